What follows belongs to an exercise in optimizing a design on an open flow for small area, a short achievable clock period and few clock cycles per item; a production flow would make more cautious choices. At most, simulation tests tie the RTL to the original design; equivalence was not proved. Order is by start time. A run may have started before the one above it ended, and the first run may already hold edits. Not every run is shown, and edits may drop behaviour that the tests do not exercise. For run 2, only the layout was checked, not whether the RTL still works.

==> flow/design.v <==
package fpsf_pkg;
	localparam int unsigned COUNT_W    = 32;
	localparam int unsigned FRAC_W     = 16;
	localparam int unsigned POS_W      = COUNT_W + FRAC_W;
	localparam int unsigned SPEED_W    = 24;
	localparam int unsigned DUTY_W     = 16;
	localparam int unsigned POINT_W    = SPEED_W + DUTY_W;
	localparam int unsigned PHASE_W    = 4;
	localparam int unsigned PHASES     = 5;
	localparam int unsigned CFG_IDX_W  = 3;
	localparam int unsigned TABLE_REGS = 6;
	localparam int unsigned PT_IDX_W   = $clog2(TABLE_REGS);
	localparam logic [CFG_IDX_W-1:0] REG_STEP_LIMIT  = 3'd0;
	localparam logic [CFG_IDX_W-1:0] REG_POINT_FIRST = 3'd1;
	localparam logic [CFG_IDX_W-1:0] REG_POINT_LAST  = 3'd6;
	localparam logic [PHASE_W-1:0] PHASE_FIRST = 4'd0;
	localparam logic [PHASE_W-1:0] PHASE_LAST  = 4'd9;
	localparam int unsigned        PHASE_STATES = 10;
endpackage
import fpsf_pkg::*;
module five_phase_stepper_follower #(
	parameter int unsigned CURVE_POINTS = 6
) (
	input  logic                      clk,
	input  logic                      arst_n,
	input  logic                      item_valid,
	output logic                      item_ready,
	input  logic signed [COUNT_W-1:0] item_target_count,
	output logic                      result_valid,
	input  logic                      result_ready,
	output logic signed [COUNT_W-1:0] result_position,
	output logic [PHASE_W-1:0]        result_phase_index,
	output logic [DUTY_W-1:0]         result_duty_a,
	output logic [DUTY_W-1:0]         result_duty_b,
	output logic [DUTY_W-1:0]         result_duty_c,
	output logic [DUTY_W-1:0]         result_duty_d,
	output logic [DUTY_W-1:0]         result_duty_e,
	input  logic                      cfg_valid,
	output logic                      cfg_ready,
	input  logic [CFG_IDX_W-1:0]      cfg_index,
	input  logic [POINT_W-1:0]        cfg_data
);
	function automatic logic [PHASES-1:0] phase_pattern(input logic [PHASE_W-1:0] idx);
		case (idx)
			4'd0:    phase_pattern = 5'b00011;
			4'd1:    phase_pattern = 5'b00010;
			4'd2:    phase_pattern = 5'b00110;
			4'd3:    phase_pattern = 5'b00100;
			4'd4:    phase_pattern = 5'b01100;
			4'd5:    phase_pattern = 5'b01000;
			4'd6:    phase_pattern = 5'b11000;
			4'd7:    phase_pattern = 5'b10000;
			4'd8:    phase_pattern = 5'b10001;
			4'd9:    phase_pattern = 5'b00001;
			default: phase_pattern = 5'b00000;
		endcase
	endfunction
	function automatic logic signed [COUNT_W-1:0] trunc_int(input logic signed [POS_W-1:0] x);
		logic signed [COUNT_W-1:0] fl;
		fl = x[POS_W-1:FRAC_W];
		if (x[POS_W-1] && (x[FRAC_W-1:0] != '0)) begin
			fl = fl + 32'sd1;
		end
		trunc_int = fl;
	endfunction
	localparam logic [PT_IDX_W-1:0] LAST_PT = PT_IDX_W'(CURVE_POINTS - 1);
	localparam int unsigned DIV_STEPS = 16;
	localparam logic [3:0] DIV_LAST = 4'(DIV_STEPS - 1);
	typedef enum logic [3:0] {
		S_IDLE, S_MOVE, S_CLAMP, S_UPDATE, S_SEARCH, S_MUL, S_DIV, S_FIN, S_OUT
	} state_t;
	state_t state_q;
	logic [SPEED_W-1:0] step_limit_q;
	logic [POINT_W-1:0] point_q [TABLE_REGS];
	logic signed [POS_W-1:0] tp_q;
	logic [PHASE_W-1:0]      idx_q;
	logic signed [POS_W-1:0]   target_q;
	logic signed [POS_W:0]     diff_q;
	logic [SPEED_W-1:0]        lim_q;
	logic signed [SPEED_W:0]   d_q;
	logic [SPEED_W-1:0]        s_q;
	logic signed [COUNT_W-1:0] new_int_q;
	logic [PT_IDX_W-1:0]       k_q;
	logic [SPEED_W-1:0]        prev_sp_q;
	logic [DUTY_W-1:0]         prev_du_q;
	logic [SPEED_W-1:0]        dx_q;
	logic [SPEED_W-1:0]        ds_q;
	logic signed [DUTY_W:0]    dy_q;
	logic [DUTY_W-1:0]         y1_q;
	logic                      neg_q;
	logic [SPEED_W-1:0]        rem_q;
	logic [DUTY_W-1:0]         dvd_q;
	logic [DUTY_W-1:0]         quo_q;
	logic [3:0]                cnt_q;
	logic [DUTY_W-1:0]         duty_q;
	logic                      res_valid_q;
	logic signed [COUNT_W-1:0] res_pos_q;
	logic [PHASE_W-1:0]        res_phase_q;
	logic [DUTY_W-1:0]         res_duty_q [PHASES];
	logic [POINT_W-1:0]        pt_cur;
	logic [SPEED_W-1:0]        pt_sp;
	logic [DUTY_W-1:0]         pt_du;
	logic [SPEED_W-1:0]        last_sp;
	logic signed [POS_W-1:0]   tp_next;
	logic signed [COUNT_W-1:0] old_int;
	logic signed [COUNT_W-1:0] new_int;
	logic signed [POS_W:0]     lim_pos;
	logic signed [POS_W:0]     lim_neg;
	logic [DUTY_W-1:0]         dy_mag;
	logic [POINT_W-1:0]        prod;
	logic [SPEED_W:0]          trial;
	logic                      trial_ge;
	logic                      item_acc;
	logic                      out_free;
	logic [PHASES-1:0]         pat;
	assign item_ready = (state_q == S_IDLE);
	assign cfg_ready  = 1'b1;
	assign item_acc   = item_valid && item_ready;
	assign out_free   = !res_valid_q || result_ready;
	assign result_valid       = res_valid_q;
	assign result_position    = res_pos_q;
	assign result_phase_index = res_phase_q;
	assign result_duty_a      = res_duty_q[0];
	assign result_duty_b      = res_duty_q[1];
	assign result_duty_c      = res_duty_q[2];
	assign result_duty_d      = res_duty_q[3];
	assign result_duty_e      = res_duty_q[4];
	assign pt_cur  = point_q[k_q];
	assign pt_sp   = pt_cur[POINT_W-1:DUTY_W];
	assign pt_du   = pt_cur[DUTY_W-1:0];
	assign last_sp = point_q[LAST_PT][POINT_W-1:DUTY_W];
	assign tp_next = tp_q + POS_W'(d_q);
	assign old_int = trunc_int(tp_q);
	assign new_int = trunc_int(tp_next);
	assign lim_pos = $signed({{(POS_W + 1 - SPEED_W){1'b0}}, lim_q});
	assign lim_neg = -lim_pos;
	assign dy_mag = dy_q[DUTY_W] ? DUTY_W'(-dy_q) : DUTY_W'(dy_q);
	assign prod   = POINT_W'(dy_mag) * POINT_W'(ds_q);
	assign trial    = {rem_q, dvd_q[DUTY_W-1]};
	assign trial_ge = (trial >= {1'b0, dx_q});
	assign pat = phase_pattern(idx_q);
	always_ff @(posedge clk or negedge arst_n) begin
		if (!arst_n) begin
			step_limit_q <= '0;
			for (int i = 0; i < TABLE_REGS; i++) begin
				point_q[i] <= '0;
			end
		end else if (cfg_valid && cfg_ready) begin
			if (cfg_index == REG_STEP_LIMIT) begin
				step_limit_q <= cfg_data[SPEED_W-1:0];
			end else if (cfg_index >= REG_POINT_FIRST && cfg_index <= REG_POINT_LAST) begin
				point_q[PT_IDX_W'(cfg_index - REG_POINT_FIRST)] <= cfg_data;
			end
		end
	end
	always_ff @(posedge clk or negedge arst_n) begin
		if (!arst_n) begin
			state_q     <= S_IDLE;
			tp_q        <= '0;
			idx_q       <= PHASE_FIRST;
			k_q         <= '0;
			cnt_q       <= '0;
			res_valid_q <= 1'b0;
		end else begin
			if (state_q == S_OUT && out_free) begin
				res_valid_q <= 1'b1;
			end else if (result_ready) begin
				res_valid_q <= 1'b0;
			end
			unique case (state_q)
				S_IDLE: begin
					if (item_acc) begin
						state_q <= S_MOVE;
					end
				end
				S_MOVE: begin
					state_q <= S_CLAMP;
				end
				S_CLAMP: begin
					state_q <= S_UPDATE;
				end
				S_UPDATE: begin
					tp_q <= tp_next;
					if (old_int != new_int) begin
						if (d_q[SPEED_W]) begin
							idx_q <= (idx_q == PHASE_FIRST) ? PHASE_LAST : idx_q - 4'd1;
						end else begin
							idx_q <= (idx_q >= PHASE_LAST) ? PHASE_FIRST : idx_q + 4'd1;
						end
					end
					k_q     <= '0;
					state_q <= S_SEARCH;
				end
				S_SEARCH: begin
					if (s_q < pt_sp) begin
						state_q <= (k_q == '0) ? S_OUT : S_MUL;
					end else if (k_q == LAST_PT) begin
						state_q <= S_OUT;
					end else begin
						k_q <= k_q + PT_IDX_W'(1);
					end
				end
				S_MUL: begin
					cnt_q   <= '0;
					state_q <= S_DIV;
				end
				S_DIV: begin
					cnt_q <= cnt_q + 4'd1;
					if (cnt_q == DIV_LAST) begin
						state_q <= S_FIN;
					end
				end
				S_FIN: begin
					state_q <= S_OUT;
				end
				S_OUT: begin
					if (out_free) begin
						state_q <= S_IDLE;
					end
				end
				default: begin
					state_q <= S_IDLE;
				end
			endcase
		end
	end
	always_ff @(posedge clk) begin
		unique case (state_q)
			S_IDLE: begin
				if (item_acc) begin
					target_q <= {item_target_count, {FRAC_W{1'b0}}};
				end
			end
			S_MOVE: begin
				diff_q <= (POS_W + 1)'(target_q) - (POS_W + 1)'(tp_q);
				lim_q  <= (step_limit_q > last_sp) ? last_sp : step_limit_q;
			end
			S_CLAMP: begin
				if (diff_q > lim_pos) begin
					d_q <= (SPEED_W + 1)'(lim_pos);
				end else if (diff_q < lim_neg) begin
					d_q <= (SPEED_W + 1)'(lim_neg);
				end else begin
					d_q <= diff_q[SPEED_W:0];
				end
			end
			S_UPDATE: begin
				new_int_q <= new_int;
				s_q       <= d_q[SPEED_W] ? SPEED_W'(-d_q) : SPEED_W'(d_q);
			end
			S_SEARCH: begin
				if (s_q < pt_sp) begin
					duty_q <= pt_du;
					dx_q   <= pt_sp - prev_sp_q;
					ds_q   <= s_q - prev_sp_q;
					dy_q   <= $signed({1'b0, pt_du}) - $signed({1'b0, prev_du_q});
					y1_q   <= prev_du_q;
				end else begin
					duty_q    <= pt_du;
					prev_sp_q <= pt_sp;
					prev_du_q <= pt_du;
				end
			end
			S_MUL: begin
				rem_q <= prod[POINT_W-1:DUTY_W];
				dvd_q <= prod[DUTY_W-1:0];
				quo_q <= '0;
				neg_q <= dy_q[DUTY_W];
			end
			S_DIV: begin
				rem_q <= trial_ge ? SPEED_W'(trial - {1'b0, dx_q}) : trial[SPEED_W-1:0];
				quo_q <= {quo_q[DUTY_W-2:0], trial_ge};
				dvd_q <= {dvd_q[DUTY_W-2:0], 1'b0};
			end
			S_FIN: begin
				duty_q <= neg_q ? (y1_q - quo_q) : (y1_q + quo_q);
			end
			S_OUT: begin
				if (out_free) begin
					res_pos_q   <= new_int_q;
					res_phase_q <= idx_q;
					for (int j = 0; j < PHASES; j++) begin
						res_duty_q[j] <= pat[j] ? duty_q : '0;
					end
				end
			end
			default: begin
			end
		endcase
	end
endmodule
==> flow/run.sh <==
#!/bin/bash
# synth_recipe.tcl (not shown) runs the flow's synth.tcl, then flattens the netlist and writes it again
# the make line also repeats each setting of config.mk as NAME=value (left out here)
make -C /OpenROAD-flow-scripts/flow DESIGN_CONFIG=/design/flow/config.mk WORK_HOME=/design/flow/orfs CLKGATE_MAP_FILE= SYNTH_SCRIPT=/design/flow/synth_recipe.tcl finish
==> flow/config.mk <==
export PLATFORM = sky130hd
export DESIGN_NAME = five_phase_stepper_follower
export DESIGN_NICKNAME = five_phase_stepper_follower
export VERILOG_FILES = /design/flow/design.v
export SDC_FILE = /design/flow/constraint.sdc
export NUM_CORES = 4
export LEC_CHECK = 0
export CAP_MARGIN = 20
export CORE_MARGIN = 2
export CORE_UTILIZATION = 40
export SLEW_MARGIN = 20
==> flow/constraint.sdc <==
create_clock -name core_clock -period 11.0 [get_ports {clk}]
set_input_delay 2.2000 -clock core_clock [delete_from_list [all_inputs] [get_ports {clk}]]
set_output_delay 2.2000 -clock core_clock [all_outputs]
set_load 0.01 [all_outputs]
==> results.toml, run 1 <==
[timing]
final.setup.tns_ps = 0
slew_headroom_pct = 22.8
tightest_slew_ps = 1150
final-setup-viol-count = 0
grt_setup_unrepaired = "no"
final.period_utilization_pct = 88.4
fmax_mhz = 103
slew_viol_final = 0
final_hold_viol_count = 0
shortest_period_the_worst_path_allows_ps = 9720
fin_worst_skew_ps = 75.6

[grt]
globalRouteTotalUtil_pct = 21.8
first_pass_grt_wire_length_um = 258000
grt_pass1_vias = 43700
antenna_found_initial = 2
maximum_number_of_pins_on_one_net_before_global_route_repair = 77
grt.overflow.total = 0

[yosys]
postSynthNetCount = 6635
gate_count_of_the_mapped_netlist = 5812
ys_warn_count = 3
yosysSeqAreaShare_pct = 38.8
postSynth.topFlopCell = "sky130_fd_sc_hd__edfxtp_1"
synth.ff_latch_count = 824
post_synth_instance_area_um2 = 59500
number_of_flops_mapped_to_enable_cells_by_yosys = 496
yosysUniqueCellTypes = 103
synthesis.area_per_instance_um2 = 10.2
async_reset_ff_share_pct = 39.8

[floorplanning]
die_height_um = 390
initial_core_util_pct = 40.3
core_area_um2 = 148000
num_rows = 141
boundaryPins = 199
fp.dieArea_um2 = 152000
die-width_um = 390

[routing]
number_of_vias_per_cell_after_detailed_routing = 5.45
dr_total_vias = 43500
drt_pre_antenna_iters = 6
drtAntennaViolNets = 0
route.detailed.drc = 0
final_wirelength_um = 165000
detail_route.wl_per_cell_um = 20.7
detailedRoute.firstIterationViolations = 3123

[worst_setup_path]
cp_required_ps = 11470
worst_setup_path_start_kind = "flip-flop"
crit_top_cell = "sky130_fd_sc_hd__fa_1"
cp_max_fo = 15
worst-setup-path-type = "flip-flop to flip-flop"
critPathSlowestCell = "sky130_fd_sc_hd__fa_1"
cp_data_arrival_time_ps = 10190
worst_setup_path_end_kind = "flip-flop"
critical-path-max-stage-delay_ps = 580

[final_layout]
antenna_cells = 0
layout.cells.most_common_list = "sky130_fd_sc_hd__inv_1, sky130_fd_sc_hd__nand2_1, sky130_fd_sc_hd__edfxtp_1"
fill_cells = 13800
leading_cell_type_in_the_layout_fill_and_taps_excluded = "sky130_fd_sc_hd__inv_1"
design.final.nets = 6792
drive_above_1_share_pct = 9.80
flow.area_growth_from_synthesis_pct = 13.1

[cts]
clk_root_buffer_cell = "sky130_fd_sc_hd__clkbuf_16"
tritoncts_num_sinks = 824
cts_inserted_buffers = 94
ctsResizeCount = 0
postCtsSetupRepairBufs = 0
insertion_delay_ps = 760
hold_buffers = 0
cts.htree.levels = 3
clk_pin_slew_ps = 60
cts_tree = "done"
cts.path.max_buffers = 3

[placed_design]
place_congestion = 0.918
detailedPlacementHpwl_um = 124000
port_buffers = 197

[min_path]
worst_min_path_class = "flip-flop to flip-flop"

[run_status]
outcome = "no timing/DRC/antenna violations"

[run]
maxCapViolations = 0
## critical path, delay by kind of cell, from the launching register on
| family | cells | cell delay [ps] |
|---|---|---|
| and+or+nand+nor | 8 | 1750 |
| DFF | 1 | 440 |
| buffers and inverters | 4 | 470 |
| AOI/OAI and AO/OA | 12 | 2970 |
| adders and majority gates | 7 | 3510 |
| xor gates and xnor gates | 1 | 350 |
## logic make-up (layout without fill, tap and decap cells)
| logic type | count (synthesis) | after routing | share of synthesized area (%) |
|---|---|---|---|
| AOI/OAI and AO/OA | 1045 | 1045 | 11.5 |
| xor gates and xnor gates | 315 | 315 | 4.88 |
| adders and majority gates | 743 | 743 | 19.6 |
| buffers and inverters | 878 | 1115 | 5.58 |
| DFF | 824 | 824 | 38.8 |
| muxes | 304 | 304 | 5.70 |
| other | 1 | 1 | 0.00630 |
| and+or+nand+nor | 1702 | 1702 | 14.0 |
## registers in the layout, indices dropped and copies added (netlist names), 25 cells and up
register / cells
point_q: 240
res_duty_q: 80
target_q: 32
res_pos_q: 32
d_q: 25
new_int_q: 32
diff_q: 49
tp_q: 48
## synthesized netlist by cell type, types with 102 or more instances
library cell	n	share of area, %
sky130_fd_sc_hd__inv_1	663	4.2
sky130_fd_sc_hd__nand2_1	604	3.8
sky130_fd_sc_hd__edfxtp_1	496	25
sky130_fd_sc_hd__ha_1	431	9.1
sky130_fd_sc_hd__dfrtp_1	328	14
sky130_fd_sc_hd__fa_1	312	11
sky130_fd_sc_hd__nor2_1	308	1.9
sky130_fd_sc_hd__mux2_2	279	5.3
sky130_fd_sc_hd__a21oi_1	267	2.2
sky130_fd_sc_hd__o21ai_0	252	2.1
sky130_fd_sc_hd__xnor2_1	243	3.6
sky130_fd_sc_hd__and2_1	235	2.5
sky130_fd_sc_hd__clkbuf_1	188	1.2
sky130_fd_sc_hd__nand3_1	103	0.87
sky130_fd_sc_hd__nor3_1	102	0.86
## final cells by class
type                            count  area (µm²)  area share [%]
Inverter                          665        2500            3.71
Clock inverter                     49         689            1.03
Tap cell                         1930        2410            3.59
Clock buffer                      127        2710            4.03
Sequential cell                   824       23100            34.3
Timing Repair Buffer              274        2570            3.83
Multi-Input combinational cell   4110       33300            49.5
## per-stage QoR
stage	utilization (%)	hold slack, ps	setup slack, ps	area [µm²]	cells
final	45.5	419	1280	67300	7979
after floorplan	-	400	2000	59500	5812
after global placement	43.2	403	1270	63800	7802
after CTS	45.5	419	1250	67300	7979
after detailed placement	43.2	405	1250	63900	7803
after global routing	45.5	425	516	67300	7979
## per-layer routing
| layer | vias up | wire [µm] | track usage (%) | share of wire [%] |
|---|---|---|---|---|
| met4 | 2 | 4300 | 5.85 | 2.6 |
| met5 | - | 11 | 0 | 0.0066 |
| met3 | 230 | 7960 | 2.61 | 4.8 |
| li1 | 20500 | - | - | - |
| met2 | 1023 | 77800 | 36.1 | 47 |
| met1 | 21800 | 75400 | 30.4 | 46 |
## path summary, 6_finish.rpt
| kind | to | start | slack (ps) | depth (start not counted) |
|---|---|---|---|---|
| setup / recovery | rem_q[20] | dy_q[2] | 1280 | 32 |
| hold / removal | res_pos_q[23] | new_int_q[23] | 420 | 0 |
| setup reg to reg | rem_q[20] | dy_q[2] | 1280 | 32 |
| hold reg to reg | res_pos_q[23] | new_int_q[23] | 420 | 0 |
| max in group asynchronous | tp_q[3] | arst_n | 7520 | 3 |
| min in group asynchronous | point_q[1][12] | arst_n | 1440 | 1 |
Testbench counts, summed over its fixed seeds: cycles 184,702, items 9,600.
Power of run 1 is not shown: default switching activity piles up to over one toggle a cycle in this logic, so the estimate is an artifact.
==> inputs of run 2 (changes only) <==
==> flow/design.v (replaced) <==
package fpsf_pkg;
	localparam int unsigned COUNT_W    = 32;
	localparam int unsigned FRAC_W     = 16;
	localparam int unsigned POS_W      = COUNT_W + FRAC_W;
	localparam int unsigned SPEED_W    = 24;
	localparam int unsigned DUTY_W     = 16;
	localparam int unsigned POINT_W    = SPEED_W + DUTY_W;
	localparam int unsigned PHASE_W    = 4;
	localparam int unsigned PHASES     = 5;
	localparam int unsigned CFG_IDX_W  = 3;
	localparam int unsigned TABLE_REGS = 6;
	localparam int unsigned PT_IDX_W   = $clog2(TABLE_REGS);
	localparam logic [CFG_IDX_W-1:0] REG_STEP_LIMIT  = 3'd0;
	localparam logic [CFG_IDX_W-1:0] REG_POINT_FIRST = 3'd1;
	localparam logic [CFG_IDX_W-1:0] REG_POINT_LAST  = 3'd6;
	localparam logic [PHASE_W-1:0] PHASE_FIRST = 4'd0;
	localparam logic [PHASE_W-1:0] PHASE_LAST  = 4'd9;
	localparam int unsigned        PHASE_STATES = 10;
endpackage
import fpsf_pkg::*;
module five_phase_stepper_follower #(
	parameter int unsigned CURVE_POINTS = 6
) (
	input  logic                      clk,
	input  logic                      arst_n,
	input  logic                      item_valid,
	output logic                      item_ready,
	input  logic signed [COUNT_W-1:0] item_target_count,
	output logic                      result_valid,
	input  logic                      result_ready,
	output logic signed [COUNT_W-1:0] result_position,
	output logic [PHASE_W-1:0]        result_phase_index,
	output logic [DUTY_W-1:0]         result_duty_a,
	output logic [DUTY_W-1:0]         result_duty_b,
	output logic [DUTY_W-1:0]         result_duty_c,
	output logic [DUTY_W-1:0]         result_duty_d,
	output logic [DUTY_W-1:0]         result_duty_e,
	input  logic                      cfg_valid,
	output logic                      cfg_ready,
	input  logic [CFG_IDX_W-1:0]      cfg_index,
	input  logic [POINT_W-1:0]        cfg_data
);
	localparam logic [15:0] DIV_CUT = 16'b0010_1010_1010_1010;
	localparam int unsigned NDIV = $countones(DIV_CUT[14:0]);
	function automatic logic [PHASES-1:0] phase_pattern(input logic [PHASE_W-1:0] idx);
		case (idx)
			4'd0:    phase_pattern = 5'b00011;
			4'd1:    phase_pattern = 5'b00010;
			4'd2:    phase_pattern = 5'b00110;
			4'd3:    phase_pattern = 5'b00100;
			4'd4:    phase_pattern = 5'b01100;
			4'd5:    phase_pattern = 5'b01000;
			4'd6:    phase_pattern = 5'b11000;
			4'd7:    phase_pattern = 5'b10000;
			4'd8:    phase_pattern = 5'b10001;
			4'd9:    phase_pattern = 5'b00001;
			default: phase_pattern = 5'b00000;
		endcase
	endfunction
	logic [SPEED_W-1:0] step_limit_q;
	logic [SPEED_W-1:0] sp [TABLE_REGS];
	logic [DUTY_W-1:0]  du [TABLE_REGS];
	logic [SPEED_W-1:0] lim_q;
	logic               cfgw_q;
	assign cfg_ready = 1'b1;
	always_ff @(posedge clk or negedge arst_n) begin
		if (!arst_n) begin
			step_limit_q <= '0;
			for (int i = 0; i < TABLE_REGS; i++) begin
				sp[i] <= '0;
				du[i] <= '0;
			end
			lim_q  <= '0;
			cfgw_q <= 1'b0;
		end else begin
			if (cfg_valid) begin
				if (cfg_index == REG_STEP_LIMIT) begin
					step_limit_q <= cfg_data[SPEED_W-1:0];
				end else if (cfg_index >= REG_POINT_FIRST && cfg_index <= REG_POINT_LAST) begin
					sp[PT_IDX_W'(cfg_index - REG_POINT_FIRST)] <= cfg_data[POINT_W-1:DUTY_W];
					du[PT_IDX_W'(cfg_index - REG_POINT_FIRST)] <= cfg_data[DUTY_W-1:0];
				end
			end
			lim_q  <= (step_limit_q > sp[TABLE_REGS-1]) ? sp[TABLE_REGS-1] : step_limit_q;
			cfgw_q <= cfg_valid;
		end
	end
	logic adv_q;
	logic rv_q, sv_q;
	logic a_go;
	assign item_ready = adv_q && !cfgw_q;
	assign a_go       = adv_q && !cfgw_q;
	logic                      v0_q;
	logic signed [COUNT_W-1:0] t0_q;
	logic signed [POS_W-1:0]   pos_q;
	logic signed [POS_W-1:0]   tgt;
	logic signed [POS_W+2:0]   cx, cy;
	logic                      gt, lt;
	logic [SPEED_W:0]          d_lo;
	logic [SPEED_W:0]          nd_lo;
	logic signed [POS_W-1:0]   pos_pl, pos_mi, pos_next;
	logic [SPEED_W-1:0]        a_s;
	logic                      a_neg;
	assign tgt = {t0_q, {FRAC_W{1'b0}}};
	assign cx  = (POS_W+3)'(tgt) - (POS_W+3)'(pos_q) - (POS_W+3)'($signed({1'b0, lim_q})) - (POS_W+3)'(1);
	assign cy  = (POS_W+3)'(tgt) - (POS_W+3)'(pos_q) + (POS_W+3)'($signed({1'b0, lim_q}));
	assign gt  = !cx[POS_W+2];
	assign lt  = cy[POS_W+2];
	assign d_lo   = tgt[SPEED_W:0] - pos_q[SPEED_W:0];
	assign nd_lo  = pos_q[SPEED_W:0] - tgt[SPEED_W:0];
	assign pos_pl = pos_q + POS_W'(lim_q);
	assign pos_mi = pos_q - POS_W'(lim_q);
	assign pos_next = gt ? pos_pl : (lt ? pos_mi : tgt);
	assign a_s   = (gt || lt) ? lim_q : (d_lo[SPEED_W] ? nd_lo[SPEED_W-1:0] : d_lo[SPEED_W-1:0]);
	assign a_neg = lt || (!gt && d_lo[SPEED_W]);
	always_ff @(posedge clk or negedge arst_n) begin
		if (!arst_n) begin
			v0_q  <= 1'b0;
			pos_q <= '0;
		end else begin
			if (item_valid && item_ready) begin
				v0_q <= 1'b1;
			end else if (a_go) begin
				v0_q <= 1'b0;
			end
			if (a_go && v0_q) begin
				pos_q <= pos_next;
			end
		end
	end
	always_ff @(posedge clk) begin
		if (item_valid && item_ready) begin
			t0_q <= item_target_count;
		end
	end
	logic                      v1_q;
	logic [SPEED_W-1:0]        s1_s;
	logic                      s1_neg;
	logic signed [COUNT_W-1:0] last_int_q;
	logic [PHASE_W-1:0]        idx_q;
	logic signed [COUNT_W-1:0] new_int;
	logic [PHASE_W-1:0]        idx_next;
	logic [TABLE_REGS-1:0]     below;
	logic [2:0]                b_seg;
	assign new_int = pos_q[POS_W-1:FRAC_W] + COUNT_W'(pos_q[POS_W-1] && (pos_q[FRAC_W-1:0] != '0));
	always_comb begin
		idx_next = idx_q;
		if (new_int != last_int_q) begin
			if (s1_neg) begin
				idx_next = (idx_q == PHASE_FIRST) ? PHASE_LAST : idx_q - 4'd1;
			end else begin
				idx_next = (idx_q >= PHASE_LAST) ? PHASE_FIRST : idx_q + 4'd1;
			end
		end
	end
	always_comb begin
		for (int i = 0; i < TABLE_REGS; i++) begin
			below[i] = s1_s < sp[i];
		end
		casez (below)
			6'b?????1: b_seg = 3'd0;
			6'b????10: b_seg = 3'd1;
			6'b???100: b_seg = 3'd2;
			6'b??1000: b_seg = 3'd3;
			6'b?10000: b_seg = 3'd4;
			6'b100000: b_seg = 3'd5;
			default:   b_seg = 3'd6;
		endcase
	end
	always_ff @(posedge clk or negedge arst_n) begin
		if (!arst_n) begin
			v1_q       <= 1'b0;
			last_int_q <= '0;
			idx_q      <= PHASE_FIRST;
		end else if (adv_q) begin
			v1_q <= a_go && v0_q;
			if (v1_q) begin
				last_int_q <= new_int;
				idx_q      <= idx_next;
			end
		end
	end
	always_ff @(posedge clk) begin
		if (adv_q) begin
			s1_s   <= a_s;
			s1_neg <= a_neg;
		end
	end
	logic                      v2_q;
	logic [SPEED_W-1:0]        s2_s;
	logic [2:0]                s2_seg;
	logic signed [COUNT_W-1:0] s2_pos;
	logic [PHASE_W-1:0]        s2_idx;
	logic [SPEED_W-1:0] c_x1, c_x2;
	logic [DUTY_W-1:0]  c_y1, c_y2;
	logic               c_int;
	logic [SPEED_W-1:0] c_ds, c_dx;
	logic [DUTY_W:0]    c_dy;
	logic [DUTY_W-1:0]  c_dya;
	always_comb begin
		c_x1  = '0;
		c_x2  = '1;
		c_y1  = '0;
		c_y2  = '0;
		c_int = 1'b0;
		for (int i = 1; i < TABLE_REGS; i++) begin
			if (s2_seg == 3'(i)) begin
				c_x1  = sp[i-1];
				c_x2  = sp[i];
				c_y1  = du[i-1];
				c_y2  = du[i];
				c_int = 1'b1;
			end
		end
	end
	assign c_ds  = c_int ? (s2_s - c_x1) : '0;
	assign c_dx  = c_x2 - c_x1;
	assign c_dy  = {1'b0, c_y2} - {1'b0, c_y1};
	assign c_dya = c_dy[DUTY_W] ? DUTY_W'(-c_dy) : c_dy[DUTY_W-1:0];
	always_ff @(posedge clk or negedge arst_n) begin
		if (!arst_n) begin
			v2_q <= 1'b0;
		end else if (adv_q) begin
			v2_q <= v1_q;
		end
	end
	always_ff @(posedge clk) begin
		if (adv_q) begin
			s2_s   <= s1_s;
			s2_seg <= b_seg;
			s2_pos <= new_int;
			s2_idx <= idx_next;
		end
	end
	logic                      v3_q;
	logic [SPEED_W-1:0]        s3_ds, s3_dx;
	logic [DUTY_W-1:0]         s3_dya;
	logic                      s3_neg;
	logic [2:0]                s3_seg;
	logic signed [COUNT_W-1:0] s3_pos;
	logic [PHASE_W-1:0]        s3_idx;
	always_ff @(posedge clk or negedge arst_n) begin
		if (!arst_n) begin
			v3_q <= 1'b0;
		end else if (adv_q) begin
			v3_q <= v2_q;
		end
	end
	always_ff @(posedge clk) begin
		if (adv_q) begin
			s3_ds  <= c_ds;
			s3_dx  <= c_dx;
			s3_dya <= c_dya;
			s3_neg <= c_dy[DUTY_W];
			s3_seg <= s2_seg;
			s3_pos <= s2_pos;
			s3_idx <= s2_idx;
		end
	end
	logic                      dv_v   [NDIV+1];
	logic [SPEED_W-1:0]        dv_rem [NDIV+1];
	logic [DUTY_W-1:0]         dv_w   [NDIV+1];
	logic [SPEED_W-1:0]        dv_dx  [NDIV+1];
	logic                      dv_neg [NDIV+1];
	logic [2:0]                dv_seg [NDIV+1];
	logic signed [COUNT_W-1:0] dv_pos [NDIV+1];
	logic [PHASE_W-1:0]        dv_idx [NDIV+1];
	logic [POINT_W-1:0] prod;
	assign prod = POINT_W'(s3_dya) * POINT_W'(s3_ds);
	logic [SPEED_W-1:0] row_rem [16];
	logic [DUTY_W-1:0]  row_w   [16];
	always_ff @(posedge clk or negedge arst_n) begin
		if (!arst_n) begin
			dv_v[0] <= 1'b0;
		end else if (adv_q) begin
			dv_v[0] <= v3_q;
		end
	end
	always_ff @(posedge clk) begin
		if (adv_q) begin
			dv_rem[0] <= prod[POINT_W-1:DUTY_W];
			dv_w[0]   <= prod[DUTY_W-1:0];
			dv_dx[0]  <= s3_dx;
			dv_neg[0] <= s3_neg;
			dv_seg[0] <= s3_seg;
			dv_pos[0] <= s3_pos;
			dv_idx[0] <= s3_idx;
		end
	end
	for (genvar j = 0; j < 16; j++) begin : g_row
		localparam int unsigned K = (j == 0) ? 0 : $countones(DIV_CUT[j-1:0]);
		logic [SPEED_W-1:0] rin;
		logic [DUTY_W-1:0]  win;
		logic [SPEED_W:0]   trial;
		logic [SPEED_W:0]   diff;
		logic               ge;
		if (j == 0 || DIV_CUT[j-1]) begin : g_src_reg
			assign rin = dv_rem[K];
			assign win = dv_w[K];
		end else begin : g_src_row
			assign rin = row_rem[j-1];
			assign win = row_w[j-1];
		end
		assign trial = {rin, win[DUTY_W-1]};
		assign diff  = trial - {1'b0, dv_dx[K]};
		assign ge    = !diff[SPEED_W] || trial[SPEED_W];
		assign row_rem[j] = ge ? diff[SPEED_W-1:0] : trial[SPEED_W-1:0];
		assign row_w[j]   = {win[DUTY_W-2:0], ge};
		if (j < 15 && DIV_CUT[j]) begin : g_cut
			always_ff @(posedge clk or negedge arst_n) begin
				if (!arst_n) begin
					dv_v[K+1] <= 1'b0;
				end else if (adv_q) begin
					dv_v[K+1] <= dv_v[K];
				end
			end
			always_ff @(posedge clk) begin
				if (adv_q) begin
					dv_rem[K+1] <= row_rem[j];
					dv_w[K+1]   <= row_w[j];
					dv_dx[K+1]  <= dv_dx[K];
					dv_neg[K+1] <= dv_neg[K];
					dv_seg[K+1] <= dv_seg[K];
					dv_pos[K+1] <= dv_pos[K];
					dv_idx[K+1] <= dv_idx[K];
				end
			end
		end
	end
	logic [DUTY_W-1:0] q_fin;
	logic [DUTY_W-1:0] f_base;
	logic [DUTY_W-1:0] f_duty;
	logic              push;
	assign q_fin = row_w[15];
	always_comb begin
		f_base = du[0];
		for (int i = 1; i < TABLE_REGS; i++) begin
			if (dv_seg[NDIV] == 3'(i)) f_base = du[i-1];
		end
		if (dv_seg[NDIV] == 3'd6) f_base = du[TABLE_REGS-1];
	end
	assign f_duty = dv_neg[NDIV] ? (f_base - q_fin) : (f_base + q_fin);
	assign push   = adv_q && dv_v[NDIV];
	logic signed [COUNT_W-1:0] r_pos, s_pos;
	logic [PHASE_W-1:0]        r_idx, s_idx;
	logic [PHASES-1:0]         r_pat, s_pat;
	logic [DUTY_W-1:0]         r_duty, s_duty;
	logic                      pop;
	logic                      load_r_new, load_r_skid, load_s;
	assign pop          = rv_q && result_ready;
	assign load_r_skid  = pop && sv_q;
	assign load_r_new   = push && (pop ? !sv_q : !rv_q);
	assign load_s       = push && (pop ? sv_q : (rv_q && !sv_q));
	always_ff @(posedge clk or negedge arst_n) begin
		if (!arst_n) begin
			rv_q  <= 1'b0;
			sv_q  <= 1'b0;
			adv_q <= 1'b1;
		end else begin
			rv_q  <= (rv_q && !pop) || load_r_new || load_r_skid;
			sv_q  <= load_s || (sv_q && !pop);
			adv_q <= !(((rv_q && !pop) || load_r_new || load_r_skid) && (load_s || (sv_q && !pop)));
		end
	end
	always_ff @(posedge clk) begin
		if (load_r_skid) begin
			r_pos  <= s_pos;
			r_idx  <= s_idx;
			r_pat  <= s_pat;
			r_duty <= s_duty;
		end else if (load_r_new) begin
			r_pos  <= dv_pos[NDIV];
			r_idx  <= dv_idx[NDIV];
			r_pat  <= phase_pattern(dv_idx[NDIV]);
			r_duty <= f_duty;
		end
		if (load_s) begin
			s_pos  <= dv_pos[NDIV];
			s_idx  <= dv_idx[NDIV];
			s_pat  <= phase_pattern(dv_idx[NDIV]);
			s_duty <= f_duty;
		end
	end
	assign result_valid       = rv_q;
	assign result_position    = r_pos;
	assign result_phase_index = r_idx;
	assign result_duty_a      = r_pat[0] ? r_duty : '0;
	assign result_duty_b      = r_pat[1] ? r_duty : '0;
	assign result_duty_c      = r_pat[2] ? r_duty : '0;
	assign result_duty_d      = r_pat[3] ? r_duty : '0;
	assign result_duty_e      = r_pat[4] ? r_duty : '0;
endmodule
==> results.toml, run 2 <==
[cts]
clk_root_buffer_cell = "sky130_fd_sc_hd__clkbuf_16"
cts_tree = "done"
cts_inserted_buffers = 176
cts.path.max_buffers = 3
insertion_delay_ps = 820
tritoncts_num_sinks = 1563
clk_pin_slew_ps = 60
cts.htree.levels = 4
hold_buffers = 0

[timing]
fin_worst_skew_ps = 40.0
final.period_utilization_pct = 91.5
slew_headroom_pct = 21.1
final_hold_viol_count = 0
final_layout_worst_hold_slack_ps = 390
shortest_period_the_worst_path_allows_ps = 10060
slew_viol_final = 0
fmax_mhz = 99.4
tightest_slew_ps = 1170
final.setup.tns_ps = 0
final-setup-viol-count = 0
grt_setup_unrepaired = "no"

[yosys]
netlist_top_cells_count = "sky130_fd_sc_hd__edfxtp_1, sky130_fd_sc_hd__inv_1, sky130_fd_sc_hd__ha_1"
synth.top_cell.area_share_pct = 33.5
yosysUniqueCellTypes = 103
async_reset_ff_share_pct = 24.8
synthesis.area_per_instance_um2 = 10.6
post_synth_instance_area_um2 = 105000
netlist_top_cells_area = "sky130_fd_sc_hd__edfxtp_1, sky130_fd_sc_hd__ha_1, sky130_fd_sc_hd__dfrtp_1, sky130_fd_sc_hd__fa_1, sky130_fd_sc_hd__mux2_2"
synthMostInstantiatedCell = "sky130_fd_sc_hd__edfxtp_1"
ys_warn_count = 13
postSynthNetCount = 11200
synth.ff_latch_count = 1563
number_of_flops_mapped_to_enable_cells_by_yosys = 1170
yosysSeqAreaShare_pct = 42.9
gate_count_of_the_mapped_netlist = 9907
synth_largest_area_cell = "sky130_fd_sc_hd__edfxtp_1"
postSynth.topFlopCell = "sky130_fd_sc_hd__edfxtp_1"

[final_layout]
multi_input_gate_area_um2 = 55000
flow.area_growth_from_synthesis_pct = 11.6
leading_cell_type_in_the_layout_fill_and_taps_excluded = "sky130_fd_sc_hd__edfxtp_1"
design.final.nets = 11300
postLayoutCellArea_um2 = 117000
largest_registers = "dv_pos x256, dv_dx x192, dv_rem x192"
final-seq-area_um2 = 44900
fill_cells = 24200
drive_above_1_share_pct = 9.97
layout.cells.most_common_list = "sky130_fd_sc_hd__edfxtp_1, sky130_fd_sc_hd__inv_1, sky130_fd_sc_hd__ha_1"
largest_reg_flops = 256
utilization_pct = 45.0
top_register = "dv_pos"

[worst_setup_path]
cp_data_arrival_time_ps = 10640
worst-setup-path-type = "flip-flop to flip-flop"
cp_max_fo = 7
timing.critical_path.buf_inv = 4
timing.critical_path.max_delay_family = "compound AO/OA/AOI/OAI gates"
crit_top_cell = "sky130_fd_sc_hd__a21o_1"
critical-path-max-stage-delay_ps = 410
critPathSlowestCell = "sky130_fd_sc_hd__fa_1"
worst_setup_path_end_kind = "flip-flop"
worst_setup_path_start_kind = "flip-flop"
cp_required_ps = 11580

[floorplanning]
core_area_um2 = 260000
boundaryPins = 199
fp.dieArea_um2 = 266000
num_rows = 187
initial_core_util_pct = 40.3
die-width_um = 516
die_height_um = 516

[routing]
drtAntennaViolNets = 0
detailedRoute.firstIterationViolations = 5163
final_wirelength_um = 271000
dr_total_vias = 74300
number_of_vias_per_cell_after_detailed_routing = 5.42
drt_pre_antenna_iters = 6
detail_route.wl_per_cell_um = 19.7
route.detailed.drc = 0

[grt]
grt_pass1_vias = 75300
first_pass_grt_wire_length_um = 425000
maximum_number_of_pins_on_one_net_before_global_route_repair = 161
globalRouteTotalUtil_pct = 20.2
grt.overflow.total = 0
antenna_found_initial = 22

[min_path]
worst_min_path_class = "flip-flop to flip-flop"

[placed_design]
detailedPlacementHpwl_um = 200000
port_buffers = 197
place_congestion = 0.896
placedInstanceArea_um2 = 111000

[run]
maxCapViolations = 0

[run_status]
outcome = "no timing/DRC/antenna violations"
==> run 2: changes by cell type in the layout (fill, tap and decap cells not counted), sizes merged, moves of 264 or more <==
cell	change
o21ai	+325
nand2	+264
edfxtp	+674
nor2	+286
ha	+445
inv	+343
==> run 2: area by class of cell <==
type	count	share of cell area (%)
Antenna cell	11	0.0235
Clock buffer	210	3.99
Clock inverter	116	1.07
Inverter	1008	3.23
Multi-Input combinational cell	7003	47.1
Sequential cell	1563	38.4
Tap cell	3496	3.74
Timing Repair Buffer	310	2.46
==> run 2: through the flow <==
step	setup WS, ps	std cells
3_5_place_dp	261	13400
3_3_place_gp	265	13400
4_1_cts	181	13700
2_1_floorplan	930	9907
5_1_grt	26.4	13700
6_report	940	13700
==> run 2: logic make-up (layout without fill, tap and decap cells) <==
group                    count (synthesis)  after routing  share of synthesized area, %
AO/OA/AOI/OAI                         2019           2019                          12.3
XOR/XNOR                               525            525                          4.39
adder cells (fa/ha/maj)               1205           1205                          16.7
buffers and inverters                 1341           1644                          4.86
flip-flops                            1563           1563                          42.9
multiplexers                           702            702                          7.32
other                                    1             12                       0.00358
AND/OR/NAND/NOR                       2551           2551                          11.5
==> run 2: final timing paths <==
check | start | cells past startpoint | end | slack, ps
setup / recovery | dv_w[7][15] | 52 | r_duty[15] | 940
hold / removal | dv_w[5][2] | 0 | dv_w[6][4] | 390
setup reg to reg | dv_w[7][15] | 52 | r_duty[15] | 940
hold reg to reg | dv_w[5][2] | 0 | dv_w[6][4] | 390
max in group asynchronous | arst_n | 3 | lim_q[0] | 7120
min in group asynchronous | arst_n | 1 | pos_q[20] | 1420
==> run 2: timing repair <==
item / 4_1_cts / 5_1_grt
resized for setup: 0 / 10
setup buffers: 0 / 0
setup endpoints to repair: 0 / 10
==> run 2: routing by layer <==
layer	vias up	GRT usage, %	wire (µm)	part of all wire, %
li1	35400	-	-	-
met1	36700	26.8	120000	44
met2	1832	33.9	129000	48
met3	442	2.63	12600	4.7
met4	2	6.77	8790	3.2
met5	-	0	12	0.0044
==> run 2: worst register-to-register path: cells and delay by family, from the launching register on <==
family,cells,cell delay (ps)
xor+xnor,2,270
fa+ha+maj,5,1410
compound gates,36,6450
flops,1,380
simple gates,4,530
buf+inv,4,480
mux,1,270
Power of run 2 is left out for the same reason.
==> inputs of run 3 (changes only) <==
--- a/flow/design.v
+++ b/flow/design.v
@@ -43,3 +43,9 @@
 	localparam logic [15:0] DIV_CUT = 16'b0010_1010_1010_1010;
-	localparam int unsigned NDIV = $countones(DIV_CUT[14:0]);
+	function automatic int unsigned cuts_below(input int unsigned n);
+		cuts_below = 0;
+		for (int unsigned i = 0; i < n; i++) begin
+			if (DIV_CUT[i]) cuts_below = cuts_below + 1;
+		end
+	endfunction
+	localparam int unsigned NDIV = cuts_below(15);
 	function automatic logic [PHASES-1:0] phase_pattern(input logic [PHASE_W-1:0] idx);
@@ -290,3 +296,3 @@
 	for (genvar j = 0; j < 16; j++) begin : g_row
-		localparam int unsigned K = (j == 0) ? 0 : $countones(DIV_CUT[j-1:0]);
+		localparam int unsigned K = cuts_below(j);
 		logic [SPEED_W-1:0] rin;
==> results.toml, run 3 <==
[run_status]
outcome = "no timing/DRC/antenna violations"

[worst_setup_path]
reg2reg_from = "dv_w[7][15]"
worst_setup_path_end_kind = "flip-flop"
cp_required_ps = 11580
cp_data_arrival_time_ps = 10640
crit-reg2reg-capture = "r_duty[15]"
worst-setup-path-type = "flip-flop to flip-flop"
critical-path-max-stage-delay_ps = 410
crit_top_cell = "sky130_fd_sc_hd__a21o_1"
worst-r2r-setup-slack_ps = 940
worst_setup_path_start_kind = "flip-flop"
number_of_cells_traversed_by_the_worst_register_to_register_path = 52
cp_max_fo = 7
critPathSlowestCell = "sky130_fd_sc_hd__fa_1"

[yosys]
synth.top_cell.area_share_pct = 33.5
synth_largest_area_cell = "sky130_fd_sc_hd__edfxtp_1"
gate_count_of_the_mapped_netlist = 9907
postSynthNetCount = 11200
synthMostInstantiatedCell = "sky130_fd_sc_hd__edfxtp_1"
async_reset_ff_share_pct = 24.8
netlist_top_cells_count = "sky130_fd_sc_hd__edfxtp_1, sky130_fd_sc_hd__inv_1, sky130_fd_sc_hd__ha_1"
number_of_flops_mapped_to_enable_cells_by_yosys = 1170
netlist_top_cells_area = "sky130_fd_sc_hd__edfxtp_1, sky130_fd_sc_hd__ha_1, sky130_fd_sc_hd__dfrtp_1, sky130_fd_sc_hd__fa_1, sky130_fd_sc_hd__mux2_2"
yosysSeqAreaShare_pct = 42.9
ys_warn_count = 13
postSynth.topFlopCell = "sky130_fd_sc_hd__edfxtp_1"
post_synth_instance_area_um2 = 105000
synth.ff_latch_count = 1563
yosysUniqueCellTypes = 103
synthesis.area_per_instance_um2 = 10.6

[timing]
fmax_mhz = 99.4
final.period_utilization_pct = 91.5
grt_setup_unrepaired = "no"
slew_viol_final = 0
slew_headroom_pct = 21.1
fin_worst_skew_ps = 40.0
final_hold_viol_count = 0
tightest_slew_ps = 1170
final-setup-viol-count = 0
shortest_period_the_worst_path_allows_ps = 10060
final.setup.tns_ps = 0

[routing]
wirelength_met1_um = 120000
dr_wl_met2_um = 129000
met3_wirelength_um = 12600
highest-signal-layer = "met5"
route.detailed.drc = 0
drtAntennaViolNets = 0
number_of_vias_per_cell_after_detailed_routing = 5.42
drt_pre_antenna_iters = 6
detail_route.wl_per_cell_um = 19.7
detailedRoute.firstIterationViolations = 5163
final_wirelength_um = 271000
dr_total_vias = 74300

[final_layout]
multi_input_gate_area_um2 = 55000
largest_reg_flops = 256
layout.cells.most_common_list = "sky130_fd_sc_hd__edfxtp_1, sky130_fd_sc_hd__inv_1, sky130_fd_sc_hd__ha_1"
drive_above_1_share_pct = 9.97
final-seq-area_um2 = 44900
largest_registers = "dv_pos x256, dv_dx x192, dv_rem x192"
flow.area_growth_from_synthesis_pct = 11.6
leading_cell_type_in_the_layout_fill_and_taps_excluded = "sky130_fd_sc_hd__edfxtp_1"
fill_cells = 24200
design.final.nets = 11300
top_register = "dv_pos"

[floorplanning]
die_height_um = 516
fp.dieArea_um2 = 266000
core_area_um2 = 260000
die-width_um = 516
num_rows = 187
boundaryPins = 199
initial_core_util_pct = 40.3

[cts]
hold_buffers = 0
cts.path.max_buffers = 3
clk_root_buffer_cell = "sky130_fd_sc_hd__clkbuf_16"
tritoncts_num_sinks = 1563
clk_pin_slew_ps = 60
cts_inserted_buffers = 176
cts_tree = "done"
cts.htree.levels = 4
insertion_delay_ps = 820

[grt]
antenna_found_initial = 22
globalRouteTotalUtil_pct = 20.2
grt_pass1_vias = 75300
grt.overflow.total = 0
first_pass_grt_wire_length_um = 425000
maximum_number_of_pins_on_one_net_before_global_route_repair = 161

[min_path]
worst_min_path_class = "flip-flop to flip-flop"
holdCritStartpoint = "dv_w[5][2]"
cells_on_worst_hold_path = 0
hold_path_end = "dv_w[6][4]"

[run]
maxCapViolations = 0

[placed_design]
detailedPlacementHpwl_um = 200000
port_buffers = 197
place_congestion = 0.896
run 3: area by class of cell:
type | count | share of cell area (%)
multi-input cells | 7003 | 47.1
flip-flops and latches | 1563 | 38.4
clock buffers | 210 | 3.99
well taps | 3496 | 3.74
inverters | 1008 | 3.23
repair buffers | 310 | 2.46
clock inverters | 116 | 1.07
diodes | 11 | 0.0235
run 3: logic make-up after synthesis:
| kind of cell | share of synthesized area [%] |
|---|---|
| AO/OA/AOI/OAI | 12.3 |
| flip-flops | 42.9 |
| buffers and inverters | 4.86 |
| adder cells (fa/ha/maj) | 16.7 |
| other | 0.00358 |
| XOR/XNOR | 4.39 |
| multiplexers | 7.32 |
| AND/OR/NAND/NOR | 11.5 |
run 3: worst max path at each step:
stage	startpoint	end	slack, ps	depth (start not counted)
after detailed placement	dv_w[7][15]	r_duty[15]	260	52
final	dv_w[7][15]	r_duty[15]	940	52
after CTS	dv_w[7][15]	r_duty[15]	180	52
after global placement	dv_w[7][15]	r_duty[15]	260	52
after global routing	dv_w[7][15]	r_duty[15]	30	52
after floorplan	adv_q	r_duty[0]	930	4
run 3: critical path: cells and delay by family, from the launching register on:
family	cells	cell delay, ps
mux	1	270
compound gates	36	6450
xor+xnor	2	270
simple gates	4	530
flops	1	380
buf+inv	4	480
fa+ha+maj	5	1410
run 3: layer usage:
metal	up-vias	global-route usage, %
li1	35400	-
met3	442	2.63
met2	1832	33.9
met5	-	0
met4	2	6.77
met1	36700	26.8
run 3: repair_timing:
action / CTS / global route
gates resized for setup: 0 / 10
setup buffers: 0 / 0
endpoints found under the setup margin: 0 / 10
run 3: per-stage QoR:
step	worst slack [ps]	utilization, %	cells	hold WS (ps)	cell area (µm²)
finish	940	45.0	13700	390	117000
global route	26.4	45.0	13700	394	117000
detailed placement	261	42.7	13400	405	111000
global placement	265	42.6	13400	400	111000
CTS	181	44.9	13700	390	117000
floorplan	930	-	9907	400	105000
Testbench counts for the RTL of run 3, summed over its fixed seeds: cycles 10,432, items 9,600.
Power of run 3 is left out for the same reason.
==> inputs of run 4 (changes only) <==
--- a/flow/design.v
+++ b/flow/design.v
@@ -42,3 +42,3 @@
 );
-	localparam logic [15:0] DIV_CUT = 16'b0010_1010_1010_1010;
+	localparam logic [7:0] STEP_CUT = 8'b0111_1111;
 	function automatic int unsigned cuts_below(input int unsigned n);
@@ -46,6 +46,6 @@
 		for (int unsigned i = 0; i < n; i++) begin
-			if (DIV_CUT[i]) cuts_below = cuts_below + 1;
+			if (STEP_CUT[i]) cuts_below = cuts_below + 1;
 		end
 	endfunction
-	localparam int unsigned NDIV = cuts_below(15);
+	localparam int unsigned NDIV = cuts_below(7);
 	function automatic logic [PHASES-1:0] phase_pattern(input logic [PHASE_W-1:0] idx);
@@ -144,6 +144,3 @@
 	logic                      s1_neg;
-	logic signed [COUNT_W-1:0] last_int_q;
-	logic [PHASE_W-1:0]        idx_q;
 	logic signed [COUNT_W-1:0] new_int;
-	logic [PHASE_W-1:0]        idx_next;
 	logic [TABLE_REGS-1:0]     below;
@@ -152,12 +149,2 @@
 	always_comb begin
-		idx_next = idx_q;
-		if (new_int != last_int_q) begin
-			if (s1_neg) begin
-				idx_next = (idx_q == PHASE_FIRST) ? PHASE_LAST : idx_q - 4'd1;
-			end else begin
-				idx_next = (idx_q >= PHASE_LAST) ? PHASE_FIRST : idx_q + 4'd1;
-			end
-		end
-	end
-	always_comb begin
 		for (int i = 0; i < TABLE_REGS; i++) begin
@@ -177,11 +164,5 @@
 		if (!arst_n) begin
-			v1_q       <= 1'b0;
-			last_int_q <= '0;
-			idx_q      <= PHASE_FIRST;
+			v1_q <= 1'b0;
 		end else if (adv_q) begin
 			v1_q <= a_go && v0_q;
-			if (v1_q) begin
-				last_int_q <= new_int;
-				idx_q      <= idx_next;
-			end
 		end
@@ -198,3 +179,16 @@
 	logic signed [COUNT_W-1:0] s2_pos;
-	logic [PHASE_W-1:0]        s2_idx;
+	logic                      s2_neg;
+	logic signed [COUNT_W-1:0] last_int_q;
+	logic [PHASE_W-1:0]        idx_q;
+	logic [PHASE_W-1:0]        idx_next;
+	always_comb begin
+		idx_next = idx_q;
+		if (s2_pos != last_int_q) begin
+			if (s2_neg) begin
+				idx_next = (idx_q == PHASE_FIRST) ? PHASE_LAST : idx_q - 4'd1;
+			end else begin
+				idx_next = (idx_q >= PHASE_LAST) ? PHASE_FIRST : idx_q + 4'd1;
+			end
+		end
+	end
 	logic [SPEED_W-1:0] c_x1, c_x2;
@@ -204,3 +198,3 @@
 	logic [DUTY_W:0]    c_dy;
-	logic [DUTY_W-1:0]  c_dya;
+	logic [8:0]         c_b1, c_b2, c_bn;
 	always_comb begin
@@ -224,8 +218,24 @@
 	assign c_dy  = {1'b0, c_y2} - {1'b0, c_y1};
-	assign c_dya = c_dy[DUTY_W] ? DUTY_W'(-c_dy) : c_dy[DUTY_W-1:0];
+	always_comb begin
+		logic [18:0] bx;
+		logic [2:0]  tr;
+		bx = {c_dy[DUTY_W], c_dy, 1'b0};
+		for (int i = 0; i < 9; i++) begin
+			tr = bx[2*i +: 3];
+			c_b1[i] = tr[1] ^ tr[0];
+			c_b2[i] = (tr == 3'b011) || (tr == 3'b100);
+			c_bn[i] = (tr[2] && !(tr[1] && tr[0])) ^ c_dy[DUTY_W];
+		end
+	end
 	always_ff @(posedge clk or negedge arst_n) begin
 		if (!arst_n) begin
-			v2_q <= 1'b0;
+			v2_q       <= 1'b0;
+			last_int_q <= '0;
+			idx_q      <= PHASE_FIRST;
 		end else if (adv_q) begin
 			v2_q <= v1_q;
+			if (v2_q) begin
+				last_int_q <= s2_pos;
+				idx_q      <= idx_next;
+			end
 		end
@@ -237,3 +247,3 @@
 			s2_pos <= new_int;
-			s2_idx <= idx_next;
+			s2_neg <= s1_neg;
 		end
@@ -242,3 +252,3 @@
 	logic [SPEED_W-1:0]        s3_ds, s3_dx;
-	logic [DUTY_W-1:0]         s3_dya;
+	logic [8:0]                s3_b1, s3_b2, s3_bn;
 	logic                      s3_neg;
@@ -258,3 +268,5 @@
 			s3_dx  <= c_dx;
-			s3_dya <= c_dya;
+			s3_b1  <= c_b1;
+			s3_b2  <= c_b2;
+			s3_bn  <= c_bn;
 			s3_neg <= c_dy[DUTY_W];
@@ -262,3 +274,3 @@
 			s3_pos <= s2_pos;
-			s3_idx <= s2_idx;
+			s3_idx <= idx_next;
 		end
@@ -273,6 +285,22 @@
 	logic [PHASE_W-1:0]        dv_idx [NDIV+1];
+	localparam logic [POINT_W-1:0] BOOTH_K = 40'hAAAC000000;
 	logic [POINT_W-1:0] prod;
-	assign prod = POINT_W'(s3_dya) * POINT_W'(s3_ds);
-	logic [SPEED_W-1:0] row_rem [16];
-	logic [DUTY_W-1:0]  row_w   [16];
+	logic [POINT_W-1:0] bterm [9];
+	logic [POINT_W-1:0] bneg;
+	always_comb begin
+		logic [25:0] mag;
+		logic        ng;
+		bneg = '0;
+		for (int i = 0; i < 9; i++) begin
+			ng  = s3_bn[i];
+			mag = ({26{s3_b1[i]}} & {2'b00, s3_ds}) | ({26{s3_b2[i]}} & {1'b0, s3_ds, 1'b0});
+			bterm[i] = POINT_W'({!ng, (ng ? ~mag : mag)}) << (2 * i);
+			bneg[2*i] = ng;
+		end
+	end
+	assign prod = bterm[0] + bterm[1] + bterm[2] + bterm[3] + bterm[4] + bterm[5] + bterm[6]
+		+ bterm[7] + bterm[8] + bneg + BOOTH_K;
+	logic [SPEED_W-1:0] st_rem [8];
+	logic [DUTY_W-1:0]  st_w   [8];
+	logic [1:0]         st_q   [8];
 	always_ff @(posedge clk or negedge arst_n) begin
@@ -295,3 +323,3 @@
 	end
-	for (genvar j = 0; j < 16; j++) begin : g_row
+	for (genvar j = 0; j < 8; j++) begin : g_step
 		localparam int unsigned K = cuts_below(j);
@@ -299,18 +327,34 @@
 		logic [DUTY_W-1:0]  win;
-		logic [SPEED_W:0]   trial;
-		logic [SPEED_W:0]   diff;
-		logic               ge;
-		if (j == 0 || DIV_CUT[j-1]) begin : g_src_reg
+		logic [SPEED_W+1:0] trial;
+		logic [SPEED_W+2:0] d1, d2, d3;
+		logic [SPEED_W-1:0] dx;
+		if (j == 0 || STEP_CUT[j-1]) begin : g_src_reg
 			assign rin = dv_rem[K];
 			assign win = dv_w[K];
-		end else begin : g_src_row
-			assign rin = row_rem[j-1];
-			assign win = row_w[j-1];
-		end
-		assign trial = {rin, win[DUTY_W-1]};
-		assign diff  = trial - {1'b0, dv_dx[K]};
-		assign ge    = !diff[SPEED_W] || trial[SPEED_W];
-		assign row_rem[j] = ge ? diff[SPEED_W-1:0] : trial[SPEED_W-1:0];
-		assign row_w[j]   = {win[DUTY_W-2:0], ge};
-		if (j < 15 && DIV_CUT[j]) begin : g_cut
+		end else begin : g_src_step
+			assign rin = st_rem[j-1];
+			assign win = st_w[j-1];
+		end
+		assign dx    = dv_dx[K];
+		assign trial = {rin, win[DUTY_W-1 -: 2]};
+		assign d1 = {1'b0, trial} - (SPEED_W+3)'(dx);
+		assign d2 = {1'b0, trial} - (SPEED_W+3)'({dx, 1'b0});
+		assign d3 = {1'b0, trial} - (SPEED_W+3)'({dx, 1'b0}) - (SPEED_W+3)'(dx);
+		always_comb begin
+			if (!d3[SPEED_W+2]) begin
+				st_q[j]   = 2'd3;
+				st_rem[j] = d3[SPEED_W-1:0];
+			end else if (!d2[SPEED_W+2]) begin
+				st_q[j]   = 2'd2;
+				st_rem[j] = d2[SPEED_W-1:0];
+			end else if (!d1[SPEED_W+2]) begin
+				st_q[j]   = 2'd1;
+				st_rem[j] = d1[SPEED_W-1:0];
+			end else begin
+				st_q[j]   = 2'd0;
+				st_rem[j] = trial[SPEED_W-1:0];
+			end
+		end
+		assign st_w[j] = {win[DUTY_W-3:0], st_q[j]};
+		if (j < 7 && STEP_CUT[j]) begin : g_cut
 			always_ff @(posedge clk or negedge arst_n) begin
@@ -324,4 +368,4 @@
 				if (adv_q) begin
-					dv_rem[K+1] <= row_rem[j];
-					dv_w[K+1]   <= row_w[j];
+					dv_rem[K+1] <= st_rem[j];
+					dv_w[K+1]   <= st_w[j];
 					dv_dx[K+1]  <= dv_dx[K];
@@ -335,3 +379,24 @@
 	end
-	logic [DUTY_W-1:0] q_fin;
+	logic                      fq_v;
+	logic [DUTY_W-1:0]         fq_q;
+	logic                      fq_neg;
+	logic [2:0]                fq_seg;
+	logic signed [COUNT_W-1:0] fq_pos;
+	logic [PHASE_W-1:0]        fq_idx;
+	always_ff @(posedge clk or negedge arst_n) begin
+		if (!arst_n) begin
+			fq_v <= 1'b0;
+		end else if (adv_q) begin
+			fq_v <= dv_v[NDIV];
+		end
+	end
+	always_ff @(posedge clk) begin
+		if (adv_q) begin
+			fq_q   <= st_w[7];
+			fq_neg <= dv_neg[NDIV];
+			fq_seg <= dv_seg[NDIV];
+			fq_pos <= dv_pos[NDIV];
+			fq_idx <= dv_idx[NDIV];
+		end
+	end
 	logic [DUTY_W-1:0] f_base;
@@ -339,3 +404,2 @@
 	logic              push;
-	assign q_fin = row_w[15];
 	always_comb begin
@@ -343,8 +407,8 @@
 		for (int i = 1; i < TABLE_REGS; i++) begin
-			if (dv_seg[NDIV] == 3'(i)) f_base = du[i-1];
+			if (fq_seg == 3'(i)) f_base = du[i-1];
 		end
-		if (dv_seg[NDIV] == 3'd6) f_base = du[TABLE_REGS-1];
+		if (fq_seg == 3'd6) f_base = du[TABLE_REGS-1];
 	end
-	assign f_duty = dv_neg[NDIV] ? (f_base - q_fin) : (f_base + q_fin);
-	assign push   = adv_q && dv_v[NDIV];
+	assign f_duty = fq_neg ? (f_base - fq_q) : (f_base + fq_q);
+	assign push   = adv_q && fq_v;
 	logic signed [COUNT_W-1:0] r_pos, s_pos;
@@ -377,5 +441,5 @@
 		end else if (load_r_new) begin
-			r_pos  <= dv_pos[NDIV];
-			r_idx  <= dv_idx[NDIV];
-			r_pat  <= phase_pattern(dv_idx[NDIV]);
+			r_pos  <= fq_pos;
+			r_idx  <= fq_idx;
+			r_pat  <= phase_pattern(fq_idx);
 			r_duty <= f_duty;
@@ -383,5 +447,5 @@
 		if (load_s) begin
-			s_pos  <= dv_pos[NDIV];
-			s_idx  <= dv_idx[NDIV];
-			s_pat  <= phase_pattern(dv_idx[NDIV]);
+			s_pos  <= fq_pos;
+			s_idx  <= fq_idx;
+			s_pat  <= phase_pattern(fq_idx);
 			s_duty <= f_duty;
==> results.toml, run 4 <==
[yosys]
netlist_top_cells_area = "sky130_fd_sc_hd__edfxtp_1, sky130_fd_sc_hd__ha_1, sky130_fd_sc_hd__dfrtp_1, sky130_fd_sc_hd__xnor2_1, sky130_fd_sc_hd__fa_1"
synth_simple_gate_area_share_pct = 11.2
postSynth.topFlopCell = "sky130_fd_sc_hd__edfxtp_1"
yosys.area_share.xor_xnor_pct = 6.83
yosysUniqueCellTypes = 91
synth.ff_latch_count = 1627
netlist_top_cells_count = "sky130_fd_sc_hd__edfxtp_1, sky130_fd_sc_hd__ha_1, sky130_fd_sc_hd__nand2_1"
synth_largest_area_cell = "sky130_fd_sc_hd__edfxtp_1"
synthAdderAreaFrac_pct = 15.3
post_synth_instance_area_um2 = 114000
async_reset_ff_share_pct = 23.9
synth.top_cell.area_share_pct = 32.5
gate_count_of_the_mapped_netlist = 11100
synth-compound-area-share_pct = 16.2
ys_warn_count = 15
number_of_flops_mapped_to_enable_cells_by_yosys = 1233
postSynthNetCount = 12500
yosysSeqAreaShare_pct = 41.1
yosys-mux-area-fraction_pct = 5.14
synthMostInstantiatedCell = "sky130_fd_sc_hd__edfxtp_1"
main_combinational_cell_family_by_area_after_synthesis = "compound AO/OA/AOI/OAI gates"
synthesis.area_per_instance_um2 = 10.2

[final_layout]
postLayoutCellArea_um2 = 126000
layout.cells.most_common_list = "sky130_fd_sc_hd__edfxtp_1, sky130_fd_sc_hd__ha_1, sky130_fd_sc_hd__nand2_1"
final-seq-area_um2 = 46900
design.final.nets = 12600
largest_registers = "dv_pos x256, dv_dx x192, dv_rem x192"
drive_above_1_share_pct = 6.99
largest_reg_flops = 256
top_register = "dv_pos"
flow.area_growth_from_synthesis_pct = 10.8
leading_cell_type_in_the_layout_fill_and_taps_excluded = "sky130_fd_sc_hd__edfxtp_1"
multi_input_gate_area_um2 = 62600
fill_cells = 26600

[worst_setup_path]
critical_path_cell_count = 24
timing.critical_path.max_delay_family = "simple AND/OR/NAND/NOR gates"
cp_required_ps = 11730
number_of_cells_traversed_by_the_worst_register_to_register_path = 24
worst_setup_path_start_kind = "flip-flop"
worst_setup_path_end_kind = "flip-flop"
worst-setup-path-type = "flip-flop to flip-flop"
crit_path_cell_trace = "inv_1, ha_1, or3b_1, or3_1, nand2b_1, nor2_1, nand3b_1, o21ai_0, xnor2_1, ha_1, a21oi_1, o31ai_1, a31oi_1, nor2_1, a2111o_1, nor4b_1, a21oi_1, a211oi_1, nand4_1, o21ai_4, buf_12, nand2b_1, nor2_1, a221o_1"
crit_top_cell = "sky130_fd_sc_hd__nor2_1"
critPathSlowestCell = "sky130_fd_sc_hd__nand2b_1"
cp_max_fo = 40
critical-path-max-stage-delay_ps = 740
cp_data_arrival_time_ps = 9070
timing.critical_path.buf_inv = 2

[placed_design]
place_congestion = 0.917
placedInstanceArea_um2 = 120000
detailedPlace.worstSlack_ps = 2810
detailedPlacementHpwl_um = 242000
port_buffers = 197

[cts]
tritoncts_num_sinks = 1627
cts_tree = "done"
hold_buffers = 0
ctsResizeCount = 0
cts.path.max_buffers = 4
cts.htree.levels = 4
postCtsSetupRepairBufs = 0
clk_pin_slew_ps = 60
cts_inserted_buffers = 191
clk_root_buffer_cell = "sky130_fd_sc_hd__clkbuf_16"
insertion_delay_ps = 890

[routing]
number_of_vias_per_cell_after_detailed_routing = 5.65
final_wirelength_um = 319000
detail_route.wl_per_cell_um = 21.1
dr_total_vias = 85400
route.detailed.drc = 0
detailedRoute.firstIterationViolations = 6028
drt_pre_antenna_iters = 6
drtAntennaViolNets = 0

[timing]
final-setup-viol-count = 0
final.setup.tns_ps = 0
grt_setup_unrepaired = "no"
tightest_slew_ps = 1000
fmax_mhz = 120
shortest_period_the_worst_path_allows_ps = 8340
final.setup.worst_slack_ps = 2660
final.period_utilization_pct = 75.8
fin_worst_skew_ps = 103
final_layout_worst_hold_slack_ps = 384
slew_headroom_pct = 32.6
final_hold_viol_count = 0
slew_viol_final = 0

[min_path]
worst_min_path_class = "flip-flop to flip-flop"
cells_on_worst_hold_path = 0

[floorplanning]
num_rows = 196
die-width_um = 538
initial_core_util_pct = 40.1
fp.dieArea_um2 = 289000
core_area_um2 = 284000
boundaryPins = 199
die_height_um = 538

[grt]
globalRouteTotalUtil_pct = 21.6
first_pass_grt_wire_length_um = 494000
grt.overflow.total = 0
maximum_number_of_pins_on_one_net_before_global_route_repair = 179
grt_pass1_vias = 85000
antenna_found_initial = 20

[run_status]
outcome = "no timing/DRC/antenna violations"

[run]
maxCapViolations = 0
## run 4: cell count changes after synthesis, sizes merged, moves of 81 or more
cell	previous run	this run
a21o	160	241
a21oi	492	575
a22oi	89	273
and2	258	132
fa	329	198
ha	876	1081
inv	1004	836
mux2	522	296
o21ai	587	687
xnor2	378	705
## run 4: final cells by class
type	count	area share (%)
multi-input cells	8245	49.5
flip-flops and latches	1627	37.1
clock buffers	238	4.03
well taps	3762	3.72
inverters	841	2.50
repair buffers	301	2.26
clock inverters	100	0.860
diodes	7	0.0139
## run 4: cells by family after synthesis
logic type      Yosys count
compound gates         2812
simple gates           2715
flops                  1627
fa+ha+maj              1279
buf+inv                1266
xor+xnor                889
mux                     549
other cells               1
## run 4: final timing paths
kind / startpoint / slack (ps) / to
setup / recovery: pos_q[1] / 2660 / pos_q[41]
hold / removal: dv_neg[5] / 380 / dv_neg[6]
setup reg to reg: pos_q[1] / 2660 / pos_q[41]
hold reg to reg: dv_neg[5] / 380 / dv_neg[6]
max in group asynchronous: arst_n / 7970 / sp[1][3]
min in group asynchronous: arst_n / 1430 / last_int_q[26]
## run 4: through the flow
stage | instances | utilization, %
2_1_floorplan | 11100 | -
3_3_place_gp | 14800 | 42.2
3_5_place_dp | 14800 | 42.2
5_1_grt | 15100 | 44.4
4_1_cts | 15100 | 44.4
6_report | 15100 | 44.4
## run 4: metal layers
metal | track usage (%) | wire length (µm)
met5 | 0 | 29
met4 | 6.44 | 9680
met3 | 2.48 | 14800
met2 | 36.8 | 153000
met1 | 28.7 | 141000
Testbench counts for the RTL of run 4, summed over its fixed seeds: cycles 10,496, items 9,600.
Power of run 4 is left out for the same reason.
==> inputs of run 5 (changes only) <==
--- a/flow/design.v
+++ b/flow/design.v
@@ -102,6 +102,10 @@
 	logic signed [POS_W-1:0]   tgt;
-	logic signed [POS_W+2:0]   cx, cy;
-	logic                      gt, lt;
-	logic [SPEED_W:0]          d_lo;
-	logic [SPEED_W:0]          nd_lo;
+	logic [SPEED_W-1:0]        tL, pL;
+	logic signed [SPEED_W-1:0] tH, pH;
+	logic [SPEED_W:0]          u, nd;
+	logic signed [SPEED_W+2:0] v1, v2;
+	logic signed [SPEED_W:0]   h;
+	logic                      bL, dl_gt, dl_lt;
+	logic                      h_ge1, h_ge2, h_eq0, h_eq1, h_eqm1, h_lem1, h_lem2;
+	logic                      gt, lt, dneg;
 	logic signed [POS_W-1:0]   pos_pl, pos_mi, pos_next;
@@ -110,8 +114,24 @@
 	assign tgt = {t0_q, {FRAC_W{1'b0}}};
-	assign cx  = (POS_W+3)'(tgt) - (POS_W+3)'(pos_q) - (POS_W+3)'($signed({1'b0, lim_q})) - (POS_W+3)'(1);
-	assign cy  = (POS_W+3)'(tgt) - (POS_W+3)'(pos_q) + (POS_W+3)'($signed({1'b0, lim_q}));
-	assign gt  = !cx[POS_W+2];
-	assign lt  = cy[POS_W+2];
-	assign d_lo   = tgt[SPEED_W:0] - pos_q[SPEED_W:0];
-	assign nd_lo  = pos_q[SPEED_W:0] - tgt[SPEED_W:0];
+	assign tL  = tgt[SPEED_W-1:0];
+	assign pL  = pos_q[SPEED_W-1:0];
+	assign tH  = tgt[POS_W-1:SPEED_W];
+	assign pH  = pos_q[POS_W-1:SPEED_W];
+	assign u   = {1'b0, tL} - {1'b0, pL};
+	assign nd  = {1'b0, pL} - {1'b0, tL};
+	assign bL  = u[SPEED_W];
+	assign v1  = $signed({3'b000, tL}) - $signed({3'b000, pL}) - $signed({3'b000, lim_q}) - 27'sd1;
+	assign v2  = $signed({3'b000, tL}) - $signed({3'b000, pL}) + $signed({3'b000, lim_q});
+	assign dl_gt = bL ? (v1 >= -27'sd16777216) : (v1 >= 27'sd0);
+	assign dl_lt = bL ? (v2 < 27'sd0) : (v2 < 27'sd16777216);
+	assign h      = (SPEED_W+1)'(tH) - (SPEED_W+1)'(pH);
+	assign h_ge1  = !h[SPEED_W] && (h != '0);
+	assign h_ge2  = !h[SPEED_W] && (h[SPEED_W-1:1] != '0);
+	assign h_eq0  = (h == '0);
+	assign h_eq1  = (h == (SPEED_W+1)'(1));
+	assign h_eqm1 = (h == '1);
+	assign h_lem1 = h[SPEED_W];
+	assign h_lem2 = h[SPEED_W] && !h_eqm1;
+	assign gt   = bL ? (h_ge2 || (h_eq1 && dl_gt)) : (h_ge1 || (h_eq0 && dl_gt));
+	assign lt   = bL ? (h_lem1 || (h_eq0 && dl_lt)) : (h_lem2 || (h_eqm1 && dl_lt));
+	assign dneg = bL ? h_eq0 : h_eqm1;
 	assign pos_pl = pos_q + POS_W'(lim_q);
@@ -119,4 +139,4 @@
 	assign pos_next = gt ? pos_pl : (lt ? pos_mi : tgt);
-	assign a_s   = (gt || lt) ? lim_q : (d_lo[SPEED_W] ? nd_lo[SPEED_W-1:0] : d_lo[SPEED_W-1:0]);
-	assign a_neg = lt || (!gt && d_lo[SPEED_W]);
+	assign a_s   = (gt || lt) ? lim_q : (dneg ? nd[SPEED_W-1:0] : u[SPEED_W-1:0]);
+	assign a_neg = lt || (!gt && dneg);
 	always_ff @(posedge clk or negedge arst_n) begin
@@ -198,3 +218,2 @@
 	logic [DUTY_W:0]    c_dy;
-	logic [8:0]         c_b1, c_b2, c_bn;
 	always_comb begin
@@ -218,13 +237,2 @@
 	assign c_dy  = {1'b0, c_y2} - {1'b0, c_y1};
-	always_comb begin
-		logic [18:0] bx;
-		logic [2:0]  tr;
-		bx = {c_dy[DUTY_W], c_dy, 1'b0};
-		for (int i = 0; i < 9; i++) begin
-			tr = bx[2*i +: 3];
-			c_b1[i] = tr[1] ^ tr[0];
-			c_b2[i] = (tr == 3'b011) || (tr == 3'b100);
-			c_bn[i] = (tr[2] && !(tr[1] && tr[0])) ^ c_dy[DUTY_W];
-		end
-	end
 	always_ff @(posedge clk or negedge arst_n) begin
@@ -252,3 +260,3 @@
 	logic [SPEED_W-1:0]        s3_ds, s3_dx;
-	logic [8:0]                s3_b1, s3_b2, s3_bn;
+	logic [DUTY_W:0]           s3_dy;
 	logic                      s3_neg;
@@ -268,5 +276,3 @@
 			s3_dx  <= c_dx;
-			s3_b1  <= c_b1;
-			s3_b2  <= c_b2;
-			s3_bn  <= c_bn;
+			s3_dy  <= c_dy;
 			s3_neg <= c_dy[DUTY_W];
@@ -286,18 +292,77 @@
 	localparam logic [POINT_W-1:0] BOOTH_K = 40'hAAAC000000;
-	logic [POINT_W-1:0] prod;
-	logic [POINT_W-1:0] bterm [9];
-	logic [POINT_W-1:0] bneg;
+	logic [POINT_W-1:0] pp [10];
 	always_comb begin
+		logic [18:0] bx;
+		logic [2:0]  tr;
 		logic [25:0] mag;
-		logic        ng;
-		bneg = '0;
+		logic        b1, b2, ng;
+		logic [8:0]  ngv;
+		bx = {s3_dy[DUTY_W], s3_dy, 1'b0};
 		for (int i = 0; i < 9; i++) begin
-			ng  = s3_bn[i];
-			mag = ({26{s3_b1[i]}} & {2'b00, s3_ds}) | ({26{s3_b2[i]}} & {1'b0, s3_ds, 1'b0});
-			bterm[i] = POINT_W'({!ng, (ng ? ~mag : mag)}) << (2 * i);
-			bneg[2*i] = ng;
+			tr  = bx[2*i +: 3];
+			b1  = tr[1] ^ tr[0];
+			b2  = (tr == 3'b011) || (tr == 3'b100);
+			ng  = (tr[2] && !(tr[1] && tr[0])) ^ s3_dy[DUTY_W];
+			ngv[i] = ng;
+			mag = ({26{b1}} & {2'b00, s3_ds}) | ({26{b2}} & {1'b0, s3_ds, 1'b0});
+			pp[i] = POINT_W'({!ng, (ng ? ~mag : mag)}) << (2 * i);
+		end
+		for (int i = 0; i < 8; i++) begin
+			pp[i+1][2*i] = ngv[i];
+		end
+		pp[9] = BOOTH_K;
+		pp[9][16] = ngv[8];
+	end
+	function automatic logic [2*POINT_W-1:0] csa(input logic [POINT_W-1:0] a, input logic [POINT_W-1:0] b,
+	                                               input logic [POINT_W-1:0] c);
+		logic [POINT_W-1:0] sm, cy;
+		sm = a ^ b ^ c;
+		cy = ((a & b) | (a & c) | (b & c)) << 1;
+		csa = {cy, sm};
+	endfunction
+	logic [POINT_W-1:0] t1 [7];
+	logic [POINT_W-1:0] t2 [5];
+	logic [POINT_W-1:0] t3 [4];
+	logic [POINT_W-1:0] t4 [3];
+	logic [POINT_W-1:0] m_s, m_c;
+	assign {t1[1], t1[0]} = csa(pp[0], pp[1], pp[2]);
+	assign {t1[3], t1[2]} = csa(pp[3], pp[4], pp[5]);
+	assign {t1[5], t1[4]} = csa(pp[6], pp[7], pp[8]);
+	assign t1[6] = pp[9];
+	assign {t2[1], t2[0]} = csa(t1[0], t1[1], t1[2]);
+	assign {t2[3], t2[2]} = csa(t1[3], t1[4], t1[5]);
+	assign t2[4] = t1[6];
+	assign {t3[1], t3[0]} = csa(t2[0], t2[1], t2[2]);
+	assign t3[2] = t2[3];
+	assign t3[3] = t2[4];
+	assign {t4[1], t4[0]} = csa(t3[0], t3[1], t3[2]);
+	assign t4[2] = t3[3];
+	assign {m_c, m_s} = csa(t4[0], t4[1], t4[2]);
+	logic                      v4_q;
+	logic [POINT_W-1:0]        s4_ms, s4_mc;
+	logic [SPEED_W-1:0]        s4_dx;
+	logic                      s4_neg;
+	logic [2:0]                s4_seg;
+	logic signed [COUNT_W-1:0] s4_pos;
+	logic [PHASE_W-1:0]        s4_idx;
+	always_ff @(posedge clk or negedge arst_n) begin
+		if (!arst_n) begin
+			v4_q <= 1'b0;
+		end else if (adv_q) begin
+			v4_q <= v3_q;
+		end
+	end
+	always_ff @(posedge clk) begin
+		if (adv_q) begin
+			s4_ms  <= m_s;
+			s4_mc  <= m_c;
+			s4_dx  <= s3_dx;
+			s4_neg <= s3_neg;
+			s4_seg <= s3_seg;
+			s4_pos <= s3_pos;
+			s4_idx <= s3_idx;
 		end
 	end
-	assign prod = bterm[0] + bterm[1] + bterm[2] + bterm[3] + bterm[4] + bterm[5] + bterm[6]
-		+ bterm[7] + bterm[8] + bneg + BOOTH_K;
+	logic [POINT_W-1:0] prod;
+	assign prod = s4_ms + s4_mc;
 	logic [SPEED_W-1:0] st_rem [8];
@@ -309,3 +374,3 @@
 		end else if (adv_q) begin
-			dv_v[0] <= v3_q;
+			dv_v[0] <= v4_q;
 		end
@@ -316,7 +381,7 @@
 			dv_w[0]   <= prod[DUTY_W-1:0];
-			dv_dx[0]  <= s3_dx;
-			dv_neg[0] <= s3_neg;
-			dv_seg[0] <= s3_seg;
-			dv_pos[0] <= s3_pos;
-			dv_idx[0] <= s3_idx;
+			dv_dx[0]  <= s4_dx;
+			dv_neg[0] <= s4_neg;
+			dv_seg[0] <= s4_seg;
+			dv_pos[0] <= s4_pos;
+			dv_idx[0] <= s4_idx;
 		end
--- a/flow/config.mk
+++ b/flow/config.mk
@@ -9,3 +9,4 @@
 export CORE_MARGIN = 2
-export CORE_UTILIZATION = 40
+export CORE_UTILIZATION = 55
+export SETUP_SLACK_MARGIN = 3
 export SLEW_MARGIN = 20
==> results.toml, run 5 <==
[run_status]
outcome = "no timing/DRC/antenna violations"

[worst_setup_path]
worst_setup_path_start_kind = "flip-flop"
worst-r2r-setup-slack_ps = 3270
critical_path.startpoint = "pos_q[2]"
reg2reg_from = "pos_q[2]"
cp_required_ps = 11730
worst-setup-path-type = "flip-flop to flip-flop"
worst_setup_path_end_kind = "flip-flop"
cp_data_arrival_time_ps = 8460
number_of_cells_traversed_by_the_worst_register_to_register_path = 32
crit-reg2reg-capture = "pos_q[14]"
cp_max_fo = 14
critPathSlowestCell = "sky130_fd_sc_hd__dfrtp_1"
critical-path-max-stage-delay_ps = 480
crit_top_cell = "sky130_fd_sc_hd__a21oi_1"
crit_path_end = "pos_q[14]"

[yosys]
ys_warn_count = 19
synth.ff_latch_count = 1756
synthMostInstantiatedCell = "sky130_fd_sc_hd__edfxtp_1"
async_reset_ff_share_pct = 22.2
yosysUniqueCellTypes = 94
post_synth_instance_area_um2 = 118000
gate_count_of_the_mapped_netlist = 11200
number_of_flops_mapped_to_enable_cells_by_yosys = 1361
postSynth.topFlopCell = "sky130_fd_sc_hd__edfxtp_1"
netlist_top_cells_count = "sky130_fd_sc_hd__edfxtp_1, sky130_fd_sc_hd__ha_1, sky130_fd_sc_hd__inv_1"
synthesis.area_per_instance_um2 = 10.5
netlist_top_cells_area = "sky130_fd_sc_hd__edfxtp_1, sky130_fd_sc_hd__ha_1, sky130_fd_sc_hd__dfrtp_1, sky130_fd_sc_hd__xnor2_1, sky130_fd_sc_hd__fa_1"
synth_largest_area_cell = "sky130_fd_sc_hd__edfxtp_1"
yosysSeqAreaShare_pct = 43.0
postSynthNetCount = 12600
synth.top_cell.area_share_pct = 34.7

[timing]
grt_setup_unrepaired = "no"
final.period_utilization_pct = 70.2
fmax_mhz = 129
final-setup-viol-count = 0
final.setup.worst_slack_ps = 3270
final_hold_viol_count = 0
slew_viol_final = 0
fin_worst_skew_ps = 63.3
final.setup.tns_ps = 0
shortest_period_the_worst_path_allows_ps = 7730
slew_headroom_pct = 25.8
tightest_slew_ps = 1110

[routing]
detail_route.wl_per_cell_um = 22.4
drt_pre_antenna_iters = 6
drtAntennaViolNets = 0
dr_total_vias = 86600
route.detailed.drc = 0
final_wirelength_um = 320000
detailedRoute.firstIterationViolations = 7197
number_of_vias_per_cell_after_detailed_routing = 6.07

[final_layout]
top_register = "dv_pos"
postLayoutCellArea_um2 = 130000
leading_cell_type_in_the_layout_fill_and_taps_excluded = "sky130_fd_sc_hd__edfxtp_1"
final-seq-area_um2 = 50700
flow.area_growth_from_synthesis_pct = 9.96
drive_above_1_share_pct = 7.66
layout.cells.most_common_list = "sky130_fd_sc_hd__edfxtp_1, sky130_fd_sc_hd__ha_1, sky130_fd_sc_hd__inv_1"
largest_registers = "dv_pos x256, dv_dx x192, dv_rem x192"
largest_reg_flops = 256
design.final.nets = 12600
fill_cells = 17400
multi_input_gate_area_um2 = 62600

[cts]
hold_buffers = 0
cts.path.max_buffers = 3
cts_inserted_buffers = 190
clk_pin_slew_ps = 60
cts_tree = "done"
tritoncts_num_sinks = 1756
insertion_delay_ps = 880
clk_root_buffer_cell = "sky130_fd_sc_hd__clkbuf_16"
cts.htree.levels = 4

[floorplanning]
initial_core_util_pct = 55.5
boundaryPins = 199
num_rows = 169
core_area_um2 = 213000
fp.dieArea_um2 = 218000
die_height_um = 467
die-width_um = 467

[placed_design]
detailedPlacementHpwl_um = 239000
detailedPlace.worstSlack_ps = 1830
port_buffers = 197
place_congestion = 0.949
placedInstanceArea_um2 = 123000

[grt]
grt.overflow.total = 0
antenna_found_initial = 14
grt_pass1_vias = 85500
first_pass_grt_wire_length_um = 493000
globalRouteTotalUtil_pct = 28.9
maximum_number_of_pins_on_one_net_before_global_route_repair = 220

[min_path]
worst_min_path_class = "flip-flop to flip-flop"

[run]
maxCapViolations = 0
run 5: cell count changes after synthesis, moves of 24 or more:
cell	delta
sky130_fd_sc_hd__o21ai_0	+28
sky130_fd_sc_hd__inv_1	+81
sky130_fd_sc_hd__edfxtp_1	+128
sky130_fd_sc_hd__nand2b_1	+33
sky130_fd_sc_hd__o211ai_1	-29
sky130_fd_sc_hd__xnor2_1	-183
sky130_fd_sc_hd__a22oi_1	-24
sky130_fd_sc_hd__mux2_2	+45
sky130_fd_sc_hd__a21oi_1	+39
sky130_fd_sc_hd__and2_1	-24
sky130_fd_sc_hd__xor2_1	+172
sky130_fd_sc_hd__nand2_1	-160
run 5: layout make-up:
type / instances / share of cell area (%)
Multi-Input combinational cell: 8128 / 48.3
Sequential cell: 1756 / 39.1
Clock buffer: 231 / 3.85
Tap cell: 2821 / 2.72
Inverter: 915 / 2.65
Timing Repair Buffer: 304 / 2.28
Clock inverter: 125 / 1.09
Antenna cell: 1 / 0.00193
run 5: worst min-delay path by stage:
stage | startpoint | endpoint | cells after the start
final | dv_w[2][9] | dv_w[3][11] | 0
after global routing | dv_w[2][9] | dv_w[3][11] | 0
after CTS | dv_w[2][9] | dv_w[3][11] | 0
after detailed placement | dv_idx[1][0] | dv_idx[2][0] | 0
after global placement | s3_seg[0] | s4_seg[0] | 0
after floorplan | s4_dx[0] | dv_dx[0][0] | 0
run 5: metal layers:
metal | up-vias | part of all wire [%] | routed length [µm] | global-route usage (%)
met5 | - | 0.0041 | 13 | 0
met4 | 2 | 4.3 | 13800 | 11.8
met3 | 576 | 5.2 | 16500 | 3.48
met2 | 2601 | 48 | 154000 | 48.9
met1 | 42400 | 42 | 136000 | 37.8
li1 | 41000 | - | - | -
run 5: cells by family (layout without fill, tap and decap cells):
| logic type | count (synthesis) | after routing | share of synthesized area (%) |
|---|---|---|---|
| AO/OA/AOI/OAI | 2834 | 2834 | 15.7 |
| XOR/XNOR | 878 | 878 | 6.52 |
| adder cells (fa/ha/maj) | 1272 | 1272 | 14.8 |
| buffers and inverters | 1335 | 1575 | 4.27 |
| flip-flops | 1756 | 1756 | 43.0 |
| multiplexers | 586 | 586 | 5.34 |
| other | 1 | 2 | 0.00318 |
| AND/OR/NAND/NOR | 2557 | 2557 | 10.4 |
run 5: metrics by stage:
stage	hold WS [ps]	std cells	util, %
after detailed placement	405	13900	57.8
after global placement	401	13900	57.8
after floorplan	400	11200	-
final	379	14300	61.0
after CTS	376	14300	60.9
after global routing	393	14300	61.0
run 5: critical path: cells and delay by family, from the launching register on:
family          cells  cell delay [ps]
compound gates     12             2170
xor+xnor            2              500
fa+ha+maj           2              550
buf+inv             2              300
flops               1              480
mux                 1              270
simple gates       13             3300
run 5: what timing repair did:
action                     4_1_cts  5_1_grt
cloned                           0        1
setup endpoints to repair       72       87
hold endpoints to repair         0        0
pin swaps                        1       10
setup buffers                    3        4
resized for setup               14       42
Testbench counts for the RTL of run 5, summed over its fixed seeds: cycles 10,560, items 9,600.
Power of run 5 is left out for the same reason.
==> inputs of run 6 (changes only) <==
--- a/flow/design.v
+++ b/flow/design.v
@@ -69,3 +69,3 @@
 	logic [SPEED_W-1:0] lim_q;
-	logic               cfgw_q;
+	logic               cfgw_q, cfgw2_q;
 	assign cfg_ready = 1'b1;
@@ -78,4 +78,5 @@
 			end
-			lim_q  <= '0;
-			cfgw_q <= 1'b0;
+			lim_q   <= '0;
+			cfgw_q  <= 1'b0;
+			cfgw2_q <= 1'b0;
 		end else begin
@@ -89,11 +90,13 @@
 			end
-			lim_q  <= (step_limit_q > sp[TABLE_REGS-1]) ? sp[TABLE_REGS-1] : step_limit_q;
-			cfgw_q <= cfg_valid;
+			lim_q   <= (step_limit_q > sp[TABLE_REGS-1]) ? sp[TABLE_REGS-1] : step_limit_q;
+			cfgw_q  <= cfg_valid;
+			cfgw2_q <= cfgw_q;
 		end
 	end
-	logic adv_q;
-	logic rv_q, sv_q;
+	logic adv;
+	logic rv_q;
 	logic a_go;
-	assign item_ready = adv_q && !cfgw_q;
-	assign a_go       = adv_q && !cfgw_q;
+	assign adv        = !rv_q || result_ready;
+	assign item_ready = adv && !cfgw_q && !cfgw2_q;
+	assign a_go       = adv && !cfgw_q && !cfgw2_q;
 	logic                      v0_q;
@@ -101,41 +104,34 @@
 	logic signed [POS_W-1:0]   pos_q;
+	logic signed [POS_W:0]     pp_q, pm_q;
+	logic                      pm_nz_q;
 	logic signed [POS_W-1:0]   tgt;
-	logic [SPEED_W-1:0]        tL, pL;
-	logic signed [SPEED_W-1:0] tH, pH;
-	logic [SPEED_W:0]          u, nd;
-	logic signed [SPEED_W+2:0] v1, v2;
-	logic signed [SPEED_W:0]   h;
-	logic                      bL, dl_gt, dl_lt;
-	logic                      h_ge1, h_ge2, h_eq0, h_eq1, h_eqm1, h_lem1, h_lem2;
+	logic signed [POS_W:0]     tgt_x, pos_x, lim_x;
 	logic                      gt, lt, dneg;
-	logic signed [POS_W-1:0]   pos_pl, pos_mi, pos_next;
+	logic [SPEED_W:0]          d_lo, nd_lo;
+	logic signed [POS_W:0]     pp_inc, pm_dec, tg_inc, tg_dec;
+	logic signed [POS_W-1:0]   pos_next;
+	logic signed [POS_W:0]     pp_next, pm_next;
+	logic                      pm_nz_next;
 	logic [SPEED_W-1:0]        a_s;
 	logic                      a_neg;
-	assign tgt = {t0_q, {FRAC_W{1'b0}}};
-	assign tL  = tgt[SPEED_W-1:0];
-	assign pL  = pos_q[SPEED_W-1:0];
-	assign tH  = tgt[POS_W-1:SPEED_W];
-	assign pH  = pos_q[POS_W-1:SPEED_W];
-	assign u   = {1'b0, tL} - {1'b0, pL};
-	assign nd  = {1'b0, pL} - {1'b0, tL};
-	assign bL  = u[SPEED_W];
-	assign v1  = $signed({3'b000, tL}) - $signed({3'b000, pL}) - $signed({3'b000, lim_q}) - 27'sd1;
-	assign v2  = $signed({3'b000, tL}) - $signed({3'b000, pL}) + $signed({3'b000, lim_q});
-	assign dl_gt = bL ? (v1 >= -27'sd16777216) : (v1 >= 27'sd0);
-	assign dl_lt = bL ? (v2 < 27'sd0) : (v2 < 27'sd16777216);
-	assign h      = (SPEED_W+1)'(tH) - (SPEED_W+1)'(pH);
-	assign h_ge1  = !h[SPEED_W] && (h != '0);
-	assign h_ge2  = !h[SPEED_W] && (h[SPEED_W-1:1] != '0);
-	assign h_eq0  = (h == '0);
-	assign h_eq1  = (h == (SPEED_W+1)'(1));
-	assign h_eqm1 = (h == '1);
-	assign h_lem1 = h[SPEED_W];
-	assign h_lem2 = h[SPEED_W] && !h_eqm1;
-	assign gt   = bL ? (h_ge2 || (h_eq1 && dl_gt)) : (h_ge1 || (h_eq0 && dl_gt));
-	assign lt   = bL ? (h_lem1 || (h_eq0 && dl_lt)) : (h_lem2 || (h_eqm1 && dl_lt));
-	assign dneg = bL ? h_eq0 : h_eqm1;
-	assign pos_pl = pos_q + POS_W'(lim_q);
-	assign pos_mi = pos_q - POS_W'(lim_q);
-	assign pos_next = gt ? pos_pl : (lt ? pos_mi : tgt);
-	assign a_s   = (gt || lt) ? lim_q : (dneg ? nd[SPEED_W-1:0] : u[SPEED_W-1:0]);
+	assign tgt   = {t0_q, {FRAC_W{1'b0}}};
+	assign tgt_x = (POS_W+1)'(tgt);
+	assign pos_x = (POS_W+1)'(pos_q);
+	assign lim_x = $signed({{(POS_W+1-SPEED_W){1'b0}}, lim_q});
+	assign gt = $signed({t0_q[COUNT_W-1], t0_q}) > $signed(pp_q[POS_W:FRAC_W]);
+	assign lt = ($signed({t0_q[COUNT_W-1], t0_q}) < $signed(pm_q[POS_W:FRAC_W]))
+		|| (({t0_q[COUNT_W-1], t0_q} == pm_q[POS_W:FRAC_W]) && pm_nz_q);
+	assign d_lo  = tgt[SPEED_W:0] - pos_q[SPEED_W:0];
+	assign nd_lo = pos_q[SPEED_W:0] - tgt[SPEED_W:0];
+	assign dneg  = d_lo[SPEED_W];
+	assign pp_inc = pp_q + lim_x;
+	assign pm_dec = pm_q - lim_x;
+	assign tg_inc = tgt_x + lim_x;
+	assign tg_dec = tgt_x - lim_x;
+	assign pos_next   = gt ? pp_q[POS_W-1:0] : (lt ? pm_q[POS_W-1:0] : tgt);
+	assign pp_next    = gt ? pp_inc : (lt ? pos_x : tg_inc);
+	assign pm_next    = gt ? pos_x : (lt ? pm_dec : tg_dec);
+	assign pm_nz_next = gt ? (pos_q[FRAC_W-1:0] != '0)
+		: (lt ? (pm_dec[FRAC_W-1:0] != '0) : (lim_q[FRAC_W-1:0] != '0));
+	assign a_s   = (gt || lt) ? lim_q : (dneg ? nd_lo[SPEED_W-1:0] : d_lo[SPEED_W-1:0]);
 	assign a_neg = lt || (!gt && dneg);
@@ -143,4 +139,7 @@
 		if (!arst_n) begin
-			v0_q  <= 1'b0;
-			pos_q <= '0;
+			v0_q    <= 1'b0;
+			pos_q   <= '0;
+			pp_q    <= '0;
+			pm_q    <= '0;
+			pm_nz_q <= 1'b0;
 		end else begin
@@ -152,3 +151,13 @@
 			if (a_go && v0_q) begin
-				pos_q <= pos_next;
+				pos_q   <= pos_next;
+				pp_q    <= pp_next;
+				pm_q    <= pm_next;
+				pm_nz_q <= pm_nz_next;
+			end else if (cfgw_q) begin
+				pp_q    <= pos_x;
+				pm_q    <= pos_x;
+			end else if (cfgw2_q) begin
+				pp_q    <= pp_inc;
+				pm_q    <= pm_dec;
+				pm_nz_q <= (pm_dec[FRAC_W-1:0] != '0);
 			end
@@ -185,3 +194,3 @@
 			v1_q <= 1'b0;
-		end else if (adv_q) begin
+		end else if (adv) begin
 			v1_q <= a_go && v0_q;
@@ -190,3 +199,3 @@
 	always_ff @(posedge clk) begin
-		if (adv_q) begin
+		if (adv) begin
 			s1_s   <= a_s;
@@ -242,3 +251,3 @@
 			idx_q      <= PHASE_FIRST;
-		end else if (adv_q) begin
+		end else if (adv) begin
 			v2_q <= v1_q;
@@ -251,3 +260,3 @@
 	always_ff @(posedge clk) begin
-		if (adv_q) begin
+		if (adv) begin
 			s2_s   <= s1_s;
@@ -268,3 +277,3 @@
 			v3_q <= 1'b0;
-		end else if (adv_q) begin
+		end else if (adv) begin
 			v3_q <= v2_q;
@@ -273,3 +282,3 @@
 	always_ff @(posedge clk) begin
-		if (adv_q) begin
+		if (adv) begin
 			s3_ds  <= c_ds;
@@ -350,3 +359,3 @@
 			v4_q <= 1'b0;
-		end else if (adv_q) begin
+		end else if (adv) begin
 			v4_q <= v3_q;
@@ -355,3 +364,3 @@
 	always_ff @(posedge clk) begin
-		if (adv_q) begin
+		if (adv) begin
 			s4_ms  <= m_s;
@@ -373,3 +382,3 @@
 			dv_v[0] <= 1'b0;
-		end else if (adv_q) begin
+		end else if (adv) begin
 			dv_v[0] <= v4_q;
@@ -378,3 +387,3 @@
 	always_ff @(posedge clk) begin
-		if (adv_q) begin
+		if (adv) begin
 			dv_rem[0] <= prod[POINT_W-1:DUTY_W];
@@ -427,3 +436,3 @@
 					dv_v[K+1] <= 1'b0;
-				end else if (adv_q) begin
+				end else if (adv) begin
 					dv_v[K+1] <= dv_v[K];
@@ -432,3 +441,3 @@
 			always_ff @(posedge clk) begin
-				if (adv_q) begin
+				if (adv) begin
 					dv_rem[K+1] <= st_rem[j];
@@ -453,3 +462,3 @@
 			fq_v <= 1'b0;
-		end else if (adv_q) begin
+		end else if (adv) begin
 			fq_v <= dv_v[NDIV];
@@ -458,3 +467,3 @@
 	always_ff @(posedge clk) begin
-		if (adv_q) begin
+		if (adv) begin
 			fq_q   <= st_w[7];
@@ -477,22 +486,12 @@
 	assign f_duty = fq_neg ? (f_base - fq_q) : (f_base + fq_q);
-	assign push   = adv_q && fq_v;
-	logic signed [COUNT_W-1:0] r_pos, s_pos;
-	logic [PHASE_W-1:0]        r_idx, s_idx;
-	logic [PHASES-1:0]         r_pat, s_pat;
-	logic [DUTY_W-1:0]         r_duty, s_duty;
-	logic                      pop;
-	logic                      load_r_new, load_r_skid, load_s;
-	assign pop          = rv_q && result_ready;
-	assign load_r_skid  = pop && sv_q;
-	assign load_r_new   = push && (pop ? !sv_q : !rv_q);
-	assign load_s       = push && (pop ? sv_q : (rv_q && !sv_q));
+	assign push   = adv && fq_v;
+	logic signed [COUNT_W-1:0] r_pos;
+	logic [PHASE_W-1:0]        r_idx;
+	logic [PHASES-1:0]         r_pat;
+	logic [DUTY_W-1:0]         r_duty;
 	always_ff @(posedge clk or negedge arst_n) begin
 		if (!arst_n) begin
-			rv_q  <= 1'b0;
-			sv_q  <= 1'b0;
-			adv_q <= 1'b1;
-		end else begin
-			rv_q  <= (rv_q && !pop) || load_r_new || load_r_skid;
-			sv_q  <= load_s || (sv_q && !pop);
-			adv_q <= !(((rv_q && !pop) || load_r_new || load_r_skid) && (load_s || (sv_q && !pop)));
+			rv_q <= 1'b0;
+		end else if (adv) begin
+			rv_q <= push;
 		end
@@ -500,8 +499,3 @@
 	always_ff @(posedge clk) begin
-		if (load_r_skid) begin
-			r_pos  <= s_pos;
-			r_idx  <= s_idx;
-			r_pat  <= s_pat;
-			r_duty <= s_duty;
-		end else if (load_r_new) begin
+		if (push) begin
 			r_pos  <= fq_pos;
@@ -511,8 +505,2 @@
 		end
-		if (load_s) begin
-			s_pos  <= fq_pos;
-			s_idx  <= fq_idx;
-			s_pat  <= phase_pattern(fq_idx);
-			s_duty <= f_duty;
-		end
 	end
--- a/flow/config.mk
+++ b/flow/config.mk
@@ -10,3 +10,3 @@
 export CORE_UTILIZATION = 55
-export SETUP_SLACK_MARGIN = 3
+export SETUP_SLACK_MARGIN = 4
 export SLEW_MARGIN = 20
==> results.toml, run 6 <==
[final_layout]
fill_cells = 18400
layout.cells.most_common_list = "sky130_fd_sc_hd__edfxtp_1, sky130_fd_sc_hd__ha_1, sky130_fd_sc_hd__inv_1"
flow.area_growth_from_synthesis_pct = 9.57
utilization_pct = 60.5
postLayoutCellArea_um2 = 134000
top_register = "dv_pos"
design.final.nets = 13300
largest_reg_flops = 256
largest_registers = "dv_pos x256, dv_dx x192, dv_rem x192"
drive_above_1_share_pct = 6.93
leading_cell_type_in_the_layout_fill_and_taps_excluded = "sky130_fd_sc_hd__edfxtp_1"
stdcell_count = 15100

[yosys]
synth.top_cell.area_share_pct = 32.0
synthMostInstantiatedCell = "sky130_fd_sc_hd__edfxtp_1"
netlist_top_cells_count = "sky130_fd_sc_hd__edfxtp_1, sky130_fd_sc_hd__ha_1, sky130_fd_sc_hd__inv_1"
post_synth_instance_area_um2 = 122000
synth.ff_latch_count = 1792
netlist_top_cells_area = "sky130_fd_sc_hd__edfxtp_1, sky130_fd_sc_hd__ha_1, sky130_fd_sc_hd__dfrtp_1, sky130_fd_sc_hd__xnor2_1, sky130_fd_sc_hd__fa_1"
yosysUniqueCellTypes = 115
number_of_flops_mapped_to_enable_cells_by_yosys = 1304
postSynth.topFlopCell = "sky130_fd_sc_hd__edfxtp_1"
yosysSeqAreaShare_pct = 42.0
synth_largest_area_cell = "sky130_fd_sc_hd__edfxtp_1"
gate_count_of_the_mapped_netlist = 11900
postSynthNetCount = 13300
synthesis.area_per_instance_um2 = 10.3
async_reset_ff_share_pct = 27.2
ys_warn_count = 19

[timing]
slew_viol_final = 0
grt_setup_unrepaired = "yes"
final-setup-viol-count = 0
final.period_utilization_pct = 59.7
tightest_slew_ps = 1230
final_hold_viol_count = 0
slew_headroom_pct = 18.1
fin_worst_skew_ps = 34.4
fmax_mhz = 152
final.setup.tns_ps = 0
shortest_period_the_worst_path_allows_ps = 6560

[placed_design]
place.detailed.instances = 14700
place_congestion = 0.939
detailedPlacementHpwl_um = 251000
placedInstanceArea_um2 = 127000
port_buffers = 197

[routing]
number_of_vias_per_cell_after_detailed_routing = 6.09
drt_pre_antenna_iters = 6
drtAntennaViolNets = 0
final_wirelength_um = 339000
dr_total_vias = 91900
detailedRoute.firstIterationViolations = 7480
detail_route.wl_per_cell_um = 22.5
route.detailed.drc = 0

[grt]
fraction_of_met1_tracks_used_by_global_routing_pct = 39.3
grt.overflow.total = 0
global_route.usage.met3_pct = 3.77
global_route.usage.met2_pct = 49.2
busiest_layer = "met2"
grt_pass1_vias = 90100
maximum_number_of_pins_on_one_net_before_global_route_repair = 197
globalRouteTotalUtil_pct = 29.8
first_pass_grt_wire_length_um = 526000
antenna_found_initial = 12

[cts]
cts_inserted_buffers = 197
clk_root_buffer_cell = "sky130_fd_sc_hd__clkbuf_16"
tritoncts_num_sinks = 1792
cts.path.max_buffers = 3
clk_pin_slew_ps = 60
hold_buffers = 0
insertion_delay_ps = 860
cts_tree = "done"
cts.htree.levels = 4

[worst_setup_path]
cp_max_fo = 48
cp_data_arrival_time_ps = 7130
worst_setup_path_start_kind = "flip-flop"
critPathSlowestCell = "sky130_fd_sc_hd__fa_1"
worst_setup_path_end_kind = "flip-flop"
critical-path-max-stage-delay_ps = 410
number_of_cells_traversed_by_the_worst_register_to_register_path = 27
cp_required_ps = 11570
worst-setup-path-type = "flip-flop to flip-flop"

[run]
maxCapViolations = 0

[floorplanning]
fp.dieArea_um2 = 226000
core_area_um2 = 221000
boundaryPins = 199
initial_core_util_pct = 55.2
num_rows = 173
die_height_um = 475
die-width_um = 475

[min_path]
cells_on_worst_hold_path = 0
worst_min_path_class = "flip-flop to flip-flop"

[run_status]
outcome = "no timing/DRC/antenna violations"
[run 6: changes by cell type after synthesis, moves of 40 or more]
cell,before,now
sky130_fd_sc_hd__a21boi_0,73,23
sky130_fd_sc_hd__a21o_1,234,357
sky130_fd_sc_hd__a21oi_1,613,757
sky130_fd_sc_hd__dfrtp_1,389,488
sky130_fd_sc_hd__edfxtp_1,1361,1304
sky130_fd_sc_hd__mux2_2,341,275
sky130_fd_sc_hd__nand2_1,718,862
sky130_fd_sc_hd__nor2_1,660,720
sky130_fd_sc_hd__o21ai_1,2,81
sky130_fd_sc_hd__o22ai_1,50,106
sky130_fd_sc_hd__xnor2_1,522,587
sky130_fd_sc_hd__xor2_1,356,396
[run 6: worst paths after layout]
check,start,end,slack (ps)
setup / recovery,dv_w[0][15],dv_rem[1][7],4440
hold / removal,s4_pos[9],dv_pos[0][9],400
setup reg to reg,dv_w[0][15],dv_rem[1][7],4440
hold reg to reg,s4_pos[9],dv_pos[0][9],400
max in group asynchronous,arst_n,dv_v[7],7210
min in group asynchronous,arst_n,du[3][14],1310
[run 6: area by class of cell]
cell class | count | area, µm² | area share, %
inverter | 891 | 3360 | 2.51
clock buffer | 246 | 5270 | 3.93
tap | 2975 | 3720 | 2.78
antenna | 5 | 12.5 | 0.00935
timing repair buffer | 307 | 2930 | 2.19
clock inverter | 119 | 1430 | 1.07
multi-input combinational | 8758 | 65800 | 49.1
sequential | 1792 | 51400 | 38.4
[run 6: cell families (layout without fill, tap and decap cells)]
group	after synthesis	in the layout	share of synthesized area, %
AO/OA/AOI/OAI	3237	3237	17.2
XOR/XNOR	984	984	7.06
adder cells (fa/ha/maj)	1283	1283	14.3
buffers and inverters	1366	1563	4.28
flip-flops	1792	1792	42.0
multiplexers	511	511	4.47
other	1	6	0.00307
AND/OR/NAND/NOR	2742	2742	10.6
[run 6: repair_timing]
item,CTS,global route
setup buffers,0,1
setup endpoints to repair,0,34
gates resized for setup,0,5
[run 6: critical path, delay by kind of cell (launching register included)]
kind                       cells  cell delay (ps)
xor gates and xnor gates       1              160
buffers and inverters          3              480
and+or+nand+nor                5              710
adders and majority gates      4             1210
DFF                            1              390
AOI/OAI and AO/OA             14             3320
[run 6: stage by stage]
stage	hold WS, ps	setup slack (ps)
floorplan	352	5070
global placement	401	4060
detailed placement	405	4060
CTS	397	4040
global route	394	3990
finish	396	4440
[run 6: metal layers]
| metal | vias to the layer above | part of all wire [%] |
|---|---|---|
| li1 | 43400 | - |
| met1 | 44900 | 43 |
| met2 | 2790 | 47 |
| met3 | 694 | 5.4 |
| met4 | 4 | 4.7 |
| met5 | - | 0.010 |
Testbench counts for the RTL of run 6, summed over its fixed seeds: cycles 10,560, items 9,600.
Power of run 6 is left out for the same reason.
==> inputs of run 7 (changes only) <==
--- a/flow/config.mk
+++ b/flow/config.mk
@@ -7,2 +7,3 @@
 export LEC_CHECK = 0
+export ABC_AREA = 1
 export CAP_MARGIN = 20
@@ -10,3 +11,3 @@
 export CORE_UTILIZATION = 55
-export SETUP_SLACK_MARGIN = 4
+export SETUP_SLACK_MARGIN = 5
 export SLEW_MARGIN = 20
==> results.toml, run 7 <==
[final_layout]
largest_reg_flops = 256
largest_registers = "dv_pos x256, dv_dx x192, dv_rem x192"
flow.area_growth_from_synthesis_pct = 9.31
drive_above_1_share_pct = 3.48
fill_cells = 20700
layout.cells.most_common_list = "sky130_fd_sc_hd__nand2_1, sky130_fd_sc_hd__inv_1, sky130_fd_sc_hd__edfxtp_1"
leading_cell_type_in_the_layout_fill_and_taps_excluded = "sky130_fd_sc_hd__nand2_1"
design.final.nets = 17400
utilization_pct = 60.6
top_register = "dv_pos"

[yosys]
synth.ff_latch_count = 1792
number_of_flops_mapped_to_enable_cells_by_yosys = 1304
yosysUniqueCellTypes = 68
synth.top_cell.area_share_pct = 30.0
postSynth.topFlopCell = "sky130_fd_sc_hd__edfxtp_1"
netlist_top_cells_area = "sky130_fd_sc_hd__edfxtp_1, sky130_fd_sc_hd__ha_1, sky130_fd_sc_hd__nand2_1, sky130_fd_sc_hd__dfrtp_1, sky130_fd_sc_hd__inv_1"
ys_warn_count = 19
netlist_top_cells_count = "sky130_fd_sc_hd__nand2_1, sky130_fd_sc_hd__inv_1, sky130_fd_sc_hd__edfxtp_1"
synthesis.area_per_instance_um2 = 8.15
synth_largest_area_cell = "sky130_fd_sc_hd__edfxtp_1"
yosysSeqAreaShare_pct = 39.3
async_reset_ff_share_pct = 27.2
synthMostInstantiatedCell = "sky130_fd_sc_hd__nand2_1"
gate_count_of_the_mapped_netlist = 16000
postSynthNetCount = 17400
post_synth_instance_area_um2 = 131000

[cts]
cts_tree = "done"
clk_root_buffer_cell = "sky130_fd_sc_hd__clkbuf_16"
cts_inserted_buffers = 197
tritoncts_num_sinks = 1792
insertion_delay_ps = 890
cts.htree.levels = 4
cts.path.max_buffers = 3
hold_buffers = 0
clk_pin_slew_ps = 70

[floorplanning]
boundaryPins = 199
fp.dieArea_um2 = 241000
core_area_um2 = 236000
initial_core_util_pct = 55.4
die_height_um = 491
die-width_um = 491
num_rows = 178

[routing]
highest-signal-layer = "met5"
detail_route.wl_per_cell_um = 23.0
detailedRoute.firstIterationViolations = 14400
number_of_vias_per_cell_after_detailed_routing = 6.06
wirelength_met1_um = 180000
dr_total_vias = 118000
drtAntennaViolNets = 0
final_wirelength_um = 446000
dr_wl_met2_um = 199000
met3_wirelength_um = 42300
route.detailed.drc = 0
drt_pre_antenna_iters = 7

[timing]
slew_viol_final = 0
final.setup.tns_ps = 0
final-setup-viol-count = 0
grt_setup_unrepaired = "no"
fin_worst_skew_ps = 70.9
tightest_slew_ps = 1200
final_hold_viol_count = 0
final.period_utilization_pct = 54.0
shortest_period_the_worst_path_allows_ps = 5940
fmax_mhz = 168
final_layout_worst_hold_slack_ps = 392
slew_headroom_pct = 17.9

[grt]
globalRouteTotalUtil_pct = 35.9
maximum_number_of_pins_on_one_net_before_global_route_repair = 176
grt_pass1_vias = 112000
antenna_found_initial = 14
first_pass_grt_wire_length_um = 673000
grt.overflow.total = 0

[worst_setup_path]
reg2reg_from = "s3_neg"
cp_data_arrival_time_ps = 3740
worst_setup_path_end_kind = "output port"
worst-r2r-setup-slack_ps = 5240
cp_max_fo = 16
critical_path.startpoint = "result_ready"
crit-reg2reg-capture = "s4_ms[29]"
cp_required_ps = 8800
worst_setup_path_start_kind = "primary input"
number_of_cells_traversed_by_the_worst_register_to_register_path = 12
worst-setup-path-type = "primary input to output port"

[placed_design]
port_buffers = 197
detailedPlacementHpwl_um = 339000
place_congestion = 1.00

[run]
maxCapViolations = 0

[run_status]
outcome = "no timing/DRC/antenna violations"

[min_path]
holdCritStartpoint = "dv_pos[1][9]"
hold_path_end = "dv_pos[2][9]"
worst_min_path_class = "flip-flop to flip-flop"
cells_on_worst_hold_path = 0
run 7: worst max-delay path, cell delays in order:
cell and delay (ps):
sky130_fd_sc_hd__clkdlybuf4s50_1 470, sky130_fd_sc_hd__nor2_1 60, sky130_fd_sc_hd__buf_4 210, sky130_fd_sc_hd__nor2_2 220
sky130_fd_sc_hd__clkdlybuf4s50_1 570
run 7: metrics by stage:
step           area, µm²  cells  worst slack, ps
6_report          143000  19400             5060
5_1_grt           143000  19400             5010
4_1_cts           143000  19400             5000
3_5_place_dp      136000  19000             4350
3_3_place_gp      136000  19000             4290
2_1_floorplan     131000  16000             5100
run 7: routing by layer:
layer  vias to the layer above  GRT usage, %
li1                      54500             -
met1                     55400          48.2
met2                      6471          56.4
met3                      1238          6.64
met4                         4          16.8
met5                         -             0
run 7: how the worst max path moves through the flow:
stage | endpoint | slack (ps)
detailed placement | dv_rem[6][0] | 4350
floorplan | dv_dx[0][0] | 5100
global placement | dv_rem[6][11] | 4290
CTS | item_ready | 5000
global route | dv_rem[1][19] | 5010
finish | item_ready | 5060
run 7: timing repair:
action	CTS	global route
setup buffers	0	6
endpoints found under the setup margin	98	165
gates cloned	2	3
gates resized for setup	11	18
run 7: logic make-up (layout without fill, tap and decap cells):
| family | count (synthesis) | count (layout) | share of synthesized area (%) |
|---|---|---|---|
| xor gates and xnor gates | 825 | 825 | 5.53 |
| adders and majority gates | 1284 | 1284 | 13.4 |
| muxes | 1 | 1 | 0.00862 |
| other | 1 | 8 | 0.00287 |
| AOI/OAI and AO/OA | 3366 | 3366 | 14.5 |
| and+or+nand+nor | 6248 | 6248 | 19.8 |
| DFF | 1792 | 1792 | 39.3 |
| buffers and inverters | 2517 | 2740 | 7.41 |
run 7: final cells by class:
class,count,area (µm²),area share (%)
Multi-Input combinational cell,11700,69800,48.9
Sequential cell,1792,51400,36.0
Inverter,2055,7760,5.43
Clock buffer,226,5060,3.54
Tap cell,3150,3940,2.76
Timing Repair Buffer,305,2900,2.03
Clock inverter,149,1950,1.36
Timing Repair inverter,5,35.0,0.0245
Antenna cell,7,17.5,0.0123
Power of run 7 is left out for the same reason.
==> inputs of run 8 (changes only) <==
--- a/flow/config.mk
+++ b/flow/config.mk
@@ -7,3 +7,2 @@
 export LEC_CHECK = 0
-export ABC_AREA = 1
 export CAP_MARGIN = 20
==> results.toml, run 8 <==
[yosys]
postSynthNetCount = 13300
synth_largest_area_cell = "sky130_fd_sc_hd__edfxtp_1"
post_synth_instance_area_um2 = 122000
gate_count_of_the_mapped_netlist = 11900
synth.top_cell.area_share_pct = 32.0
synth.ff_latch_count = 1792
netlist_top_cells_area = "sky130_fd_sc_hd__edfxtp_1, sky130_fd_sc_hd__ha_1, sky130_fd_sc_hd__dfrtp_1, sky130_fd_sc_hd__xnor2_1, sky130_fd_sc_hd__fa_1"
ys_warn_count = 19
number_of_flops_mapped_to_enable_cells_by_yosys = 1304
yosysSeqAreaShare_pct = 42.0
async_reset_ff_share_pct = 27.2
yosysUniqueCellTypes = 115
netlist_top_cells_count = "sky130_fd_sc_hd__edfxtp_1, sky130_fd_sc_hd__ha_1, sky130_fd_sc_hd__inv_1"
synthMostInstantiatedCell = "sky130_fd_sc_hd__edfxtp_1"
postSynth.topFlopCell = "sky130_fd_sc_hd__edfxtp_1"
synthesis.area_per_instance_um2 = 10.3

[final_layout]
utilization_pct = 60.8
layout.cells.most_common_list = "sky130_fd_sc_hd__edfxtp_1, sky130_fd_sc_hd__ha_1, sky130_fd_sc_hd__inv_1"
top_register = "dv_pos"
drive_above_1_share_pct = 7.64
largest_registers = "dv_pos x256, dv_dx x192, dv_rem x192"
largest_reg_flops = 256
flow.area_growth_from_synthesis_pct = 10.1
leading_cell_type_in_the_layout_fill_and_taps_excluded = "sky130_fd_sc_hd__edfxtp_1"
design.final.nets = 13300

[worst_setup_path]
worst_setup_path_start_kind = "primary input"
worst_setup_path_end_kind = "output port"
cp_data_arrival_time_ps = 3700
cp_max_fo = 28
worst-setup-path-type = "primary input to output port"
cp_required_ps = 8800

[placed_design]
detailedPlacementHpwl_um = 251000
place_congestion = 0.939
port_buffers = 197

[cts]
clk_pin_slew_ps = 60
tritoncts_num_sinks = 1792
cts.htree.levels = 4
hold_buffers = 0
clk_root_buffer_cell = "sky130_fd_sc_hd__clkbuf_16"
cts.path.max_buffers = 3
cts_inserted_buffers = 197
cts_tree = "done"
insertion_delay_ps = 860

[timing]
final_hold_viol_count = 0
final-setup-viol-count = 0
slew_viol_final = 0
grt_setup_unrepaired = "yes"
shortest_period_the_worst_path_allows_ps = 5900
slew_headroom_pct = 13.2
tightest_slew_ps = 1300
final.setup.tns_ps = 0
fin_worst_skew_ps = 36.1
fmax_mhz = 169
final.period_utilization_pct = 53.6

[routing]
detail_route.wl_per_cell_um = 22.6
detailedRoute.firstIterationViolations = 7467
final_wirelength_um = 341000
route.detailed.drc = 0
dr_total_vias = 92100
number_of_vias_per_cell_after_detailed_routing = 6.09
drt_pre_antenna_iters = 6
drtAntennaViolNets = 0

[floorplanning]
die-width_um = 475
boundaryPins = 199
initial_core_util_pct = 55.2
num_rows = 173
die_height_um = 475
fp.dieArea_um2 = 226000
core_area_um2 = 221000

[grt]
grt.overflow.total = 0
globalRouteTotalUtil_pct = 29.8
maximum_number_of_pins_on_one_net_before_global_route_repair = 197
first_pass_grt_wire_length_um = 527000
grt_pass1_vias = 90300
antenna_found_initial = 11

[run_status]
outcome = "no timing/DRC/antenna violations"

[min_path]
worst_min_path_class = "flip-flop to flip-flop"

[run]
maxCapViolations = 0
## run 8: cell count changes after synthesis, moves of 176 or more
| cell | previous run | this run |
|---|---|---|
| sky130_fd_sc_hd__a22oi_1 | 6 | 251 |
| sky130_fd_sc_hd__xor2_1 | 610 | 396 |
| sky130_fd_sc_hd__nand2_1 | 3551 | 862 |
| sky130_fd_sc_hd__a21o_1 | 73 | 357 |
| sky130_fd_sc_hd__inv_1 | 2028 | 884 |
| sky130_fd_sc_hd__nor2_1 | 1200 | 720 |
| sky130_fd_sc_hd__mux2_2 | 1 | 275 |
| sky130_fd_sc_hd__nand2b_1 | 0 | 176 |
| sky130_fd_sc_hd__xnor2_1 | 215 | 587 |
| sky130_fd_sc_hd__nand3_1 | 942 | 178 |
| sky130_fd_sc_hd__a21oi_1 | 1224 | 757 |
| sky130_fd_sc_hd__mux2i_1 | 0 | 235 |
| sky130_fd_sc_hd__o21ai_0 | 1166 | 717 |
## run 8: final timing paths
path | start | to | slack, ps | cells past startpoint
setup reg to reg | dv_w[3][15] | dv_rem[4][18] | 5200 | 24
min in group asynchronous | arst_n | du[3][14] | 1300 | 1
hold / removal | dv_pos[0][6] | dv_pos[1][6] | 400 | 0
hold reg to reg | dv_pos[0][6] | dv_pos[1][6] | 400 | 0
max in group asynchronous | arst_n | dv_v[6] | 7210 | 3
setup / recovery | result_ready | item_ready | 5100 | 7
## run 8: what timing repair did
action	CTS	global route
gates resized for setup	36	58
setup endpoints to repair	80	162
gates cloned	2	4
setup buffers	4	30
pin swaps	1	26
## run 8: logic make-up after synthesis
group | count (synthesis) | synth area share [%]
simple gates | 2742 | 10.6
buf+inv | 1366 | 4.28
other cells | 1 | 0.00307
compound gates | 3237 | 17.2
fa+ha+maj | 1283 | 14.3
mux | 511 | 4.47
flops | 1792 | 42.0
xor+xnor | 984 | 7.06
## run 8: area by class of cell
type	instances	area [µm²]
Clock buffer	246	5270
Sequential cell	1792	51400
Tap cell	2975	3720
Timing Repair Buffer	342	3280
Multi-Input combinational cell	8760	66100
Clock inverter	119	1430
Antenna cell	5	12.5
Inverter	891	3390
Fill cell	18300	86900
Timing Repair inverter	2	20.0
## run 8: per-stage QoR
stage          area [µm²]  setup slack, ps  instances  hold WS, ps
2_1_floorplan      122000             5070      11900          352
3_3_place_gp       127000             4060      14700          401
3_5_place_dp       127000             4060      14700          405
4_1_cts            134000             5000      15100          397
5_1_grt            135000             4950      15100          394
6_report           135000             5100      15100          396
## run 8: layer usage
| layer | vias to the layer above | share of wire [%] | wire, µm | global-route usage, % |
|---|---|---|---|---|
| met5 | - | 0.010 | 34 | 0 |
| met3 | 711 | 5.4 | 18500 | 3.80 |
| met1 | 45100 | 43 | 145000 | 39.4 |
| met4 | 4 | 4.7 | 16200 | 13.0 |
| li1 | 43500 | - | - | - |
| met2 | 2801 | 47 | 161000 | 49.3 |
## run 8: critical path, cell delays in order
cell	delay, ps
sky130_fd_sc_hd__clkdlybuf4s50_1	510
sky130_fd_sc_hd__nor2b_4	60
sky130_fd_sc_hd__buf_12	130
sky130_fd_sc_hd__clkinv_16	100
sky130_fd_sc_hd__nand2_1	80
sky130_fd_sc_hd__inv_1	90
sky130_fd_sc_hd__clkdlybuf4s50_1	540
Power of run 8 is left out for the same reason.
==> inputs of run 9 (changes only) <==
--- a/flow/design.v
+++ b/flow/design.v
@@ -173,6 +173,4 @@
 	logic                      s1_neg;
-	logic signed [COUNT_W-1:0] new_int;
 	logic [TABLE_REGS-1:0]     below;
 	logic [2:0]                b_seg;
-	assign new_int = pos_q[POS_W-1:FRAC_W] + COUNT_W'(pos_q[POS_W-1] && (pos_q[FRAC_W-1:0] != '0));
 	always_comb begin
@@ -207,17 +205,3 @@
 	logic [2:0]                s2_seg;
-	logic signed [COUNT_W-1:0] s2_pos;
 	logic                      s2_neg;
-	logic signed [COUNT_W-1:0] last_int_q;
-	logic [PHASE_W-1:0]        idx_q;
-	logic [PHASE_W-1:0]        idx_next;
-	always_comb begin
-		idx_next = idx_q;
-		if (s2_pos != last_int_q) begin
-			if (s2_neg) begin
-				idx_next = (idx_q == PHASE_FIRST) ? PHASE_LAST : idx_q - 4'd1;
-			end else begin
-				idx_next = (idx_q >= PHASE_LAST) ? PHASE_FIRST : idx_q + 4'd1;
-			end
-		end
-	end
 	logic [SPEED_W-1:0] c_x1, c_x2;
@@ -248,11 +232,5 @@
 		if (!arst_n) begin
-			v2_q       <= 1'b0;
-			last_int_q <= '0;
-			idx_q      <= PHASE_FIRST;
+			v2_q <= 1'b0;
 		end else if (adv) begin
 			v2_q <= v1_q;
-			if (v2_q) begin
-				last_int_q <= s2_pos;
-				idx_q      <= idx_next;
-			end
 		end
@@ -263,3 +241,2 @@
 			s2_seg <= b_seg;
-			s2_pos <= new_int;
 			s2_neg <= s1_neg;
@@ -272,4 +249,4 @@
 	logic [2:0]                s3_seg;
-	logic signed [COUNT_W-1:0] s3_pos;
-	logic [PHASE_W-1:0]        s3_idx;
+	logic [SPEED_W-1:0]        s3_s;
+	logic                      s3_mneg;
 	always_ff @(posedge clk or negedge arst_n) begin
@@ -288,4 +265,4 @@
 			s3_seg <= s2_seg;
-			s3_pos <= s2_pos;
-			s3_idx <= idx_next;
+			s3_s    <= s2_s;
+			s3_mneg <= s2_neg;
 		end
@@ -298,4 +275,4 @@
 	logic [2:0]                dv_seg [NDIV+1];
-	logic signed [COUNT_W-1:0] dv_pos [NDIV+1];
-	logic [PHASE_W-1:0]        dv_idx [NDIV+1];
+	logic [SPEED_W-1:0]        dv_s    [NDIV+1];
+	logic                      dv_mneg [NDIV+1];
 	localparam logic [POINT_W-1:0] BOOTH_K = 40'hAAAC000000;
@@ -354,4 +331,4 @@
 	logic [2:0]                s4_seg;
-	logic signed [COUNT_W-1:0] s4_pos;
-	logic [PHASE_W-1:0]        s4_idx;
+	logic [SPEED_W-1:0]        s4_s;
+	logic                      s4_mneg;
 	always_ff @(posedge clk or negedge arst_n) begin
@@ -370,4 +347,4 @@
 			s4_seg <= s3_seg;
-			s4_pos <= s3_pos;
-			s4_idx <= s3_idx;
+			s4_s    <= s3_s;
+			s4_mneg <= s3_mneg;
 		end
@@ -393,4 +370,4 @@
 			dv_seg[0] <= s4_seg;
-			dv_pos[0] <= s4_pos;
-			dv_idx[0] <= s4_idx;
+			dv_s[0]    <= s4_s;
+			dv_mneg[0] <= s4_mneg;
 		end
@@ -447,4 +424,4 @@
 					dv_seg[K+1] <= dv_seg[K];
-					dv_pos[K+1] <= dv_pos[K];
-					dv_idx[K+1] <= dv_idx[K];
+					dv_s[K+1]    <= dv_s[K];
+					dv_mneg[K+1] <= dv_mneg[K];
 				end
@@ -457,4 +434,6 @@
 	logic [2:0]                fq_seg;
-	logic signed [COUNT_W-1:0] fq_pos;
-	logic [PHASE_W-1:0]        fq_idx;
+	logic signed [POS_W-1:0]   pb_q;
+	logic                      fq_mneg;
+	logic signed [COUNT_W-1:0] last_int_q;
+	logic [PHASE_W-1:0]        idx_q;
 	always_ff @(posedge clk or negedge arst_n) begin
@@ -462,4 +441,8 @@
 			fq_v <= 1'b0;
+			pb_q <= '0;
 		end else if (adv) begin
 			fq_v <= dv_v[NDIV];
+			if (dv_v[NDIV]) begin
+				pb_q <= dv_mneg[NDIV] ? (pb_q - POS_W'(dv_s[NDIV])) : (pb_q + POS_W'(dv_s[NDIV]));
+			end
 		end
@@ -471,4 +454,26 @@
 			fq_seg <= dv_seg[NDIV];
-			fq_pos <= dv_pos[NDIV];
-			fq_idx <= dv_idx[NDIV];
+			fq_mneg <= dv_mneg[NDIV];
+		end
+	end
+	logic signed [COUNT_W-1:0] f_int;
+	logic [PHASE_W-1:0]        f_idx;
+	logic                      push;
+	assign f_int = pb_q[POS_W-1:FRAC_W] + COUNT_W'(pb_q[POS_W-1] && (pb_q[FRAC_W-1:0] != '0));
+	always_comb begin
+		f_idx = idx_q;
+		if (f_int != last_int_q) begin
+			if (fq_mneg) begin
+				f_idx = (idx_q == PHASE_FIRST) ? PHASE_LAST : idx_q - 4'd1;
+			end else begin
+				f_idx = (idx_q >= PHASE_LAST) ? PHASE_FIRST : idx_q + 4'd1;
+			end
+		end
+	end
+	always_ff @(posedge clk or negedge arst_n) begin
+		if (!arst_n) begin
+			last_int_q <= '0;
+			idx_q      <= PHASE_FIRST;
+		end else if (push) begin
+			last_int_q <= f_int;
+			idx_q      <= f_idx;
 		end
@@ -477,3 +482,2 @@
 	logic [DUTY_W-1:0] f_duty;
-	logic              push;
 	always_comb begin
@@ -500,5 +504,5 @@
 		if (push) begin
-			r_pos  <= fq_pos;
-			r_idx  <= fq_idx;
-			r_pat  <= phase_pattern(fq_idx);
+			r_pos  <= f_int;
+			r_idx  <= f_idx;
+			r_pat  <= phase_pattern(f_idx);
 			r_duty <= f_duty;
--- a/flow/config.mk
+++ b/flow/config.mk
@@ -9,3 +9,3 @@
 export CORE_MARGIN = 2
-export CORE_UTILIZATION = 55
+export CORE_UTILIZATION = 62
 export SETUP_SLACK_MARGIN = 5
==> results.toml, run 9 <==
[final_layout]
fill_cells = 15000
stdcell_count = 15300
largest_registers = "dv_dx x192, dv_rem x192, dv_s x192"
drive_above_1_share_pct = 7.01
flow.area_growth_from_synthesis_pct = 10.1
design.final.nets = 13900
final-seq-area_um2 = 47300
utilization_pct = 68.6
multi_input_gate_area_um2 = 69400
layout.cells.most_common_list = "sky130_fd_sc_hd__ha_1, sky130_fd_sc_hd__edfxtp_1, sky130_fd_sc_hd__nand2_1"

[run]
maxCapViolations = 0

[yosys]
postSynth.topFlopCell = "sky130_fd_sc_hd__edfxtp_1"
netlist_top_cells_area = "sky130_fd_sc_hd__edfxtp_1, sky130_fd_sc_hd__ha_1, sky130_fd_sc_hd__dfrtp_1, sky130_fd_sc_hd__xnor2_1, sky130_fd_sc_hd__o21ai_0"
synthMostInstantiatedCell = "sky130_fd_sc_hd__ha_1"
post_synth_instance_area_um2 = 121000
yosysUniqueCellTypes = 94
async_reset_ff_share_pct = 32.2
postSynthNetCount = 13800
synthesis.area_per_instance_um2 = 9.76
synth_largest_area_cell = "sky130_fd_sc_hd__edfxtp_1"
ys_warn_count = 19
synth.ff_latch_count = 1663
yosysSeqAreaShare_pct = 38.9
gate_count_of_the_mapped_netlist = 12400
synth.top_cell.area_share_pct = 27.9
netlist_top_cells_count = "sky130_fd_sc_hd__ha_1, sky130_fd_sc_hd__edfxtp_1, sky130_fd_sc_hd__nand2_1"
number_of_flops_mapped_to_enable_cells_by_yosys = 1127

[timing]
final-setup-viol-count = 0
slew_headroom_pct = 16.9
fmax_mhz = 169
grt_setup_unrepaired = "no"
final.setup.tns_ps = 0
fin_worst_skew_ps = 98.6
slew_viol_final = 0
final.period_utilization_pct = 53.8
shortest_period_the_worst_path_allows_ps = 5910
final_hold_viol_count = 0
tightest_slew_ps = 1240

[floorplanning]
num_rows = 162
die_height_um = 447
die-width_um = 447
boundaryPins = 199
initial_core_util_pct = 62.3
fp.dieArea_um2 = 199000
core_area_um2 = 195000

[routing]
drtAntennaViolNets = 0
final_wirelength_um = 347000
number_of_vias_per_cell_after_detailed_routing = 6.38
detailedRoute.firstIterationViolations = 9789
dr_total_vias = 97500
detail_route.wl_per_cell_um = 22.8
drt_pre_antenna_iters = 8
route.detailed.drc = 0

[worst_setup_path]
worst-setup-path-type = "primary input to output port"
worst_setup_path_start_kind = "primary input"
worst-r2r-setup-slack_ps = 5220
cp_data_arrival_time_ps = 3710
reg2reg_from = "dv_w[5][15]"
cp_required_ps = 8800
number_of_cells_traversed_by_the_worst_register_to_register_path = 26
crit-reg2reg-capture = "dv_rem[6][14]"
worst_setup_path_end_kind = "output port"
cp_max_fo = 15

[min_path]
hold_path_end = "dv_seg[0][2]"
holdCritStartpoint = "s4_seg[2]"
worst_min_path_class = "flip-flop to flip-flop"
cells_on_worst_hold_path = 0

[grt]
globalRouteTotalUtil_pct = 34.1
first_pass_grt_wire_length_um = 536000
grt_pass1_vias = 94600
grt.overflow.total = 0
antenna_found_initial = 42
maximum_number_of_pins_on_one_net_before_global_route_repair = 186

[placed_design]
detailedPlacementHpwl_um = 254000
place_congestion = 0.962
port_buffers = 197
place.detailed.instances = 14900

[cts]
tritoncts_num_sinks = 1663
cts.path.max_buffers = 3
hold_buffers = 0
cts_inserted_buffers = 181
cts.htree.levels = 4
clk_pin_slew_ps = 60
insertion_delay_ps = 900
clk_root_buffer_cell = "sky130_fd_sc_hd__clkbuf_16"
cts_tree = "done"

[run_status]
outcome = "no timing/DRC/antenna violations"
==> run 9: worst max path at each step <==
stage                       startpoint             to  slack [ps]  depth (start not counted)
after floorplan            dv_w[6][15]   dv_rem[7][7]        5390                         26
after global placement     dv_w[6][15]  dv_rem[7][23]        3240                         27
after detailed placement   dv_w[6][15]  dv_rem[7][20]        3350                         27
after CTS                  dv_w[4][15]  dv_rem[5][15]        5000                         26
after global routing       dv_dx[0][1]  dv_rem[1][23]        4920                         26
final                     result_ready     item_ready        5090                          4
==> run 9: cell type report <==
| class | count | share of cell area [%] |
|---|---|---|
| antenna | 26 | 0.0487 |
| clock buffer | 208 | 3.51 |
| clock inverter | 133 | 1.48 |
| inverter | 932 | 2.66 |
| multi-input combinational | 9331 | 51.9 |
| sequential | 1663 | 35.4 |
| tap | 2624 | 2.46 |
| timing repair buffer | 354 | 2.57 |
==> run 9: kinds of logic after synthesis <==
group | share of synthesized area (%)
AOI/OAI and AO/OA | 17.9
xor gates and xnor gates | 7.49
adders and majority gates | 14.9
buffers and inverters | 4.48
DFF | 38.9
muxes | 4.43
other | 0.00309
and+or+nand+nor | 11.8
==> run 9: critical path: stages <==
cell	delay, ps
sky130_fd_sc_hd__clkdlybuf4s50_1	440
sky130_fd_sc_hd__nor2b_4	430
sky130_fd_sc_hd__nor3_4	120
sky130_fd_sc_hd__clkdlybuf4s50_1	520
==> run 9: layer usage <==
| metal | GRT usage, % | share of wire, % | wire [µm] |
|---|---|---|---|
| met4 | 14.8 | 4.5 | 15800 |
| met1 | 47.1 | 42 | 147000 |
| met5 | 0 | 0.030 | 105 |
| met3 | 5.86 | 8.4 | 29300 |
| met2 | 52.9 | 45 | 155000 |
==> run 9: stage by stage <==
step	setup slack [ps]	hold WS [ps]	instance area [µm²]
after floorplan	5390	373	121000
after global placement	3240	400	126000
after detailed placement	3350	405	126000
after CTS	5000	355	133000
after global routing	4920	372	134000
final	5090	357	134000
==> run 9: what timing repair did <==
item | CTS | global route
cloned | 0 | 5
endpoints found under the setup margin | 158 | 208
setup buffers | 5 | 21
pin swaps | 5 | 32
gates resized for setup | 58 | 77
Testbench counts for the RTL of run 9, summed over its fixed seeds: cycles 10,560, items 9,600.
Power of run 9 is left out for the same reason.
==> inputs of run 10 (changes only) <==
==> flow/flow/run.sh (new file) <==
#!/bin/bash
set -euo pipefail
bash standard.sh SETUP_SLACK_MARGIN=5.5 finish > standard.log 2>&1
==> flow/standard.sh (new file) <==
#!/bin/bash
# synth_recipe.tcl (not shown) runs the flow's synth.tcl, then flattens the netlist and writes it again
# the make line also repeats each setting of config.mk as NAME=value (left out here)
make -C /OpenROAD-flow-scripts/flow DESIGN_CONFIG=/design/flow/config.mk WORK_HOME=/design/flow/orfs CLKGATE_MAP_FILE= SYNTH_SCRIPT=/design/flow/synth_recipe.tcl "${@:-finish}"
--- a/flow/config.mk
+++ b/flow/config.mk
@@ -10,3 +10,2 @@
 export CORE_UTILIZATION = 62
-export SETUP_SLACK_MARGIN = 5
 export SLEW_MARGIN = 20
removed: flow/run.sh
==> results.toml, run 10 <==
[yosys]
synthAdderAreaFrac_pct = 14.9
postSynthNetCount = 13800
synth.top_cell.area_share_pct = 27.9
synth.ff_latch_count = 1663
number_of_flops_mapped_to_enable_cells_by_yosys = 1127
postSynth.topFlopCell = "sky130_fd_sc_hd__edfxtp_1"
netlist_top_cells_area = "sky130_fd_sc_hd__edfxtp_1, sky130_fd_sc_hd__ha_1, sky130_fd_sc_hd__dfrtp_1, sky130_fd_sc_hd__xnor2_1, sky130_fd_sc_hd__o21ai_0"
synthesis.area_per_instance_um2 = 9.76
yosys-mux-area-fraction_pct = 4.43
synth_simple_gate_area_share_pct = 11.8
main_combinational_cell_family_by_area_after_synthesis = "compound AO/OA/AOI/OAI gates"
synth-compound-area-share_pct = 17.9
synthMostInstantiatedCell = "sky130_fd_sc_hd__ha_1"
post_synth_instance_area_um2 = 121000
ys_warn_count = 19
yosys.area_share.xor_xnor_pct = 7.49
synth_largest_area_cell = "sky130_fd_sc_hd__edfxtp_1"
gate_count_of_the_mapped_netlist = 12400
netlist_top_cells_count = "sky130_fd_sc_hd__ha_1, sky130_fd_sc_hd__edfxtp_1, sky130_fd_sc_hd__nand2_1"
yosysSeqAreaShare_pct = 38.9
async_reset_ff_share_pct = 32.2
yosysUniqueCellTypes = 94

[floorplanning]
die-width_um = 447
core_area_um2 = 195000
initial_core_util_pct = 62.3
num_rows = 162
boundaryPins = 199
fp.dieArea_um2 = 199000
die_height_um = 447

[min_path]
holdCritStartpoint = "dv_w[1][3]"
worst_min_path_class = "flip-flop to flip-flop"

[timing]
final.period_utilization_pct = 51.1
tightest_slew_ps = 1180
grt_setup_unrepaired = "yes"
shortest_period_the_worst_path_allows_ps = 5620
fin_worst_skew_ps = 87.2
fmax_mhz = 178
slew_viol_final = 0
slew_headroom_pct = 20.9
final-setup-viol-count = 0
final.setup.tns_ps = 0
final_hold_viol_count = 0

[routing]
final_wirelength_um = 351000
detailedRoute.firstIterationViolations = 10100
drt_pre_antenna_iters = 10
detail_route.wl_per_cell_um = 22.8
dr_total_vias = 98000
number_of_vias_per_cell_after_detailed_routing = 6.37
drtAntennaViolNets = 0
route.detailed.drc = 0

[worst_setup_path]
critical-path-max-stage-delay_ps = 400
worst-setup-path-type = "flip-flop to flip-flop"
worst_setup_path_start_kind = "flip-flop"
cp_data_arrival_time_ps = 6240
cp_required_ps = 11620
timing.critical_path.buf_inv = 5
worst_setup_path_end_kind = "flip-flop"
reg2reg_from = "dv_w[6][15]"
timing.critical_path.max_delay_family = "compound AO/OA/AOI/OAI gates"
cp_max_fo = 6
critical_path.startpoint = "dv_w[6][15]"
critPathSlowestCell = "sky130_fd_sc_hd__edfxtp_1"

[cts]
hold_buffers = 0
clk_pin_slew_ps = 60
cts_inserted_buffers = 180
cts_tree = "done"
cts.path.max_buffers = 3
clk_root_buffer_cell = "sky130_fd_sc_hd__clkbuf_16"
insertion_delay_ps = 890
tritoncts_num_sinks = 1663
cts.htree.levels = 4

[final_layout]
utilization_pct = 69.7
fill_cells = 14600
layout.cells.most_common_list = "sky130_fd_sc_hd__edfxtp_1, sky130_fd_sc_hd__ha_1, sky130_fd_sc_hd__nand2_1"
multi_input_gate_area_um2 = 70400
drive_above_1_share_pct = 9.08
design.final.nets = 14000
postLayoutCellArea_um2 = 136000
largest_registers = "dv_dx x192, dv_rem x192, dv_s x192"
leading_cell_type_in_the_layout_fill_and_taps_excluded = "sky130_fd_sc_hd__edfxtp_1"
stdcell_count = 15400
final-seq-area_um2 = 47300
flow.area_growth_from_synthesis_pct = 11.9

[placed_design]
port_buffers = 197
placedInstanceArea_um2 = 126000
place_congestion = 0.963
detailedPlacementHpwl_um = 253000
place.detailed.instances = 14900

[grt]
grt.overflow.total = 0
maximum_number_of_pins_on_one_net_before_global_route_repair = 164
antenna_found_initial = 43
globalRouteTotalUtil_pct = 34.2
grt_pass1_vias = 94100
first_pass_grt_wire_length_um = 537000

[run]
maxCapViolations = 0

[run_status]
outcome = "no timing/DRC/antenna violations"
run 10: cell counts after synthesis:
No cell type changed its count.
run 10: metrics by stage:
step	hold WS, ps	worst slack [ps]
2_1_floorplan	373	5510
3_3_place_gp	400	3350
3_5_place_dp	405	3450
4_1_cts	353	5450
5_1_grt	378	5220
6_report	364	5380
run 10: cells by family (layout without fill, tap and decap cells):
group / count (synthesis) / count (layout)
buffers and inverters: 1442 / 1745
DFF: 1663 / 1663
xor gates and xnor gates: 1038 / 1038
other: 1 / 24
AOI/OAI and AO/OA: 3403 / 3403
muxes: 507 / 507
and+or+nand+nor: 3050 / 3050
adders and majority gates: 1332 / 1332
run 10: cell type report:
type	count	share of cell area, %
well taps	2624	2.42
flip-flops and latches	1663	34.8
diodes	23	0.0424
repair buffers	470	3.52
clock buffers	220	3.53
inverters	932	2.64
clock inverters	119	1.20
multi-input cells	9331	51.8
repair inverters	4	0.0359
run 10: routing by layer:
| layer | track usage [%] | part of all wire [%] | vias up |
|---|---|---|---|
| met5 | 0 | 0.025 | - |
| met4 | 15.1 | 4.5 | 12 |
| met3 | 6.10 | 8.4 | 817 |
| met2 | 52.5 | 44 | 4057 |
| met1 | 47.6 | 43 | 47600 |
| li1 | - | - | 45500 |
run 10: final timing paths:
path	to	slack [ps]	depth (start not counted)
min reg2reg	dv_w[2][5]	360	0
max in group asynchronous	pb_q[15]	7970	2
max	dv_rem[7][3]	5380	28
min in group asynchronous	pm_q[21]	1330	1
max reg2reg	dv_rem[7][3]	5380	28
min	dv_w[2][5]	360	0
run 10: repair_timing:
| item | CTS | global route |
|---|---|---|
| hold endpoints to repair | 0 | 0 |
| cloned | 8 | 15 |
| endpoints found under the setup margin | 192 | 594 |
| pin swaps | 47 | 132 |
| setup buffers | 57 | 83 |
| resized for setup | 158 | 266 |
Power of run 10 is left out for the same reason.
==> inputs of run 11 (changes only) <==
==> flow/flow/run.sh (replaced) <==
#!/bin/bash
set -euo pipefail
bash standard.sh SETUP_SLACK_MARGIN=6.0 finish > standard.log 2>&1
==> results.toml, run 11 <==
[run_status]
outcome = "no timing/DRC/antenna violations"

[worst_setup_path]
worst_setup_path_start_kind = "flip-flop"
cp_data_arrival_time_ps = 5980
critical-path-max-stage-delay_ps = 410
worst-setup-path-type = "flip-flop to flip-flop"
critPathSlowestCell = "sky130_fd_sc_hd__edfxtp_1"
cp_max_fo = 6
cp_required_ps = 11590
timing.critical_path.max_delay_family = "compound AO/OA/AOI/OAI gates"
timing.critical_path.buf_inv = 4
number_of_cells_traversed_by_the_worst_register_to_register_path = 26
critical_path_cell_count = 26
worst_setup_path_end_kind = "flip-flop"

[floorplanning]
fp.dieArea_um2 = 199000
die_height_um = 447
num_rows = 162
initial_core_util_pct = 62.3
core_area_um2 = 195000
boundaryPins = 199
die-width_um = 447

[run]
maxCapViolations = 0

[cts]
hold_buffers = 0
cts.htree.levels = 4
cts_inserted_buffers = 178
insertion_delay_ps = 860
clk_pin_slew_ps = 60
cts.path.max_buffers = 3
clk_root_buffer_cell = "sky130_fd_sc_hd__clkbuf_16"
cts_tree = "done"
tritoncts_num_sinks = 1663

[min_path]
worst_min_path_class = "flip-flop to flip-flop"
cells_on_worst_hold_path = 0

[yosys]
async_reset_ff_share_pct = 32.2
post_synth_instance_area_um2 = 121000
netlist_top_cells_area = "sky130_fd_sc_hd__edfxtp_1, sky130_fd_sc_hd__ha_1, sky130_fd_sc_hd__dfrtp_1, sky130_fd_sc_hd__xnor2_1, sky130_fd_sc_hd__o21ai_0"
synth_largest_area_cell = "sky130_fd_sc_hd__edfxtp_1"
postSynth.topFlopCell = "sky130_fd_sc_hd__edfxtp_1"
ys_warn_count = 19
netlist_top_cells_count = "sky130_fd_sc_hd__ha_1, sky130_fd_sc_hd__edfxtp_1, sky130_fd_sc_hd__nand2_1"
synth.top_cell.area_share_pct = 27.9
synthesis.area_per_instance_um2 = 9.76
postSynthNetCount = 13800
synth.ff_latch_count = 1663
gate_count_of_the_mapped_netlist = 12400
number_of_flops_mapped_to_enable_cells_by_yosys = 1127
yosysUniqueCellTypes = 94
yosysSeqAreaShare_pct = 38.9
synthMostInstantiatedCell = "sky130_fd_sc_hd__ha_1"

[grt]
grt_pass1_vias = 95400
grt.overflow.total = 0
first_pass_grt_wire_length_um = 544000
maximum_number_of_pins_on_one_net_before_global_route_repair = 165
globalRouteTotalUtil_pct = 34.6
antenna_found_initial = 31

[timing]
tightest_slew_ps = 1240
final.period_utilization_pct = 49.1
slew_headroom_pct = 17.4
final_hold_viol_count = 0
slew_viol_final = 0
final-setup-viol-count = 0
grt_setup_unrepaired = "yes"
fmax_mhz = 185
fin_worst_skew_ps = 54.7
final.setup.tns_ps = 0
shortest_period_the_worst_path_allows_ps = 5400
final_layout_worst_hold_slack_ps = 377

[routing]
number_of_vias_per_cell_after_detailed_routing = 6.36
drt_pre_antenna_iters = 6
drtAntennaViolNets = 0
detail_route.wl_per_cell_um = 23.0
dr_total_vias = 98800
route.detailed.drc = 0
detailedRoute.firstIterationViolations = 9794
final_wirelength_um = 356000

[final_layout]
fill_cells = 14400
flow.area_growth_from_synthesis_pct = 14.0
layout.cells.most_common_list = "sky130_fd_sc_hd__edfxtp_1, sky130_fd_sc_hd__ha_1, sky130_fd_sc_hd__nand2_1"
leading_cell_type_in_the_layout_fill_and_taps_excluded = "sky130_fd_sc_hd__edfxtp_1"
utilization_pct = 71.1
drive_above_1_share_pct = 11.7
largest_registers = "dv_dx x192, dv_rem x192, dv_s x192"
design.final.nets = 14100

[placed_design]
place_congestion = 0.965
detailedPlacementHpwl_um = 253000
port_buffers = 197
run 11: cell counts after synthesis:
No cell type changed its count.
run 11: kinds of logic after synthesis:
kind of cell               count (synthesis)  synth area share, %
AOI/OAI and AO/OA                       3403                 17.9
adders and majority gates               1332                 14.9
DFF                                     1663                 38.9
other                                      1              0.00309
xor gates and xnor gates                1038                 7.49
muxes                                    507                 4.43
and+or+nand+nor                         3050                 11.8
buffers and inverters                   1442                 4.48
run 11: per-stage QoR:
step	setup slack (ps)	instance area [µm²]	cells
2_1_floorplan	5700	122000	12400
3_3_place_gp	3480	126000	14900
3_5_place_dp	3630	126000	14900
4_1_cts	5580	136000	15400
5_1_grt	5410	138000	15500
6_report	5600	138000	15500
run 11: path summary, 6_finish.rpt:
kind                                   from             end  slack (ps)
min in group asynchronous            arst_n        pp_q[23]        1360
worst min-delay path             dv_w[4][5]      dv_w[5][7]         380
worst min register to register   dv_w[4][5]      dv_w[5][7]         380
worst max register to register  dv_w[6][15]   dv_rem[7][20]        5600
max in group asynchronous            arst_n  last_int_q[10]        8060
worst max-delay path            dv_w[6][15]   dv_rem[7][20]        5600
run 11: layout make-up:
cell class / count / area, µm² / area share [%]
repair inverters: 7 / 82.6 / 0.0596
well taps: 2624 / 3280 / 2.37
repair buffers: 609 / 6210 / 4.48
diodes: 21 / 52.6 / 0.0380
multi-input cells: 9332 / 71800 / 51.8
clock buffers: 208 / 4640 / 3.35
clock inverters: 121 / 1550 / 1.12
flip-flops and latches: 1663 / 47300 / 34.1
inverters: 932 / 3600 / 2.60
run 11: per-layer routing:
| layer | vias to the layer above | GRT usage (%) | share of wire (%) |
|---|---|---|---|
| met5 | - | 0 | 0.024 |
| met3 | 883 | 4.91 | 8.1 |
| met2 | 4322 | 53.9 | 45 |
| li1 | 45700 | - | - |
| met1 | 47900 | 47.9 | 42 |
| met4 | 10 | 16.1 | 4.9 |
run 11: what timing repair did:
item                                    in CTS  in global routing
pin swaps                                  179                187
resized for setup                          417                408
setup buffers                              171                 99
endpoints found under the hold margin        0                  0
gates cloned                                23                 13
endpoints found under the setup margin     537                514
Power of run 11 is left out for the same reason.
==> inputs of run 12 (changes only) <==
==> flow/flow/run.sh (replaced) <==
#!/bin/bash
set -euo pipefail
bash standard.sh SETUP_SLACK_MARGIN=6.5 finish > standard.log 2>&1
==> results.toml, run 12 <==
[yosys]
number_of_flops_mapped_to_enable_cells_by_yosys = 1127
synth-compound-area-share_pct = 17.9
postSynthNetCount = 13800
post_synth_instance_area_um2 = 121000
synthAdderAreaFrac_pct = 14.9
main_combinational_cell_family_by_area_after_synthesis = "compound AO/OA/AOI/OAI gates"
yosysSeqAreaShare_pct = 38.9
synth_largest_area_cell = "sky130_fd_sc_hd__edfxtp_1"
yosys-mux-area-fraction_pct = 4.43
netlist_top_cells_area = "sky130_fd_sc_hd__edfxtp_1, sky130_fd_sc_hd__ha_1, sky130_fd_sc_hd__dfrtp_1, sky130_fd_sc_hd__xnor2_1, sky130_fd_sc_hd__o21ai_0"
yosys.area_share.xor_xnor_pct = 7.49
synth.top_cell.area_share_pct = 27.9
async_reset_ff_share_pct = 32.2
synth_simple_gate_area_share_pct = 11.8
ys_warn_count = 19
yosysUniqueCellTypes = 94
synth.ff_latch_count = 1663
synthMostInstantiatedCell = "sky130_fd_sc_hd__ha_1"
postSynth.topFlopCell = "sky130_fd_sc_hd__edfxtp_1"
netlist_top_cells_count = "sky130_fd_sc_hd__ha_1, sky130_fd_sc_hd__edfxtp_1, sky130_fd_sc_hd__nand2_1"
gate_count_of_the_mapped_netlist = 12400
synthesis.area_per_instance_um2 = 9.76

[floorplanning]
initial_core_util_pct = 62.3
core_area_um2 = 195000
die-width_um = 447
fp.dieArea_um2 = 199000
num_rows = 162
die_height_um = 447
boundaryPins = 199

[grt]
globalRouteTotalUtil_pct = 36.4
grt.overflow.total = 0
maximum_number_of_pins_on_one_net_before_global_route_repair = 180
grt_pass1_vias = 98600
antenna_found_initial = 28
first_pass_grt_wire_length_um = 567000

[routing]
detailedRoute.firstIterationViolations = 11600
wirelength_met1_um = 156000
met3_wirelength_um = 37200
drt_pre_antenna_iters = 9
final_wirelength_um = 384000
dr_wl_met2_um = 171000
number_of_vias_per_cell_after_detailed_routing = 6.46
drtAntennaViolNets = 0
dr_total_vias = 102000
detail_route.wl_per_cell_um = 24.2
highest-signal-layer = "met5"
route.detailed.drc = 0

[final_layout]
flow.area_growth_from_synthesis_pct = 18.9
design.final.nets = 14400
fill_cells = 13400
leading_cell_type_in_the_layout_fill_and_taps_excluded = "sky130_fd_sc_hd__edfxtp_1"
drive_above_1_share_pct = 16.1
layout.cells.most_common_list = "sky130_fd_sc_hd__edfxtp_1, sky130_fd_sc_hd__ha_1, sky130_fd_sc_hd__nand2_1"
largest_registers = "dv_dx x192, dv_rem x192, dv_s x192"

[placed_design]
detailedPlacementHpwl_um = 254000
detailedPlace.worstSlack_ps = 3730
port_buffers = 197
place_congestion = 0.956

[worst_setup_path]
worst_setup_path_start_kind = "flip-flop"
crit-reg2reg-capture = "dv_rem[7][20]"
cp_required_ps = 11590
worst_setup_path_end_kind = "flip-flop"
worst-setup-path-type = "flip-flop to flip-flop"
worst-r2r-setup-slack_ps = 5550
cp_max_fo = 7
reg2reg_from = "dv_rem[6][0]"
number_of_cells_traversed_by_the_worst_register_to_register_path = 22
cp_data_arrival_time_ps = 6040

[min_path]
holdCritStartpoint = "dv_s[2][13]"
cells_on_worst_hold_path = 0
hold_path_end = "dv_s[3][13]"
worst_min_path_class = "flip-flop to flip-flop"

[timing]
final.period_utilization_pct = 49.5
final.setup.worst_slack_ps = 5550
slew_viol_final = 0
final-setup-viol-count = 0
shortest_period_the_worst_path_allows_ps = 5450
tightest_slew_ps = 1210
final.setup.tns_ps = 0
grt_setup_unrepaired = "yes"
slew_headroom_pct = 19.5
final_hold_viol_count = 0
final_layout_worst_hold_slack_ps = 362
fin_worst_skew_ps = 75.3
fmax_mhz = 184

[cts]
tritoncts_num_sinks = 1663
clk_root_buffer_cell = "sky130_fd_sc_hd__clkbuf_16"
cts_inserted_buffers = 180
hold_buffers = 0
clk_pin_slew_ps = 60
insertion_delay_ps = 890
cts.htree.levels = 4
cts.path.max_buffers = 3
cts_tree = "done"

[run]
maxCapViolations = 0

[run_status]
outcome = "no timing/DRC/antenna violations"
==> run 12: cell types whose count changed in the layout (fill, tap and decap cells not counted), sizes merged, moves of 5 or more <==
cell and change:
buf +267, inv -11, clkinv +17, diode -5, mux2 +13, bufbuf +15, clkbuf +15
==> run 12: critical path, cell delays in order (launching register included) <==
cell and delay, ps:
sky130_fd_sc_hd__edfxtp_1 440, sky130_fd_sc_hd__buf_4 180, sky130_fd_sc_hd__fa_2 390, sky130_fd_sc_hd__buf_4 140, sky130_fd_sc_hd__xor2_1 240, sky130_fd_sc_hd__ha_1 330, sky130_fd_sc_hd__o21a_1 210, sky130_fd_sc_hd__o31a_1 130
sky130_fd_sc_hd__o211ai_1 340, sky130_fd_sc_hd__a21oi_2 150, sky130_fd_sc_hd__o31ai_4 300, sky130_fd_sc_hd__o21ai_2 120, sky130_fd_sc_hd__a31oi_4 240, sky130_fd_sc_hd__nor4b_4 90, sky130_fd_sc_hd__a221o_1 380, sky130_fd_sc_hd__a21o_1 180
sky130_fd_sc_hd__a211oi_2 170, sky130_fd_sc_hd__nand2_1 120, sky130_fd_sc_hd__ha_4 420, sky130_fd_sc_hd__clkinv_8 130, sky130_fd_sc_hd__nand2_8 150, sky130_fd_sc_hd__nor2_1 60, sky130_fd_sc_hd__a311o_1 260
==> run 12: logic make-up after synthesis <==
logic type / count (synthesis)
compound gates: 3403
simple gates: 3050
flops: 1663
buf+inv: 1442
fa+ha+maj: 1332
xor+xnor: 1038
mux: 507
other cells: 1
==> run 12: worst max-delay path by stage <==
stage	startpoint	endpoint	slack, ps	cells after the start
detailed placement	dv_w[2][15]	dv_rem[3][17]	3730	24
global placement	dv_w[2][15]	dv_rem[3][17]	3610	24
global route	dv_dx[5][1]	dv_rem[6][20]	5380	31
floorplan	result_ready	dv_dx[0][0]	5700	3
finish	dv_rem[6][0]	dv_rem[7][20]	5550	22
CTS	dv_w[6][15]	dv_rem[7][20]	5660	26
==> run 12: cell type report <==
type,count,area [µm²],area share (%)
Multi-Input combinational cell,9346,73800,51.1
Tap cell,2624,3280,2.27
Timing Repair Buffer,898,9910,6.87
Sequential cell,1663,47300,32.7
Antenna cell,16,40.0,0.0277
Inverter,932,3620,2.51
Clock inverter,124,1640,1.14
Timing Repair inverter,9,108,0.0745
Clock buffer,215,4690,3.25
==> run 12: per-layer routing <==
layer | up-vias | global-route usage [%]
met5 | - | 0
met4 | 8 | 17.0
met3 | 1221 | 7.29
met2 | 5149 | 56.0
met1 | 49600 | 49.7
li1 | 46400 | -
==> run 12: through the flow <==
stage	utilization [%]	instances	area [µm²]
after floorplan	-	12400	122000
after global placement	64.8	14900	126000
after detailed placement	64.8	14900	126000
after CTS	71.5	15500	139000
after global routing	74.1	15800	144000
final	74.1	15800	144000
==> run 12: repair_timing <==
action,CTS,global route
pin swaps,277,377
cloned,69,16
gates resized for setup,821,552
setup buffers,280,247
setup endpoints to repair,586,518
Power of run 12 is left out for the same reason.

==> port drivers added, routing unchanged <==
In the flow no input, the clock included, has a driving cell. The finished layouts below were timed again as built, in two steps.
Step 1, drivers: a clkbuf_16 drives clk and a buf_2 each remaining input, both assumed.
Step 2 moves the port delays by t, midway between the first and last clock arrival at a register: inputs arrive t later, outputs are due t later. That takes back most of the time a late clock gives input paths.
a / b / c = ideal / step 1 / step 2; a / b = the first two.
run	shift t [ns]	setup slack, ns	worst setup path after step 2	cell pins on the clock port's net
run 1	0.797	1.279 / 1.279 / 1.279	register to register	1
run 2	0.903	0.940 / 0.940 / 0.940	register to register	1
run 3	0.903	0.940 / 0.940 / 0.940	register to register	1
run 4	0.931	2.664 / 2.664 / 2.664	register to register	1
run 5	0.941	3.273 / 3.273 / 3.273	register to register	1
run 6	0.930	4.437 / 4.437 / 4.437	register to register	1
run 7	0.953	5.060 / 5.015 / 4.726	input to register	1
run 8	0.934	5.100 / 5.076 / 5.076	input to output	1
run 9	0.953	5.086 / 5.063 / 4.460	input to register	1
run 10	0.945	5.380 / 5.380 / 4.820	input to register	1
run 11	0.931	5.602 / 5.602 / 5.343	input to register	1
run 12	0.946	5.553 / 5.553 / 5.553	register to register	1
After both steps every run listed still meets setup and hold. For run 9, which loses most, drivers alone change the setup slack by -0.023 ns; drivers and shift together by -0.626 ns.
